This is an optimization exercise on Yosys and OpenROAD, whose aim is small area, a short achievable clock period and few clock cycles, not a production implementation. The RTL was checked by simulation tests, not by an equivalence proof against the original design. Runs are listed by start time; runs that overlapped did not see each other's results, and the first one shown may already differ from the original design. Not every run is shown, and edits may drop behaviour that the tests do not exercise. Power is estimated from default activity; no workload was simulated.

$ cat flow/design.v
package imm_pkg;
  localparam logic [1:0] CMD_LOAD_A  = 2'd0;
  localparam logic [1:0] CMD_LOAD_B  = 2'd1;
  localparam logic [1:0] CMD_COMPUTE = 2'd2;
  localparam logic [1:0] SRC_BUBBLE = 2'd0;
  localparam logic [1:0] SRC_FRESH  = 2'd1;
  localparam logic [1:0] SRC_REPLAY = 2'd2;
  localparam logic [34:0] SUM_FIX = 35'd22906667008;
endpackage
module imm_add35 (
  input  logic [34:0] a,
  input  logic [34:0] b,
  output logic [34:0] sum
);
  localparam logic [34:0] K = imm_pkg::SUM_FIX;
  logic [34:0] x, y;
  always_comb begin
    for (int i = 0; i < 35; i++) begin
      x[i] = a[i] ^ b[i] ^ K[i];
    end
    y[0] = 1'b0;
    for (int i = 1; i < 35; i++) begin
      y[i] = (a[i-1] & b[i-1]) | (a[i-1] & K[i-1]) | (b[i-1] & K[i-1]);
    end
  end
  logic [6:0][34:0] g, p;
  assign g[0] = x & y;
  assign p[0] = x ^ y;
  for (genvar l = 0; l < 6; l++) begin : g_lvl
    for (genvar i = 0; i < 35; i++) begin : g_bit
      if (i >= (1 << l)) begin : g_op
        assign g[l+1][i] = g[l][i] | (p[l][i] & g[l][i-(1<<l)]);
        assign p[l+1][i] = p[l][i] & p[l][i-(1<<l)];
      end else begin : g_pass
        assign g[l+1][i] = g[l][i];
        assign p[l+1][i] = p[l][i];
      end
    end
  end
  assign sum = {p[0][34:1] ^ g[6][33:0], p[0][0]};
endmodule
module imm_cell (
  input  logic [23:0] dig,    
  input  logic [15:0] b,
  input  logic [34:0] s_in,
  input  logic [34:0] c_in,
  output logic [34:0] s_out,
  output logic [34:0] c_out
);
  logic p1;
  logic p2;
  logic p3;
  logic p4;
  logic p5;
  logic p6;
  logic p7;
  logic p8;
  logic p9;
  logic p10;
  logic p11;
  logic p12;
  logic p13;
  logic p14;
  logic p15;
  logic p16;
  logic p17;
  logic p18;
  logic p19;
  logic p20;
  logic p21;
  logic p22;
  logic p23;
  logic p24;
  logic p25;
  logic p26;
  logic p27;
  logic p28;
  logic p29;
  logic p30;
  logic p31;
  logic p32;
  logic p33;
  logic p34;
  logic p35;
  logic p36;
  logic p37;
  logic p38;
  logic p39;
  logic p40;
  logic p41;
  logic p42;
  logic p43;
  logic p44;
  logic p45;
  logic p46;
  logic p47;
  logic p48;
  logic p49;
  logic p50;
  logic p51;
  logic p52;
  logic p53;
  logic p54;
  logic p55;
  logic p56;
  logic p57;
  logic p58;
  logic p59;
  logic p60;
  logic p61;
  logic p62;
  logic p63;
  logic p64;
  logic p65;
  logic p66;
  logic p67;
  logic p68;
  logic p69;
  logic p70;
  logic p71;
  logic p72;
  logic p73;
  logic p74;
  logic p75;
  logic p76;
  logic p77;
  logic p78;
  logic p79;
  logic p80;
  logic p81;
  logic p82;
  logic p83;
  logic p84;
  logic p85;
  logic p86;
  logic p87;
  logic p88;
  logic p89;
  logic p90;
  logic p91;
  logic p92;
  logic p93;
  logic p94;
  logic p95;
  logic p96;
  logic p97;
  logic p98;
  logic p99;
  logic p100;
  logic p101;
  logic p102;
  logic p103;
  logic p104;
  logic p105;
  logic p106;
  logic p107;
  logic p108;
  logic p109;
  logic p110;
  logic p111;
  logic p112;
  logic p113;
  logic p114;
  logic p115;
  logic p116;
  logic p117;
  logic p118;
  logic p119;
  logic p120;
  logic p121;
  logic p122;
  logic p123;
  logic p124;
  logic p125;
  logic p126;
  logic p127;
  logic p128;
  logic p129;
  logic p130;
  logic p131;
  logic p132;
  logic p133;
  logic p134;
  logic p135;
  logic p136;
  logic s137;
  logic k138;
  logic s139;
  logic k140;
  logic s141;
  logic k142;
  logic s143;
  logic k144;
  logic s145;
  logic k146;
  logic s147;
  logic k148;
  logic s149;
  logic k150;
  logic s151;
  logic k152;
  logic s153;
  logic k154;
  logic s155;
  logic k156;
  logic s157;
  logic k158;
  logic s159;
  logic k160;
  logic s161;
  logic k162;
  logic s163;
  logic k164;
  logic s165;
  logic k166;
  logic s167;
  logic k168;
  logic s169;
  logic k170;
  logic s171;
  logic k172;
  logic s173;
  logic k174;
  logic s175;
  logic k176;
  logic s177;
  logic k178;
  logic s179;
  logic k180;
  logic s181;
  logic k182;
  logic s183;
  logic k184;
  logic s185;
  logic k186;
  logic s187;
  logic k188;
  logic s189;
  logic k190;
  logic s191;
  logic k192;
  logic s193;
  logic k194;
  logic s195;
  logic k196;
  logic s197;
  logic k198;
  logic s199;
  logic k200;
  logic s201;
  logic k202;
  logic s203;
  logic k204;
  logic s205;
  logic k206;
  logic s207;
  logic k208;
  logic s209;
  logic k210;
  logic s211;
  logic k212;
  logic s213;
  logic k214;
  logic s215;
  logic k216;
  logic s217;
  logic k218;
  logic s219;
  logic k220;
  logic s221;
  logic k222;
  logic s223;
  logic k224;
  logic s225;
  logic k226;
  logic s227;
  logic k228;
  logic s229;
  logic k230;
  logic s231;
  logic k232;
  logic s233;
  logic k234;
  logic s235;
  logic k236;
  logic s237;
  logic k238;
  logic s239;
  logic k240;
  logic s241;
  logic k242;
  logic s243;
  logic k244;
  logic s245;
  logic k246;
  logic s247;
  logic k248;
  logic s249;
  logic k250;
  logic s251;
  logic k252;
  logic s253;
  logic k254;
  logic s255;
  logic k256;
  logic s257;
  logic k258;
  logic s259;
  logic k260;
  logic s261;
  logic k262;
  logic s263;
  logic k264;
  logic s265;
  logic k266;
  logic s267;
  logic k268;
  logic s269;
  logic k270;
  logic s271;
  logic k272;
  logic s273;
  logic k274;
  logic s275;
  logic k276;
  logic s277;
  logic k278;
  logic s279;
  logic k280;
  logic s281;
  logic k282;
  logic s283;
  logic k284;
  logic s285;
  logic k286;
  logic s287;
  logic k288;
  logic s289;
  logic k290;
  logic s291;
  logic k292;
  logic s293;
  logic k294;
  logic s295;
  logic k296;
  logic s297;
  logic k298;
  logic s299;
  logic k300;
  logic s301;
  logic k302;
  logic s303;
  logic k304;
  logic s305;
  logic k306;
  logic s307;
  logic k308;
  logic s309;
  logic k310;
  logic s311;
  logic k312;
  logic s313;
  logic k314;
  logic s315;
  logic k316;
  logic s317;
  logic k318;
  logic s319;
  logic k320;
  logic s321;
  logic k322;
  logic s323;
  logic k324;
  logic s325;
  logic k326;
  logic s327;
  logic k328;
  logic s329;
  logic k330;
  logic s331;
  logic k332;
  logic s333;
  logic k334;
  logic s335;
  logic k336;
  logic s337;
  logic k338;
  logic s339;
  logic k340;
  logic s341;
  logic k342;
  logic s343;
  logic k344;
  logic s345;
  logic k346;
  logic s347;
  logic k348;
  logic s349;
  logic k350;
  logic s351;
  logic k352;
  logic s353;
  logic k354;
  logic s355;
  logic k356;
  logic s357;
  logic k358;
  logic s359;
  logic k360;
  logic s361;
  logic k362;
  logic s363;
  logic k364;
  logic s365;
  logic k366;
  logic s367;
  logic k368;
  logic s369;
  logic k370;
  logic s371;
  logic k372;
  logic s373;
  logic k374;
  logic s375;
  logic k376;
  logic s377;
  logic k378;
  logic s379;
  logic k380;
  logic s381;
  logic k382;
  logic s383;
  logic k384;
  logic s385;
  logic k386;
  logic s387;
  logic k388;
  logic s389;
  logic k390;
  logic s391;
  logic k392;
  logic s393;
  logic k394;
  logic s395;
  logic k396;
  logic s397;
  logic k398;
  logic s399;
  logic k400;
  logic s401;
  logic k402;
  logic s403;
  logic k404;
  logic s405;
  logic k406;
  logic s407;
  logic k408;
  logic s409;
  logic k410;
  logic s411;
  logic k412;
  logic s413;
  logic k414;
  logic s415;
  logic k416;
  logic s417;
  logic k418;
  logic s419;
  logic k420;
  logic s421;
  logic k422;
  logic s423;
  logic k424;
  logic s425;
  logic k426;
  logic s427;
  logic k428;
  logic s429;
  logic k430;
  logic s431;
  logic k432;
  logic s433;
  logic k434;
  logic s435;
  logic k436;
  logic s437;
  logic k438;
  logic s439;
  logic k440;
  logic s441;
  logic k442;
  logic s443;
  logic k444;
  assign p1 = ((dig[1] & b[0]) ^ dig[0]);
  assign p2 = (((dig[1] & b[1]) | (dig[2] & b[0])) ^ dig[0]);
  assign p3 = (((dig[1] & b[2]) | (dig[2] & b[1])) ^ dig[0]);
  assign p4 = (((dig[1] & b[3]) | (dig[2] & b[2])) ^ dig[0]);
  assign p5 = (((dig[1] & b[4]) | (dig[2] & b[3])) ^ dig[0]);
  assign p6 = (((dig[1] & b[5]) | (dig[2] & b[4])) ^ dig[0]);
  assign p7 = (((dig[1] & b[6]) | (dig[2] & b[5])) ^ dig[0]);
  assign p8 = (((dig[1] & b[7]) | (dig[2] & b[6])) ^ dig[0]);
  assign p9 = (((dig[1] & b[8]) | (dig[2] & b[7])) ^ dig[0]);
  assign p10 = (((dig[1] & b[9]) | (dig[2] & b[8])) ^ dig[0]);
  assign p11 = (((dig[1] & b[10]) | (dig[2] & b[9])) ^ dig[0]);
  assign p12 = (((dig[1] & b[11]) | (dig[2] & b[10])) ^ dig[0]);
  assign p13 = (((dig[1] & b[12]) | (dig[2] & b[11])) ^ dig[0]);
  assign p14 = (((dig[1] & b[13]) | (dig[2] & b[12])) ^ dig[0]);
  assign p15 = (((dig[1] & b[14]) | (dig[2] & b[13])) ^ dig[0]);
  assign p16 = (((dig[1] & b[15]) | (dig[2] & b[14])) ^ dig[0]);
  assign p17 = ~(((dig[1] & b[15]) | (dig[2] & b[15])) ^ dig[0]);
  assign p18 = ((dig[4] & b[0]) ^ dig[3]);
  assign p19 = (((dig[4] & b[1]) | (dig[5] & b[0])) ^ dig[3]);
  assign p20 = (((dig[4] & b[2]) | (dig[5] & b[1])) ^ dig[3]);
  assign p21 = (((dig[4] & b[3]) | (dig[5] & b[2])) ^ dig[3]);
  assign p22 = (((dig[4] & b[4]) | (dig[5] & b[3])) ^ dig[3]);
  assign p23 = (((dig[4] & b[5]) | (dig[5] & b[4])) ^ dig[3]);
  assign p24 = (((dig[4] & b[6]) | (dig[5] & b[5])) ^ dig[3]);
  assign p25 = (((dig[4] & b[7]) | (dig[5] & b[6])) ^ dig[3]);
  assign p26 = (((dig[4] & b[8]) | (dig[5] & b[7])) ^ dig[3]);
  assign p27 = (((dig[4] & b[9]) | (dig[5] & b[8])) ^ dig[3]);
  assign p28 = (((dig[4] & b[10]) | (dig[5] & b[9])) ^ dig[3]);
  assign p29 = (((dig[4] & b[11]) | (dig[5] & b[10])) ^ dig[3]);
  assign p30 = (((dig[4] & b[12]) | (dig[5] & b[11])) ^ dig[3]);
  assign p31 = (((dig[4] & b[13]) | (dig[5] & b[12])) ^ dig[3]);
  assign p32 = (((dig[4] & b[14]) | (dig[5] & b[13])) ^ dig[3]);
  assign p33 = (((dig[4] & b[15]) | (dig[5] & b[14])) ^ dig[3]);
  assign p34 = ~(((dig[4] & b[15]) | (dig[5] & b[15])) ^ dig[3]);
  assign p35 = ((dig[7] & b[0]) ^ dig[6]);
  assign p36 = (((dig[7] & b[1]) | (dig[8] & b[0])) ^ dig[6]);
  assign p37 = (((dig[7] & b[2]) | (dig[8] & b[1])) ^ dig[6]);
  assign p38 = (((dig[7] & b[3]) | (dig[8] & b[2])) ^ dig[6]);
  assign p39 = (((dig[7] & b[4]) | (dig[8] & b[3])) ^ dig[6]);
  assign p40 = (((dig[7] & b[5]) | (dig[8] & b[4])) ^ dig[6]);
  assign p41 = (((dig[7] & b[6]) | (dig[8] & b[5])) ^ dig[6]);
  assign p42 = (((dig[7] & b[7]) | (dig[8] & b[6])) ^ dig[6]);
  assign p43 = (((dig[7] & b[8]) | (dig[8] & b[7])) ^ dig[6]);
  assign p44 = (((dig[7] & b[9]) | (dig[8] & b[8])) ^ dig[6]);
  assign p45 = (((dig[7] & b[10]) | (dig[8] & b[9])) ^ dig[6]);
  assign p46 = (((dig[7] & b[11]) | (dig[8] & b[10])) ^ dig[6]);
  assign p47 = (((dig[7] & b[12]) | (dig[8] & b[11])) ^ dig[6]);
  assign p48 = (((dig[7] & b[13]) | (dig[8] & b[12])) ^ dig[6]);
  assign p49 = (((dig[7] & b[14]) | (dig[8] & b[13])) ^ dig[6]);
  assign p50 = (((dig[7] & b[15]) | (dig[8] & b[14])) ^ dig[6]);
  assign p51 = ~(((dig[7] & b[15]) | (dig[8] & b[15])) ^ dig[6]);
  assign p52 = ((dig[10] & b[0]) ^ dig[9]);
  assign p53 = (((dig[10] & b[1]) | (dig[11] & b[0])) ^ dig[9]);
  assign p54 = (((dig[10] & b[2]) | (dig[11] & b[1])) ^ dig[9]);
  assign p55 = (((dig[10] & b[3]) | (dig[11] & b[2])) ^ dig[9]);
  assign p56 = (((dig[10] & b[4]) | (dig[11] & b[3])) ^ dig[9]);
  assign p57 = (((dig[10] & b[5]) | (dig[11] & b[4])) ^ dig[9]);
  assign p58 = (((dig[10] & b[6]) | (dig[11] & b[5])) ^ dig[9]);
  assign p59 = (((dig[10] & b[7]) | (dig[11] & b[6])) ^ dig[9]);
  assign p60 = (((dig[10] & b[8]) | (dig[11] & b[7])) ^ dig[9]);
  assign p61 = (((dig[10] & b[9]) | (dig[11] & b[8])) ^ dig[9]);
  assign p62 = (((dig[10] & b[10]) | (dig[11] & b[9])) ^ dig[9]);
  assign p63 = (((dig[10] & b[11]) | (dig[11] & b[10])) ^ dig[9]);
  assign p64 = (((dig[10] & b[12]) | (dig[11] & b[11])) ^ dig[9]);
  assign p65 = (((dig[10] & b[13]) | (dig[11] & b[12])) ^ dig[9]);
  assign p66 = (((dig[10] & b[14]) | (dig[11] & b[13])) ^ dig[9]);
  assign p67 = (((dig[10] & b[15]) | (dig[11] & b[14])) ^ dig[9]);
  assign p68 = ~(((dig[10] & b[15]) | (dig[11] & b[15])) ^ dig[9]);
  assign p69 = ((dig[13] & b[0]) ^ dig[12]);
  assign p70 = (((dig[13] & b[1]) | (dig[14] & b[0])) ^ dig[12]);
  assign p71 = (((dig[13] & b[2]) | (dig[14] & b[1])) ^ dig[12]);
  assign p72 = (((dig[13] & b[3]) | (dig[14] & b[2])) ^ dig[12]);
  assign p73 = (((dig[13] & b[4]) | (dig[14] & b[3])) ^ dig[12]);
  assign p74 = (((dig[13] & b[5]) | (dig[14] & b[4])) ^ dig[12]);
  assign p75 = (((dig[13] & b[6]) | (dig[14] & b[5])) ^ dig[12]);
  assign p76 = (((dig[13] & b[7]) | (dig[14] & b[6])) ^ dig[12]);
  assign p77 = (((dig[13] & b[8]) | (dig[14] & b[7])) ^ dig[12]);
  assign p78 = (((dig[13] & b[9]) | (dig[14] & b[8])) ^ dig[12]);
  assign p79 = (((dig[13] & b[10]) | (dig[14] & b[9])) ^ dig[12]);
  assign p80 = (((dig[13] & b[11]) | (dig[14] & b[10])) ^ dig[12]);
  assign p81 = (((dig[13] & b[12]) | (dig[14] & b[11])) ^ dig[12]);
  assign p82 = (((dig[13] & b[13]) | (dig[14] & b[12])) ^ dig[12]);
  assign p83 = (((dig[13] & b[14]) | (dig[14] & b[13])) ^ dig[12]);
  assign p84 = (((dig[13] & b[15]) | (dig[14] & b[14])) ^ dig[12]);
  assign p85 = ~(((dig[13] & b[15]) | (dig[14] & b[15])) ^ dig[12]);
  assign p86 = ((dig[16] & b[0]) ^ dig[15]);
  assign p87 = (((dig[16] & b[1]) | (dig[17] & b[0])) ^ dig[15]);
  assign p88 = (((dig[16] & b[2]) | (dig[17] & b[1])) ^ dig[15]);
  assign p89 = (((dig[16] & b[3]) | (dig[17] & b[2])) ^ dig[15]);
  assign p90 = (((dig[16] & b[4]) | (dig[17] & b[3])) ^ dig[15]);
  assign p91 = (((dig[16] & b[5]) | (dig[17] & b[4])) ^ dig[15]);
  assign p92 = (((dig[16] & b[6]) | (dig[17] & b[5])) ^ dig[15]);
  assign p93 = (((dig[16] & b[7]) | (dig[17] & b[6])) ^ dig[15]);
  assign p94 = (((dig[16] & b[8]) | (dig[17] & b[7])) ^ dig[15]);
  assign p95 = (((dig[16] & b[9]) | (dig[17] & b[8])) ^ dig[15]);
  assign p96 = (((dig[16] & b[10]) | (dig[17] & b[9])) ^ dig[15]);
  assign p97 = (((dig[16] & b[11]) | (dig[17] & b[10])) ^ dig[15]);
  assign p98 = (((dig[16] & b[12]) | (dig[17] & b[11])) ^ dig[15]);
  assign p99 = (((dig[16] & b[13]) | (dig[17] & b[12])) ^ dig[15]);
  assign p100 = (((dig[16] & b[14]) | (dig[17] & b[13])) ^ dig[15]);
  assign p101 = (((dig[16] & b[15]) | (dig[17] & b[14])) ^ dig[15]);
  assign p102 = ~(((dig[16] & b[15]) | (dig[17] & b[15])) ^ dig[15]);
  assign p103 = ((dig[19] & b[0]) ^ dig[18]);
  assign p104 = (((dig[19] & b[1]) | (dig[20] & b[0])) ^ dig[18]);
  assign p105 = (((dig[19] & b[2]) | (dig[20] & b[1])) ^ dig[18]);
  assign p106 = (((dig[19] & b[3]) | (dig[20] & b[2])) ^ dig[18]);
  assign p107 = (((dig[19] & b[4]) | (dig[20] & b[3])) ^ dig[18]);
  assign p108 = (((dig[19] & b[5]) | (dig[20] & b[4])) ^ dig[18]);
  assign p109 = (((dig[19] & b[6]) | (dig[20] & b[5])) ^ dig[18]);
  assign p110 = (((dig[19] & b[7]) | (dig[20] & b[6])) ^ dig[18]);
  assign p111 = (((dig[19] & b[8]) | (dig[20] & b[7])) ^ dig[18]);
  assign p112 = (((dig[19] & b[9]) | (dig[20] & b[8])) ^ dig[18]);
  assign p113 = (((dig[19] & b[10]) | (dig[20] & b[9])) ^ dig[18]);
  assign p114 = (((dig[19] & b[11]) | (dig[20] & b[10])) ^ dig[18]);
  assign p115 = (((dig[19] & b[12]) | (dig[20] & b[11])) ^ dig[18]);
  assign p116 = (((dig[19] & b[13]) | (dig[20] & b[12])) ^ dig[18]);
  assign p117 = (((dig[19] & b[14]) | (dig[20] & b[13])) ^ dig[18]);
  assign p118 = (((dig[19] & b[15]) | (dig[20] & b[14])) ^ dig[18]);
  assign p119 = ~(((dig[19] & b[15]) | (dig[20] & b[15])) ^ dig[18]);
  assign p120 = ((dig[22] & b[0]) ^ dig[21]);
  assign p121 = (((dig[22] & b[1]) | (dig[23] & b[0])) ^ dig[21]);
  assign p122 = (((dig[22] & b[2]) | (dig[23] & b[1])) ^ dig[21]);
  assign p123 = (((dig[22] & b[3]) | (dig[23] & b[2])) ^ dig[21]);
  assign p124 = (((dig[22] & b[4]) | (dig[23] & b[3])) ^ dig[21]);
  assign p125 = (((dig[22] & b[5]) | (dig[23] & b[4])) ^ dig[21]);
  assign p126 = (((dig[22] & b[6]) | (dig[23] & b[5])) ^ dig[21]);
  assign p127 = (((dig[22] & b[7]) | (dig[23] & b[6])) ^ dig[21]);
  assign p128 = (((dig[22] & b[8]) | (dig[23] & b[7])) ^ dig[21]);
  assign p129 = (((dig[22] & b[9]) | (dig[23] & b[8])) ^ dig[21]);
  assign p130 = (((dig[22] & b[10]) | (dig[23] & b[9])) ^ dig[21]);
  assign p131 = (((dig[22] & b[11]) | (dig[23] & b[10])) ^ dig[21]);
  assign p132 = (((dig[22] & b[12]) | (dig[23] & b[11])) ^ dig[21]);
  assign p133 = (((dig[22] & b[13]) | (dig[23] & b[12])) ^ dig[21]);
  assign p134 = (((dig[22] & b[14]) | (dig[23] & b[13])) ^ dig[21]);
  assign p135 = (((dig[22] & b[15]) | (dig[23] & b[14])) ^ dig[21]);
  assign p136 = ~(((dig[22] & b[15]) | (dig[23] & b[15])) ^ dig[21]);
  assign s137 = s_in[0] ^ c_in[0] ^ dig[0];
  assign k138 = (s_in[0] & c_in[0]) | (s_in[0] & dig[0]) | (c_in[0] & dig[0]);
  assign s139 = s_in[1] ^ c_in[1] ^ p2;
  assign k140 = (s_in[1] & c_in[1]) | (s_in[1] & p2) | (c_in[1] & p2);
  assign s141 = s_in[2] ^ c_in[2] ^ dig[3];
  assign k142 = (s_in[2] & c_in[2]) | (s_in[2] & dig[3]) | (c_in[2] & dig[3]);
  assign s143 = p3 ^ p18 ^ s141;
  assign k144 = (p3 & p18) | (p3 & s141) | (p18 & s141);
  assign s145 = s_in[3] ^ c_in[3] ^ p4;
  assign k146 = (s_in[3] & c_in[3]) | (s_in[3] & p4) | (c_in[3] & p4);
  assign s147 = p19 ^ k142 ^ s145;
  assign k148 = (p19 & k142) | (p19 & s145) | (k142 & s145);
  assign s149 = s_in[4] ^ c_in[4] ^ dig[6];
  assign k150 = (s_in[4] & c_in[4]) | (s_in[4] & dig[6]) | (c_in[4] & dig[6]);
  assign s151 = p5 ^ p20 ^ p35;
  assign k152 = (p5 & p20) | (p5 & p35) | (p20 & p35);
  assign s153 = s149 ^ k146 ^ s151;
  assign k154 = (s149 & k146) | (s149 & s151) | (k146 & s151);
  assign s155 = s_in[5] ^ c_in[5] ^ p6;
  assign k156 = (s_in[5] & c_in[5]) | (s_in[5] & p6) | (c_in[5] & p6);
  assign s157 = p21 ^ p36 ^ k150;
  assign k158 = (p21 & p36) | (p21 & k150) | (p36 & k150);
  assign s159 = k152 ^ s155 ^ s157;
  assign k160 = (k152 & s155) | (k152 & s157) | (s155 & s157);
  assign s161 = s_in[6] ^ c_in[6] ^ dig[9];
  assign k162 = (s_in[6] & c_in[6]) | (s_in[6] & dig[9]) | (c_in[6] & dig[9]);
  assign s163 = p7 ^ p22 ^ p37;
  assign k164 = (p7 & p22) | (p7 & p37) | (p22 & p37);
  assign s165 = p52 ^ s161 ^ k156;
  assign k166 = (p52 & s161) | (p52 & k156) | (s161 & k156);
  assign s167 = k158 ^ s163 ^ s165;
  assign k168 = (k158 & s163) | (k158 & s165) | (s163 & s165);
  assign s169 = s_in[7] ^ c_in[7] ^ p8;
  assign k170 = (s_in[7] & c_in[7]) | (s_in[7] & p8) | (c_in[7] & p8);
  assign s171 = p23 ^ p38 ^ p53;
  assign k172 = (p23 & p38) | (p23 & p53) | (p38 & p53);
  assign s173 = k162 ^ k164 ^ s169;
  assign k174 = (k162 & k164) | (k162 & s169) | (k164 & s169);
  assign s175 = s171 ^ k166 ^ s173;
  assign k176 = (s171 & k166) | (s171 & s173) | (k166 & s173);
  assign s177 = s_in[8] ^ c_in[8] ^ dig[12];
  assign k178 = (s_in[8] & c_in[8]) | (s_in[8] & dig[12]) | (c_in[8] & dig[12]);
  assign s179 = p9 ^ p24 ^ p39;
  assign k180 = (p9 & p24) | (p9 & p39) | (p24 & p39);
  assign s181 = p54 ^ p69 ^ s177;
  assign k182 = (p54 & p69) | (p54 & s177) | (p69 & s177);
  assign s183 = k170 ^ k172 ^ s179;
  assign k184 = (k170 & k172) | (k170 & s179) | (k172 & s179);
  assign s185 = s181 ^ k174 ^ s183;
  assign k186 = (s181 & k174) | (s181 & s183) | (k174 & s183);
  assign s187 = s_in[9] ^ c_in[9] ^ p10;
  assign k188 = (s_in[9] & c_in[9]) | (s_in[9] & p10) | (c_in[9] & p10);
  assign s189 = p25 ^ p40 ^ p55;
  assign k190 = (p25 & p40) | (p25 & p55) | (p40 & p55);
  assign s191 = p70 ^ k178 ^ k180;
  assign k192 = (p70 & k178) | (p70 & k180) | (k178 & k180);
  assign s193 = s187 ^ s189 ^ k182;
  assign k194 = (s187 & s189) | (s187 & k182) | (s189 & k182);
  assign s195 = s191 ^ k184 ^ s193;
  assign k196 = (s191 & k184) | (s191 & s193) | (k184 & s193);
  assign s197 = s_in[10] ^ c_in[10] ^ dig[15];
  assign k198 = (s_in[10] & c_in[10]) | (s_in[10] & dig[15]) | (c_in[10] & dig[15]);
  assign s199 = p11 ^ p26 ^ p41;
  assign k200 = (p11 & p26) | (p11 & p41) | (p26 & p41);
  assign s201 = p56 ^ p71 ^ p86;
  assign k202 = (p56 & p71) | (p56 & p86) | (p71 & p86);
  assign s203 = s197 ^ k188 ^ k190;
  assign k204 = (s197 & k188) | (s197 & k190) | (k188 & k190);
  assign s205 = s199 ^ s201 ^ k192;
  assign k206 = (s199 & s201) | (s199 & k192) | (s201 & k192);
  assign s207 = s203 ^ k194 ^ s205;
  assign k208 = (s203 & k194) | (s203 & s205) | (k194 & s205);
  assign s209 = s_in[11] ^ c_in[11] ^ p12;
  assign k210 = (s_in[11] & c_in[11]) | (s_in[11] & p12) | (c_in[11] & p12);
  assign s211 = p27 ^ p42 ^ p57;
  assign k212 = (p27 & p42) | (p27 & p57) | (p42 & p57);
  assign s213 = p72 ^ p87 ^ k198;
  assign k214 = (p72 & p87) | (p72 & k198) | (p87 & k198);
  assign s215 = k200 ^ k202 ^ s209;
  assign k216 = (k200 & k202) | (k200 & s209) | (k202 & s209);
  assign s217 = s211 ^ s213 ^ k204;
  assign k218 = (s211 & s213) | (s211 & k204) | (s213 & k204);
  assign s219 = s215 ^ k206 ^ s217;
  assign k220 = (s215 & k206) | (s215 & s217) | (k206 & s217);
  assign s221 = s_in[12] ^ c_in[12] ^ dig[18];
  assign k222 = (s_in[12] & c_in[12]) | (s_in[12] & dig[18]) | (c_in[12] & dig[18]);
  assign s223 = p13 ^ p28 ^ p43;
  assign k224 = (p13 & p28) | (p13 & p43) | (p28 & p43);
  assign s225 = p58 ^ p73 ^ p88;
  assign k226 = (p58 & p73) | (p58 & p88) | (p73 & p88);
  assign s227 = p103 ^ s221 ^ k210;
  assign k228 = (p103 & s221) | (p103 & k210) | (s221 & k210);
  assign s229 = k212 ^ k214 ^ s223;
  assign k230 = (k212 & k214) | (k212 & s223) | (k214 & s223);
  assign s231 = s225 ^ s227 ^ k216;
  assign k232 = (s225 & s227) | (s225 & k216) | (s227 & k216);
  assign s233 = s229 ^ k218 ^ s231;
  assign k234 = (s229 & k218) | (s229 & s231) | (k218 & s231);
  assign s235 = s_in[13] ^ c_in[13] ^ p14;
  assign k236 = (s_in[13] & c_in[13]) | (s_in[13] & p14) | (c_in[13] & p14);
  assign s237 = p29 ^ p44 ^ p59;
  assign k238 = (p29 & p44) | (p29 & p59) | (p44 & p59);
  assign s239 = p74 ^ p89 ^ p104;
  assign k240 = (p74 & p89) | (p74 & p104) | (p89 & p104);
  assign s241 = k222 ^ k224 ^ k226;
  assign k242 = (k222 & k224) | (k222 & k226) | (k224 & k226);
  assign s243 = s235 ^ s237 ^ s239;
  assign k244 = (s235 & s237) | (s235 & s239) | (s237 & s239);
  assign s245 = k228 ^ s241 ^ k230;
  assign k246 = (k228 & s241) | (k228 & k230) | (s241 & k230);
  assign s247 = s243 ^ k232 ^ s245;
  assign k248 = (s243 & k232) | (s243 & s245) | (k232 & s245);
  assign s249 = s_in[14] ^ c_in[14] ^ dig[21];
  assign k250 = (s_in[14] & c_in[14]) | (s_in[14] & dig[21]) | (c_in[14] & dig[21]);
  assign s251 = p15 ^ p30 ^ p45;
  assign k252 = (p15 & p30) | (p15 & p45) | (p30 & p45);
  assign s253 = p60 ^ p75 ^ p90;
  assign k254 = (p60 & p75) | (p60 & p90) | (p75 & p90);
  assign s255 = p105 ^ p120 ^ s249;
  assign k256 = (p105 & p120) | (p105 & s249) | (p120 & s249);
  assign s257 = k236 ^ k238 ^ k240;
  assign k258 = (k236 & k238) | (k236 & k240) | (k238 & k240);
  assign s259 = s251 ^ s253 ^ s255;
  assign k260 = (s251 & s253) | (s251 & s255) | (s253 & s255);
  assign s261 = k242 ^ s257 ^ k244;
  assign k262 = (k242 & s257) | (k242 & k244) | (s257 & k244);
  assign s263 = s259 ^ k246 ^ s261;
  assign k264 = (s259 & k246) | (s259 & s261) | (k246 & s261);
  assign s265 = s_in[15] ^ c_in[15] ^ p16;
  assign k266 = (s_in[15] & c_in[15]) | (s_in[15] & p16) | (c_in[15] & p16);
  assign s267 = p31 ^ p46 ^ p61;
  assign k268 = (p31 & p46) | (p31 & p61) | (p46 & p61);
  assign s269 = p76 ^ p91 ^ p106;
  assign k270 = (p76 & p91) | (p76 & p106) | (p91 & p106);
  assign s271 = p121 ^ k250 ^ k252;
  assign k272 = (p121 & k250) | (p121 & k252) | (k250 & k252);
  assign s273 = k254 ^ s265 ^ s267;
  assign k274 = (k254 & s265) | (k254 & s267) | (s265 & s267);
  assign s275 = s269 ^ k256 ^ k258;
  assign k276 = (s269 & k256) | (s269 & k258) | (k256 & k258);
  assign s277 = s271 ^ s273 ^ k260;
  assign k278 = (s271 & s273) | (s271 & k260) | (s273 & k260);
  assign s279 = s275 ^ k262 ^ s277;
  assign k280 = (s275 & k262) | (s275 & s277) | (k262 & s277);
  assign s281 = s_in[16] ^ c_in[16] ^ p17;
  assign k282 = (s_in[16] & c_in[16]) | (s_in[16] & p17) | (c_in[16] & p17);
  assign s283 = p32 ^ p47 ^ p62;
  assign k284 = (p32 & p47) | (p32 & p62) | (p47 & p62);
  assign s285 = p77 ^ p92 ^ p107;
  assign k286 = (p77 & p92) | (p77 & p107) | (p92 & p107);
  assign s287 = p122 ^ k266 ^ k268;
  assign k288 = (p122 & k266) | (p122 & k268) | (k266 & k268);
  assign s289 = k270 ^ s281 ^ s283;
  assign k290 = (k270 & s281) | (k270 & s283) | (s281 & s283);
  assign s291 = s285 ^ k272 ^ s287;
  assign k292 = (s285 & k272) | (s285 & s287) | (k272 & s287);
  assign s293 = k274 ^ s289 ^ k276;
  assign k294 = (k274 & s289) | (k274 & k276) | (s289 & k276);
  assign s295 = s291 ^ k278 ^ s293;
  assign k296 = (s291 & k278) | (s291 & s293) | (k278 & s293);
  assign s297 = s_in[17] ^ c_in[17] ^ p33;
  assign k298 = (s_in[17] & c_in[17]) | (s_in[17] & p33) | (c_in[17] & p33);
  assign s299 = p48 ^ p63 ^ p78;
  assign k300 = (p48 & p63) | (p48 & p78) | (p63 & p78);
  assign s301 = p93 ^ p108 ^ p123;
  assign k302 = (p93 & p108) | (p93 & p123) | (p108 & p123);
  assign s303 = k282 ^ k284 ^ k286;
  assign k304 = (k282 & k284) | (k282 & k286) | (k284 & k286);
  assign s305 = s297 ^ s299 ^ s301;
  assign k306 = (s297 & s299) | (s297 & s301) | (s299 & s301);
  assign s307 = k288 ^ s303 ^ k290;
  assign k308 = (k288 & s303) | (k288 & k290) | (s303 & k290);
  assign s309 = s305 ^ k292 ^ s307;
  assign k310 = (s305 & k292) | (s305 & s307) | (k292 & s307);
  assign s311 = k294 ^ s309;
  assign k312 = k294 & s309;
  assign s313 = s_in[18] ^ c_in[18] ^ p34;
  assign k314 = (s_in[18] & c_in[18]) | (s_in[18] & p34) | (c_in[18] & p34);
  assign s315 = p49 ^ p64 ^ p79;
  assign k316 = (p49 & p64) | (p49 & p79) | (p64 & p79);
  assign s317 = p94 ^ p109 ^ p124;
  assign k318 = (p94 & p109) | (p94 & p124) | (p109 & p124);
  assign s319 = k298 ^ k300 ^ k302;
  assign k320 = (k298 & k300) | (k298 & k302) | (k300 & k302);
  assign s321 = s313 ^ s315 ^ s317;
  assign k322 = (s313 & s315) | (s313 & s317) | (s315 & s317);
  assign s323 = k304 ^ s319 ^ k306;
  assign k324 = (k304 & s319) | (k304 & k306) | (s319 & k306);
  assign s325 = s321 ^ k308 ^ s323;
  assign k326 = (s321 & k308) | (s321 & s323) | (k308 & s323);
  assign s327 = k310 ^ s325;
  assign k328 = k310 & s325;
  assign s329 = s_in[19] ^ c_in[19] ^ p50;
  assign k330 = (s_in[19] & c_in[19]) | (s_in[19] & p50) | (c_in[19] & p50);
  assign s331 = p65 ^ p80 ^ p95;
  assign k332 = (p65 & p80) | (p65 & p95) | (p80 & p95);
  assign s333 = p110 ^ p125 ^ k314;
  assign k334 = (p110 & p125) | (p110 & k314) | (p125 & k314);
  assign s335 = k316 ^ k318 ^ s329;
  assign k336 = (k316 & k318) | (k316 & s329) | (k318 & s329);
  assign s337 = s331 ^ k320 ^ s333;
  assign k338 = (s331 & k320) | (s331 & s333) | (k320 & s333);
  assign s339 = k322 ^ s335 ^ k324;
  assign k340 = (k322 & s335) | (k322 & k324) | (s335 & k324);
  assign s341 = s337 ^ s339 ^ k326;
  assign k342 = (s337 & s339) | (s337 & k326) | (s339 & k326);
  assign s343 = s_in[20] ^ c_in[20] ^ p51;
  assign k344 = (s_in[20] & c_in[20]) | (s_in[20] & p51) | (c_in[20] & p51);
  assign s345 = p66 ^ p81 ^ p96;
  assign k346 = (p66 & p81) | (p66 & p96) | (p81 & p96);
  assign s347 = p111 ^ p126 ^ k330;
  assign k348 = (p111 & p126) | (p111 & k330) | (p126 & k330);
  assign s349 = k332 ^ s343 ^ s345;
  assign k350 = (k332 & s343) | (k332 & s345) | (s343 & s345);
  assign s351 = k334 ^ s347 ^ k336;
  assign k352 = (k334 & s347) | (k334 & k336) | (s347 & k336);
  assign s353 = s349 ^ k338 ^ s351;
  assign k354 = (s349 & k338) | (s349 & s351) | (k338 & s351);
  assign s355 = k340 ^ s353;
  assign k356 = k340 & s353;
  assign s357 = s_in[21] ^ c_in[21] ^ p67;
  assign k358 = (s_in[21] & c_in[21]) | (s_in[21] & p67) | (c_in[21] & p67);
  assign s359 = p82 ^ p97 ^ p112;
  assign k360 = (p82 & p97) | (p82 & p112) | (p97 & p112);
  assign s361 = p127 ^ k344 ^ k346;
  assign k362 = (p127 & k344) | (p127 & k346) | (k344 & k346);
  assign s363 = s357 ^ s359 ^ k348;
  assign k364 = (s357 & s359) | (s357 & k348) | (s359 & k348);
  assign s365 = s361 ^ k350 ^ s363;
  assign k366 = (s361 & k350) | (s361 & s363) | (k350 & s363);
  assign s367 = k352 ^ s365 ^ k354;
  assign k368 = (k352 & s365) | (k352 & k354) | (s365 & k354);
  assign s369 = s_in[22] ^ c_in[22] ^ p68;
  assign k370 = (s_in[22] & c_in[22]) | (s_in[22] & p68) | (c_in[22] & p68);
  assign s371 = p83 ^ p98 ^ p113;
  assign k372 = (p83 & p98) | (p83 & p113) | (p98 & p113);
  assign s373 = p128 ^ k358 ^ k360;
  assign k374 = (p128 & k358) | (p128 & k360) | (k358 & k360);
  assign s375 = s369 ^ s371 ^ k362;
  assign k376 = (s369 & s371) | (s369 & k362) | (s371 & k362);
  assign s377 = s373 ^ k364 ^ s375;
  assign k378 = (s373 & k364) | (s373 & s375) | (k364 & s375);
  assign s379 = k366 ^ s377;
  assign k380 = k366 & s377;
  assign s381 = s_in[23] ^ c_in[23] ^ p84;
  assign k382 = (s_in[23] & c_in[23]) | (s_in[23] & p84) | (c_in[23] & p84);
  assign s383 = p99 ^ p114 ^ p129;
  assign k384 = (p99 & p114) | (p99 & p129) | (p114 & p129);
  assign s385 = k370 ^ k372 ^ s381;
  assign k386 = (k370 & k372) | (k370 & s381) | (k372 & s381);
  assign s387 = s383 ^ k374 ^ s385;
  assign k388 = (s383 & k374) | (s383 & s385) | (k374 & s385);
  assign s389 = k376 ^ s387 ^ k378;
  assign k390 = (k376 & s387) | (k376 & k378) | (s387 & k378);
  assign s391 = s_in[24] ^ c_in[24] ^ p85;
  assign k392 = (s_in[24] & c_in[24]) | (s_in[24] & p85) | (c_in[24] & p85);
  assign s393 = p100 ^ p115 ^ p130;
  assign k394 = (p100 & p115) | (p100 & p130) | (p115 & p130);
  assign s395 = k382 ^ k384 ^ s391;
  assign k396 = (k382 & k384) | (k382 & s391) | (k384 & s391);
  assign s397 = s393 ^ k386 ^ s395;
  assign k398 = (s393 & k386) | (s393 & s395) | (k386 & s395);
  assign s399 = k388 ^ s397;
  assign k400 = k388 & s397;
  assign s401 = s_in[25] ^ c_in[25] ^ p101;
  assign k402 = (s_in[25] & c_in[25]) | (s_in[25] & p101) | (c_in[25] & p101);
  assign s403 = p116 ^ p131 ^ k392;
  assign k404 = (p116 & p131) | (p116 & k392) | (p131 & k392);
  assign s405 = k394 ^ s401 ^ s403;
  assign k406 = (k394 & s401) | (k394 & s403) | (s401 & s403);
  assign s407 = k396 ^ s405 ^ k398;
  assign k408 = (k396 & s405) | (k396 & k398) | (s405 & k398);
  assign s409 = s_in[26] ^ c_in[26] ^ p102;
  assign k410 = (s_in[26] & c_in[26]) | (s_in[26] & p102) | (c_in[26] & p102);
  assign s411 = p117 ^ p132 ^ k402;
  assign k412 = (p117 & p132) | (p117 & k402) | (p132 & k402);
  assign s413 = s409 ^ k404 ^ s411;
  assign k414 = (s409 & k404) | (s409 & s411) | (k404 & s411);
  assign s415 = k406 ^ s413;
  assign k416 = k406 & s413;
  assign s417 = s_in[27] ^ c_in[27] ^ p118;
  assign k418 = (s_in[27] & c_in[27]) | (s_in[27] & p118) | (c_in[27] & p118);
  assign s419 = p133 ^ k410 ^ s417;
  assign k420 = (p133 & k410) | (p133 & s417) | (k410 & s417);
  assign s421 = k412 ^ s419 ^ k414;
  assign k422 = (k412 & s419) | (k412 & k414) | (s419 & k414);
  assign s423 = s_in[28] ^ c_in[28] ^ p119;
  assign k424 = (s_in[28] & c_in[28]) | (s_in[28] & p119) | (c_in[28] & p119);
  assign s425 = p134 ^ k418 ^ s423;
  assign k426 = (p134 & k418) | (p134 & s423) | (k418 & s423);
  assign s427 = k420 ^ s425;
  assign k428 = k420 & s425;
  assign s429 = s_in[29] ^ c_in[29] ^ p135;
  assign k430 = (s_in[29] & c_in[29]) | (s_in[29] & p135) | (c_in[29] & p135);
  assign s431 = k424 ^ s429 ^ k426;
  assign k432 = (k424 & s429) | (k424 & k426) | (s429 & k426);
  assign s433 = s_in[30] ^ c_in[30] ^ p136;
  assign k434 = (s_in[30] & c_in[30]) | (s_in[30] & p136) | (c_in[30] & p136);
  assign s435 = k430 ^ s433;
  assign k436 = k430 & s433;
  assign s437 = s_in[31] ^ c_in[31] ^ k434;
  assign k438 = (s_in[31] & c_in[31]) | (s_in[31] & k434) | (c_in[31] & k434);
  assign s439 = s_in[32] ^ c_in[32];
  assign k440 = s_in[32] & c_in[32];
  assign s441 = s_in[33] ^ c_in[33];
  assign k442 = s_in[33] & c_in[33];
  assign s443 = s_in[34] ^ c_in[34];
  assign k444 = s_in[34] & c_in[34];
  assign s_out[0] = p1;
  assign c_out[0] = s137;
  assign s_out[1] = k138;
  assign c_out[1] = s139;
  assign s_out[2] = k140;
  assign c_out[2] = s143;
  assign s_out[3] = k144;
  assign c_out[3] = s147;
  assign s_out[4] = k148;
  assign c_out[4] = s153;
  assign s_out[5] = k154;
  assign c_out[5] = s159;
  assign s_out[6] = k160;
  assign c_out[6] = s167;
  assign s_out[7] = k168;
  assign c_out[7] = s175;
  assign s_out[8] = k176;
  assign c_out[8] = s185;
  assign s_out[9] = k186;
  assign c_out[9] = s195;
  assign s_out[10] = k196;
  assign c_out[10] = s207;
  assign s_out[11] = k208;
  assign c_out[11] = s219;
  assign s_out[12] = k220;
  assign c_out[12] = s233;
  assign s_out[13] = k234;
  assign c_out[13] = s247;
  assign s_out[14] = k248;
  assign c_out[14] = s263;
  assign s_out[15] = k264;
  assign c_out[15] = s279;
  assign s_out[16] = k280;
  assign c_out[16] = s295;
  assign s_out[17] = k296;
  assign c_out[17] = s311;
  assign s_out[18] = k312;
  assign c_out[18] = s327;
  assign s_out[19] = k328;
  assign c_out[19] = s341;
  assign s_out[20] = s355;
  assign c_out[20] = k342;
  assign s_out[21] = k356;
  assign c_out[21] = s367;
  assign s_out[22] = s379;
  assign c_out[22] = k368;
  assign s_out[23] = k380;
  assign c_out[23] = s389;
  assign s_out[24] = s399;
  assign c_out[24] = k390;
  assign s_out[25] = k400;
  assign c_out[25] = s407;
  assign s_out[26] = s415;
  assign c_out[26] = k408;
  assign s_out[27] = k416;
  assign c_out[27] = s421;
  assign s_out[28] = s427;
  assign c_out[28] = k422;
  assign s_out[29] = k428;
  assign c_out[29] = s431;
  assign s_out[30] = s435;
  assign c_out[30] = k432;
  assign s_out[31] = k436;
  assign c_out[31] = s437;
  assign s_out[32] = s439;
  assign c_out[32] = k438;
  assign s_out[33] = k440;
  assign c_out[33] = s441;
  assign s_out[34] = k442;
  assign c_out[34] = s443;
endmodule
module integer_matrix_multiply_unit (
  input  logic               clk,
  input  logic               rst,
  input  logic               cfg_wr_en,
  input  logic [1:0]         cfg_index,
  input  logic [3:0]         cfg_data,
  input  logic               in_valid,
  output logic               in_ready,
  input  logic [1:0]         cmd,
  input  logic signed [15:0] element_value,
  output logic               out_valid,
  input  logic               out_ready,
  output logic signed [34:0] product_value,
  output logic [2:0]         out_row,
  output logic [2:0]         out_col,
  output logic               last
);
  logic [3:0] rows_a, inner_size, cols_b;
  function automatic logic [2:0] dim_last(input logic [3:0] v);
    if (v == 4'd0) dim_last = 3'd0;
    else if (v > 4'd8) dim_last = 3'd7;
    else dim_last = 3'(v - 4'd1);
  endfunction
  always_ff @(posedge clk) begin
    if (rst) begin
      rows_a     <= 4'd8;
      inner_size <= 4'd8;
      cols_b     <= 4'd8;
    end else if (cfg_wr_en) begin
      case (cfg_index)
        2'd0: rows_a <= cfg_data;
        2'd1: inner_size <= cfg_data;
        2'd2: cols_b <= cfg_data;
        default: ;
      endcase
    end
  end
  logic [2:0] now_r, now_k, now_n;
  logic       now_slow;
  assign now_r    = dim_last(rows_a);
  assign now_k    = dim_last(inner_size);
  assign now_n    = dim_last(cols_b);
  assign now_slow = !(now_k == 3'd7 && now_n == 3'd7);
  logic in_fire, ld_a, ld_b, acc_cmp;
  assign in_fire = in_valid && in_ready && !rst;
  assign ld_a    = in_fire && cmd == imm_pkg::CMD_LOAD_A;
  assign ld_b    = in_fire && cmd == imm_pkg::CMD_LOAD_B;
  assign acc_cmp = in_fire && cmd == imm_pkg::CMD_COMPUTE;
  logic [5:0]  a_wptr, b_wptr;
  logic        wq_a, wq_b;
  logic [5:0]  wq_addr;
  logic [15:0] wq_data;
  always_ff @(posedge clk) begin
    if (rst) begin
      a_wptr <= '0;
      b_wptr <= '0;
    end else if (ld_a) begin
      a_wptr <= a_wptr + 6'd1;
    end else if (ld_b) begin
      b_wptr <= b_wptr + 6'd1;
    end else if (acc_cmp) begin
      a_wptr <= '0;
      b_wptr <= '0;
    end
  end
  always_ff @(posedge clk) begin
    wq_a <= ld_a;
    wq_b <= ld_b;
    if (ld_a || ld_b) begin
      wq_addr <= ld_a ? a_wptr : b_wptr;
      wq_data <= element_value;
    end
  end
  logic [63:0][15:0] astore, bstore;
  for (genvar e = 0; e < 64; e++) begin : g_store
    always_ff @(posedge clk) begin
      if (wq_a && wq_addr == 6'(e)) astore[e] <= wq_data;
      if (wq_b && wq_addr == 6'(e)) bstore[e] <= wq_data;
    end
  end
  logic       active, slow, epoch, pend, pend_slow;
  logic [2:0] rl, kl, nl, pend_r, pend_k, pend_n;
  logic [2:0] hk;           
  logic       firstslot;    
  logic       sfill;        
  logic [5:0] u_cnt;
  logic [5:0] b_addr;
  logic [6:0] a_addr;       
  logic [3:0] rows_fed;
  logic [3:0] i_f;          
  logic [2:0] i_n, j_n;     
  logic [1:0] slot_src;
  logic [2:0] slot_row;
  logic start_direct, start_pend, start;
  logic       st_slow;
  logic [2:0] st_r, st_k, st_n;
  assign start_direct = acc_cmp && !active && !pend;
  assign start_pend   = pend && !active;
  assign start        = start_direct || start_pend;
  assign st_slow      = start_pend ? pend_slow : now_slow;
  assign st_r         = start_pend ? pend_r : now_r;
  assign st_k         = start_pend ? pend_k : now_k;
  assign st_n         = start_pend ? pend_n : now_n;
  logic [15:0][23:0] st_dig;
  logic [15:0]       st_first;
  logic [15:0]       st_pvld;
  logic [15:0][2:0]  st_row;
  logic [15:0]       st_ep;
  logic [15:0] a_rd;
  assign a_rd = astore[a_addr[5:0]];
  function automatic logic [23:0] booth(input logic [15:0] a);
    logic [16:0] ax;
    ax = {a, 1'b0};
    for (int r = 0; r < 8; r++) begin
      booth[3*r]   = ax[2*r+2];                                   
      booth[3*r+1] = ax[2*r+1] ^ ax[2*r];                         
      booth[3*r+2] = ax[2*r+2] ? (!ax[2*r+1] && !ax[2*r])
                               : (ax[2*r+1] && ax[2*r]);          
    end
  endfunction
  logic [7:0]        em_sel;
  logic [34:0]       em_s, em_c;
  logic [2:0]        em_row, em_col;
  logic              em_valid, wanted, accept, fail_now, item_last;
  logic [7:0][34:0]  acc_s, acc_c;
  logic [7:0]        tag_pvld, tag_ep;
  logic [7:0][2:0]   tag_row;
  always_comb begin
    em_s   = '0;
    em_c   = '0;
    em_row = '0;
    em_col = '0;
    for (int j = 0; j < 8; j++) begin
      em_sel[j] = st_first[j] && tag_pvld[j] && (tag_ep[j] == epoch);
      if (em_sel[j]) begin
        em_s   = em_s | acc_s[j];
        em_c   = em_c | acc_c[j];
        em_row = em_row | tag_row[j];
        em_col = em_col | 3'(j);
      end
    end
  end
  logic sk_valid;
  assign em_valid  = |em_sel;
  assign wanted    = active && em_valid && em_row == i_n && em_col == j_n;
  assign accept    = wanted && !sk_valid;
  assign fail_now  = wanted && sk_valid;
  assign item_last = i_n == rl && j_n == nl;
  logic [3:0] i_eff;
  logic [1:0] src_dec, src_eff;
  logic [2:0] row_eff;
  logic       head_on;
  assign head_on = active && !sfill;
  assign i_eff   = fail_now ? {1'b0, i_n} : i_f;
  always_comb begin
    if (!head_on) src_dec = imm_pkg::SRC_BUBBLE;
    else if (i_eff < rows_fed) src_dec = imm_pkg::SRC_REPLAY;
    else if (i_eff <= {1'b0, rl}) src_dec = imm_pkg::SRC_FRESH;
    else src_dec = imm_pkg::SRC_BUBBLE;
  end
  assign src_eff = (hk == 3'd0) ? src_dec : (head_on ? slot_src : imm_pkg::SRC_BUBBLE);
  assign row_eff = (hk == 3'd0) ? i_eff[2:0] : slot_row;
  logic a_take;    
  assign a_take = src_eff == imm_pkg::SRC_FRESH && hk <= kl;
  logic [23:0] e_dig;
  always_comb begin
    case (src_eff)
      imm_pkg::SRC_FRESH:  e_dig = a_take ? booth(a_rd) : '0;
      imm_pkg::SRC_REPLAY: e_dig = st_dig[15];
      default:             e_dig = '0;
    endcase
  end
  logic [2:0] u_j_next, u_k_next;
  logic [5:0] u_next;
  assign u_next   = u_cnt + 6'd1;
  assign u_j_next = u_next[5:3];
  assign u_k_next = u_next[2:0] - u_next[5:3];
  always_ff @(posedge clk) begin
    if (rst) begin
      active    <= 1'b0;
      pend      <= 1'b0;
      firstslot <= 1'b0;
      sfill     <= 1'b0;
      hk        <= '0;
      epoch     <= 1'b0;
    end else begin
      hk <= hk + 3'd1;
      if (hk == 3'd7) firstslot <= 1'b0;
      if (acc_cmp && !start_direct) begin
        pend      <= 1'b1;
        pend_slow <= now_slow;
        pend_r    <= now_r;
        pend_k    <= now_k;
        pend_n    <= now_n;
      end else if (start_pend) begin
        pend <= 1'b0;
      end
      if (sfill) begin
        u_cnt  <= u_next;
        b_addr <= 6'({3'b000, u_k_next} * ({3'b000, nl} + 6'd1) + {3'b000, u_j_next});
        if (u_cnt == 6'd63) sfill <= 1'b0;
      end
      if (hk == 3'd0 && head_on) begin
        slot_src <= src_dec;
        slot_row <= i_eff[2:0];
        if (src_dec == imm_pkg::SRC_FRESH) rows_fed <= rows_fed + 4'd1;
        i_f <= (src_dec == imm_pkg::SRC_BUBBLE) ? i_eff : i_eff + 4'd1;
      end else if (fail_now) begin
        i_f <= {1'b0, i_n};
      end
      if (a_take) a_addr <= a_addr + 7'd1;
      if (accept) begin
        if (j_n == nl) begin
          j_n <= '0;
          i_n <= i_n + 3'd1;
        end else begin
          j_n <= j_n + 3'd1;
        end
        if (item_last) active <= 1'b0;
      end
      if (start) begin
        active    <= 1'b1;
        slow      <= st_slow;
        rl        <= st_r;
        kl        <= st_k;
        nl        <= st_n;
        epoch     <= !epoch;
        hk        <= '0;
        firstslot <= !st_slow;
        sfill     <= st_slow;
        u_cnt     <= '0;
        b_addr    <= '0;
        a_addr    <= '0;
        rows_fed  <= '0;
        i_f       <= '0;
        i_n       <= '0;
        j_n       <= '0;
      end
    end
  end
  always_ff @(posedge clk) begin
    st_dig[0] <= e_dig;
    st_row[0] <= row_eff;
    st_ep[0]  <= epoch;
    for (int s = 1; s < 16; s++) begin
      st_dig[s] <= st_dig[s-1];
      st_row[s] <= st_row[s-1];
      st_ep[s]  <= st_ep[s-1];
    end
    if (rst) begin
      st_first <= '0;
      st_pvld  <= '0;
    end else begin
      st_first <= {st_first[14:0], hk == 3'd0};
      st_pvld  <= {st_pvld[14:0], src_eff != imm_pkg::SRC_BUBBLE};
    end
  end
  logic [7:0][15:0] colrd;
  logic [7:0][2:0]  bsel;
  logic [15:0]      b_rd;
  logic [7:0][7:0][15:0] bcol;    
  for (genvar j = 0; j < 8; j++) begin : g_bport
    for (genvar r = 0; r < 8; r++) begin : g_r
      assign bcol[j][r] = bstore[8*r+j];
    end
    assign bsel[j]  = sfill ? b_addr[5:3] : 3'(hk - 3'(j));
    assign colrd[j] = bcol[j][bsel[j]];
  end
  assign b_rd = colrd[b_addr[2:0]];
  logic [7:0] ft;
  logic [7:1] ft_q;
  always_ff @(posedge clk) begin
    if (rst) ft_q <= '0;
    else     ft_q <= ft[6:0];
  end
  assign ft = {ft_q, firstslot};
  logic [7:0][7:0][15:0] ring;    
  logic [7:0][34:0]      s_in, c_in, s_out, c_out;
  for (genvar j = 0; j < 8; j++) begin : g_cell
    always_ff @(posedge clk) begin
      if (ft[j]) ring[j][0] <= colrd[j];
      else if (sfill && u_cnt[5:3] == 3'(j)) ring[j][0] <= b_rd;
      else ring[j][0] <= ring[j][1];
      for (int q = 1; q < 7; q++) ring[j][q] <= ring[j][q+1];
      ring[j][7] <= ring[j][0];
    end
    assign s_in[j] = st_first[j] ? '0 : acc_s[j];
    assign c_in[j] = st_first[j] ? '0 : acc_c[j];
    imm_cell u_mac (
      .dig(st_dig[j]), .b(ring[j][0]), .s_in(s_in[j]), .c_in(c_in[j]),
      .s_out(s_out[j]), .c_out(c_out[j])
    );
    always_ff @(posedge clk) begin
      acc_s[j] <= s_out[j];
      acc_c[j] <= c_out[j];
      if (rst) begin
        tag_pvld[j] <= 1'b0;
      end else if (st_first[j]) begin
        tag_pvld[j] <= st_pvld[j];
        tag_row[j]  <= st_row[j];
        tag_ep[j]   <= st_ep[j];
      end
    end
  end
  logic [34:0] em_sum;
  imm_add35 u_add (.a(em_s), .b(em_c), .sum(em_sum));
  logic        out_free;
  logic [34:0] sk_prod;
  logic [2:0]  sk_row, sk_col;
  logic        sk_last;
  assign out_free = !out_valid || out_ready;
  always_ff @(posedge clk) begin
    if (rst) begin
      out_valid <= 1'b0;
      sk_valid  <= 1'b0;
    end else if (out_free) begin
      if (sk_valid) begin
        out_valid     <= 1'b1;
        product_value <= sk_prod;
        out_row       <= sk_row;
        out_col       <= sk_col;
        last          <= sk_last;
        sk_valid      <= 1'b0;
      end else if (accept) begin
        out_valid     <= 1'b1;
        product_value <= em_sum;
        out_row       <= i_n;
        out_col       <= j_n;
        last          <= item_last;
      end else begin
        out_valid <= 1'b0;
      end
    end else if (accept) begin
      sk_valid <= 1'b1;
      sk_prod  <= em_sum;
      sk_row   <= i_n;
      sk_col   <= j_n;
      sk_last  <= item_last;
    end
  end
  logic       n_active, n_slow, n_pend, n_first;
  logic [5:0] n_wptr;
  logic [6:0] n_aaddr;
  logic [2:0] n_hk, n_rl;
  logic [1:0] n_src;
  logic [6:0] n_guard;
  logic       n_block_a;
  always_comb begin
    n_pend   = (pend && !start_pend) || (acc_cmp && !start_direct);
    n_active = start || (active && !(accept && item_last));
    n_slow   = start ? st_slow : slow;
    n_rl     = start ? st_r : rl;
    n_first  = start ? !st_slow : (firstslot && hk != 3'd7);
    n_hk     = start ? 3'd0 : hk + 3'd1;
    n_wptr   = ld_a ? a_wptr + 6'd1 : (acc_cmp ? 6'd0 : a_wptr);
    n_aaddr  = start ? 7'd0 : (a_take ? a_addr + 7'd1 : a_addr);
    n_src    = (hk == 3'd0 && head_on) ? src_dec : slot_src;
    if (n_first) n_guard = n_aaddr + ((n_hk == 3'd7) ? 7'd1 : 7'd2);
    else if (n_hk != 3'd0 && n_src == imm_pkg::SRC_FRESH && !n_slow)
      n_guard = n_aaddr + ((n_hk == 3'd7) ? 7'd1 : 7'd2);
    else n_guard = n_aaddr;
    n_block_a = n_active && !n_slow && (n_wptr < {n_rl + 3'd1, 3'd0} || n_rl == 3'd7)
                && !({1'b0, n_wptr} < n_guard);
  end
  always_ff @(posedge clk) begin
    if (rst) in_ready <= 1'b1;
    else in_ready <= !n_pend && !(n_active && n_slow) && !n_block_a;
  end
endmodule
$ cat flow/run.sh
#!/bin/bash
# synth_recipe.tcl (not shown) runs the flow's synth.tcl, then flattens the netlist and writes it again
# the make line also repeats each setting of config.mk as NAME=value (left out here)
make -C /OpenROAD-flow-scripts/flow DESIGN_CONFIG=/design/flow/config.mk WORK_HOME=/design/flow/orfs CLKGATE_MAP_FILE= SYNTH_SCRIPT=/design/flow/synth_recipe.tcl finish
$ cat flow/config.mk
export PLATFORM = sky130hd
export DESIGN_NAME = integer_matrix_multiply_unit
export DESIGN_NICKNAME = integer_matrix_multiply_unit
export VERILOG_FILES = /design/flow/design.v
export SDC_FILE = /design/flow/constraint.sdc
export NUM_CORES = 4
export LEC_CHECK = 0
export CAP_MARGIN = 20
export CORE_MARGIN = 2
export CORE_UTILIZATION = 40
export SLEW_MARGIN = 20
$ cat flow/constraint.sdc
create_clock -name core_clock -period 10.0 [get_ports {clk}]
set_input_delay 2.0000 -clock core_clock [delete_from_list [all_inputs] [get_ports {clk}]]
set_output_delay 2.0000 -clock core_clock [all_outputs]
set_load 0.01 [all_outputs]
==> results of run 1 <==
==> state kept, by name, indices dropped and copies added (netlist names), 35 cells and up <==
name	count
astore	1024
st_dig	384
sk_prod	35
ring	1024
acc_s	280
bstore	1024
product_value	35
acc_c	280
==> cells in the mapped netlist (all sizes together), types with 30 or more instances <==
master	instances	area [sq um]
ha	210	2630
nand3	30	150
clkbuf	831	3120
a21oi	222	1110
inv	1153	4330
mux4	540	12200
xor2	530	4640
mux2i	256	2560
buf	133	563
o21ai	161	806
a211oi	99	743
fa	1150	23000
and2	39	244
nor2	294	1100
mux2	103	1160
edfxtp	2244	67400
a22oi	1255	9420
dfxtp	2068	41400
xnor2	647	5670
nand2b	352	2200
a21o	30	225
nand2	229	862
nand4	62	388
nor2b	343	2150
==> logic make-up after synthesis <==
kind of cell,synth area share (%)
AOI/OAI and AO/OA,7.07
xor gates and xnor gates,5.43
adders and majority gates,13.5
buffers and inverters,4.24
DFF,57.3
muxes,8.36
and+or+nand+nor,4.09
==> path summary, 6_finish.rpt <==
check / slack, ns / start / to / cells after the start
hold reg to reg: 0.29 / ring[1019] / ring[1003] / 0
setup reg to reg: 0.96 / epoch / in_ready / 38
hold / removal: 0.29 / ring[1019] / ring[1003] / 0
setup / recovery: 0.96 / epoch / in_ready / 38
==> per-stage QoR <==
stage                     std cells  utilization [%]  worst slack (ns)  hold slack, ns
after floorplan               13200                -              2.68           0.310
after global placement        19100             42.0             0.673           0.310
after detailed placement      19100             42.0              1.02           0.312
after CTS                     19900             45.0             0.864           0.283
after global routing          19900             45.0             0.137           0.293
final                         19900             45.0             0.957           0.286
==> area by class of cell <==
class / instances / area, sq um / area share (%)
sequential: 4312 / 109000 / 51.0
antenna: 11 / 27.5 / 0.0129
inverter: 1162 / 4360 / 2.05
timing repair buffer: 576 / 4610 / 2.16
multi-input combinational: 6788 / 73300 / 34.4
clock buffer: 551 / 11600 / 5.46
clock inverter: 230 / 2600 / 1.22
tap: 6247 / 7820 / 3.67
==> cells in the final DEF, fill, tap and decap left out, drive strengths merged, types with 155 or more instances in the layout <==
| master | instances |
|---|---|
| edfxtp | 2244 |
| dfxtp | 2068 |
| a22oi | 1255 |
| inv | 1183 |
| fa | 1150 |
| xnor2 | 647 |
| clkbuf | 551 |
| mux4 | 540 |
| xor2 | 530 |
| buf | 505 |
| nand2b | 352 |
| nor2b | 343 |
| nor2 | 294 |
| mux2i | 256 |
| nand2 | 229 |
| a21oi | 222 |
| ha | 210 |
| o21ai | 161 |
| clkinv | 155 |
==> where the power goes <==
part	switching, mW	total, mW	internal, mW	leakage [nW]
logic	3.25	5.34	2.09	33.9
registers	1.33	20.9	19.5	37.0
clock network	7.11	16.4	9.25	6.97
total	11.7	42.6	30.9	77.8
==> metal layers <==
| metal | track usage (%) | wire [um] |
|---|---|---|
| met3 | 6.88 | 61200 |
| met2 | 35.1 | 251000 |
| met1 | 33.3 | 240000 |
| met5 | 0 | 176 |
| met4 | 9.16 | 25800 |
==> run notes, run 1 <==
synthesis-stage register bit count 4312; Die ar. 0.480 sq mm; CTS H-tree depth 5; Synth cell types 73; critical path fanouts, max 14; final instance area 0.213 sq mm; period utilization 90.4%; clk root buf clkbuf_16; gr usage total 23.8%; total routed wirelength 578 mm; Post-CTS Resized 0; status no timing/DRC/antenna violations; Detail Route Antenna Nets 0; first-pass GRT wire length 825 mm; mapped cell area 0.190 sq mm; Hold Crit Class register to register; via count 109000; number of top-level pins 73; Slew Viols, Final 0; CP Buf/Inv Count 5; HPWL after DPL 401 mm; Tmin final 9.04 ns; Area Overhead vs Synth 12.3%; Post-synth EDFFs 2244; Avg Inst Size Synth 14.4 sq um; Rows 253; GPL Wtd Cong 0.961; core area 0.474 sq mm; Clock Tree Buf Depth 4; port buffer count 72; CTS Sinks 4312; vias in the first global route 109000; clock-pin slew on the worst setup and hold paths 0.07 ns; Peak Freq 111 MHz; Yosys warnings 2; Max-slew headroom 19.5%; DRT iter0 DRCs 12500; MaxCap Viol Count 0; die height 693 um; Post-CTS Hold Buffers 0; die width 693 um; CTS Buf Count 421; total setup buffers inserted after CTS 0; DR WL/cell 29.1 um; initial antenna violation count 54; largest net degree at the start of global routing 106; Critical Path AT 9.90 ns; actual slew at the worst max-slew pin 1.17 ns; PwrDens 200 mW/mm^2; Slowest cell on crit path dfxtp_1; Synth Net Count 14600; worst path required time 10.86 ns; grt total ovfl 0; RSZ-0062 raised after global routing false; vias per inst 5.50; Tot Pwr 42.6 mW; Final Skew 0.0660 ns; top_reg_cell synth edfxtp_1; worst skew pair latency 1.04 ns; crit-path leading delay family simple AND/OR/NAND/NOR gates; Fin. Hold Viols 0; critical path class register to register; peak supply drop 0.161 mV; fill count 41500; Syn Inst Count 13200; Layout Nets 14700; Critical Path Source Type register; starting density of the core 40.1%; Leakage Power 77.8 nW; fraction of final layout cells sized beyond drive strength 1 13.9%; DP Area 0.199 sq mm; setup_tns 0 ns; post-synthesis sequential area ratio 57.3%; CTS tree done; DRC viols 0; ys async rst share 0%; Critical Path End Type register; final setup vio count 0; TritonRoute pass-1 iters 9; slowest stage delay, CP 0.71 ns
Testbench counts, summed over its fixed seeds: cycles 17,104.
==> run 2, diff against run 1 <==
--- a/flow/design.v
+++ b/flow/design.v
@@ -1086,7 +1086,7 @@
       if (wq_b && wq_addr == 6'(e)) bstore[e] <= wq_data;
     end
   end
-  logic       active, slow, epoch, pend, pend_slow;
+  logic       active, slow, pend, pend_slow;
   logic [2:0] rl, kl, nl, pend_r, pend_k, pend_n;
   logic [2:0] hk;           
   logic       firstslot;    
@@ -1113,7 +1113,6 @@
   logic [15:0]       st_first;
   logic [15:0]       st_pvld;
   logic [15:0][2:0]  st_row;
-  logic [15:0]       st_ep;
   logic [15:0] a_rd;
   assign a_rd = astore[a_addr[5:0]];
   function automatic logic [23:0] booth(input logic [15:0] a);
@@ -1129,9 +1128,9 @@
   logic [7:0]        em_sel;
   logic [34:0]       em_s, em_c;
   logic [2:0]        em_row, em_col;
-  logic              em_valid, wanted, accept, fail_now, item_last;
+  logic              em_valid, wanted, room, accept, fail_now, item_last;
   logic [7:0][34:0]  acc_s, acc_c;
-  logic [7:0]        tag_pvld, tag_ep;
+  logic [7:0]        tag_pvld;
   logic [7:0][2:0]   tag_row;
   always_comb begin
     em_s   = '0;
@@ -1139,20 +1138,19 @@
     em_row = '0;
     em_col = '0;
     for (int j = 0; j < 8; j++) begin
-      em_sel[j] = st_first[j] && tag_pvld[j] && (tag_ep[j] == epoch);
-      if (em_sel[j]) begin
-        em_s   = em_s | acc_s[j];
-        em_c   = em_c | acc_c[j];
-        em_row = em_row | tag_row[j];
-        em_col = em_col | 3'(j);
-      end
+      em_s   = em_s | (acc_s[j] & {35{em_sel[j]}});
+      em_c   = em_c | (acc_c[j] & {35{em_sel[j]}});
+      em_row = em_row | (tag_row[j] & {3{em_sel[j]}});
+      em_col = em_col | (3'(j) & {3{em_sel[j]}});
     end
   end
-  logic sk_valid;
+  logic [1:0] sk_cnt;
+  logic       emq_v;
   assign em_valid  = |em_sel;
   assign wanted    = active && em_valid && em_row == i_n && em_col == j_n;
-  assign accept    = wanted && !sk_valid;
-  assign fail_now  = wanted && sk_valid;
+  assign room      = (sk_cnt == 2'd0) || (sk_cnt == 2'd1 && !emq_v);
+  assign accept    = wanted && room;
+  assign fail_now  = wanted && !room;
   assign item_last = i_n == rl && j_n == nl;
   logic [3:0] i_eff;
   logic [1:0] src_dec, src_eff;
@@ -1190,7 +1188,6 @@
       firstslot <= 1'b0;
       sfill     <= 1'b0;
       hk        <= '0;
-      epoch     <= 1'b0;
     end else begin
       hk <= hk + 3'd1;
       if (hk == 3'd7) firstslot <= 1'b0;
@@ -1232,7 +1229,6 @@
         rl        <= st_r;
         kl        <= st_k;
         nl        <= st_n;
-        epoch     <= !epoch;
         hk        <= '0;
         firstslot <= !st_slow;
         sfill     <= st_slow;
@@ -1249,18 +1245,19 @@
   always_ff @(posedge clk) begin
     st_dig[0] <= e_dig;
     st_row[0] <= row_eff;
-    st_ep[0]  <= epoch;
     for (int s = 1; s < 16; s++) begin
       st_dig[s] <= st_dig[s-1];
       st_row[s] <= st_row[s-1];
-      st_ep[s]  <= st_ep[s-1];
     end
     if (rst) begin
       st_first <= '0;
-      st_pvld  <= '0;
     end else begin
       st_first <= {st_first[14:0], hk == 3'd0};
-      st_pvld  <= {st_pvld[14:0], src_eff != imm_pkg::SRC_BUBBLE};
+    end
+    if (rst || start) begin
+      st_pvld <= '0;
+    end else begin
+      st_pvld <= {st_pvld[14:0], src_eff != imm_pkg::SRC_BUBBLE};
     end
   end
   logic [7:0][15:0] colrd;
@@ -1282,6 +1279,16 @@
     else     ft_q <= ft[6:0];
   end
   assign ft = {ft_q, firstslot};
+  always_ff @(posedge clk) begin
+    if (rst || start) begin
+      em_sel <= '0;
+    end else begin
+      for (int j = 0; j < 8; j++) begin
+        em_sel[j] <= ((j == 0) ? (hk == 3'd0) : st_first[(j == 0) ? 0 : j - 1])
+                     && (st_first[j] ? st_pvld[j] : tag_pvld[j]);
+      end
+    end
+  end
   logic [7:0][7:0][15:0] ring;    
   logic [7:0][34:0]      s_in, c_in, s_out, c_out;
   for (genvar j = 0; j < 8; j++) begin : g_cell
@@ -1301,77 +1308,90 @@
     always_ff @(posedge clk) begin
       acc_s[j] <= s_out[j];
       acc_c[j] <= c_out[j];
-      if (rst) begin
+      if (rst || start) begin
         tag_pvld[j] <= 1'b0;
       end else if (st_first[j]) begin
         tag_pvld[j] <= st_pvld[j];
-        tag_row[j]  <= st_row[j];
-        tag_ep[j]   <= st_ep[j];
       end
+      if (st_first[j]) tag_row[j] <= st_row[j];
     end
   end
-  logic [34:0] em_sum;
-  imm_add35 u_add (.a(em_s), .b(em_c), .sum(em_sum));
+  logic [34:0] emq_s, emq_c, emq_sum;
+  logic [2:0]  emq_row, emq_col;
+  logic        emq_last;
+  always_ff @(posedge clk) begin
+    emq_s    <= em_s;
+    emq_c    <= em_c;
+    emq_row  <= i_n;
+    emq_col  <= j_n;
+    emq_last <= item_last;
+    if (rst) emq_v <= 1'b0;
+    else     emq_v <= accept;
+  end
+  imm_add35 u_add (.a(emq_s), .b(emq_c), .sum(emq_sum));
   logic        out_free;
-  logic [34:0] sk_prod;
-  logic [2:0]  sk_row, sk_col;
-  logic        sk_last;
+  logic [1:0][34:0] sk_prod;
+  logic [1:0][2:0]  sk_row, sk_col;
+  logic [1:0]       sk_last;
   assign out_free = !out_valid || out_ready;
   always_ff @(posedge clk) begin
     if (rst) begin
       out_valid <= 1'b0;
-      sk_valid  <= 1'b0;
+      sk_cnt    <= 2'd0;
     end else if (out_free) begin
-      if (sk_valid) begin
+      if (sk_cnt != 2'd0) begin
         out_valid     <= 1'b1;
-        product_value <= sk_prod;
-        out_row       <= sk_row;
-        out_col       <= sk_col;
-        last          <= sk_last;
-        sk_valid      <= 1'b0;
-      end else if (accept) begin
+        product_value <= sk_prod[0];
+        out_row       <= sk_row[0];
+        out_col       <= sk_col[0];
+        last          <= sk_last[0];
+        if (sk_cnt == 2'd2) begin
+          sk_prod[0] <= sk_prod[1];
+          sk_row[0]  <= sk_row[1];
+          sk_col[0]  <= sk_col[1];
+          sk_last[0] <= sk_last[1];
+        end
+        if (emq_v) begin
+          sk_prod[sk_cnt[1]] <= emq_sum;
+          sk_row[sk_cnt[1]]  <= emq_row;
+          sk_col[sk_cnt[1]]  <= emq_col;
+          sk_last[sk_cnt[1]] <= emq_last;
+        end else begin
+          sk_cnt <= sk_cnt - 2'd1;
+        end
+      end else if (emq_v) begin
         out_valid     <= 1'b1;
-        product_value <= em_sum;
-        out_row       <= i_n;
-        out_col       <= j_n;
-        last          <= item_last;
+        product_value <= emq_sum;
+        out_row       <= emq_row;
+        out_col       <= emq_col;
+        last          <= emq_last;
       end else begin
         out_valid <= 1'b0;
       end
-    end else if (accept) begin
-      sk_valid <= 1'b1;
-      sk_prod  <= em_sum;
-      sk_row   <= i_n;
-      sk_col   <= j_n;
-      sk_last  <= item_last;
+    end else if (emq_v) begin
+      sk_prod[sk_cnt[0]] <= emq_sum;
+      sk_row[sk_cnt[0]]  <= emq_row;
+      sk_col[sk_cnt[0]]  <= emq_col;
+      sk_last[sk_cnt[0]] <= emq_last;
+      sk_cnt <= sk_cnt + 2'd1;
     end
   end
-  logic       n_active, n_slow, n_pend, n_first;
-  logic [5:0] n_wptr;
-  logic [6:0] n_aaddr;
-  logic [2:0] n_hk, n_rl;
-  logic [1:0] n_src;
-  logic [6:0] n_guard;
-  logic       n_block_a;
+  logic       n_pend, n_slowblk, blk_a, fresh_on;
+  logic [6:0] w_max, guard;
   always_comb begin
-    n_pend   = (pend && !start_pend) || (acc_cmp && !start_direct);
-    n_active = start || (active && !(accept && item_last));
-    n_slow   = start ? st_slow : slow;
-    n_rl     = start ? st_r : rl;
-    n_first  = start ? !st_slow : (firstslot && hk != 3'd7);
-    n_hk     = start ? 3'd0 : hk + 3'd1;
-    n_wptr   = ld_a ? a_wptr + 6'd1 : (acc_cmp ? 6'd0 : a_wptr);
-    n_aaddr  = start ? 7'd0 : (a_take ? a_addr + 7'd1 : a_addr);
-    n_src    = (hk == 3'd0 && head_on) ? src_dec : slot_src;
-    if (n_first) n_guard = n_aaddr + ((n_hk == 3'd7) ? 7'd1 : 7'd2);
-    else if (n_hk != 3'd0 && n_src == imm_pkg::SRC_FRESH && !n_slow)
-      n_guard = n_aaddr + ((n_hk == 3'd7) ? 7'd1 : 7'd2);
-    else n_guard = n_aaddr;
-    n_block_a = n_active && !n_slow && (n_wptr < {n_rl + 3'd1, 3'd0} || n_rl == 3'd7)
-                && !({1'b0, n_wptr} < n_guard);
+    n_pend    = (pend && !start_pend) || (acc_cmp && !start_direct);
+    n_slowblk = (start && st_slow) || (active && slow);
+    fresh_on  = slot_src == imm_pkg::SRC_FRESH && (hk != 3'd0 || firstslot);
+    w_max     = {1'b0, a_wptr} + {6'd0, in_ready};
+    if (firstslot || (fresh_on && hk <= 3'd5)) guard = a_addr + 7'd3;
+    else if (fresh_on && hk == 3'd6) guard = a_addr + 7'd2;
+    else if (fresh_on) guard = a_addr + 7'd1;
+    else guard = a_addr;
+    blk_a = active && !slow && !start
+            && (w_max < {1'b0, rl + 3'd1, 3'd0} || rl == 3'd7) && !(w_max < guard);
   end
   always_ff @(posedge clk) begin
     if (rst) in_ready <= 1'b1;
-    else in_ready <= !n_pend && !(n_active && n_slow) && !n_block_a;
+    else in_ready <= !n_pend && !n_slowblk && !blk_a;
   end
 endmodule
--- a/flow/config.mk
+++ b/flow/config.mk
@@ -5,7 +5,9 @@
 export SDC_FILE = /design/flow/constraint.sdc
 export NUM_CORES = 4
 export LEC_CHECK = 0
+export ABC_CLOCK_PERIOD_IN_PS = 3500
 export CAP_MARGIN = 20
 export CORE_MARGIN = 2
-export CORE_UTILIZATION = 40
+export CORE_UTILIZATION = 50
+export SETUP_SLACK_MARGIN = 5
 export SLEW_MARGIN = 20
==> run 2 against run 1 <==
Still clean. Via count up 3.9%. Critical path depth decreased by 28. Clock power grew 2%. Sequential share of layout area grew 0.42 points. Design area up 1.6%. Combinational power is 4.3% lower. Synthesized cell count rose by 1.5%. Maximum frequency up 82%. Worst setup slack improved by 4.1 ns. Clock-buffer cell count rose by 65. Critical endpoint is now ring[398]. Largest power group unchanged.
==> run notes, run 2 <==
Rows 228; Die ar. 0.394 sq mm; DRC viols 0; biggest registers after layout astore: 1024 flops, bstore: 1024 flops, ring: 1024 flops; number of top-level pins 73; critical path fanouts, max 33; final setup vio count 0; Finished Core Util 56.1%; Syn Inst Count 13400; Yosys warnings 2; clock share of power 38.8%; DRT iter0 DRCs 12900; Fin. Hold Viols 0; CTS Buf Count 448; Final Skew 0.135 ns; synthesis-stage register bit count 4424; FF-to-FF setup slack 5.03 ns; Yosys top cell area share 35.2%; worst skew pair latency 1.05 ns; Sequential Power Share 49.4%; Layout Nets 14900; post-synth top area cell edfxtp_1; die height 627 um; combinational fraction of design power 11.8%; RSZ-0062 raised after global routing false; first-pass GRT wire length 903 mm; Leakage Power 79.2 nW; Tot Pwr 43.3 mW; most common cell after layout, fill and taps aside edfxtp_1; Tmin final 4.97 ns; Post-synth EDFFs 2278; Critical Path Source Type register; period utilization 49.7%; total routed wirelength 642 mm; Clock Tree Buf Depth 4; fraction of final layout cells sized beyond drive strength 1 13.8%; MaxCap Viol Count 0; vias in the first global route 116000; DR WL/cell 33.7 um; worst path required time 10.89 ns; critical path class register to register; Avg Inst Size Synth 14.5 sq um; largest net degree at the start of global routing 124; setup_tns 0 ns; Hold Crit Class register to register; top-count cell post-synth edfxtp_1; Detail Route Antenna Nets 0; Critical Path AT 5.85 ns; Critical Path End Type register; Synth Net Count 14800; clk root buf clkbuf_16; initial antenna violation count 45; post-synthesis sequential area ratio 57.3%; Psw 11.7 mW; CTS H-tree depth 5; Slew Viols, Final 0; via count 114000; gr usage total 32.7%; Peak Freq 201 MHz; synth top area cells edfxtp_1 (35%), dfxtp_1 (22%), fa_1 (12%); synth cell count leaders edfxtp_1 (2278), dfxtp_1 (2146), a22oi_1 (1273); TritonRoute pass-1 iters 6; die width 627 um; fill count 30900; top_reg_cell synth edfxtp_1; HPWL after DPL 443 mm; actual slew at the worst max-slew pin 1.24 ns; most frequent cells in the layout edfxtp_1 (2278), dfxtp_1 (2124), a22oi_1 (1273); status no timing/DRC/antenna violations; peak supply drop 0.199 mV; switch share 27.1%; core area 0.386 sq mm; vias per inst 5.97; GPL Wtd Cong 0.978; CTS tree done; port buffer count 72; CTS Sinks 4424; PwrDens 200 mW/mm^2; Int Pwr 31.5 mW; clock-pin slew on the worst setup and hold paths 0.06 ns; ys async rst share 0%; Synth cell types 92; grt total ovfl 0; Max-slew headroom 16.9%; Hold WS 0.208 ns; mapped cell area 0.194 sq mm; final instance area 0.217 sq mm; starting density of the core 50.3%; DP Area 0.201 sq mm; Area Overhead vs Synth 11.4%
==> run 2: changes by cell type after synthesis, moves of 22 or more <==
cell | previous run | this run
nor2b_1 | 343 | 389
a221o_1 | 0 | 130
edfxtp_1 | 2244 | 2278
buf_4 | 0 | 47
dfxtp_1 | 2068 | 2146
mux2_2 | 103 | 55
a211oi_1 | 99 | 15
o21ai_0 | 156 | 184
clkbuf_1 | 831 | 772
o22ai_1 | 26 | 48
mux2i_1 | 256 | 308
a21oi_1 | 222 | 107
==> run 2: repair_timing <==
| action | CTS | global route |
|---|---|---|
| pin swaps | 4 | 6 |
| setup buffers | 6 | 18 |
| resized for setup | 31 | 26 |
| endpoints found under the setup margin | 159 | 30 |
| gates cloned | 2 | 0 |
| hold buffers | 0 | 0 |
==> run 2: worst paths after layout <==
path,startpoint,to,cells after the start
setup reg to reg,hk[0],ring[398],10
hold / removal,ring[829],ring[813],0
hold reg to reg,ring[829],ring[813],0
setup / recovery,hk[0],ring[398],10
==> run 2: critical path, stage by stage, from the launching register on <==
cell and delay [ns]:
dfxtp_1 0.57, inv_1 0.25, ha_1 0.40, mux2i_4 0.14
buf_4 0.49, buf_4 0.53, mux4_2 0.38, mux2i_1 0.75
mux4_2 0.61, mux2i_4 0.25, a221o_1 0.39
==> run 2: power by group through the flow <==
stage | combinational, mW | sequential (mW) | clock [mW]
after floorplan | 3.48 | 20.7 | 0
after global placement | 4.90 | 21.7 | 0
after detailed placement | 5.09 | 21.7 | 0
after CTS | 5.17 | 21.3 | 17.0
after global routing | 5.75 | 21.3 | 17.7
final | 5.11 | 21.4 | 16.8
==> run 2: area by class of cell <==
| class | instances | area (sq um) | area share (%) |
|---|---|---|---|
| flip-flops and latches | 4424 | 111000 | 51.5 |
| multi-input cells | 6856 | 74900 | 34.6 |
| clock buffers | 616 | 12700 | 5.86 |
| well taps | 5175 | 6470 | 2.99 |
| repair buffers | 548 | 4450 | 2.05 |
| inverters | 1173 | 4410 | 2.04 |
| clock inverters | 214 | 2130 | 0.985 |
| diodes | 23 | 57.6 | 0.0266 |
==> run 2: cells by family (layout without fill, tap and decap cells) <==
family | count (synthesis) | count (layout) | share of synthesized area [%]
AO/OA/AOI/OAI | 1897 | 1899 | 7.13
XOR/XNOR | 1175 | 1175 | 5.29
adder cells (fa/ha/maj) | 1373 | 1373 | 13.3
buffers and inverters | 2144 | 2551 | 4.39
flip-flops | 4424 | 4424 | 57.3
multiplexers | 935 | 935 | 8.52
other | 0 | 23 | 0
AND/OR/NAND/NOR | 1474 | 1474 | 4.09
==> run 2: layer usage <==
layer | global-route usage (%) | wire [um]
met1 | 42.5 | 248000
met4 | 20.9 | 49900
met5 | 0 | 56
met3 | 5.02 | 47900
met2 | 51.4 | 296000
==> run 2: metrics by stage <==
stage,setup slack [ns],cells
2_1_floorplan,4.95,13400
3_3_place_gp,4.01,18100
3_5_place_dp,3.97,18100
4_1_cts,5.01,19000
5_1_grt,4.95,19000
6_report,5.03,19000
Testbench counts for the RTL of run 2, summed over its fixed seeds: cycles 17,115.
==> run 3, diff against run 2 <==
--- a/flow/design.v
+++ b/flow/design.v
@@ -1099,7 +1099,7 @@
   logic [2:0] i_n, j_n;     
   logic [1:0] slot_src;
   logic [2:0] slot_row;
-  logic start_direct, start_pend, start;
+  logic       start_direct, start_pend, start;
   logic       st_slow;
   logic [2:0] st_r, st_k, st_n;
   assign start_direct = acc_cmp && !active && !pend;
@@ -1109,12 +1109,11 @@
   assign st_r         = start_pend ? pend_r : now_r;
   assign st_k         = start_pend ? pend_k : now_k;
   assign st_n         = start_pend ? pend_n : now_n;
-  logic [15:0][23:0] st_dig;
+  logic [7:0][23:0]  st_dig;
+  logic [15:8][15:0] st_raw;
   logic [15:0]       st_first;
   logic [15:0]       st_pvld;
   logic [15:0][2:0]  st_row;
-  logic [15:0] a_rd;
-  assign a_rd = astore[a_addr[5:0]];
   function automatic logic [23:0] booth(input logic [15:0] a);
     logic [16:0] ax;
     ax = {a, 1'b0};
@@ -1125,62 +1124,118 @@
                                : (ax[2*r+1] && ax[2*r]);          
     end
   endfunction
-  logic [7:0]        em_sel;
+  function automatic logic [15:0] unbooth(input logic [23:0] d);
+    for (int r = 0; r < 8; r++) begin
+      unbooth[2*r+1] = d[3*r];
+      unbooth[2*r]   = d[3*r+1] ^ ((r == 0) ? 1'b0 : d[3*r-3]);
+    end
+  endfunction
+  logic [7:0]        em_sel, em_sel_d;
   logic [34:0]       em_s, em_c;
-  logic [2:0]        em_row, em_col;
-  logic              em_valid, wanted, room, accept, fail_now, item_last;
+  logic              wanted_q, wanted_d, room, accept, fail_now, item_last, done;
   logic [7:0][34:0]  acc_s, acc_c;
   logic [7:0]        tag_pvld;
-  logic [7:0][2:0]   tag_row;
+  logic [7:0][2:0]   tag_row, tag_row_d;
+  logic [2:0]        i_n_d, j_n_d, em_row_d, em_col_d;
+  logic              active_d;
   always_comb begin
-    em_s   = '0;
-    em_c   = '0;
-    em_row = '0;
-    em_col = '0;
+    em_s = '0;
+    em_c = '0;
     for (int j = 0; j < 8; j++) begin
-      em_s   = em_s | (acc_s[j] & {35{em_sel[j]}});
-      em_c   = em_c | (acc_c[j] & {35{em_sel[j]}});
-      em_row = em_row | (tag_row[j] & {3{em_sel[j]}});
-      em_col = em_col | (3'(j) & {3{em_sel[j]}});
+      em_s = em_s | (acc_s[j] & {35{em_sel[j]}});
+      em_c = em_c | (acc_c[j] & {35{em_sel[j]}});
     end
   end
   logic [1:0] sk_cnt;
   logic       emq_v;
-  assign em_valid  = |em_sel;
-  assign wanted    = active && em_valid && em_row == i_n && em_col == j_n;
   assign room      = (sk_cnt == 2'd0) || (sk_cnt == 2'd1 && !emq_v);
-  assign accept    = wanted && room;
-  assign fail_now  = wanted && !room;
+  assign accept    = wanted_q && room;
+  assign fail_now  = wanted_q && !room;
   assign item_last = i_n == rl && j_n == nl;
-  logic [3:0] i_eff;
-  logic [1:0] src_dec, src_eff;
+  assign done      = accept && item_last;
+  always_comb begin
+    for (int j = 0; j < 8; j++) begin
+      em_sel_d[j]  = ((j == 0) ? (hk == 3'd0) : st_first[(j == 0) ? 0 : j - 1])
+                     && (st_first[j] ? st_pvld[j] : tag_pvld[j]);
+      tag_row_d[j] = st_first[j] ? st_row[j] : tag_row[j];
+    end
+    if (!active) begin
+      i_n_d = 3'd0;
+      j_n_d = 3'd0;
+    end else if (accept) begin
+      i_n_d = (j_n == nl) ? i_n + 3'd1 : i_n;
+      j_n_d = (j_n == nl) ? 3'd0 : j_n + 3'd1;
+    end else begin
+      i_n_d = i_n;
+      j_n_d = j_n;
+    end
+    em_row_d = '0;
+    em_col_d = '0;
+    for (int j = 0; j < 8; j++) begin
+      em_row_d = em_row_d | (tag_row_d[j] & {3{em_sel_d[j]}});
+      em_col_d = em_col_d | (3'(j) & {3{em_sel_d[j]}});
+    end
+    active_d = active && !done;
+    wanted_d = active_d && (|em_sel_d) && em_row_d == i_n_d && em_col_d == j_n_d;
+  end
+  always_ff @(posedge clk) begin
+    if (rst || done) begin
+      em_sel   <= '0;
+      wanted_q <= 1'b0;
+    end else begin
+      em_sel   <= em_sel_d;
+      wanted_q <= wanted_d;
+    end
+  end
+  logic       head_on, head_on_d;
+  logic [1:0] dec_ok_q, dec_fail_q, dec_ok_d, dec_fail_d, src_dec, src_eff;
+  logic [3:0] i_eff, i_f_d, rows_fed_d;
   logic [2:0] row_eff;
-  logic       head_on;
   assign head_on = active && !sfill;
   assign i_eff   = fail_now ? {1'b0, i_n} : i_f;
-  always_comb begin
-    if (!head_on) src_dec = imm_pkg::SRC_BUBBLE;
-    else if (i_eff < rows_fed) src_dec = imm_pkg::SRC_REPLAY;
-    else if (i_eff <= {1'b0, rl}) src_dec = imm_pkg::SRC_FRESH;
-    else src_dec = imm_pkg::SRC_BUBBLE;
-  end
+  assign src_dec = !head_on ? imm_pkg::SRC_BUBBLE : (fail_now ? dec_fail_q : dec_ok_q);
   assign src_eff = (hk == 3'd0) ? src_dec : (head_on ? slot_src : imm_pkg::SRC_BUBBLE);
   assign row_eff = (hk == 3'd0) ? i_eff[2:0] : slot_row;
-  logic a_take;    
-  assign a_take = src_eff == imm_pkg::SRC_FRESH && hk <= kl;
-  logic [23:0] e_dig;
+  function automatic logic [1:0] pick(input logic [3:0] i, input logic [3:0] fed,
+                                      input logic [2:0] r);
+    if (i < fed) pick = imm_pkg::SRC_REPLAY;
+    else if (i <= {1'b0, r}) pick = imm_pkg::SRC_FRESH;
+    else pick = imm_pkg::SRC_BUBBLE;
+  endfunction
   always_comb begin
-    case (src_eff)
-      imm_pkg::SRC_FRESH:  e_dig = a_take ? booth(a_rd) : '0;
-      imm_pkg::SRC_REPLAY: e_dig = st_dig[15];
-      default:             e_dig = '0;
-    endcase
+    if (!active) begin
+      i_f_d      = 4'd0;
+      rows_fed_d = 4'd0;
+    end else if (hk == 3'd0 && head_on) begin
+      i_f_d      = (src_dec == imm_pkg::SRC_BUBBLE) ? i_eff : i_eff + 4'd1;
+      rows_fed_d = (src_dec == imm_pkg::SRC_FRESH) ? rows_fed + 4'd1 : rows_fed;
+    end else begin
+      i_f_d      = fail_now ? {1'b0, i_n} : i_f;
+      rows_fed_d = rows_fed;
+    end
+    dec_ok_d   = pick(i_f_d, rows_fed_d, rl);
+    dec_fail_d = pick({1'b0, i_n_d}, rows_fed_d, rl);
   end
-  logic [2:0] u_j_next, u_k_next;
-  logic [5:0] u_next;
+  always_ff @(posedge clk) begin
+    dec_ok_q   <= dec_ok_d;
+    dec_fail_q <= dec_fail_d;
+  end
+  logic a_take;    
+  assign a_take = src_eff == imm_pkg::SRC_FRESH && hk <= kl;
+  logic [15:0] a_rd, e_raw;
+  assign a_rd  = astore[a_addr[5:0]];
+  assign e_raw = (src_eff == imm_pkg::SRC_REPLAY) ? st_raw[15] : (a_take ? a_rd : 16'd0);
+  logic [2:0] u_j_next, u_k_next, hk_d;
+  logic [5:0] u_next, b_addr_d;
+  logic       sfill_d;
   assign u_next   = u_cnt + 6'd1;
   assign u_j_next = u_next[5:3];
   assign u_k_next = u_next[2:0] - u_next[5:3];
+  assign hk_d     = start ? 3'd0 : hk + 3'd1;
+  assign sfill_d  = start ? st_slow : (sfill && u_cnt != 6'd63);
+  assign b_addr_d = (sfill && active)
+                    ? 6'({3'b000, u_k_next} * ({3'b000, nl} + 6'd1) + {3'b000, u_j_next})
+                    : 6'd0;
   always_ff @(posedge clk) begin
     if (rst) begin
       active    <= 1'b0;
@@ -1189,7 +1244,8 @@
       sfill     <= 1'b0;
       hk        <= '0;
     end else begin
-      hk <= hk + 3'd1;
+      hk    <= hk_d;
+      sfill <= sfill_d;
       if (hk == 3'd7) firstslot <= 1'b0;
       if (acc_cmp && !start_direct) begin
         pend      <= 1'b1;
@@ -1200,75 +1256,68 @@
       end else if (start_pend) begin
         pend <= 1'b0;
       end
-      if (sfill) begin
-        u_cnt  <= u_next;
-        b_addr <= 6'({3'b000, u_k_next} * ({3'b000, nl} + 6'd1) + {3'b000, u_j_next});
-        if (u_cnt == 6'd63) sfill <= 1'b0;
-      end
-      if (hk == 3'd0 && head_on) begin
-        slot_src <= src_dec;
-        slot_row <= i_eff[2:0];
-        if (src_dec == imm_pkg::SRC_FRESH) rows_fed <= rows_fed + 4'd1;
-        i_f <= (src_dec == imm_pkg::SRC_BUBBLE) ? i_eff : i_eff + 4'd1;
-      end else if (fail_now) begin
-        i_f <= {1'b0, i_n};
-      end
-      if (a_take) a_addr <= a_addr + 7'd1;
-      if (accept) begin
-        if (j_n == nl) begin
-          j_n <= '0;
-          i_n <= i_n + 3'd1;
-        end else begin
-          j_n <= j_n + 3'd1;
-        end
-        if (item_last) active <= 1'b0;
-      end
+      if (done) active <= 1'b0;
       if (start) begin
         active    <= 1'b1;
         slow      <= st_slow;
         rl        <= st_r;
         kl        <= st_k;
         nl        <= st_n;
-        hk        <= '0;
         firstslot <= !st_slow;
-        sfill     <= st_slow;
-        u_cnt     <= '0;
-        b_addr    <= '0;
-        a_addr    <= '0;
-        rows_fed  <= '0;
-        i_f       <= '0;
-        i_n       <= '0;
-        j_n       <= '0;
       end
     end
   end
   always_ff @(posedge clk) begin
-    st_dig[0] <= e_dig;
-    st_row[0] <= row_eff;
-    for (int s = 1; s < 16; s++) begin
-      st_dig[s] <= st_dig[s-1];
-      st_row[s] <= st_row[s-1];
+    b_addr <= b_addr_d;
+    if (rst || !active) begin
+      u_cnt    <= '0;
+      a_addr   <= '0;
+      rows_fed <= '0;
+      i_f      <= '0;
+      i_n      <= '0;
+      j_n      <= '0;
+    end else begin
+      if (sfill) u_cnt <= u_next;
+      rows_fed <= rows_fed_d;
+      i_f      <= i_f_d;
+      i_n      <= i_n_d;
+      j_n      <= j_n_d;
+      if (a_take) a_addr <= a_addr + 7'd1;
+    end
+    if (hk == 3'd0 && head_on) begin
+      slot_src <= src_dec;
+      slot_row <= i_eff[2:0];
     end
+  end
+  always_ff @(posedge clk) begin
+    st_dig[0] <= booth(e_raw);
+    st_row[0] <= row_eff;
+    for (int s = 1; s < 8; s++) st_dig[s] <= st_dig[s-1];
+    st_raw[8] <= unbooth(st_dig[7]);
+    for (int s = 9; s < 16; s++) st_raw[s] <= st_raw[s-1];
+    for (int s = 1; s < 16; s++) st_row[s] <= st_row[s-1];
     if (rst) begin
       st_first <= '0;
     end else begin
       st_first <= {st_first[14:0], hk == 3'd0};
     end
-    if (rst || start) begin
+    if (rst || done) begin
       st_pvld <= '0;
     end else begin
       st_pvld <= {st_pvld[14:0], src_eff != imm_pkg::SRC_BUBBLE};
     end
   end
-  logic [7:0][15:0] colrd;
-  logic [7:0][2:0]  bsel;
-  logic [15:0]      b_rd;
+  logic [7:0][15:0]      colrd;
+  logic [7:0][2:0]       bsel;
+  logic [15:0]           b_rd;
   logic [7:0][7:0][15:0] bcol;    
   for (genvar j = 0; j < 8; j++) begin : g_bport
     for (genvar r = 0; r < 8; r++) begin : g_r
       assign bcol[j][r] = bstore[8*r+j];
     end
-    assign bsel[j]  = sfill ? b_addr[5:3] : 3'(hk - 3'(j));
+    always_ff @(posedge clk) begin
+      bsel[j] <= sfill_d ? b_addr_d[5:3] : 3'(hk_d - 3'(j));
+    end
     assign colrd[j] = bcol[j][bsel[j]];
   end
   assign b_rd = colrd[b_addr[2:0]];
@@ -1279,22 +1328,16 @@
     else     ft_q <= ft[6:0];
   end
   assign ft = {ft_q, firstslot};
+  logic [7:0] sf;
   always_ff @(posedge clk) begin
-    if (rst || start) begin
-      em_sel <= '0;
-    end else begin
-      for (int j = 0; j < 8; j++) begin
-        em_sel[j] <= ((j == 0) ? (hk == 3'd0) : st_first[(j == 0) ? 0 : j - 1])
-                     && (st_first[j] ? st_pvld[j] : tag_pvld[j]);
-      end
-    end
+    for (int j = 0; j < 8; j++) sf[j] <= sfill_d && (sfill ? u_next[5:3] : 3'd0) == 3'(j);
   end
   logic [7:0][7:0][15:0] ring;    
   logic [7:0][34:0]      s_in, c_in, s_out, c_out;
   for (genvar j = 0; j < 8; j++) begin : g_cell
     always_ff @(posedge clk) begin
       if (ft[j]) ring[j][0] <= colrd[j];
-      else if (sfill && u_cnt[5:3] == 3'(j)) ring[j][0] <= b_rd;
+      else if (sf[j]) ring[j][0] <= b_rd;
       else ring[j][0] <= ring[j][1];
       for (int q = 1; q < 7; q++) ring[j][q] <= ring[j][q+1];
       ring[j][7] <= ring[j][0];
@@ -1308,7 +1351,7 @@
     always_ff @(posedge clk) begin
       acc_s[j] <= s_out[j];
       acc_c[j] <= c_out[j];
-      if (rst || start) begin
+      if (rst || done) begin
         tag_pvld[j] <= 1'b0;
       end else if (st_first[j]) begin
         tag_pvld[j] <= st_pvld[j];
@@ -1329,7 +1372,7 @@
     else     emq_v <= accept;
   end
   imm_add35 u_add (.a(emq_s), .b(emq_c), .sum(emq_sum));
-  logic        out_free;
+  logic             out_free;
   logic [1:0][34:0] sk_prod;
   logic [1:0][2:0]  sk_row, sk_col;
   logic [1:0]       sk_last;
@@ -1381,9 +1424,9 @@
   always_comb begin
     n_pend    = (pend && !start_pend) || (acc_cmp && !start_direct);
     n_slowblk = (start && st_slow) || (active && slow);
-    fresh_on  = slot_src == imm_pkg::SRC_FRESH && (hk != 3'd0 || firstslot);
+    fresh_on  = firstslot || (slot_src == imm_pkg::SRC_FRESH && hk != 3'd0);
     w_max     = {1'b0, a_wptr} + {6'd0, in_ready};
-    if (firstslot || (fresh_on && hk <= 3'd5)) guard = a_addr + 7'd3;
+    if (fresh_on && hk <= 3'd5) guard = a_addr + 7'd3;
     else if (fresh_on && hk == 3'd6) guard = a_addr + 7'd2;
     else if (fresh_on) guard = a_addr + 7'd1;
     else guard = a_addr;
==> flow/flow/run.sh (new file) <==
#!/bin/bash
set -euo pipefail
bash standard.sh SETUP_SLACK_MARGIN=6.0 finish > flow_make.log 2>&1
==> flow/standard.sh (new file) <==
#!/bin/bash
# synth_recipe.tcl (not shown) runs the flow's synth.tcl, then flattens the netlist and writes it again
# the make line also repeats each setting of config.mk as NAME=value (left out here)
make -C /OpenROAD-flow-scripts/flow DESIGN_CONFIG=/design/flow/config.mk WORK_HOME=/design/flow/orfs CLKGATE_MAP_FILE= SYNTH_SCRIPT=/design/flow/synth_recipe.tcl "${@:-finish}"
--- a/flow/config.mk
+++ b/flow/config.mk
@@ -9,5 +9,4 @@
 export CAP_MARGIN = 20
 export CORE_MARGIN = 2
 export CORE_UTILIZATION = 50
-export SETUP_SLACK_MARGIN = 5
 export SLEW_MARGIN = 20
removed: flow/run.sh
==> run 3 against run 2 <==
Die area down 0.30%. Synthesized area shrank 0.30%. Global-route usage is 0.73 points lower. First-iteration DRC count shrank 0.68%. Routed wire length fell by 2.1%. Power increased by 6.5%. Critical endpoint is now bsel[20].
==> run notes, run 3 <==
Critical Path Source Type register; Critical Path AT 5.02 ns; Rows 228; Hold Crit Class register to register; Yosys top cell area share 34.4%; critical path fanouts, max 8; Fin. Hold Viols 0; worst flop-to-flop path endpoint bsel[20]; top-count cell post-synth edfxtp_1; peak supply drop 0.187 mV; worst setup margin 5.86 ns; CTS Sinks 4384; Critical Path End Type register; die width 627 um; Clock Tree Buf Depth 4; Avg Inst Size Synth 14.1 sq um; Area Overhead vs Synth 12.2%; mapped cell area 0.194 sq mm; number of top-level pins 73; FF-to-FF setup slack 5.86 ns; status no timing/DRC/antenna violations; top_reg_cell synth edfxtp_1; via count 115000; vias in the first global route 119000; DRC viols 0; worst path required time 10.87 ns; CTS H-tree depth 5; setup_tns 0 ns; Yosys warnings 2; Post-synth EDFFs 2221; biggest registers after layout astore: 1024 flops, bstore: 1024 flops, ring: 1024 flops; total routed wirelength 628 mm; area occupied by multi-input gates 0.0754 sq mm; ys async rst share 0%; Layout Nets 15200; Final Skew 0.0818 ns; critical path class register to register; period utilization 41.4%; port buffer count 72; initial antenna violation count 46; RSZ-0062 raised after global routing true; HPWL after DPL 430 mm; Syn Inst Count 13700; Synth Net Count 15100; gr usage total 31.9%; GPL Wtd Cong 0.951; fraction of final layout cells sized beyond drive strength 1 15.4%; starting density of the core 50.2%; worst skew pair latency 1.03 ns; Synth cell types 86; final setup vio count 0; DR WL/cell 32.5 um; CTS Buf Count 446; PwrDens 212 mW/mm^2; clock-pin slew on the worst setup and hold paths 0.07 ns; synthesis-stage register bit count 4384; Leakage Power 79.2 nW; MaxCap Viol Count 0; Slew Viols, Final 0; die height 627 um; Tmin final 4.14 ns; vias per inst 5.96; Detail Route Antenna Nets 0; Place WS 4.83 ns; synth cell count leaders edfxtp_1 (2221), dfxtp_1 (2163), a22oi_1 (1255); Register Area 0.110 sq mm; CTS tree done; core area 0.386 sq mm; Die ar. 0.393 sq mm; largest net degree at the start of global routing 120; first-pass GRT wire length 889 mm; fill count 30800; most common cell after layout, fill and taps aside edfxtp_1; TritonRoute pass-1 iters 9; post-synthesis sequential area ratio 56.8%; Max-slew headroom 16.1%; synth top area cells edfxtp_1 (34%), dfxtp_1 (22%), fa_1 (12%); post-synth top area cell edfxtp_1; clk root buf clkbuf_16; FF-to-FF Start u_cnt[2]; Setup crit start u_cnt[2]; grt total ovfl 0; most frequent cells in the layout edfxtp_1 (2221), dfxtp_1 (2041), a22oi_1 (1255); R2R depth 19; CP Capture Point bsel[20]; DRT iter0 DRCs 12800; actual slew at the worst max-slew pin 1.26 ns; Peak Freq 241 MHz
-- run 3: cell types whose count changed after synthesis, sizes merged, moves of 20 or more --
cell,change
inv,+49
mux2,+58
xor2,-44
xnor2,+60
buf,-27
a21oi,+133
mux4,-25
nand3,+20
a221o,-129
nand2,+37
mux2i,-40
a211oi,+135
clkbuf,+76
edfxtp,-57
-- run 3: cells by family (layout without fill, tap and decap cells) --
family                     Yosys count  after routing  share of synthesized area [%]
AOI/OAI and AO/OA                 2065           2065                           7.50
xor gates and xnor gates          1191           1191                           5.38
adders and majority gates         1373           1373                           13.3
buffers and inverters             2235           2677                           4.53
DFF                               4384           4384                           56.8
muxes                              928            928                           8.25
other                                0             12                              0
and+or+nand+nor                   1544           1545                           4.25
-- run 3: cell type report --
cell class	count	share of cell area, %
repair buffers	636	2.46
diodes	12	0.0138
clock inverters	228	1.09
flip-flops and latches	4384	50.7
inverters	1215	2.12
clock buffers	598	5.95
well taps	5175	2.98
multi-input cells	7102	34.7
-- run 3: how the worst min path moves through the flow --
stage                          start    endpoint  cells past startpoint  slack, ns
after floorplan           ring[1016]  ring[1000]                      0       0.31
after global placement     ring[569]   ring[553]                      0       0.31
after detailed placement   ring[319]   ring[303]                      0       0.31
after CTS                  ring[605]   ring[589]                      0       0.25
after global routing       ring[930]   ring[914]                      0       0.25
final                      ring[930]   ring[914]                      0       0.26
-- run 3: where the power goes --
group          internal [mW]  switching, mW
Clock                   9.92           7.28
Combinational           2.78           4.17
Sequential              20.2           1.76
-- run 3: per-stage QoR --
step	util (%)	area, sq um	std cells	hold slack, ns	power, mW
final	56.3	217000	19400	0.262	46.1
after global routing	56.3	217000	19300	0.253	47.9
after CTS	56.2	217000	19300	0.245	46.3
after detailed placement	52.0	201000	18400	0.312	29.2
after global placement	52.0	201000	18400	0.310	28.9
after floorplan	-	194000	13700	0.310	25.7
-- run 3: worst max-delay path, stage by stage, from the launching register on --
cell,delay [ns]
dfxtp_4,0.40
nand3_4,0.11
xor2_4,0.17
inv_2,0.07
ha_4,0.16
fa_2,0.37
xor2_2,0.17
xnor2_2,0.17
xnor2_2,0.14
nand2b_1,0.09
fa_1,0.47
fa_1,0.51
fa_2,0.37
inv_2,0.05
a21o_1,0.12
a21oi_2,0.06
xnor2_1,0.13
xnor2_1,0.21
nand2_2,0.18
o31ai_2,0.10
-- run 3: metal layers --
metal	global-route usage, %	wire length, um	up-vias
li1	-	-	48200
met1	40.6	237000	60100
met2	50.4	292000	5600
met3	5.69	49300	1441
met4	21.1	49800	16
met5	0	107	-
-- run 3: timing repair --
action / 4_1_cts / 5_1_grt
gates resized for setup: 111 / 89
hold endpoints to repair: 0 / 0
cloned: 2 / 3
hold buffers: 0 / 0
pin swaps: 16 / 6
setup buffers: 37 / 31
endpoints found under the setup margin: 355 / 230
Testbench counts for the RTL of run 3, summed over its fixed seeds: cycles 17,115.
==> run 4, diff against run 3 <==
--- a/flow/design.v
+++ b/flow/design.v
@@ -1225,17 +1225,33 @@
   logic [15:0] a_rd, e_raw;
   assign a_rd  = astore[a_addr[5:0]];
   assign e_raw = (src_eff == imm_pkg::SRC_REPLAY) ? st_raw[15] : (a_take ? a_rd : 16'd0);
-  logic [2:0] u_j_next, u_k_next, hk_d;
-  logic [5:0] u_next, b_addr_d;
-  logic       sfill_d;
+  logic [2:0] hk_d, fk, fk_d;
+  logic [5:0] u_next, b_addr_d, fkn, fkn_d;
+  logic       sfill_d, sfill_go;
   assign u_next   = u_cnt + 6'd1;
-  assign u_j_next = u_next[5:3];
-  assign u_k_next = u_next[2:0] - u_next[5:3];
   assign hk_d     = start ? 3'd0 : hk + 3'd1;
-  assign sfill_d  = start ? st_slow : (sfill && u_cnt != 6'd63);
-  assign b_addr_d = (sfill && active)
-                    ? 6'({3'b000, u_k_next} * ({3'b000, nl} + 6'd1) + {3'b000, u_j_next})
-                    : 6'd0;
+  assign sfill_go = sfill && u_cnt != 6'd63;
+  assign sfill_d  = start ? st_slow : sfill_go;
+  always_comb begin
+    if (!sfill_go || !active) begin
+      fk_d  = 3'd0;
+      fkn_d = 6'd0;
+    end else if (u_next[2:0] == 3'd0) begin
+      fk_d  = fk;
+      fkn_d = fkn;
+    end else if (fk == 3'd7) begin
+      fk_d  = 3'd0;
+      fkn_d = 6'd0;
+    end else begin
+      fk_d  = fk + 3'd1;
+      fkn_d = fkn + {2'b00, {1'b0, nl} + 4'd1};
+    end
+    b_addr_d = fkn_d + {3'b000, (sfill_go && active) ? u_next[5:3] : 3'd0};
+  end
+  always_ff @(posedge clk) begin
+    fk  <= fk_d;
+    fkn <= fkn_d;
+  end
   always_ff @(posedge clk) begin
     if (rst) begin
       active    <= 1'b0;
@@ -1316,7 +1332,8 @@
       assign bcol[j][r] = bstore[8*r+j];
     end
     always_ff @(posedge clk) begin
-      bsel[j] <= sfill_d ? b_addr_d[5:3] : 3'(hk_d - 3'(j));
+      if (start) bsel[j] <= st_slow ? 3'd0 : 3'(3'd0 - 3'(j));
+      else bsel[j] <= sfill_go ? b_addr_d[5:3] : 3'(hk + 3'd1 - 3'(j));
     end
     assign colrd[j] = bcol[j][bsel[j]];
   end
@@ -1330,7 +1347,8 @@
   assign ft = {ft_q, firstslot};
   logic [7:0] sf;
   always_ff @(posedge clk) begin
-    for (int j = 0; j < 8; j++) sf[j] <= sfill_d && (sfill ? u_next[5:3] : 3'd0) == 3'(j);
+    for (int j = 0; j < 8; j++)
+      sf[j] <= start ? (st_slow && j == 0) : (sfill_go && u_next[5:3] == 3'(j));
   end
   logic [7:0][7:0][15:0] ring;    
   logic [7:0][34:0]      s_in, c_in, s_out, c_out;
==> flow/flow/run.sh (replaced) <==
#!/bin/bash
set -euo pipefail
bash standard.sh SETUP_SLACK_MARGIN=6.4 finish > flow_make.log 2>&1
--- a/flow/config.mk
+++ b/flow/config.mk
@@ -8,5 +8,7 @@
 export ABC_CLOCK_PERIOD_IN_PS = 3500
 export CAP_MARGIN = 20
 export CORE_MARGIN = 2
-export CORE_UTILIZATION = 50
+export CORE_UTILIZATION = 55
+export CTS_CLUSTER_DIAMETER = 100
+export CTS_CLUSTER_SIZE = 30
 export SLEW_MARGIN = 20
==> run 4 against run 3 <==
Still clean on timing, DRC and antenna. Synthesized cell count decreased by 0.34%. Sequential power about the same. Global-route usage increased by 3.6 points. Die area decreased by 9.0%. Clock-buffer cell count decreased by 348. First-iteration DRC count increased by 15%. Power decreased by 15%. Largest cell class unchanged. Highest routed layer unchanged.
==> run notes, run 4 <==
combinational fraction of design power 18.9%; PwrDens 185 mW/mm^2; biggest registers after layout astore: 1024 flops, bstore: 1024 flops, ring: 1024 flops; setup_tns 0 ns; synth cell count leaders edfxtp_1 (2221), dfxtp_1 (2172), a22oi_1 (1251); Tmin final 4.11 ns; CP Buf/Inv Count 1; Int Pwr 26.8 mW; RSZ-0062 raised after global routing true; clock share of power 24.6%; Critical Path Source Type register; fraction of final layout cells sized beyond drive strength 1 14.7%; GPL Wtd Cong 1.06; Yosys top cell area share 34.4%; worst path required time 8.00 ns; fill count 26800; clock-pin slew on the worst setup and hold paths 0.11 ns; Synth cell types 75; worst setup margin 5.89 ns; Hold WS 0.294 ns; synthesis-stage register bit count 4393; Final Non-Filler Cells 18400; gr usage total 35.5%; Layout Nets 15000; Post-synth EDFFs 2221; Rows 217; Leakage Power 75.5 nW; Tot Pwr 38.9 mW; switch share 31.2%; Peak Freq 243 MHz; most common cell after layout, fill and taps aside edfxtp_1; Cells after DPL 17800; synth top area cells edfxtp_1 (34%), dfxtp_1 (22%), fa_1 (12%); Sequential Power Share 56.5%; starting density of the core 55.4%; post-synthesis sequential area ratio 56.9%; crit-path leading delay family flip-flops; Synth Net Count 15100; ys async rst share 0%; Avg Inst Size Synth 14.2 sq um; Die ar. 0.357 sq mm; mapped cell area 0.194 sq mm; CTS Buf Count 185; Psw 12.2 mW; peak supply drop 0.178 mV; die width 598 um; CTS tree done; initial antenna violation count 56; total routed wirelength 637 mm; Finished Core Util 60.1%; most frequent cells in the layout edfxtp_1 (2221), dfxtp_1 (2014), a22oi_1 (1220); MaxCap Viol Count 0; actual slew at the worst max-slew pin 1.28 ns; Fin. Hold Viols 0; Critical Path AT 2.11 ns; largest net degree at the start of global routing 89; post-synth top area cell edfxtp_1; Critical Path End Type output port; Final Skew 0.0893 ns; final instance area 0.210 sq mm; HPWL after DPL 433 mm; status no timing/DRC/antenna violations; slowest stage delay, CP 0.87 ns; top_reg_cell synth edfxtp_1; core area 0.350 sq mm; vias per inst 6.28; clk root buf clkbuf_16; Max-slew headroom 14.4%; critical path fanouts, max 1; Area Overhead vs Synth 8.64%; grt total ovfl 0; DP Area 0.200 sq mm; worst skew pair latency 0.98 ns; Slew Viols, Final 0; DRC viols 0; CTS H-tree depth 4; final setup vio count 0; number of top-level pins 73; top-count cell post-synth edfxtp_1; CTS Sinks 4393; Syn Inst Count 13700; DRT iter0 DRCs 14700; TritonRoute pass-1 iters 6; DR WL/cell 34.7 um; first-pass GRT wire length 890 mm; critical path class register to output port; CP cell instances buf_2; vias in the first global route 115000; Yosys warnings 2; via count 115000; Clock Tree Buf Depth 4; die height 598 um; Post-CTS Hold Buffers 0; Slowest cell on crit path edfxtp_1; Detail Route Antenna Nets 0; period utilization 41.1%; Hold Crit Class register to register; port buffer count 72; Place WS 4.72 ns
## run 4: kinds of logic (layout without fill, tap and decap cells)
family | Yosys count | in the layout | synth area share (%)
XOR/XNOR | 1198 | 1198 | 5.42
adder cells (fa/ha/maj) | 1366 | 1366 | 13.3
AND/OR/NAND/NOR | 1530 | 1532 | 4.22
other | 0 | 33 | 0
AO/OA/AOI/OAI | 2038 | 2038 | 7.42
flip-flops | 4393 | 4393 | 56.9
multiplexers | 925 | 925 | 8.35
buffers and inverters | 2223 | 2271 | 4.47
## run 4: power by group through the flow
stage,clock (mW),combinational (mW),sequential (mW)
2_1_floorplan,0,4.80,21.0
5_1_grt,10.3,8.26,22.0
4_1_cts,9.73,7.27,21.9
6_report,9.59,7.36,22.0
3_3_place_gp,0,6.83,22.3
3_5_place_dp,0,7.07,22.3
## run 4: layout make-up
| cell class | instances | area (sq um) | share of cell area (%) |
|---|---|---|---|
| clock buffers | 250 | 5030 | 2.39 |
| diodes | 33 | 82.6 | 0.0392 |
| clock inverters | 48 | 712 | 0.338 |
| well taps | 4599 | 5750 | 2.73 |
| repair buffers | 754 | 7510 | 3.57 |
| flip-flops and latches | 4393 | 111000 | 52.6 |
| repair inverters | 1 | 5.00 | 0.00238 |
| multi-input cells | 7059 | 76200 | 36.2 |
| inverters | 1218 | 4600 | 2.18 |
## run 4: worst paths after layout
path	from	endpoint	slack [ns]	cells after the start
worst max-delay path	out_row[2]	out_row[2]	5.89	1
worst max register to register	acc_s[119]	acc_c[120]	6.40	8
worst min register to register	st_raw[0]	st_raw[16]	0.29	0
worst min-delay path	st_raw[0]	st_raw[16]	0.29	0
## run 4: what timing repair did
item	CTS	global route
hold endpoints to repair	0	0
gates resized for setup	541	408
cloned	8	8
endpoints found under the setup margin	579	270
pin swaps	8	23
setup buffers	30	141
## run 4: per-layer routing
| layer | GRT usage [%] | vias to the layer above | share of wire (%) |
|---|---|---|---|
| li1 | - | 47600 | - |
| met1 | 48.0 | 60000 | 39 |
| met2 | 53.4 | 6286 | 45 |
| met3 | 7.30 | 1351 | 9.5 |
| met4 | 21.4 | 22 | 7.1 |
| met5 | 0 | - | 0.025 |
Testbench counts for the RTL of run 4, summed over its fixed seeds: cycles 17,115.
==> run 5, diff against run 4 <==
--- a/flow/design.v
+++ b/flow/design.v
@@ -1148,7 +1148,7 @@
   end
   logic [1:0] sk_cnt;
   logic       emq_v;
-  assign room      = (sk_cnt == 2'd0) || (sk_cnt == 2'd1 && !emq_v);
+  assign room      = (sk_cnt == 2'd0) || (sk_cnt == 2'd1) || (sk_cnt == 2'd2 && !emq_v);
   assign accept    = wanted_q && room;
   assign fail_now  = wanted_q && !room;
   assign item_last = i_n == rl && j_n == nl;
@@ -1390,51 +1390,27 @@
     else     emq_v <= accept;
   end
   imm_add35 u_add (.a(emq_s), .b(emq_c), .sum(emq_sum));
-  logic             out_free;
-  logic [1:0][34:0] sk_prod;
-  logic [1:0][2:0]  sk_row, sk_col;
-  logic [1:0]       sk_last;
-  assign out_free = !out_valid || out_ready;
+  logic [2:0][41:0] fq;
+  logic [41:0]      emq_item, out_d;
+  logic             pop;
+  logic [1:0]       qn_pop;
+  assign emq_item = {emq_sum, emq_row, emq_col, emq_last};
+  assign pop      = out_valid && out_ready;
+  assign qn_pop   = sk_cnt - {1'b0, pop};
+  assign out_d    = (qn_pop != 2'd0) ? (pop ? fq[1] : fq[0]) : emq_item;
   always_ff @(posedge clk) begin
+    if (pop) begin
+      fq[0] <= fq[1];
+      fq[1] <= fq[2];
+    end
+    if (emq_v) fq[qn_pop] <= emq_item;
+    {product_value, out_row, out_col, last} <= out_d;
     if (rst) begin
-      out_valid <= 1'b0;
       sk_cnt    <= 2'd0;
-    end else if (out_free) begin
-      if (sk_cnt != 2'd0) begin
-        out_valid     <= 1'b1;
-        product_value <= sk_prod[0];
-        out_row       <= sk_row[0];
-        out_col       <= sk_col[0];
-        last          <= sk_last[0];
-        if (sk_cnt == 2'd2) begin
-          sk_prod[0] <= sk_prod[1];
-          sk_row[0]  <= sk_row[1];
-          sk_col[0]  <= sk_col[1];
-          sk_last[0] <= sk_last[1];
-        end
-        if (emq_v) begin
-          sk_prod[sk_cnt[1]] <= emq_sum;
-          sk_row[sk_cnt[1]]  <= emq_row;
-          sk_col[sk_cnt[1]]  <= emq_col;
-          sk_last[sk_cnt[1]] <= emq_last;
-        end else begin
-          sk_cnt <= sk_cnt - 2'd1;
-        end
-      end else if (emq_v) begin
-        out_valid     <= 1'b1;
-        product_value <= emq_sum;
-        out_row       <= emq_row;
-        out_col       <= emq_col;
-        last          <= emq_last;
-      end else begin
-        out_valid <= 1'b0;
-      end
-    end else if (emq_v) begin
-      sk_prod[sk_cnt[0]] <= emq_sum;
-      sk_row[sk_cnt[0]]  <= emq_row;
-      sk_col[sk_cnt[0]]  <= emq_col;
-      sk_last[sk_cnt[0]] <= emq_last;
-      sk_cnt <= sk_cnt + 2'd1;
+      out_valid <= 1'b0;
+    end else begin
+      sk_cnt    <= qn_pop + {1'b0, emq_v};
+      out_valid <= (qn_pop + {1'b0, emq_v}) != 2'd0;
     end
   end
   logic       n_pend, n_slowblk, blk_a, fresh_on;
==> flow/flow/run.sh (replaced) <==
#!/bin/bash
set -euo pipefail
bash standard.sh SETUP_SLACK_MARGIN=6.5 finish > flow_make.log 2>&1
==> run 5 against run 4 <==
Synthesized cell count increased by 2.9%. Non-clock buffer count is 313 higher. Worst setup slack gained 0.41 ns. Maximum frequency up 11%. Combinational power grew 14%. Critical endpoint is now fq[84]. Global-route usage fell by 0.18 points. Register-to-register slack worse by 0.10 ns. Utilization is 1.6 points higher. Routed wire length up 2.5%. Sequential share of layout area shrank 2.1 points. Highest routed layer unchanged. Power grew 3.8%. Still clean on timing, DRC and antenna.
==> run notes, run 5 <==
Critical Path AT 4.42 ns; PwrDens 184 mW/mm^2; WHS Path Cells 0; post-synth top area cell edfxtp_1; Critical Path Source Type register; fraction of final layout cells sized beyond drive strength 1 19.5%; actual slew at the worst max-slew pin 1.38 ns; final setup vio count 0; Clock Tree Buf Depth 4; CTS tree done; mapped cell area 0.196 sq mm; first-pass GRT wire length 910 mm; most common cell after layout, fill and taps aside edfxtp_1; die width 601 um; top_reg_cell synth dfxtp_1; RSZ-0062 raised after global routing true; CTS Sinks 4435; critical path class register to register; ys async rst share 0%; TritonRoute pass-1 iters 6; critical path fanouts, max 4; vias per inst 6.23; Area Overhead vs Synth 12.0%; top-count cell post-synth dfxtp_1; Peak Freq 270 MHz; Layout Nets 15700; status no timing/DRC/antenna violations; DRC viols 0; via count 120000; Yosys top cell area share 32.7%; synth top area cells edfxtp_1 (33%), dfxtp_1 (23%), fa_1 (12%); total routed wirelength 653 mm; Critical Path End Type register; worst setup margin 6.30 ns; R2R depth 15; Final Skew 0.0642 ns; worst skew pair latency 0.99 ns; Max-slew headroom 8.09%; Yosys warnings 2; core area 0.355 sq mm; Post-synth EDFFs 2137; largest net degree at the start of global routing 85; Tmin final 3.70 ns; die height 601 um; Detail Route Antenna Nets 0; synth cell count leaders dfxtp_1 (2298), edfxtp_1 (2137), a22oi_1 (1251); initial antenna violation count 58; Fin. Hold Viols 0; Tot Pwr 40.4 mW; biggest registers after layout astore: 1024 flops, bstore: 1024 flops, ring: 1024 flops; synthesis-stage register bit count 4435; post-synthesis sequential area ratio 56.2%; MaxCap Viol Count 0; Synth cell types 82; DR WL/cell 34.0 um; worst path required time 10.71 ns; vias in the first global route 120000; HPWL after DPL 431 mm; Hold Crit Class register to register; GPL Wtd Cong 1.01; clk root buf clkbuf_16; CTS H-tree depth 4; Leakage Power 79.3 nW; starting density of the core 55.1%; grt total ovfl 0; Synth Net Count 15500; number of top-level pins 73; Place WS 3.58 ns; fill count 27000; period utilization 37.0%; port buffer count 72; most frequent cells in the layout edfxtp_1 (2137), dfxtp_1 (2076), a22oi_1 (1154); Syn Inst Count 14100; Post-CTS Hold Buffers 0; CTS Buf Count 192; setup_tns 0 ns; Slew Viols, Final 0; Avg Inst Size Synth 13.9 sq um; peak supply drop 0.180 mV; Die ar. 0.361 sq mm; Rows 219; clock-pin slew on the worst setup and hold paths 0.12 ns; gr usage total 35.4%; DRT iter0 DRCs 15500
-- run 5: cell count changes after synthesis, sizes merged, moves of 29 or more --
cell / delta
clkbuf: +29
o21ai: +37
nand2b: +50
dfxtp: +126
xor2: -34
mux2i: +93
edfxtp: -84
o221ai: +30
-- run 5: cells by family after synthesis --
family,after synthesis,synth area share (%)
flops,4435,56.2
buf+inv,2259,4.43
compound gates,2178,7.84
simple gates,1623,4.42
fa+ha+maj,1371,13.1
xor+xnor,1192,5.33
mux,1018,8.61
-- run 5: layer usage --
layer | global-route usage, % | share of wire (%) | up-vias | routed length [um]
li1 | - | - | 49700 | -
met1 | 48.9 | 40 | 62500 | 258000
met2 | 52.8 | 44 | 6260 | 288000
met3 | 8.45 | 10 | 1153 | 68000
met4 | 17.2 | 5.9 | 20 | 38200
met5 | 0 | 0.020 | - | 128
-- run 5: stage by stage --
| step | utilization (%) | instances | hold WS, ns | area (sq um) |
|---|---|---|---|---|
| 6_report | 61.8 | 19200 | 0.305 | 219000 |
| 5_1_grt | 61.7 | 19200 | 0.286 | 219000 |
| 4_1_cts | 60.4 | 18900 | 0.279 | 215000 |
| 3_5_place_dp | 57.0 | 18300 | 0.312 | 203000 |
| 3_3_place_gp | 57.0 | 18300 | 0.310 | 203000 |
| 2_1_floorplan | - | 14100 | 0.310 | 197000 |
-- run 5: where the power goes --
part / switching, mW / leakage (nW) / internal (mW)
combinational: 4.91 / 38.3 / 3.49
clock: 6.03 / 2.87 / 3.83
sequential: 1.79 / 38.1 / 20.4
total: 12.7 / 79.3 / 27.7
-- run 5: cell type report --
cell class | count | area, sq um | share of cell area, %
Sequential cell | 4435 | 111000 | 50.5
Timing Repair Buffer | 1067 | 11500 | 5.23
Antenna cell | 27 | 67.6 | 0.0308
Tap cell | 4751 | 5940 | 2.71
Multi-Input combinational cell | 7385 | 80500 | 36.7
Clock buffer | 259 | 5110 | 2.33
Inverter | 1209 | 4690 | 2.14
Clock inverter | 59 | 838 | 0.382
-- run 5: worst paths after layout --
kind / from / endpoint / slack [ns]
setup / recovery: emq_s[1] / fq[84] / 6.30
hold / removal: ring[420] / ring[404] / 0.31
hold reg to reg: ring[420] / ring[404] / 0.31
setup reg to reg: emq_s[1] / fq[84] / 6.30
-- run 5: worst max-delay path: stages, from the launching register on --
cell	delay (ns)
dfxtp_2	0.36
ha_4	0.27
ha_4	0.20
inv_2	0.05
fa_2	0.34
nor2b_1	0.15
o211ai_1	0.17
a211oi_2	0.21
buf_4	0.16
o21ai_1	0.14
a21oi_2	0.21
xnor2_2	0.20
nand2b_1	0.21
nand3_4	0.15
a22o_4	0.28
a221o_1	0.32
-- run 5: what timing repair did --
item / 4_1_cts / 5_1_grt
pin swaps: 98 / 220
setup buffers: 227 / 252
cloned: 19 / 22
endpoints found under the setup margin: 689 / 285
gates resized for setup: 1188 / 546
hold endpoints to repair: 0 / 0
Testbench counts for the RTL of run 5, summed over its fixed seeds: cycles 17,115.
==> run 6, diff against run 5 <==
--- a/flow/design.v
+++ b/flow/design.v
@@ -1112,8 +1112,8 @@
   logic [7:0][23:0]  st_dig;
   logic [15:8][15:0] st_raw;
   logic [15:0]       st_first;
-  logic [15:0]       st_pvld;
-  logic [15:0][2:0]  st_row;
+  logic [1:0]        sh_pvld;
+  logic [1:0][2:0]   sh_row;
   function automatic logic [23:0] booth(input logic [15:0] a);
     logic [16:0] ax;
     ax = {a, 1'b0};
@@ -1134,9 +1134,8 @@
   logic [34:0]       em_s, em_c;
   logic              wanted_q, wanted_d, room, accept, fail_now, item_last, done;
   logic [7:0][34:0]  acc_s, acc_c;
-  logic [7:0]        tag_pvld;
-  logic [7:0][2:0]   tag_row, tag_row_d;
   logic [2:0]        i_n_d, j_n_d, em_row_d, em_col_d;
+  logic              em_pvld_d;
   logic              active_d;
   always_comb begin
     em_s = '0;
@@ -1155,9 +1154,7 @@
   assign done      = accept && item_last;
   always_comb begin
     for (int j = 0; j < 8; j++) begin
-      em_sel_d[j]  = ((j == 0) ? (hk == 3'd0) : st_first[(j == 0) ? 0 : j - 1])
-                     && (st_first[j] ? st_pvld[j] : tag_pvld[j]);
-      tag_row_d[j] = st_first[j] ? st_row[j] : tag_row[j];
+      em_sel_d[j] = (j == 0) ? (hk == 3'd0) : st_first[(j == 0) ? 0 : j - 1];
     end
     if (!active) begin
       i_n_d = 3'd0;
@@ -1169,14 +1166,14 @@
       i_n_d = i_n;
       j_n_d = j_n;
     end
-    em_row_d = '0;
-    em_col_d = '0;
+    em_pvld_d = (hk == 3'd0) ? sh_pvld[0] : sh_pvld[1];
+    em_row_d  = (hk == 3'd0) ? sh_row[0] : sh_row[1];
+    em_col_d  = '0;
     for (int j = 0; j < 8; j++) begin
-      em_row_d = em_row_d | (tag_row_d[j] & {3{em_sel_d[j]}});
       em_col_d = em_col_d | (3'(j) & {3{em_sel_d[j]}});
     end
     active_d = active && !done;
-    wanted_d = active_d && (|em_sel_d) && em_row_d == i_n_d && em_col_d == j_n_d;
+    wanted_d = active_d && em_pvld_d && (|em_sel_d) && em_row_d == i_n_d && em_col_d == j_n_d;
   end
   always_ff @(posedge clk) begin
     if (rst || done) begin
@@ -1307,21 +1304,20 @@
   end
   always_ff @(posedge clk) begin
     st_dig[0] <= booth(e_raw);
-    st_row[0] <= row_eff;
     for (int s = 1; s < 8; s++) st_dig[s] <= st_dig[s-1];
     st_raw[8] <= unbooth(st_dig[7]);
     for (int s = 9; s < 16; s++) st_raw[s] <= st_raw[s-1];
-    for (int s = 1; s < 16; s++) st_row[s] <= st_row[s-1];
     if (rst) begin
       st_first <= '0;
     end else begin
       st_first <= {st_first[14:0], hk == 3'd0};
     end
     if (rst || done) begin
-      st_pvld <= '0;
-    end else begin
-      st_pvld <= {st_pvld[14:0], src_eff != imm_pkg::SRC_BUBBLE};
+      sh_pvld <= '0;
+    end else if (hk == 3'd0) begin
+      sh_pvld <= {sh_pvld[0], src_dec != imm_pkg::SRC_BUBBLE};
     end
+    if (hk == 3'd0) sh_row <= {sh_row[0], row_eff};
   end
   logic [7:0][15:0]      colrd;
   logic [7:0][2:0]       bsel;
@@ -1369,12 +1365,6 @@
     always_ff @(posedge clk) begin
       acc_s[j] <= s_out[j];
       acc_c[j] <= c_out[j];
-      if (rst || done) begin
-        tag_pvld[j] <= 1'b0;
-      end else if (st_first[j]) begin
-        tag_pvld[j] <= st_pvld[j];
-      end
-      if (st_first[j]) tag_row[j] <= st_row[j];
     end
   end
   logic [34:0] emq_s, emq_c, emq_sum;
==> flow/flow/run.sh (replaced) <==
#!/bin/bash
set -euo pipefail
bash standard.sh SETUP_SLACK_MARGIN=6.4 finish > flow_make.log 2>&1
==> run 6 against run 5 <==
Still clean. Hold slack gained 0.0010 ns. Clock-buffer cell count shrank 9. Global-route usage grew 0.74 points. Design area shrank 2.6%. Largest cell class unchanged.
==> run notes, run 6 <==
total routed wirelength 648 mm; Worst path depth 11; post-synthesis sequential area ratio 56.1%; core area 0.352 sq mm; CTS tree done; Rows 218; worst path required time 10.86 ns; top_reg_cell synth dfxtp_1; RSZ-0062 raised after global routing true; GPL Wtd Cong 1.03; grt total ovfl 0; Area Overhead vs Synth 9.93%; Final Skew 0.104 ns; via count 118000; actual slew at the worst max-slew pin 1.36 ns; MaxCap Viol Count 0; starting density of the core 55.2%; met2 routed WL 289 mm; FF-to-FF Start a_addr[0]; largest net degree at the start of global routing 98; R2R depth 11; period utilization 35.8%; critical path fanouts, max 12; Peak Freq 279 MHz; DP Area 0.201 sq mm; setup_tns 0 ns; status no timing/DRC/antenna violations; Avg Inst Size Synth 14.0 sq um; initial antenna violation count 54; final instance area 0.214 sq mm; synthesis-stage register bit count 4376; CP Capture Point st_dig[5]; Syn Inst Count 13900; CTS H-tree depth 4; Slew Viols, Final 0; Critical Path Source Type register; synth cell count leaders dfxtp_1 (2236), edfxtp_1 (2140), a22oi_1 (1258); ys async rst share 0%; CP Buf/Inv Count 4; vias per inst 6.26; Post-CTS Hold Buffers 0; Tmin final 3.58 ns; Die ar. 0.358 sq mm; PwrDens 193 mW/mm^2; crit-path leading delay family multiplexers; slowest stage delay, CP 0.58 ns; CP cell instances buf_16 > buf_4 > buf_16 > mux4_2 > mux4_2 > mux2i_4 > nand2_4 > a32oi_4 > inv_1 > ha_1 > mux2_2; biggest registers after layout astore: 1024 flops, bstore: 1024 flops, ring: 1024 flops; FF-to-FF setup slack 6.42 ns; final setup vio count 0; die width 599 um; Synth cell types 88; top layer reached by signal wires met5; DRC viols 0; critical path class register to register; Post-synth EDFFs 2140; Layout Nets 15300; DRT iter0 DRCs 14100; fill count 27300; mapped cell area 0.194 sq mm; Register Area 0.110 sq mm; CTS Sinks 4376; Setup crit start a_addr[0]; most frequent cells in the layout edfxtp_1 (2140), dfxtp_1 (2038), a22oi_1 (1224); synth top area cells edfxtp_1 (33%), dfxtp_1 (23%), fa_1 (12%); number of top-level pins 73; HPWL after DPL 442 mm; DR WL/cell 34.4 um; clock-pin slew on the worst setup and hold paths 0.11 ns; Leakage Power 76.7 nW; most common cell after layout, fill and taps aside edfxtp_1; vias in the first global route 119000; Final Non-Filler Cells 18800; post-synth top area cell edfxtp_1; Detail Route Antenna Nets 0; Tot Pwr 41.2 mW; Critical Path End Type register; Hold Crit Class register to register; die height 599 um; Yosys top cell area share 33.1%; gr usage total 36.1%; CTS Buf Count 190; first-pass GRT wire length 909 mm; port buffer count 72; Fin. Hold Viols 0; area occupied by multi-input gates 0.0788 sq mm; Yosys warnings 2; clk root buf clkbuf_16; TritonRoute pass-1 iters 8; Cells after DPL 18200; Max-slew headroom 9.13%; worst skew pair latency 1.01 ns; fraction of final layout cells sized beyond drive strength 1 16.2%; top-count cell post-synth dfxtp_1; Critical Path AT 4.43 ns; worst flop-to-flop path endpoint st_dig[5]; metal3 WL 59.0 mm; Synth Net Count 15300; Routed met1 length 251 mm; Slowest cell on crit path mux4_2; peak supply drop 0.197 mV; Clock Tree Buf Depth 4
run 6: layer usage:
layer | track usage, % | up-vias
met3 | 7.48 | 1381
met2 | 54.5 | 6111
met5 | 0 | -
met1 | 48.3 | 61500
met4 | 22.1 | 26
li1 | - | 48800
run 6: power by group:
part / leakage (nW) / internal [mW] / switching [mW]
Sequential: 37.6 / 20.1 / 1.68
Combinational: 36.3 / 3.82 / 5.91
Clock: 2.81 / 3.79 / 5.90
Total: 76.7 / 27.7 / 13.5
run 6: metrics by stage:
step           hold slack (ns)  setup WS (ns)  util, %
2_1_floorplan            0.310           6.00        -
3_3_place_gp             0.310           3.23     57.1
3_5_place_dp             0.312           3.16     57.1
4_1_cts                  0.287           6.35     59.9
5_1_grt                  0.298           6.36     60.7
6_report                 0.306           6.42     60.7
run 6: what timing repair did:
| action | CTS | global route |
|---|---|---|
| setup buffers | 140 | 116 |
| resized for setup | 741 | 373 |
| setup endpoints to repair | 642 | 242 |
| gates cloned | 15 | 9 |
| pin swaps | 30 | 50 |
run 6: cells by family (layout without fill, tap and decap cells):
| kind of cell | count (synthesis) | in the layout | synth area share [%] |
|---|---|---|---|
| other | 0 | 60 | 0 |
| DFF | 4376 | 4376 | 56.1 |
| adders and majority gates | 1374 | 1374 | 13.3 |
| buffers and inverters | 2233 | 2350 | 4.45 |
| and+or+nand+nor | 1598 | 1601 | 4.34 |
| muxes | 981 | 981 | 8.61 |
| AOI/OAI and AO/OA | 2172 | 2172 | 7.91 |
| xor gates and xnor gates | 1186 | 1186 | 5.34 |
run 6: cell type report:
cell class                      instances  area share, %
Sequential cell                      4376           51.3
Multi-Input combinational cell       7314           36.9
Timing Repair Buffer                  863           4.11
Tap cell                             4730           2.77
Clock buffer                          250           2.40
Inverter                             1186           2.15
Clock inverter                         50          0.327
Antenna cell                           60         0.0703
Timing Repair inverter                  1        0.00293
run 6: how the worst min path moves through the flow:
stage / slack (ns) / depth (start not counted) / endpoint / startpoint
4_1_cts: 0.29 / 0 / ring[616] / ring[632]
3_3_place_gp: 0.31 / 0 / ring[469] / ring[485]
6_report: 0.31 / 0 / ring[354] / ring[370]
2_1_floorplan: 0.31 / 0 / ring[1000] / ring[1016]
5_1_grt: 0.30 / 0 / st_raw[91] / st_raw[75]
3_5_place_dp: 0.31 / 0 / ring[407] / ring[423]
Testbench counts for the RTL of run 6, summed over its fixed seeds: cycles 17,115.
==> run 7, diff against run 6 <==
--- a/flow/design.v
+++ b/flow/design.v
@@ -1050,7 +1050,7 @@
   assign now_n    = dim_last(cols_b);
   assign now_slow = !(now_k == 3'd7 && now_n == 3'd7);
   logic in_fire, ld_a, ld_b, acc_cmp;
-  assign in_fire = in_valid && in_ready && !rst;
+  assign in_fire = in_valid && in_ready;
   assign ld_a    = in_fire && cmd == imm_pkg::CMD_LOAD_A;
   assign ld_b    = in_fire && cmd == imm_pkg::CMD_LOAD_B;
   assign acc_cmp = in_fire && cmd == imm_pkg::CMD_COMPUTE;
@@ -1072,8 +1072,8 @@
     end
   end
   always_ff @(posedge clk) begin
-    wq_a <= ld_a;
-    wq_b <= ld_b;
+    wq_a <= ld_a && !rst;
+    wq_b <= ld_b && !rst;
     if (ld_a || ld_b) begin
       wq_addr <= ld_a ? a_wptr : b_wptr;
       wq_data <= element_value;
@@ -1145,9 +1145,9 @@
       em_c = em_c | (acc_c[j] & {35{em_sel[j]}});
     end
   end
-  logic [1:0] sk_cnt;
-  logic       emq_v;
-  assign room      = (sk_cnt == 2'd0) || (sk_cnt == 2'd1) || (sk_cnt == 2'd2 && !emq_v);
+  logic [2:0] sk_cnt;
+  logic       emq_v, sq_v;
+  assign room      = ({1'b0, sk_cnt} + {3'd0, emq_v} + {3'd0, sq_v}) <= 4'd3;
   assign accept    = wanted_q && room;
   assign fail_now  = wanted_q && !room;
   assign item_last = i_n == rl && j_n == nl;
@@ -1380,27 +1380,33 @@
     else     emq_v <= accept;
   end
   imm_add35 u_add (.a(emq_s), .b(emq_c), .sum(emq_sum));
-  logic [2:0][41:0] fq;
-  logic [41:0]      emq_item, out_d;
+  logic [41:0] sq_item;
+  always_ff @(posedge clk) begin
+    sq_item <= {emq_sum, emq_row, emq_col, emq_last};
+    if (rst) sq_v <= 1'b0;
+    else     sq_v <= emq_v;
+  end
+  logic [3:0][41:0] fq;
+  logic [41:0]      out_d;
   logic             pop;
-  logic [1:0]       qn_pop;
-  assign emq_item = {emq_sum, emq_row, emq_col, emq_last};
-  assign pop      = out_valid && out_ready;
-  assign qn_pop   = sk_cnt - {1'b0, pop};
-  assign out_d    = (qn_pop != 2'd0) ? (pop ? fq[1] : fq[0]) : emq_item;
+  logic [2:0]       qn_pop;
+  assign pop    = out_valid && out_ready;
+  assign qn_pop = sk_cnt - {2'b00, pop};
+  assign out_d  = (qn_pop != 3'd0) ? (pop ? fq[1] : fq[0]) : sq_item;
   always_ff @(posedge clk) begin
     if (pop) begin
       fq[0] <= fq[1];
       fq[1] <= fq[2];
+      fq[2] <= fq[3];
     end
-    if (emq_v) fq[qn_pop] <= emq_item;
+    if (sq_v) fq[qn_pop[1:0]] <= sq_item;
     {product_value, out_row, out_col, last} <= out_d;
     if (rst) begin
-      sk_cnt    <= 2'd0;
+      sk_cnt    <= 3'd0;
       out_valid <= 1'b0;
     end else begin
-      sk_cnt    <= qn_pop + {1'b0, emq_v};
-      out_valid <= (qn_pop + {1'b0, emq_v}) != 2'd0;
+      sk_cnt    <= qn_pop + {2'b00, sq_v};
+      out_valid <= (qn_pop + {2'b00, sq_v}) != 3'd0;
     end
   end
   logic       n_pend, n_slowblk, blk_a, fresh_on;
==> flow/flow/run.sh (replaced) <==
#!/bin/bash
set -euo pipefail
bash standard.sh SETUP_SLACK_MARGIN=6.5 finish > flow_make.log 2>&1
--- a/flow/config.mk
+++ b/flow/config.mk
@@ -8,7 +8,7 @@
 export ABC_CLOCK_PERIOD_IN_PS = 3500
 export CAP_MARGIN = 20
 export CORE_MARGIN = 2
-export CORE_UTILIZATION = 55
-export CTS_CLUSTER_DIAMETER = 100
-export CTS_CLUSTER_SIZE = 30
+export CORE_UTILIZATION = 60
+export CTS_CLUSTER_DIAMETER = 70
+export CTS_CLUSTER_SIZE = 25
 export SLEW_MARGIN = 20
==> run 7 against run 6 <==
Critical path depth rose by 2. Clock skew decreased by 0.047 ns. Routed wire length increased by 0.25%. Largest cell class unchanged. Synthesized cell count grew 1.3%. Power rose by 15%. Still clean. Worst setup slack worse by 0.15 ns.
==> run notes, run 7 <==
status no timing/DRC/antenna violations; Critical Path AT 4.58 ns; Fin. Hold Viols 0; GPL Wtd Cong 1.01; biggest registers after layout astore: 1024 flops, bstore: 1024 flops, ring: 1024 flops; via count 121000; period utilization 37.3%; Place WS 2.92 ns; ys async rst share 0%; synthesis-stage register bit count 4462; WHS Path Cells 0; Tot Pwr 47.2 mW; MaxCap Viol Count 0; Critical Path End Type register; RSZ-0062 raised after global routing true; Cells after DPL 17900; crit-path leading delay family multiplexers; Leakage Power 79.3 nW; Synth cell types 81; post-synthesis sequential area ratio 56.3%; Tmin final 3.73 ns; FF-to-FF Start bsel[3]; Critical Path Source Type input port; PwrDens 216 mW/mm^2; worst path required time 10.85 ns; fill count 23200; most frequent cells in the layout edfxtp_1 (2140), dfxtp_1 (2099), a22oi_1 (1194); gr usage total 38.6%; Post-CTS Hold Buffers 0; HPWL after DPL 434 mm; Slew Viols, Final 0; critical path fanouts, max 5; Hold Crit Class register to register; largest net degree at the start of global routing 88; Clock Tree Buf Depth 4; critical path class input port to register; initial antenna violation count 68; synth top area cells edfxtp_1 (33%), dfxtp_1 (24%), fa_1 (12%); min-delay src st_raw[109]; top-count cell post-synth dfxtp_1; area occupied by multi-input gates 0.0796 sq mm; clock share of power 23.4%; CTS tree done; port buffer count 72; die width 577 um; CP Buf/Inv Count 5; vias in the first global route 120000; Setup crit start out_ready; core area 0.327 sq mm; Yosys warnings 2; worst skew pair latency 1.02 ns; total routed wirelength 649 mm; grt total ovfl 0; worst flop-to-flop path endpoint ring[143]; Avg Inst Size Synth 14.0 sq um; Syn Inst Count 14100; synth cell count leaders dfxtp_1 (2322), edfxtp_1 (2140), a22oi_1 (1247); Sequential Power Share 49.8%; DRC viols 0; peak supply drop 0.220 mV; final setup vio count 0; top_reg_cell synth dfxtp_1; DR WL/cell 34.5 um; Final Skew 0.0571 ns; Int Pwr 31.0 mW; Die ar. 0.333 sq mm; Register Area 0.111 sq mm; CTS Sinks 4462; clock-pin slew on the worst setup and hold paths 0.10 ns; starting density of the core 60.2%; Rows 210; fraction of final layout cells sized beyond drive strength 1 17.8%; number of top-level pins 73; Layout Nets 15600; setup_tns 0 ns; clk root buf clkbuf_16; die height 577 um; post-synth top area cell edfxtp_1; worst setup margin 6.27 ns; FF-to-FF setup slack 6.45 ns; DRT iter0 DRCs 16000; Yosys top cell area share 32.7%; slowest stage delay, CP 0.56 ns; TritonRoute pass-1 iters 8; WHS Endpoint st_raw[125]; switch share 34.5%; Post-synth EDFFs 2140; Max-slew headroom 18.6%; R2R depth 8; Final Non-Filler Cells 18800; actual slew at the worst max-slew pin 1.22 ns; Synth Net Count 15500; CTS Buf Count 234; CP cell instances buf_12 > nand2_8 > inv_16 > ha_4 > ha_4 > ha_4 > buf_12 > buf_12 > clkinv_8 > mux2i_4 > or2_4 > mux4_2 > o2bb2ai_2; CTS H-tree depth 4; most common cell after layout, fill and taps aside edfxtp_1; Psw 16.3 mW; Detail Route Antenna Nets 0; first-pass GRT wire length 904 mm; Slowest cell on crit path mux4_2; Peak Freq 268 MHz; combinational fraction of design power 26.8%; Area Overhead vs Synth 11.2%; mapped cell area 0.197 sq mm; vias per inst 6.41
-- run 7: how the worst max path moves through the flow --
stage / slack (ns) / cells after the start / end
after global routing: 6.24 / 15 / fq[122]
final: 6.27 / 13 / fq[135]
after CTS: 6.35 / 1 / in_ready
after detailed placement: 2.92 / 10 / fq[136]
after global placement: 2.89 / 13 / fq[122]
after floorplan: 5.52 / 13 / fq[135]
-- run 7: layout make-up --
type / instances / share of cell area (%)
multi-input cells: 7413 / 36.4
clock inverters: 82 / 0.509
clock buffers: 322 / 2.93
inverters: 1177 / 2.11
well taps: 4346 / 2.48
repair buffers: 947 / 4.58
flip-flops and latches: 4462 / 50.9
diodes: 62 / 0.0709
repair inverters: 5 / 0.0303
-- run 7: repair_timing --
item,in CTS,in global routing
setup buffers,221,188
endpoints found under the hold margin,0,0
endpoints found under the setup margin,716,298
pin swaps,51,97
gates cloned,22,15
resized for setup,988,391
-- run 7: layer usage --
layer / track usage [%] / vias up / part of all wire, %
met3: 9.24 / 1578 / 10
met4: 25.1 / 24 / 8.0
met2: 58.2 / 7016 / 45
met1: 50.5 / 62300 / 37
met5: 0 / - / 0.022
li1: - / 49700 / -
-- run 7: metrics by stage --
| stage | util [%] | hold WS [ns] | area [sq um] |
|---|---|---|---|
| floorplan | - | 0.310 | 198000 |
| global placement | 62.0 | 0.310 | 203000 |
| detailed placement | 62.0 | 0.312 | 203000 |
| CTS | 65.9 | 0.284 | 215000 |
| global route | 66.9 | 0.293 | 219000 |
| finish | 67.0 | 0.307 | 219000 |
-- run 7: kinds of logic after synthesis --
logic type / after synthesis / share of synthesized area, %
DFF: 4462 / 56.3
buffers and inverters: 2230 / 4.43
AOI/OAI and AO/OA: 2225 / 7.91
and+or+nand+nor: 1595 / 4.27
adders and majority gates: 1378 / 13.1
xor gates and xnor gates: 1194 / 5.31
muxes: 1018 / 8.65
-- run 7: power by group through the flow --
stage	Combinational [mW]	Clock [mW]	Sequential [mW]
6_report	12.7	11.1	23.5
5_1_grt	13.9	11.8	23.5
4_1_cts	12.0	11.2	23.3
3_5_place_dp	11.0	0	23.8
3_3_place_gp	10.6	0	23.8
2_1_floorplan	7.86	0	22.1
Testbench counts for the RTL of run 7, summed over its fixed seeds: cycles 17,123.
==> run 8, diff against run 7 <==
==> flow/run.sh (new file) <==
#!/bin/bash
# synth_recipe.tcl (not shown) runs the flow's synth.tcl, then flattens the netlist and writes it again
# the make line also repeats each setting of config.mk as NAME=value (left out here)
make -C /OpenROAD-flow-scripts/flow DESIGN_CONFIG=/design/flow/config.mk WORK_HOME=/design/flow/orfs CLKGATE_MAP_FILE= SYNTH_SCRIPT=/design/flow/synth_recipe.tcl finish
--- a/flow/config.mk
+++ b/flow/config.mk
@@ -11,4 +11,5 @@
 export CORE_UTILIZATION = 60
 export CTS_CLUSTER_DIAMETER = 70
 export CTS_CLUSTER_SIZE = 25
+export SETUP_SLACK_MARGIN = 5
 export SLEW_MARGIN = 20
removed: flow/flow/run.sh
removed: flow/standard.sh
==> run 8 against run 7 <==
Still clean on timing, DRC and antenna. Power decreased by 3.4%. Combinational power is 13% lower. Die area unchanged. Largest power group unchanged.
==> run notes, run 8 <==
clk root buf clkbuf_16; clock share of power 24.5%; final setup vio count 0; period utilization 49.5%; R2R depth 9; via count 117000; FF-to-FF Start a_addr[1]; Post-synth EDFFs 2140; vias per inst 6.39; first-pass GRT wire length 876 mm; Synth cell types 81; number of top-level pins 73; setup_tns 0 ns; Rows 210; ys async rst share 0%; Fin. Hold Viols 0; DRC viols 0; core area 0.327 sq mm; CTS Sinks 4462; Detail Route Antenna Nets 0; switch share 33.9%; worst skew pair latency 1.01 ns; HPWL after DPL 430 mm; largest net degree at the start of global routing 97; DR WL/cell 33.6 um; RSZ-0062 raised after global routing false; starting density of the core 60.2%; Max-slew headroom 15.0%; initial antenna violation count 52; WHS Endpoint ring[233]; Peak Freq 202 MHz; vias in the first global route 119000; worst flop-to-flop path endpoint st_dig[5]; Critical Path Source Type register; most frequent cells in the layout dfxtp_1 (2281), edfxtp_1 (2140), a22oi_1 (1247); grt total ovfl 0; WHS Path Cells 0; PwrDens 217 mW/mm^2; Critical Path AT 5.85 ns; status no timing/DRC/antenna violations; Yosys top cell area share 32.7%; top-count cell post-synth dfxtp_1; critical path fanouts, max 87; FF-to-FF setup slack 5.05 ns; min-delay src ring[249]; actual slew at the worst max-slew pin 1.25 ns; CTS tree done; peak supply drop 0.183 mV; Synth Net Count 15500; DRT iter0 DRCs 14400; gr usage total 37.0%; Clock Tree Buf Depth 4; Leakage Power 75.8 nW; synthesis-stage register bit count 4462; post-synth top area cell edfxtp_1; Int Pwr 30.1 mW; die width 577 um; synth top area cells edfxtp_1 (33%), dfxtp_1 (24%), fa_1 (12%); GPL Wtd Cong 0.991; mapped cell area 0.197 sq mm; critical path class register to register; Yosys warnings 2; Syn Inst Count 14100; fraction of final layout cells sized beyond drive strength 1 11.0%; Sequential Power Share 51.4%; MaxCap Viol Count 0; top_reg_cell synth dfxtp_1; Hold Crit Class register to register; Die ar. 0.333 sq mm; synth cell count leaders dfxtp_1 (2322), edfxtp_1 (2140), a22oi_1 (1247); Post-CTS Hold Buffers 0; most common cell after layout, fill and taps aside dfxtp_1; Area Overhead vs Synth 6.80%; Avg Inst Size Synth 14.0 sq um; Critical Path End Type register; worst path required time 10.90 ns; Finished Core Util 64.3%; Tmin final 4.95 ns; Layout Nets 15200; CTS H-tree depth 4; total routed wirelength 616 mm; CTS Buf Count 237; post-synthesis sequential area ratio 56.3%; clock-pin slew on the worst setup and hold paths 0.10 ns; Final Skew 0.0855 ns; biggest registers after layout astore: 1024 flops, bstore: 1024 flops, ring: 1024 flops; combinational fraction of design power 24.1%; TritonRoute pass-1 iters 9; Psw 15.5 mW; port buffer count 72; Slew Viols, Final 0; die height 577 um
## run 8: worst max path at each step
stage                         start        end  slack [ns]  cells after the start
after floorplan           out_ready    fq[129]        5.00                     16
after global placement    out_ready     fq[52]        2.88                     13
after detailed placement  out_ready     fq[52]        2.93                     13
after CTS                 out_ready      fq[6]        5.02                     14
after global routing      out_ready    fq[125]        5.00                     14
final                     a_addr[1]  st_dig[5]        5.05                      9
## run 8: area by class of cell
class                           count  area (sq um)
Clock buffer                      313          6490
Timing Repair Buffer              498          4050
Inverter                         1177          4430
Tap cell                         4346          5440
Antenna cell                       42           105
Clock inverter                     84          1200
Sequential cell                  4462        111000
Multi-Input combinational cell   7410         77600
Fill cell                       24100        117000
## run 8: power groups by stage
| stage | Combinational, mW | Sequential (mW) | Clock (mW) |
|---|---|---|---|
| floorplan | 7.42 | 22.1 | 0 |
| global placement | 10.5 | 23.8 | 0 |
| detailed placement | 10.8 | 23.7 | 0 |
| CTS | 10.9 | 23.4 | 11.3 |
| global route | 12.3 | 23.5 | 11.9 |
| finish | 11.0 | 23.5 | 11.2 |
## run 8: cell families (layout without fill, tap and decap cells)
kind of cell             after synthesis  count (layout)  share of synthesized area [%]
adder cells (fa/ha/maj)             1378            1378                           13.1
buffers and inverters               2230            2072                           4.43
flip-flops                          4462            4462                           56.3
multiplexers                        1018            1018                           8.65
AO/OA/AOI/OAI                       2225            2225                           7.91
AND/OR/NAND/NOR                     1595            1595                           4.27
other                                  0              42                              0
XOR/XNOR                            1194            1194                           5.31
## run 8: worst max-delay path: stages (launching register included)
cell and delay [ns]:
dfxtp_4 0.81, buf_12 0.50, buf_4 0.64, mux4_2 0.39, o21ai_0 0.37, o211ai_1 0.41, a32oi_1 0.83, inv_1 0.17
ha_1 0.24, mux2_1 0.28
## run 8: metal layers
metal  GRT usage (%)  routed length [um]  vias up
li1                -                   -    48800
met2            56.5              277000     6171
met3            8.18               58700     1341
met5               0                 207        -
met1            49.1              235000    60900
met4            22.1               44700       32
## run 8: what timing repair did
action                                  CTS  global route
endpoints found under the setup margin  186            61
cloned                                    0             0
setup buffers                             0             0
resized for setup                        13            12
## run 8: metrics by stage
stage | hold slack (ns) | instances | cell area (sq um) | setup WS, ns | power [mW]
6_report | 0.268 | 18300 | 210000 | 5.05 | 45.6
5_1_grt | 0.292 | 18300 | 210000 | 5.00 | 47.6
3_3_place_gp | 0.310 | 17900 | 202000 | 2.88 | 34.3
2_1_floorplan | 0.310 | 14100 | 197000 | 5.00 | 29.5
4_1_cts | 0.277 | 18300 | 210000 | 5.02 | 45.6
3_5_place_dp | 0.312 | 17900 | 202000 | 2.93 | 34.6
==> run 9, diff against run 8 <==
==> flow/flow/run.sh (new file) <==
#!/bin/bash
set -euo pipefail
bash standard.sh SETUP_SLACK_MARGIN=6.3 finish > flow_make.log 2>&1
==> flow/standard.sh (new file) <==
#!/bin/bash
# synth_recipe.tcl (not shown) runs the flow's synth.tcl, then flattens the netlist and writes it again
# the make line also repeats each setting of config.mk as NAME=value (left out here)
make -C /OpenROAD-flow-scripts/flow DESIGN_CONFIG=/design/flow/config.mk WORK_HOME=/design/flow/orfs CLKGATE_MAP_FILE= SYNTH_SCRIPT=/design/flow/synth_recipe.tcl "${@:-finish}"
--- a/flow/config.mk
+++ b/flow/config.mk
@@ -11,5 +11,4 @@
 export CORE_UTILIZATION = 60
 export CTS_CLUSTER_DIAMETER = 70
 export CTS_CLUSTER_SIZE = 25
-export SETUP_SLACK_MARGIN = 5
 export SLEW_MARGIN = 20
removed: flow/run.sh
==> run 9 against run 8 <==
Still clean on timing, DRC and antenna. Clock power hardly changed. Clock skew is 0.0052 ns higher. Clock-buffer cell count is 11 higher. First-iteration DRC count is 15% higher.
==> run notes, run 9 <==
starting density of the core 60.2%; top_reg_cell synth dfxtp_1; worst path required time 10.83 ns; Yosys warnings 2; post-synthesis sequential area ratio 56.3%; synthesis-stage register bit count 4462; peak supply drop 0.179 mV; core area 0.327 sq mm; FF-to-FF Start bsel[3]; met3 usage 10.2%; clk root buf clkbuf_16; worst flop-to-flop path endpoint ring[642]; Max-slew headroom 17.2%; Layout Nets 15400; CP Buf/Inv Count 2; grt total ovfl 0; Final Skew 0.0906 ns; CP cell instances buf_16 > mux4_2 > mux2i_1 > mux4_2 > mux2i_4 > buf_4 > a211oi_1 > a21oi_1; Slew Viols, Final 0; Register Area 0.111 sq mm; CTS Buf Count 239; Critical Path Source Type register; vias per inst 6.52; Leakage Power 77.8 nW; GPL Wtd Cong 1.02; port buffer count 72; fill count 23400; Critical Path AT 4.60 ns; final setup vio count 0; Slowest cell on crit path mux2i_1; Post-synth EDFFs 2140; die height 577 um; GR Util met1 52.3%; area occupied by multi-input gates 0.0793 sq mm; Avg Inst Size Synth 14.0 sq um; Die ar. 0.333 sq mm; PwrDens 220 mW/mm^2; critical path fanouts, max 27; slowest stage delay, CP 0.82 ns; met2 usage 59.9%; Fin. Hold Viols 0; Hold Crit Class register to register; CTS Sinks 4462; min-delay src ring[961]; Critical Path End Type register; initial antenna violation count 76; top-count cell post-synth dfxtp_1; Rows 210; synth top area cells edfxtp_1 (33%), dfxtp_1 (24%), fa_1 (12%); DR WL/cell 36.1 um; post-synth top area cell edfxtp_1; FF-to-FF setup slack 6.23 ns; DRT iter0 DRCs 16600; most frequent cells in the layout edfxtp_1 (2140), dfxtp_1 (2126), a22oi_1 (1239); Place WS 2.84 ns; crit-path leading delay family multiplexers; status no timing/DRC/antenna violations; most common cell after layout, fill and taps aside edfxtp_1; setup_tns 0 ns; Area Overhead vs Synth 9.56%; worst skew pair latency 1.03 ns; biggest registers after layout astore: 1024 flops, bstore: 1024 flops, ring: 1024 flops; fraction of final layout cells sized beyond drive strength 1 15.3%; Detail Route Antenna Nets 0; largest net degree at the start of global routing 89; number of top-level pins 73; mapped cell area 0.197 sq mm; Peak Freq 265 MHz; CTS tree done; clock-pin slew on the worst setup and hold paths 0.10 ns; Clock Tree Buf Depth 4; gr usage total 40.2%; Tmin final 3.77 ns; DRC viols 0; ys async rst share 0%; Hold WS 0.289 ns; total routed wirelength 671 mm; critical path class register to register; vias in the first global route 121000; R2R depth 8; Yosys top cell area share 32.7%; most used cell, CP mux4_2; via count 121000; RSZ-0062 raised after global routing true; MaxCap Viol Count 0; actual slew at the worst max-slew pin 1.24 ns; die width 577 um; WHS Endpoint ring[945]; WHS Path Cells 0; HPWL after DPL 457 mm; worst setup margin 6.23 ns; Syn Inst Count 14100; synth cell count leaders dfxtp_1 (2322), edfxtp_1 (2140), a22oi_1 (1247); Synth cell types 81; GR peak layer met2; Synth Net Count 15500; TritonRoute pass-1 iters 9; period utilization 37.7%; first-pass GRT wire length 936 mm; CTS H-tree depth 4; Finished Core Util 66.0%
[run 9: kinds of logic after synthesis]
| family | count (synthesis) | share of synthesized area (%) |
|---|---|---|
| muxes | 1018 | 8.65 |
| adders and majority gates | 1378 | 13.1 |
| DFF | 4462 | 56.3 |
| and+or+nand+nor | 1595 | 4.27 |
| buffers and inverters | 2230 | 4.43 |
| AOI/OAI and AO/OA | 2225 | 7.91 |
| xor gates and xnor gates | 1194 | 5.31 |
[run 9: through the flow]
| stage | std cells | total power [mW] | area [sq um] |
|---|---|---|---|
| final | 18600 | 47.3 | 216000 |
| after global routing | 18600 | 49.2 | 216000 |
| after CTS | 18500 | 46.7 | 214000 |
| after detailed placement | 17900 | 35.0 | 203000 |
| after global placement | 17900 | 34.7 | 203000 |
| after floorplan | 14100 | 29.9 | 198000 |
[run 9: layout make-up]
cell class / instances / area share [%]
Sequential cell: 4462 / 51.6
Multi-Input combinational cell: 7412 / 36.8
Timing Repair Buffer: 749 / 3.37
Clock buffer: 324 / 2.97
Tap cell: 4346 / 2.52
Inverter: 1177 / 2.13
Clock inverter: 86 / 0.572
Antenna cell: 21 / 0.0244
Timing Repair inverter: 3 / 0.0157
[run 9: worst max-delay path by stage]
stage	from	endpoint	cells after the start	slack, ns
floorplan	out_ready	fq[135]	13	5.52
global placement	out_ready	fq[125]	12	2.81
detailed placement	out_ready	fq[125]	12	2.84
CTS	out_ready	fq[26]	14	6.28
global route	out_ready	fq[122]	14	6.17
finish	bsel[3]	ring[642]	8	6.23
[run 9: repair_timing]
| item | 4_1_cts | 5_1_grt |
|---|---|---|
| gates resized for setup | 512 | 313 |
| setup buffers | 114 | 70 |
| hold buffers | 0 | 0 |
| pin swaps | 14 | 40 |
| setup endpoints to repair | 672 | 236 |
| gates cloned | 15 | 7 |
[run 9: report_power, final]
group	switching (mW)	internal [mW]	total [mW]	leakage [nW]
clock	6.37	4.83	11.2	3.67
sequential	2.59	21.0	23.6	38.4
combinational	7.59	4.92	12.5	35.7
total	16.6	30.8	47.3	77.8
[run 9: per-layer routing]
| metal | vias to the layer above | share of wire [%] |
|---|---|---|
| met5 | - | 0.036 |
| met1 | 62100 | 36 |
| met2 | 7858 | 44 |
| met3 | 1849 | 11 |
| met4 | 34 | 8.6 |
| li1 | 49300 | - |
==> run 10, diff against run 9 <==
==> flow/design.v: back to that of run 6 <==
==> flow/flow/run.sh (replaced) <==
#!/bin/bash
set -euo pipefail
bash standard.sh SETUP_SLACK_MARGIN=6.4 finish > flow_make.log 2>&1
==> run 10 against run 9 <==
Clock skew shrank 0.017 ns. Utilization grew 0.55 points. Via count shrank 2.2%. Clock power is essentially flat. Design area shrank 0.28%. Sequential share of layout area shrank 0.58 points. Non-clock buffer count grew 85. Sequential cell count shrank 86. Sequential power shrank 7%. Register-to-register slack gained 0.16 ns. Critical path depth is the same. Largest power group unchanged.
==> run notes, run 10 <==
Hold WS 0.314 ns; most common cell after layout, fill and taps aside edfxtp_1; setup_tns 0 ns; Slew Viols, Final 0; actual slew at the worst max-slew pin 1.26 ns; CTS tree done; Final Skew 0.0741 ns; critical path fanouts, max 22; Slowest cell on crit path mux2i_2; Hold Crit Class register to register; synthesis-stage register bit count 4376; die height 573 um; grt total ovfl 0; critical path class register to register; Peak Freq 277 MHz; Worst path depth 8; most used cell, CP mux4_2; period utilization 36.1%; port buffer count 72; Syn Inst Count 13900; WHS Endpoint ring[221]; CP Buf/Inv Count 2; GPL Wtd Cong 1.03; HPWL after DPL 441 mm; vias in the first global route 120000; starting density of the core 60.1%; Area Overhead vs Synth 10.6%; DRC viols 0; crit-path leading delay family multiplexers; Critical Path End Type register; worst path required time 10.87 ns; synth cell count leaders dfxtp_1 (2236), edfxtp_1 (2140), a22oi_1 (1258); fraction of final layout cells sized beyond drive strength 1 16.6%; most frequent cells in the layout edfxtp_1 (2140), dfxtp_1 (2020), a22oi_1 (1237); initial antenna violation count 54; first-pass GRT wire length 901 mm; final instance area 0.215 sq mm; clock-pin slew on the worst setup and hold paths 0.10 ns; Synth cell types 88; slowest stage delay, CP 0.82 ns; mapped cell area 0.194 sq mm; die width 573 um; Rows 209; Synth Net Count 15300; post-synthesis sequential area ratio 56.1%; top_reg_cell synth dfxtp_1; biggest registers after layout astore: 1024 flops, bstore: 1024 flops, ring: 1024 flops; PwrDens 200 mW/mm^2; synth top area cells edfxtp_1 (33%), dfxtp_1 (23%), fa_1 (12%); Post-CTS Hold Buffers 0; Max-slew headroom 15.7%; Die ar. 0.329 sq mm; largest net degree at the start of global routing 97; top-count cell post-synth dfxtp_1; Clock Tree Buf Depth 4; number of top-level pins 73; post-synth top area cell edfxtp_1; MaxCap Viol Count 0; Yosys warnings 2; Critical Path AT 4.48 ns; R2R depth 8; gr usage total 38.8%; Avg Inst Size Synth 14.0 sq um; DR WL/cell 34.8 um; status no timing/DRC/antenna violations; CP cell instances buf_16 > mux4_2 > mux2i_2 > mux4_2 > mux2i_1 > buf_4 > a211oi_1 > a21oi_1; worst flop-to-flop path endpoint ring[14]; worst skew pair latency 1.02 ns; Leakage Power 77.5 nW; DRT iter0 DRCs 14000; final setup vio count 0; RSZ-0062 raised after global routing true; Layout Nets 15400; ys async rst share 0%; Post-synth EDFFs 2140; Critical Path Source Type register; CTS Buf Count 236; min-delay src ring[237]; Detail Route Antenna Nets 0; total routed wirelength 642 mm; Tmin final 3.61 ns; CTS Sinks 4376; WHS Path Cells 0; vias per inst 6.42; DP Area 0.200 sq mm; FF-to-FF setup slack 6.39 ns; Fin. Hold Viols 0; peak supply drop 0.213 mV; Setup crit start bsel[0]; TritonRoute pass-1 iters 8; Yosys top cell area share 33.1%; CTS H-tree depth 4; clk root buf clkbuf_16; FF-to-FF Start bsel[0]; via count 118000; core area 0.323 sq mm
## run 10: cell count changes in the layout (fill, tap and decap cells not counted), sizes merged, moves of 11 or more
cell,change
nor2,-28
dfxtp,-86
o22a,+11
dlygate4sd2,-26
o22ai,-64
o221ai,+15
or2,-23
nand4,+13
buf,+88
o21ai,-24
nand2,+28
mux2i,-37
clkdlybuf4s15,+16
clkinv,+11
## run 10: layout make-up
cell class	count	area [sq um]
multi-input cells	7316	79000
flip-flops and latches	4376	110000
fillers	23000	108000
diodes	15	37.5
clock buffers	323	6420
repair inverters	2	25.0
well taps	4325	5410
inverters	1186	4600
repair buffers	834	8440
clock inverters	89	1340
## run 10: timing repair
action | in CTS | in global routing
pin swaps | 29 | 52
endpoints found under the setup margin | 650 | 312
cloned | 18 | 14
resized for setup | 705 | 377
setup buffers | 117 | 159
## run 10: stage by stage
step	std cells	utilization (%)	setup WS, ns	total power, mW
global placement	17700	62.0	2.10	30.8
detailed placement	17700	62.0	2.18	31.1
CTS	18300	65.5	6.34	42.7
floorplan	13900	-	6.00	27.0
finish	18500	66.5	6.39	43.0
global route	18500	66.5	6.32	44.7
## run 10: worst max-delay path by stage
| stage | endpoint | slack, ns |
|---|---|---|
| after floorplan | fq[110] | 6.00 |
| after global placement | fq[28] | 2.10 |
| after detailed placement | fq[28] | 2.18 |
| after CTS | in_ready | 6.34 |
| after global routing | fq[122] | 6.32 |
| final | ring[14] | 6.39 |
## run 10: metal layers
layer	vias to the layer above	GRT usage (%)	share of wire [%]
li1	48900	-	-
met1	61200	49.1	36
met2	6791	59.2	45
met3	1651	10.3	11
met4	26	25.8	8.4
met5	-	0	0.026
## run 10: logic make-up (layout without fill, tap and decap cells)
| logic type | count (synthesis) | after routing | synth area share (%) |
|---|---|---|---|
| buf+inv | 2233 | 2434 | 4.45 |
| xor+xnor | 1186 | 1186 | 5.34 |
| simple gates | 1598 | 1603 | 4.34 |
| other cells | 0 | 15 | 0 |
| mux | 981 | 981 | 8.61 |
| fa+ha+maj | 1374 | 1374 | 13.3 |
| compound gates | 2172 | 2172 | 7.91 |
| flops | 4376 | 4376 | 56.1 |
## run 10: where the power goes
| part | internal (mW) | leakage, nW | total [mW] | switching (mW) |
|---|---|---|---|---|
| registers | 20.1 | 37.6 | 21.9 | 1.79 |
| logic | 3.88 | 36.1 | 9.94 | 6.06 |
| clock network | 4.87 | 3.74 | 11.2 | 6.28 |
| total | 28.9 | 77.5 | 43.0 | 14.1 |
Testbench counts for the RTL of run 10, summed over its fixed seeds: cycles 17,115.

static timing again, ports no longer ideal:
The flow's constraints put no driver on any port. The routed layouts listed below were extracted and timed again, unchanged, in two steps.
Step 1 (the two cells are an assumption about what drives the block):
set clk [get_ports {clk}]
set_driving_cell -lib_cell sky130_fd_sc_hd__clkbuf_16 $clk
set_driving_cell -lib_cell sky130_fd_sc_hd__buf_2 [delete_from_list [all_inputs] $clk]
Step 2 times the ports against the registers' clock, not the clock port: input delays grow and output delays shrink by t, the midpoint of the rising clock arrivals with the driver on.
a / b / c = ideal / step 1 / step 2; a / b = the first two.
run | shift t [ns] | setup WS [ns] | clock arrival spread, ns
run 1 | 1.111 | 0.957 / 0.957 / 0.957 | 0.082 / 0.082
run 2 | 1.095 | 5.034 / 5.034 / 4.259 | 0.136 / 0.136
run 3 | 1.093 | 5.857 / 5.857 / 5.149 | 0.086 / 0.086
run 4 | 1.057 | 5.887 / 5.769 / 5.488 | 0.093 / 0.094
run 5 | 1.057 | 6.296 / 6.296 / 5.437 | 0.076 / 0.076
run 6 | 1.083 | 6.422 / 6.309 / 5.482 | 0.113 / 0.113
run 7 | 1.113 | 6.268 / 6.323 / 5.214 | 0.074 / 0.073
run 8 | 1.087 | 5.051 / 5.051 / 4.132 | 0.101 / 0.101
run 9 | 1.101 | 6.232 / 6.192 / 5.199 | 0.106 / 0.106
run 10 | 1.099 | 6.391 / 6.287 / 5.486 | 0.087 / 0.087
After both steps setup and hold are still met in every run listed. The setup slack of run 7, which loses most, moves by +0.055 ns with the drivers and by -1.054 ns with both steps.
